Context: an optimization exercise on an open-source flow, tuned for small area and few clock cycles. The choices shown serve that exercise and are no tape-out recipe. At most, simulation tests tie the RTL to the original design; equivalence was not proved. Runs are listed by start time; runs that overlapped did not see each other's results, and the first one shown may already differ from the original design. Some runs may be left out. An edit can pass the tests and still lose a function that they never use. Function not checked in runs 4 to 7: the RTL went through the layout flow alone. In runs 8, 10 to 17 and 19 the design's own scripts or RTL, not TritonCTS, make the clock network. The clock input has no modelled driver; a real chip could not lean on it and would need a root buffer or a full tree. Power figures rest on the tool's default switching activity, not on a simulated workload.

$ cat flow/constraint.sdc
create_clock -name core_clock -period 7.0 [get_ports {i_clk}]
set_input_delay 1.4000 -clock core_clock [delete_from_list [all_inputs] [get_ports {i_clk}]]
set_output_delay 1.4000 -clock core_clock [all_outputs]
set_load 0.01 [all_outputs]
$ cat flow/run.sh
#!/bin/bash
# synth_recipe.tcl (not shown) runs the flow's synth.tcl, then flattens the netlist and writes it again
# the make line also repeats each setting of config.mk as NAME=value (left out here)
make -C /OpenROAD-flow-scripts/flow DESIGN_CONFIG=/design/flow/config.mk WORK_HOME=/design/flow/orfs CLKGATE_MAP_FILE= SYNTH_SCRIPT=/design/flow/synth_recipe.tcl finish
$ cat flow/design.v
`default_nettype none
package dsv_pkg;
    localparam logic [7:0] CHAR_SLASH = 8'h2F;
    localparam logic [7:0] CHAR_ZERO  = 8'h30;
    localparam logic [7:0] CHAR_NINE  = 8'h39;
    localparam logic [30:0] VALUE_LIMIT = 31'h7FFF_FFFF;
    localparam logic [13:0] YEAR_MIN_RESET = 14'd2000;
    localparam logic [13:0] YEAR_MAX_RESET = 14'd2999;
    localparam logic CFG_YEAR_MIN = 1'b0;
    localparam logic CFG_YEAR_MAX = 1'b1;
    typedef enum logic [3:0] {
        ERR_OK       = 4'd0,
        ERR_MISSING  = 4'd1,
        ERR_EXTRA    = 4'd2,
        ERR_EMPTY    = 4'd3,
        ERR_NONDIGIT = 4'd4,
        ERR_OVERFLOW = 4'd5,
        ERR_MONTH    = 4'd6,
        ERR_YEAR     = 4'd7,
        ERR_DAY      = 4'd8
    } t_err;
    typedef struct packed {
        logic [7:0] char_in;
        logic       last_char;
    } t_in_beat;
    typedef struct packed {
        logic [3:0]  error_code;
        logic [4:0]  day_value;
        logic [3:0]  month_value;
        logic [13:0] year_value;
    } t_out_beat;
    typedef struct packed {
        logic [1:0]       slash_count;
        logic [2:0][30:0] values;
        logic [2:0]       empty;
        logic [2:0]       nondigit;
        logic [2:0]       overflow;
    } t_parts;
endpackage
`default_nettype wire
`default_nettype none
module dsv_accum (
    input  wire logic     i_clk,
    input  wire logic     i_rst_n,
    input  wire logic     i_valid,
    input  wire dsv_pkg::t_in_beat i_beat,
    output logic          o_take,
    output logic          o_snap_valid,
    output dsv_pkg::t_parts        o_snap,
    input  wire logic     i_snap_ready
);
    dsv_pkg::t_parts r_state;
    dsv_pkg::t_parts n_state;
    dsv_pkg::t_parts r_snap;
    logic   r_snap_valid;
    logic   snap_ready;
    logic [1:0]  part;
    logic [3:0]  diff;
    logic [34:0] wide;
    logic [34:0] sum;
    localparam dsv_pkg::t_parts PARTS_RESET = {2'd0, 93'd0, 3'b111, 3'b000, 3'b000};
    assign snap_ready = !r_snap_valid || i_snap_ready;
    assign o_take     = i_valid && (!i_beat.last_char || snap_ready);
    always_comb begin
        n_state = r_state;
        part    = r_state.slash_count;
        diff    = i_beat.char_in[3:0];
        wide    = {4'b0, r_state.values[part]};
        sum     = (wide << 3) + (wide << 1) + {31'b0, diff};
        if (i_beat.char_in == dsv_pkg::CHAR_SLASH) begin
            if (r_state.slash_count != 2'd3) begin
                n_state.slash_count = r_state.slash_count + 2'd1;
            end
        end else if (r_state.slash_count != 2'd3) begin
            n_state.empty[part] = 1'b0;
            if (i_beat.char_in < dsv_pkg::CHAR_ZERO || i_beat.char_in > dsv_pkg::CHAR_NINE) begin
                n_state.nondigit[part] = 1'b1;
            end else if (sum > {4'b0, dsv_pkg::VALUE_LIMIT}) begin
                n_state.values[part]   = dsv_pkg::VALUE_LIMIT;
                n_state.overflow[part] = 1'b1;
            end else begin
                n_state.values[part] = sum[30:0];
            end
        end
    end
    always_ff @(posedge i_clk) begin
        if (!i_rst_n) begin
            r_state <= PARTS_RESET;
        end else if (o_take) begin
            r_state <= i_beat.last_char ? PARTS_RESET : n_state;
        end
    end
    always_ff @(posedge i_clk) begin
        if (!i_rst_n) begin
            r_snap_valid <= 1'b0;
        end else if (snap_ready) begin
            r_snap_valid <= o_take && i_beat.last_char;
        end
    end
    always_ff @(posedge i_clk) begin
        if (o_take && i_beat.last_char) begin
            r_snap <= n_state;
        end
    end
    assign o_snap_valid = r_snap_valid;
    assign o_snap       = r_snap;
endmodule
`default_nettype wire
`default_nettype none
module dsv_judge (
    input  wire logic        i_clk,
    input  wire logic        i_rst_n,
    input  wire logic [13:0] i_year_min,
    input  wire logic [13:0] i_year_max,
    input  wire logic        i_snap_valid,
    input  wire dsv_pkg::t_parts      i_snap,
    output logic             o_snap_ready,
    output logic             o_valid,
    output dsv_pkg::t_out_beat        o_data,
    input  wire logic        i_stall
);
    typedef struct packed {
        dsv_pkg::t_err        code;
        logic        day_big;
        logic [4:0]  day;
        logic [3:0]  month;
        logic [13:0] year;
        logic [7:0]  century;
    } t_mid;
    t_mid      r_mid;
    t_mid      n_mid;
    logic      r_mid_valid;
    dsv_pkg::t_out_beat r_out;
    dsv_pkg::t_out_beat n_out;
    logic      r_out_valid;
    logic      out_ready;
    logic      mid_ready;
    logic [30:0] day_full;
    logic [30:0] month_full;
    logic [30:0] year_full;
    logic [26:0] recip;
    logic [13:0] century_base;
    logic        leap;
    logic [4:0]  month_len;
    function automatic logic [4:0] month_days(input logic [3:0] m, input logic is_leap);
        logic [4:0] len;
        case (m)
            4'd1, 4'd3, 4'd5, 4'd7, 4'd8, 4'd10, 4'd12: len = 5'd31;
            4'd4, 4'd6, 4'd9, 4'd11:                    len = 5'd30;
            4'd2:    len = is_leap ? 5'd29 : 5'd28;
            default: len = 5'd0;
        endcase
        month_days = len;
    endfunction
    assign out_ready    = !r_out_valid || !i_stall;
    assign mid_ready    = !r_mid_valid || out_ready;
    assign o_snap_ready = mid_ready;
    always_comb begin
        day_full   = i_snap.values[0];
        month_full = i_snap.values[1];
        year_full  = i_snap.values[2];
        recip      = year_full[13:0] * 13'd5243;
        n_mid.day_big = day_full > 31'd31;
        n_mid.day     = day_full[4:0];
        n_mid.month   = month_full[3:0];
        n_mid.year    = year_full[13:0];
        n_mid.century = recip[26:19];
        if (i_snap.slash_count < 2'd2) begin
            n_mid.code = dsv_pkg::ERR_MISSING;
        end else if (i_snap.slash_count == 2'd3) begin
            n_mid.code = dsv_pkg::ERR_EXTRA;
        end else if (i_snap.empty[0]) begin
            n_mid.code = dsv_pkg::ERR_EMPTY;
        end else if (i_snap.nondigit[0]) begin
            n_mid.code = dsv_pkg::ERR_NONDIGIT;
        end else if (i_snap.empty[1]) begin
            n_mid.code = dsv_pkg::ERR_EMPTY;
        end else if (i_snap.nondigit[1]) begin
            n_mid.code = dsv_pkg::ERR_NONDIGIT;
        end else if (i_snap.empty[2]) begin
            n_mid.code = dsv_pkg::ERR_EMPTY;
        end else if (i_snap.nondigit[2]) begin
            n_mid.code = dsv_pkg::ERR_NONDIGIT;
        end else if (|i_snap.overflow) begin
            n_mid.code = dsv_pkg::ERR_OVERFLOW;
        end else if (month_full < 31'd1 || month_full > 31'd12) begin
            n_mid.code = dsv_pkg::ERR_MONTH;
        end else if (year_full < {17'b0, i_year_min} || year_full > {17'b0, i_year_max}) begin
            n_mid.code = dsv_pkg::ERR_YEAR;
        end else begin
            n_mid.code = dsv_pkg::ERR_OK;
        end
    end
    always_comb begin
        century_base = {6'b0, r_mid.century} * 14'd100;
        if (r_mid.year == century_base) begin
            leap = r_mid.century[1:0] == 2'b00;
        end else begin
            leap = r_mid.year[1:0] == 2'b00;
        end
        month_len = month_days(r_mid.month, leap);
        n_out = '0;
        if (r_mid.code != dsv_pkg::ERR_OK) begin
            n_out.error_code = r_mid.code;
        end else if (r_mid.day_big || r_mid.day == 5'd0 || r_mid.day > month_len) begin
            n_out.error_code = dsv_pkg::ERR_DAY;
        end else begin
            n_out.error_code  = dsv_pkg::ERR_OK;
            n_out.day_value   = r_mid.day;
            n_out.month_value = r_mid.month;
            n_out.year_value  = r_mid.year;
        end
    end
    always_ff @(posedge i_clk) begin
        if (!i_rst_n) begin
            r_mid_valid <= 1'b0;
            r_out_valid <= 1'b0;
        end else begin
            if (mid_ready) begin
                r_mid_valid <= i_snap_valid;
            end
            if (out_ready) begin
                r_out_valid <= r_mid_valid;
            end
        end
    end
    always_ff @(posedge i_clk) begin
        if (mid_ready && i_snap_valid) begin
            r_mid <= n_mid;
        end
        if (out_ready && r_mid_valid) begin
            r_out <= n_out;
        end
    end
    assign o_valid = r_out_valid;
    assign o_data  = r_out;
endmodule
`default_nettype wire
`default_nettype none
module date_string_validator (
    input  wire logic        i_clk,
    input  wire logic        i_rst_n,
    input  wire logic        i_valid,
    output logic             o_stall,
    input  wire logic [8:0]  i_data,
    output logic             o_valid,
    input  wire logic        i_stall,
    output logic [26:0] o_data,
    input  wire logic        i_cfg_we,
    input  wire logic        i_cfg_index,
    input  wire logic [13:0] i_cfg_data
);
    dsv_pkg::t_in_beat    r_in;
    logic        r_in_valid;
    logic        in_take;
    logic [13:0] r_year_min;
    logic [13:0] r_year_max;
    logic   snap_valid;
    logic   snap_ready;
    dsv_pkg::t_parts snap;
    assign o_stall = r_in_valid && !in_take;
    always_ff @(posedge i_clk) begin
        if (!i_rst_n) begin
            r_in_valid <= 1'b0;
        end else if (!o_stall) begin
            r_in_valid <= i_valid;
        end
    end
    always_ff @(posedge i_clk) begin
        if (!o_stall && i_valid) begin
            r_in <= i_data;
        end
    end
    always_ff @(posedge i_clk) begin
        if (!i_rst_n) begin
            r_year_min <= dsv_pkg::YEAR_MIN_RESET;
            r_year_max <= dsv_pkg::YEAR_MAX_RESET;
        end else if (i_cfg_we) begin
            if (i_cfg_index == dsv_pkg::CFG_YEAR_MIN) begin
                r_year_min <= i_cfg_data;
            end
            if (i_cfg_index == dsv_pkg::CFG_YEAR_MAX) begin
                r_year_max <= i_cfg_data;
            end
        end
    end
    dsv_accum u_accum (
        .i_clk        (i_clk),
        .i_rst_n      (i_rst_n),
        .i_valid      (r_in_valid),
        .i_beat       (r_in),
        .o_take       (in_take),
        .o_snap_valid (snap_valid),
        .o_snap       (snap),
        .i_snap_ready (snap_ready)
    );
    dsv_judge u_judge (
        .i_clk        (i_clk),
        .i_rst_n      (i_rst_n),
        .i_year_min   (r_year_min),
        .i_year_max   (r_year_max),
        .i_snap_valid (snap_valid),
        .i_snap       (snap),
        .o_snap_ready (snap_ready),
        .o_valid      (o_valid),
        .o_data       (o_data),
        .i_stall      (i_stall)
    );
endmodule
`default_nettype wire
$ cat flow/config.mk
export PLATFORM = sky130hd
export DESIGN_NAME = date_string_validator
export DESIGN_NICKNAME = date_string_validator
export VERILOG_FILES = /design/flow/design.v
export SDC_FILE = /design/flow/constraint.sdc
export NUM_CORES = 4
export LEC_CHECK = 0
export CAP_MARGIN = 20
export CORE_MARGIN = 2
export CORE_UTILIZATION = 40
export SLEW_MARGIN = 20
==> impl_metrics.py, run 1 <==
metrics = {
    "critical_path": {
        "cp_slowest_cell": "o21ai_0",
        "arrival_ns": 6.20,
        "startpoint_type": "flop",
        "crit_required_ns": 7.45,
        "path_class": "reg2reg",
        "path_cells": "buf_4 > buf_4 > mux2i_1 > o21ai_0 > ha_1 > ha_1 > a21oi_1 > o21ai_0 > nor4_1 > a31oi_2 > a21oi_1 > a211oi_1 > and2b_2 > nand2_4 > nand3_2 > buf_4 > o211ai_1",
        "r2r_slack_ns": 1.25,
        "crit-reg2reg-launch": "u_accum.r_state[103]",
        "rr_worst_depth": 17,
        "reg2reg_to": "u_accum.r_state[16]",
        "critPathMostFrequentCell": "buf_4",
        "end_kind": "flop",
        "cp_max_fo": 28,
        "cpPeakStageDelay_ns": 0.46,
    },
    "place": {
        "gp_congestion": 0.923,
        "port_buffers": 57,
        "hpwlAfterDp_um": 39800,
        "dp_slack_ns": 1.28,
    },
    "sta": {
        "period_needed_ns": 5.75,
        "final_hold_viol_count": 0,
        "fin_ws_ns": 1.25,
        "rsz0062_at_grt": "no",
        "fin_crit_sh_pct": 82.1,
        "clock.fmax_ghz": 0.174,
        "setup_viol": 0,
        "slew_headroom_pct": 22.4,
        "fin_setup_tns_ns": 0,
        "finalClockSkew_ns": 0.0350,
        "slew_viol_final": 0,
        "whs_ns": 0.417,
        "worst_pin_slew_ns": 1.15,
    },
    "clock_network": {
        "ctsHoldBuffers": 0,
        "clock_latency_ns": 0.57,
        "cts_tree": "done",
        "ctsHtreeMaxLevel": 2,
        "cts_inserted_buffers": 36,
        "cts_buffer_depth": 3,
        "post_cts_buffers": 0,
        "clockRootBuffer": "clkbuf_16",
        "cts.sinks": 311,
        "cts.clk_slew.worst_paths_ns": 0.06,
        "ctsResizeCount": 0,
    },
    "grt": {
        "grt_pass1_vias": 15303,
        "gr-usage-met3_pct": 2.87,
        "grt_pass1_wl_um": 86300,
        "met2_usage_pct": 35.2,
        "grtUsageTotal_pct": 21.6,
        "grt_max_degree": 55,
        "gr-total-overflow": 0,
        "use_met1_pct": 28.6,
        "grt_antenna_before_repair": 0,
        "grt-busiest-layer": "met2",
    },
    "power_and_ir_drop": {
        "cellPowerDensity_nw_per_um2": 195,
        "leakagePower_uw": 0.00920,
        "totalPowerFinal_uw": 4390,
        "ir_drop_v": 0.000129,
    },
    "hold_path": {
        "hp-class": "reg2reg",
        "hold_path_startpoint": "u_accum.r_snap[12]",
        "hold_end": "u_judge.r_mid[29]",
        "min_path_cells": 0,
    },
    "synth": {
        "synth_cells": 1967,
        "avgSynthCellArea_um2": 10.2,
        "synth_flop_cell": "edfxtp_1",
        "yosysUniqueCellTypes": 84,
        "syn-num-nets": 2284,
        "synth_area_um2": 20000,
        "synth.ff_latch_count": 311,
        "yosysWarnings": 3,
        "synth_edf_count": 175,
        "synthArstFlopShare_pct": 0,
        "ys_seq_area_share_pct": 40.0,
    },
    "finish": {
        "nFillCells": 4589,
        "syn_to_final_growth_pct": 12.7,
        "nets": 2322,
        "diodes": 0,
        "drive_above_1_share_pct": 7.18,
    },
    "outcome": {
        "outcome": "no timing/DRC/antenna violations",
    },
    "route": {
        "wl_per_cell_um": 20.2,
        "vias": 15419,
        "drtPass1Iterations": 6,
        "routed_via_density": 5.72,
        "drtAntennaViolNets": 0,
        "wl_um": 54600,
        "drc": 0,
        "drt_iter0_drc": 1472,
    },
    "floorplanning": {
        "core-area_um2": 49200,
        "die-area_um2": 51700,
        "ios": 58,
        "start_util_pct": 40.6,
        "die_w_um": 227,
        "die_h_um": 227,
        "num_rows": 81,
    },
    "run": {
        "cap_viol_max_count": 0,
    },
}
[power breakdown]
group	internal [uW]	switching [uW]	total (uW)
Sequential	1960	21.7	1980
Combinational	180	243	422
Clock	1200	786	1980
[placed cells by master (no fill, tap or decap), types with 35 or more instances in the layout]
cell             count
a21oi_1             56
clkbuf_16           36
clkdlybuf4s50_1     57
dfxtp_1            135
edfxtp_1           175
fa_1                68
ha_1               220
inv_1              166
nand2_1            194
nor2_1             130
o211ai_1            87
o21ai_0            130
o22ai_1             54
xnor2_1             35
[logic make-up (layout without fill, tap and decap cells)]
group           Yosys count  count (layout)  synth area share [%]
compound gates          526             526                  18.6
xor+xnor                 52              52                  2.28
fa+ha+maj               288             288                  20.6
buf+inv                 251             317                  4.94
flops                   311             311                  40.0
mux                      33              33                  1.66
simple gates            506             506                  11.9
[layout make-up]
cell class / instances / area, um^2 / area share, %
repair buffers: 84 / 773 / 3.44
multi-input cells: 1405 / 11000 / 49.1
clock buffers: 53 / 1010 / 4.51
flip-flops and latches: 311 / 7980 / 35.5
well taps: 664 / 831 / 3.69
clock inverters: 13 / 225 / 1.00
inverters: 167 / 629 / 2.80
[sequential cells by signal (all words and copies together), names as in the netlist]
signal	flops
r_in_valid	1
u_accum.r_snap	104
u_judge.r_mid	35
r_year_min	14
u_judge.r_mid_valid	1
u_accum.r_snap_valid	1
u_judge.r_out	27
u_accum.r_state	104
u_judge.r_out_valid	1
r_in	9
r_year_max	14
[through the flow]
step                      util [%]  cell area, um^2  instances
final                         45.8            22500       2697
after global routing          45.8            22500       2697
after CTS                     45.8            22500       2697
after detailed placement      43.2            21300       2631
after global placement        43.2            21300       2631
after floorplan                  -            20000       1967
[critical path, delay by kind of cell (launching register included)]
kind | cells | cell delay, ns
AOI/OAI and AO/OA | 7 | 1.76
and+or+nand+nor | 4 | 1.17
adders and majority gates | 2 | 0.78
muxes | 1 | 0.44
DFF | 1 | 0.33
buffers and inverters | 3 | 1.13
[per-layer routing]
| layer | vias up | wire length, um |
|---|---|---|
| met5 | - | 0 |
| met4 | 0 | 2370 |
| met3 | 138 | 3370 |
| met2 | 584 | 25300 |
| met1 | 7445 | 23500 |
| li1 | 7252 | - |
[worst max-delay path by stage]
stage                          from                   to  slack [ns]  cells after the start
6_report       u_accum.r_state[103]  u_accum.r_state[16]        1.25                     17
5_1_grt          u_accum.r_snap[79]     u_judge.r_mid[7]        0.94                     20
4_1_cts          u_accum.r_snap[81]     u_judge.r_mid[7]        1.28                     20
3_5_place_dp     u_accum.r_snap[81]     u_judge.r_mid[7]        1.28                     20
3_3_place_gp     u_accum.r_snap[81]     u_judge.r_mid[7]        1.38                     20
2_1_floorplan    u_accum.r_snap[79]     u_judge.r_mid[7]        1.95                     20
[Yosys cell counts (all sizes together), types with 23 or more instances]
master	number	share of area (%)
a21boi	28	1.1
a21o	29	1.1
a21oi	59	1.5
and2	33	1.0
buf	29	0.76
clkbuf	55	1.0
dfxtp	136	14
edfxtp	175	26
fa	68	6.8
ha	220	14
inv	167	3.1
mux2i	32	1.6
nand2	197	3.8
nand3	29	0.83
nand4	23	0.83
nor2	131	2.5
nor4	23	0.75
o211ai	108	4.6
o21ai	133	3.4
o22ai	54	1.7
xnor2	36	1.6
Testbench counts, summed over its fixed seeds: cycles 32,355.
==> inputs of run 2 (changes only) <==
==> flow/design.v (replaced) <==
`default_nettype none
package dsv_pkg;
    localparam logic [7:0] CHAR_SLASH = 8'h2F;
    localparam logic [13:0] YEAR_MIN_RESET = 14'd2000;
    localparam logic [13:0] YEAR_MAX_RESET = 14'd2999;
    localparam logic CFG_YEAR_MIN = 1'b0;
    localparam logic CFG_YEAR_MAX = 1'b1;
    localparam logic [3:0] ERR_OK       = 4'd0;
    localparam logic [3:0] ERR_MISSING  = 4'd1;
    localparam logic [3:0] ERR_EXTRA    = 4'd2;
    localparam logic [3:0] ERR_EMPTY    = 4'd3;
    localparam logic [3:0] ERR_NONDIGIT = 4'd4;
    localparam logic [3:0] ERR_OVERFLOW = 4'd5;
    localparam logic [3:0] ERR_MONTH    = 4'd6;
    localparam logic [3:0] ERR_YEAR     = 4'd7;
    localparam logic [3:0] ERR_DAY      = 4'd8;
    localparam logic [3:0] MONTH_BIG = 4'hF;
    localparam logic [1:0] CMP_EQ = 2'd0;
    localparam logic [1:0] CMP_LT = 2'd1;
    localparam logic [1:0] CMP_GT = 2'd2;
    typedef struct packed {
        logic [1:0]  slash_count;
        logic        lock;
        logic        empty;
        logic        nondigit;
        logic        overflow;
        logic [3:0]  ndig;
        logic [1:0]  cmp;
        logic        day_big;
        logic [4:0]  day;
        logic [3:0]  month;
        logic        year_big;
        logic [13:0] year;
        logic        zero1;
        logic        zero2;
    } t_parts;
    function automatic logic [15:0] add16(input logic [15:0] a, input logic [15:0] b);
        logic [15:0] s;
        logic        c;
        c = 1'b0;
        for (int i = 0; i < 16; i++) begin
            s[i] = a[i] ^ b[i] ^ c;
            c    = (a[i] & b[i]) | (c & (a[i] ^ b[i]));
        end
        add16 = s;
    endfunction
    function automatic logic lt16(input logic [15:0] a, input logic [15:0] b);
        logic lt;
        lt = 1'b0;
        for (int i = 0; i < 16; i++) begin
            lt = (~a[i] & b[i]) | (~a[i] & lt) | (b[i] & lt);
        end
        lt16 = lt;
    endfunction
endpackage
`default_nettype wire
`default_nettype none
module dsv_accum (
    input  wire logic     i_clk,
    input  wire logic     i_rst_n,
    input  wire logic     i_take,
    input  wire logic [8:0] i_beat,
    output dsv_pkg::t_parts o_state
);
    dsv_pkg::t_parts r_state;
    dsv_pkg::t_parts n_state;
    logic        r_fresh;
    logic [1:0]  slash_count;
    logic        lock;
    logic        empty;
    logic        nondigit;
    logic        overflow;
    logic [3:0]  ndig;
    logic [1:0]  cmp;
    logic [4:0]  day;
    logic        day_big;
    logic [7:0]  ch;
    logic [3:0]  d;
    logic        is_slash;
    logic        is_digit;
    logic        sig;
    logic [3:0]  lim;
    logic [1:0]  ncmp;
    logic [4:0]  day_sum;
    logic        day_carry;
    logic [13:0] year_sum;
    logic        year_carry;
    logic        c;
    assign ch       = i_beat[8:1];
    assign d        = ch[3:0];
    assign is_slash = ch == dsv_pkg::CHAR_SLASH;
    assign is_digit = ch[7:4] == 4'h3 && !(d[3] && (d[2] || d[1]));
    assign slash_count = r_fresh ? 2'd0 : r_state.slash_count;
    assign lock        = !r_fresh && r_state.lock;
    assign empty       = r_fresh || r_state.empty;
    assign nondigit    = !r_fresh && r_state.nondigit;
    assign overflow    = !r_fresh && r_state.overflow;
    assign ndig        = r_fresh ? 4'd0 : r_state.ndig;
    assign cmp         = r_fresh ? dsv_pkg::CMP_EQ : r_state.cmp;
    assign day         = r_fresh ? 5'd0 : r_state.day;
    assign day_big     = !r_fresh && r_state.day_big;
    always_comb begin
        case (ndig)
            4'd0: lim = 4'd2;
            4'd1: lim = 4'd1;
            4'd2: lim = 4'd4;
            4'd3: lim = 4'd7;
            4'd4: lim = 4'd4;
            4'd5: lim = 4'd8;
            4'd6: lim = 4'd3;
            4'd7: lim = 4'd6;
            4'd8: lim = 4'd4;
            default: lim = 4'd7;
        endcase
    end
    always_comb begin
        year_sum[0] = d[0];
        year_sum[1] = r_state.year[0] ^ d[1];
        c           = r_state.year[0] & d[1];
        year_sum[2] = r_state.year[1] ^ d[2] ^ c;
        c           = (r_state.year[1] & d[2]) | (c & (r_state.year[1] ^ d[2]));
        year_sum[3] = r_state.year[2] ^ r_state.year[0] ^ (d[3] | c);
        c           = (r_state.year[2] & r_state.year[0])
                    | ((d[3] | c) & (r_state.year[2] ^ r_state.year[0]));
        for (int i = 4; i < 14; i++) begin
            year_sum[i] = r_state.year[i-1] ^ r_state.year[i-3] ^ c;
            c           = (r_state.year[i-1] & r_state.year[i-3])
                        | (c & (r_state.year[i-1] ^ r_state.year[i-3]));
        end
        year_carry = c | r_state.year[13] | r_state.year[12] | r_state.year[11];
        day_sum[0] = d[0];
        day_sum[1] = day[0] ^ d[1];
        c          = day[0] & d[1];
        day_sum[2] = day[1] ^ d[2] ^ c;
        c          = (day[1] & d[2]) | (c & (day[1] ^ d[2]));
        day_sum[3] = day[2] ^ day[0] ^ (d[3] | c);
        c          = (day[2] & day[0]) | ((d[3] | c) & (day[2] ^ day[0]));
        day_sum[4] = day[3] ^ day[1] ^ c;
        c          = (day[3] & day[1]) | (c & (day[3] ^ day[1]));
        day_carry  = c | day[4] | day[3] | day[2];
    end
    always_comb begin
        n_state = r_state;
        n_state.slash_count = slash_count;
        n_state.lock        = lock;
        n_state.empty       = empty;
        n_state.nondigit    = nondigit;
        n_state.overflow    = overflow;
        n_state.ndig        = ndig;
        n_state.cmp         = cmp;
        n_state.day         = day;
        n_state.day_big     = day_big;
        sig = ndig != 4'd0 || d != 4'd0;
        if (cmp != dsv_pkg::CMP_EQ) begin
            ncmp = cmp;
        end else if (dsv_pkg::lt16({12'b0, d}, {12'b0, lim})) begin
            ncmp = dsv_pkg::CMP_LT;
        end else if (d != lim) begin
            ncmp = dsv_pkg::CMP_GT;
        end else begin
            ncmp = dsv_pkg::CMP_EQ;
        end
        if (is_slash) begin
            n_state.slash_count = {slash_count[1] | slash_count[0], slash_count[1] | ~slash_count[0]};
            n_state.ndig = 4'd0;
            n_state.cmp  = dsv_pkg::CMP_EQ;
            if (!lock) begin
                if (empty || nondigit) begin
                    n_state.lock = 1'b1;
                end else begin
                    n_state.empty = 1'b1;
                end
            end
            if (slash_count == 2'd0) begin
                n_state.month = 4'd0;
            end
            if (slash_count == 2'd1) begin
                n_state.year_big = 1'b0;
                n_state.year     = 14'd0;
                n_state.zero1    = 1'b1;
                n_state.zero2    = 1'b1;
            end
        end else if (slash_count != 2'd3) begin
            if (!lock) begin
                n_state.empty = 1'b0;
                if (!is_digit) begin
                    n_state.nondigit = 1'b1;
                end
            end
            if (is_digit) begin
                if (sig) begin
                    if (ndig == 4'd10) begin
                        n_state.overflow = 1'b1;
                    end else begin
                        n_state.ndig = 4'(dsv_pkg::add16({12'b0, ndig}, 16'd1));
                        n_state.cmp  = ncmp;
                        if (ndig == 4'd9 && ncmp == dsv_pkg::CMP_GT) begin
                            n_state.overflow = 1'b1;
                        end
                    end
                end
                case (slash_count)
                    2'd0: begin
                        n_state.day = day_sum;
                        if (day_carry) begin
                            n_state.day_big = 1'b1;
                        end
                    end
                    2'd1: begin
                        if (r_state.month == 4'd0) begin
                            n_state.month = d;
                        end else if (r_state.month == 4'd1 && !d[3] && !d[2] && !(d[1] && d[0])) begin
                            n_state.month = {1'b1, d[1], !d[1], d[0]};
                        end else begin
                            n_state.month = dsv_pkg::MONTH_BIG;
                        end
                    end
                    default: begin
                        n_state.year = year_sum;
                        if (year_carry) begin
                            n_state.year_big = 1'b1;
                        end
                        n_state.zero2 = r_state.zero1;
                        n_state.zero1 = d == 4'd0;
                    end
                endcase
            end
        end
    end
    always_ff @(posedge i_clk) begin
        if (!i_rst_n) begin
            r_fresh <= 1'b1;
        end else if (i_take) begin
            r_fresh <= i_beat[0];
        end
    end
    always_ff @(posedge i_clk) begin
        if (i_take) begin
            r_state <= n_state;
        end
    end
    assign o_state = r_state;
endmodule
`default_nettype wire
`default_nettype none
module dsv_judge (
    input  wire logic [13:0] i_year_min,
    input  wire logic [13:0] i_year_max,
    input  wire dsv_pkg::t_parts i_snap,
    output logic [26:0]      o_data
);
    logic       leap;
    logic       feb;
    logic       m30;
    logic       day_bad;
    logic [3:0] code;
    always_comb begin
        leap = i_snap.year[1:0] == 2'b00
            && (!(i_snap.zero1 && i_snap.zero2) || i_snap.year[3:2] == 2'b00);
        feb  = i_snap.month == 4'd2;
        m30  = i_snap.month == 4'd4 || i_snap.month == 4'd6
            || i_snap.month == 4'd9 || i_snap.month == 4'd11;
        day_bad = i_snap.day_big || i_snap.day == 5'd0
               || (i_snap.day == 5'd29 && feb && !leap)
               || (i_snap.day == 5'd30 && feb)
               || (i_snap.day == 5'd31 && (feb || m30));
        if (i_snap.slash_count < 2'd2) begin
            code = dsv_pkg::ERR_MISSING;
        end else if (i_snap.slash_count == 2'd3) begin
            code = dsv_pkg::ERR_EXTRA;
        end else if (i_snap.empty) begin
            code = dsv_pkg::ERR_EMPTY;
        end else if (i_snap.nondigit) begin
            code = dsv_pkg::ERR_NONDIGIT;
        end else if (i_snap.overflow) begin
            code = dsv_pkg::ERR_OVERFLOW;
        end else if (i_snap.month == 4'd0 || (i_snap.month[3] && i_snap.month[2] && (i_snap.month[1] || i_snap.month[0]))) begin
            code = dsv_pkg::ERR_MONTH;
        end else if (i_snap.year_big || dsv_pkg::lt16({2'b0, i_snap.year}, {2'b0, i_year_min})
                || dsv_pkg::lt16({2'b0, i_year_max}, {2'b0, i_snap.year})) begin
            code = dsv_pkg::ERR_YEAR;
        end else if (day_bad) begin
            code = dsv_pkg::ERR_DAY;
        end else begin
            code = dsv_pkg::ERR_OK;
        end
        o_data = '0;
        o_data[26:23] = code;
        if (code == dsv_pkg::ERR_OK) begin
            o_data[22:18] = i_snap.day;
            o_data[17:14] = i_snap.month;
            o_data[13:0]  = i_snap.year;
        end
    end
endmodule
`default_nettype wire
`default_nettype none
module date_string_validator (
    input  wire logic        i_clk,
    input  wire logic        i_rst_n,
    input  wire logic        i_valid,
    output logic             o_stall,
    input  wire logic [8:0]  i_data,
    output logic             o_valid,
    input  wire logic        i_stall,
    output logic [26:0] o_data,
    input  wire logic        i_cfg_we,
    input  wire logic        i_cfg_index,
    input  wire logic [13:0] i_cfg_data
);
    logic        r_valid;
    logic        take;
    logic [13:0] r_year_min;
    logic [13:0] r_year_max;
    dsv_pkg::t_parts state;
    assign o_stall = r_valid && i_stall;
    assign take    = i_valid && !o_stall;
    assign o_valid = r_valid;
    always_ff @(posedge i_clk) begin
        if (!i_rst_n) begin
            r_valid <= 1'b0;
        end else if (!o_stall) begin
            r_valid <= take && i_data[0];
        end
    end
    always_ff @(posedge i_clk) begin
        if (!i_rst_n) begin
            r_year_min <= dsv_pkg::YEAR_MIN_RESET;
            r_year_max <= dsv_pkg::YEAR_MAX_RESET;
        end else if (i_cfg_we) begin
            if (i_cfg_index == dsv_pkg::CFG_YEAR_MIN) begin
                r_year_min <= i_cfg_data;
            end
            if (i_cfg_index == dsv_pkg::CFG_YEAR_MAX) begin
                r_year_max <= i_cfg_data;
            end
        end
    end
    dsv_accum u_accum (
        .i_clk   (i_clk),
        .i_rst_n (i_rst_n),
        .i_take  (take && i_rst_n),
        .i_beat  (i_data),
        .o_state (state)
    );
    dsv_judge u_judge (
        .i_year_min (r_year_min),
        .i_year_max (r_year_max),
        .i_snap     (state),
        .o_data     (o_data)
    );
endmodule
`default_nettype wire
==> run 2 against run 1 <==
  * Still clean on timing, DRC and antenna
  * Worst hold slack improved by 0.072 ns
  * Global-route usage decreased by 1.0 points
  * Critical path depth up 2
  * Core utilization up 3.4 points
  * First-iteration DRC count fell by 83%
  * Via count is 75% lower
  * Maximum frequency down 12%
  * Critical path type is now in2reg
  * Critical endpoint is now u_accum.r_state[16]
  * Largest cell class unchanged
  * Largest power group unchanged
==> impl_metrics.py, run 2 <==
metrics = {
    "route": {
        "drc": 0,
        "drtPass1Iterations": 7,
        "wl_per_cell_um": 16.9,
        "routed_via_density": 5.63,
        "vias": 3870,
        "drt_iter0_drc": 251,
        "drtAntennaViolNets": 0,
        "wl_um": 11600,
    },
    "finish": {
        "syn_to_final_growth_pct": 20.2,
        "mostFrequentLayoutCells": "nand2_1 (70), clkdlybuf4s50_1 (57), edfxtp_1 (39)",
        "stdcell_count": 688,
        "largest_register": "u_accum.r_state",
        "largest_reg_flops": 39,
        "post-route-util_pct": 49.1,
        "top_regs": "u_accum.r_state (39), r_year_max (14), r_year_min (14)",
        "seqCellArea_um2": 1770,
        "diodes": 0,
        "nets": 598,
        "multiInputGateArea_um2": 2380,
        "nFillCells": 1033,
        "layout_commonest_cell": "nand2_1",
        "drive_above_1_share_pct": 6.93,
        "fin_area_um2": 5300,
    },
    "critical_path": {
        "arrival_ns": 6.56,
        "path_class": "in2reg",
        "startpoint_type": "input port",
        "cp_max_fo": 2,
        "crit_required_ns": 7.05,
        "end_kind": "flop",
    },
    "run": {
        "cap_viol_max_count": 0,
    },
    "floorplanning": {
        "start_util_pct": 40.9,
        "num_rows": 38,
        "die_w_um": 109,
        "die-area_um2": 11900,
        "die_h_um": 109,
        "core-area_um2": 10800,
        "ios": 58,
    },
    "synth": {
        "synth.area.top_cells": "edfxtp_1 (27%), dfxtp_1 (14%), fa_1 (6.8%)",
        "synth_area_um2": 4410,
        "synth.ff_latch_count": 69,
        "synth_cells": 495,
        "ys_seq_area_share_pct": 40.2,
        "synth_common_cells": "nand2_1 (70), edfxtp_1 (39), inv_1 (38), nor2_1 (38), dfxtp_1 (30)",
        "synthArstFlopShare_pct": 0,
        "synth_edf_count": 39,
        "yosysUniqueCellTypes": 60,
        "synth_flop_cell": "edfxtp_1",
        "synth_top_area_share_pct": 26.5,
        "avgSynthCellArea_um2": 8.91,
        "yosysMostFrequentCell": "nand2_1",
        "synth_top_cell_by_area": "edfxtp_1",
        "yosysWarnings": 3,
        "syn-num-nets": 550,
    },
    "clock_network": {
        "cts_inserted_buffers": 9,
        "cts_tree": "done",
        "cts.sinks": 69,
        "ctsHoldBuffers": 0,
        "post_cts_buffers": 0,
        "cts_buffer_depth": 2,
        "cts.clk_slew.worst_paths_ns": 0.10,
        "clockRootBuffer": "clkbuf_8",
        "ctsResizeCount": 0,
        "clock_latency_ns": 0.36,
        "ctsHtreeMaxLevel": 3,
    },
    "sta": {
        "rsz0062_at_grt": "no",
        "whs_ns": 0.489,
        "fin_setup_tns_ns": 0,
        "final_hold_viol_count": 0,
        "clock.fmax_ghz": 0.154,
        "setup_viol": 0,
        "slew_viol_final": 0,
        "finalClockSkew_ns": 0.00677,
        "slew_headroom_pct": 30.0,
        "fin_crit_sh_pct": 93.0,
        "worst_pin_slew_ns": 1.05,
        "period_needed_ns": 6.51,
    },
    "grt": {
        "grt_antenna_before_repair": 0,
        "grt_max_degree": 32,
        "gr-total-overflow": 0,
        "grtUsageTotal_pct": 20.5,
        "grt_pass1_wl_um": 18800,
        "grt_pass1_vias": 3673,
    },
    "place": {
        "placed_cells": 671,
        "hpwlAfterDp_um": 8590,
        "port_buffers": 57,
        "gp_congestion": 0.853,
        "place_area_um2": 5090,
    },
    "power_and_ir_drop": {
        "ir_drop_v": 0.0000766,
        "leakagePower_uw": 0.00202,
        "cellPowerDensity_nw_per_um2": 170,
    },
    "outcome": {
        "outcome": "no timing/DRC/antenna violations",
    },
    "hold_path": {
        "hp-class": "reg2reg",
    },
}
==> run 2: cell count changes in the layout (fill, tap and decap cells not counted), sizes merged, moves of 35 or more <==
cell	previous run	this run
fa	68	15
nand2	197	70
nor2	131	38
inv	167	47
a21oi	59	15
ha	220	11
o21ai	133	23
dfxtp	136	30
xnor2	36	1
edfxtp	175	39
clkbuf	53	9
o211ai	108	9
o22ai	54	10
==> run 2: kinds of logic (layout without fill, tap and decap cells) <==
kind of cell               count (synthesis)  in the layout  share of synthesized area (%)
AOI/OAI and AO/OA                        117            117                           18.2
xor gates and xnor gates                   1              1                          0.199
adders and majority gates                 27             27                           10.2
buffers and inverters                     67            120                           5.96
DFF                                       69             69                           40.2
muxes                                      3              3                          0.737
and+or+nand+nor                          211            211                           24.6
==> run 2: layer usage <==
metal  up-vias  global-route usage, %  wire length (um)  part of all wire [%]
met1      1852                   28.2              5350                    46
li1       1879                      -                 -                     -
met2       112                   32.6              5480                    47
met4         0                   8.52               260                   2.2
met5         -                      0                 0                     0
met3        27                   2.69               542                   4.7
==> run 2: area by class of cell <==
class	count	share of cell area [%]
clock buffers	9	2.34
clock inverters	7	1.39
inverters	41	2.90
multi-input cells	359	45.0
flip-flops and latches	69	33.4
well taps	140	3.30
repair buffers	63	11.7
==> run 2: stage by stage <==
stage	setup slack, ns	power [uW]
4_1_cts	0.483	909
6_report	0.488	900
3_5_place_dp	0.0966	573
5_1_grt	0.282	938
2_1_floorplan	0.808	528
3_3_place_gp	0.189	570
==> run 2: final timing paths <==
path,start,to,slack [ns],depth (start not counted)
max reg2reg,u_accum.r_state[2],u_accum.r_state[16],1.59,18
max,i_data[2],u_accum.r_state[16],0.49,19
min,r_year_max[0],r_year_max[0],0.49,2
min reg2reg,r_year_max[0],r_year_max[0],0.49,2
==> run 2: power breakdown <==
group          switching (uW)  total [uW]  internal (uW)
logic                    56.8         107           49.7
clock network             193         334            142
registers                17.3         459            442
==> run 2: worst max-delay path, stage by stage <==
cell	delay (ns)
clkdlybuf4s50_1	0.48
ha_1	0.16
fa_1	0.16
nor2_1	0.06
fa_1	0.38
fa_1	0.39
fa_1	0.40
fa_1	0.39
fa_1	0.39
fa_1	0.39
fa_1	0.39
fa_1	0.38
fa_1	0.37
inv_1	0.08
fa_1	0.18
fa_1	0.15
or4_1	0.10
nand3_1	0.08
a211oi_1	0.24
Testbench counts for the RTL of run 2, summed over its fixed seeds: cycles 32,331.
==> inputs of run 3 (changes only) <==
==> flow/flow/run.sh (new file) <==
#!/bin/bash
# The standard layout, with the port buffers made from the smallest
# buffer cell instead of the flow's default choice.
set -euo pipefail
bash standard.sh "BUFFER_PORTS_ARGS=-buffer_cell sky130_fd_sc_hd__buf_1" finish > standard.log 2>&1
==> flow/standard.sh (new file) <==
#!/bin/bash
# synth_recipe.tcl (not shown) runs the flow's synth.tcl, then flattens the netlist and writes it again
# the make line also repeats each setting of config.mk as NAME=value (left out here)
make -C /OpenROAD-flow-scripts/flow DESIGN_CONFIG=/design/flow/config.mk WORK_HOME=/design/flow/orfs CLKGATE_MAP_FILE= SYNTH_SCRIPT=/design/flow/synth_recipe.tcl "${@:-finish}"
removed: flow/run.sh
==> run 3 against run 2 <==
  * Still clean
  * Register-to-register slack gained 0.04 ns
  * Sequential power is essentially flat
  * Wire length shrank 0.83%
  * Clock skew grew 0.0077 ns
==> impl_metrics.py, run 3 <==
metrics = {
    "outcome": {
        "outcome": "no timing/DRC/antenna violations",
    },
    "clock_network": {
        "cts_buffer_depth": 2,
        "ctsHtreeMaxLevel": 3,
        "clock_latency_ns": 0.37,
        "ctsHoldBuffers": 0,
        "post_cts_buffers": 0,
        "cts.clk_slew.worst_paths_ns": 0.09,
        "clockRootBuffer": "clkbuf_8",
        "cts.sinks": 69,
        "cts_inserted_buffers": 9,
        "cts_tree": "done",
        "ctsResizeCount": 0,
    },
    "synth": {
        "synth_area_um2": 4410,
        "synth_top_cell_by_area": "edfxtp_1",
        "avgSynthCellArea_um2": 8.91,
        "yosysWarnings": 3,
        "synth_flop_cell": "edfxtp_1",
        "synthArstFlopShare_pct": 0,
        "synth_top_area_share_pct": 26.5,
        "ys_seq_area_share_pct": 40.2,
        "synth_edf_count": 39,
        "synth.ff_latch_count": 69,
        "syn-num-nets": 550,
        "synth.area.top_cells": "edfxtp_1 (27%), dfxtp_1 (14%), fa_1 (6.8%)",
        "synth_cells": 495,
        "yosysMostFrequentCell": "nand2_1",
        "yosysUniqueCellTypes": 60,
        "synth_common_cells": "nand2_1 (70), edfxtp_1 (39), inv_1 (38), nor2_1 (38), dfxtp_1 (30)",
    },
    "sta": {
        "fin_setup_tns_ns": 0,
        "worst_pin_slew_ns": 0.939,
        "slew_viol_final": 0,
        "period_needed_ns": 6.14,
        "slew_headroom_pct": 37.4,
        "final_hold_viol_count": 0,
        "setup_viol": 0,
        "fin_crit_sh_pct": 87.7,
        "clock.fmax_ghz": 0.163,
        "rsz0062_at_grt": "no",
        "finalClockSkew_ns": 0.0145,
    },
    "floorplanning": {
        "die_h_um": 109,
        "num_rows": 38,
        "core-area_um2": 10800,
        "start_util_pct": 40.9,
        "die_w_um": 109,
        "ios": 58,
        "die-area_um2": 11900,
    },
    "route": {
        "vias": 3855,
        "wl_per_cell_um": 16.7,
        "wl_um": 11500,
        "drtPass1Iterations": 6,
        "drc": 0,
        "routed_via_density": 5.60,
        "drtAntennaViolNets": 0,
        "drt_iter0_drc": 240,
    },
    "hold_path": {
        "hp-class": "reg2reg",
        "min_path_cells": 2,
    },
    "critical_path": {
        "cp_max_fo": 2,
        "end_kind": "flop",
        "critPathMostFrequentCell": "fa_1",
        "arrival_ns": 6.20,
        "cp_slowest_cell": "fa_1",
        "startpoint_type": "input port",
        "crit_required_ns": 7.06,
        "rr_worst_depth": 18,
        "cpPeakStageDelay_ns": 0.40,
        "path_cells": "buf_1 > ha_1 > fa_1 > nor2_1 > fa_1 > fa_1 > fa_1 > fa_1 > fa_1 > fa_1 > fa_1 > fa_1 > fa_1 > inv_1 > fa_1 > fa_1 > or4_1 > nand3_1 > a211oi_1",
        "path_class": "in2reg",
    },
    "finish": {
        "largest_register": "u_accum.r_state",
        "top_regs": "u_accum.r_state (39), r_year_max (14), r_year_min (14)",
        "largest_reg_flops": 39,
        "layout_commonest_cell": "nand2_1",
        "seqCellArea_um2": 1770,
        "nets": 599,
        "multiInputGateArea_um2": 2390,
        "syn_to_final_growth_pct": 12.2,
        "diodes": 0,
        "nFillCells": 1090,
        "drive_above_1_share_pct": 7.29,
        "mostFrequentLayoutCells": "nand2_1 (70), buf_1 (57), edfxtp_1 (39)",
    },
    "grt": {
        "grtUsageTotal_pct": 20.5,
        "grt_pass1_vias": 3713,
        "grt_max_degree": 32,
        "gr-total-overflow": 0,
        "grt_antenna_before_repair": 0,
        "grt_pass1_wl_um": 18700,
    },
    "power_and_ir_drop": {
        "cellPowerDensity_nw_per_um2": 179,
        "leakagePower_uw": 0.00188,
        "totalPowerFinal_uw": 886,
        "ir_drop_v": 0.0000749,
    },
    "run": {
        "cap_viol_max_count": 0,
    },
    "place": {
        "gp_congestion": 0.842,
        "hpwlAfterDp_um": 8570,
        "port_buffers": 57,
    },
}
-- run 3: cell types whose count changed in the layout (fill, tap and decap cells not counted), sizes merged --
cell / delta
clkdlybuf4s50: -57
buf: +58
-- run 3: final timing paths --
kind	startpoint	endpoint	slack, ns
max	i_data[2]	u_accum.r_state[16]	0.86
min reg2reg	r_year_max[12]	r_year_max[12]	0.48
max reg2reg	u_accum.r_state[2]	u_accum.r_state[16]	1.63
min	r_year_max[12]	r_year_max[12]	0.48
-- run 3: final cells by class --
type | instances | area share, %
clock inverters | 7 | 1.49
flip-flops and latches | 69 | 35.8
repair buffers | 64 | 5.38
multi-input cells | 359 | 48.2
inverters | 41 | 3.11
well taps | 140 | 3.54
clock buffers | 9 | 2.50
-- run 3: cells by family after synthesis --
kind of cell               Yosys count  share of synthesized area (%)
and+or+nand+nor                    211                           24.6
AOI/OAI and AO/OA                  117                           18.2
DFF                                 69                           40.2
buffers and inverters               67                           5.96
adders and majority gates           27                           10.2
muxes                                3                          0.737
xor gates and xnor gates             1                          0.199
-- run 3: worst max-delay path, delay by kind of cell --
family	cells	cell delay (ns)
adder cells (fa/ha/maj)	13	4.15
AO/OA/AOI/OAI	1	0.24
AND/OR/NAND/NOR	3	0.23
buffers and inverters	2	0.17
-- run 3: power by group --
| part | internal (uW) | total, uW | switching (uW) |
|---|---|---|---|
| combinational | 37.4 | 96.7 | 59.4 |
| sequential | 442 | 456 | 13.9 |
| clock | 142 | 334 | 192 |
-- run 3: layer usage --
layer	vias up	global-route usage (%)	part of all wire, %
met2	90	32.9	48
met4	0	6.96	1.5
li1	1871	-	-
met1	1880	28.1	46
met3	14	3.41	4.4
met5	-	0	0
-- run 3: metrics by stage --
stage / instances / util (%) / hold WS [ns] / setup WS [ns] / area, um^2
final: 689 / 45.9 / 0.480 / 0.863 / 4950
after global routing: 689 / 45.9 / 0.511 / 0.680 / 4950
after CTS: 689 / 45.8 / 0.488 / 0.861 / 4950
after detailed placement: 673 / 44.0 / 0.475 / 0.476 / 4750
after global placement: 673 / 44.0 / 0.469 / 0.587 / 4750
after floorplan: 495 / - / 0.442 / 0.808 / 4410
==> inputs of run 4 (changes only) <==
--- a/flow/design.v
+++ b/flow/design.v
@@ -245,6 +245,6 @@
 `default_nettype none
 module dsv_judge (
-    input  wire logic [13:0] i_year_min,
-    input  wire logic [13:0] i_year_max,
+    input  wire logic [13:0] i_year_min_n,
+    input  wire logic [13:0] i_year_max_n,
     input  wire dsv_pkg::t_parts i_snap,
     output logic [26:0]      o_data
@@ -255,4 +255,18 @@
     logic       day_bad;
     logic [3:0] code;
+    logic       c_max;
+    logic       c_min;
+    logic       above_max;
+    logic       below_min;
+    always_comb begin
+        c_max = 1'b0;
+        c_min = 1'b1;
+        for (int i = 0; i < 14; i++) begin
+            c_max = (i_snap.year[i] & i_year_max_n[i]) | (c_max & (i_snap.year[i] | i_year_max_n[i]));
+            c_min = (i_snap.year[i] & i_year_min_n[i]) | (c_min & (i_snap.year[i] | i_year_min_n[i]));
+        end
+        above_max = c_max;
+        below_min = !c_min;
+    end
     always_comb begin
         leap = i_snap.year[1:0] == 2'b00
@@ -277,6 +291,5 @@
         end else if (i_snap.month == 4'd0 || (i_snap.month[3] && i_snap.month[2] && (i_snap.month[1] || i_snap.month[0]))) begin
             code = dsv_pkg::ERR_MONTH;
-        end else if (i_snap.year_big || dsv_pkg::lt16({2'b0, i_snap.year}, {2'b0, i_year_min})
-                || dsv_pkg::lt16({2'b0, i_year_max}, {2'b0, i_snap.year})) begin
+        end else if (i_snap.year_big || below_min || above_max) begin
             code = dsv_pkg::ERR_YEAR;
         end else if (day_bad) begin
@@ -311,6 +324,6 @@
     logic        r_valid;
     logic        take;
-    logic [13:0] r_year_min;
-    logic [13:0] r_year_max;
+    logic [13:0] r_year_min_n;
+    logic [13:0] r_year_max_n;
     dsv_pkg::t_parts state;
     assign o_stall = r_valid && i_stall;
@@ -326,12 +339,12 @@
     always_ff @(posedge i_clk) begin
         if (!i_rst_n) begin
-            r_year_min <= dsv_pkg::YEAR_MIN_RESET;
-            r_year_max <= dsv_pkg::YEAR_MAX_RESET;
+            r_year_min_n <= ~dsv_pkg::YEAR_MIN_RESET;
+            r_year_max_n <= ~dsv_pkg::YEAR_MAX_RESET;
         end else if (i_cfg_we) begin
             if (i_cfg_index == dsv_pkg::CFG_YEAR_MIN) begin
-                r_year_min <= i_cfg_data;
+                r_year_min_n <= ~i_cfg_data;
             end
             if (i_cfg_index == dsv_pkg::CFG_YEAR_MAX) begin
-                r_year_max <= i_cfg_data;
+                r_year_max_n <= ~i_cfg_data;
             end
         end
@@ -345,6 +358,6 @@
     );
     dsv_judge u_judge (
-        .i_year_min (r_year_min),
-        .i_year_max (r_year_max),
+        .i_year_min_n (r_year_min_n),
+        .i_year_max_n (r_year_max_n),
         .i_snap     (state),
         .o_data     (o_data)
--- a/flow/config.mk
+++ b/flow/config.mk
@@ -6,6 +6,9 @@
 export NUM_CORES = 4
 export LEC_CHECK = 0
+export ABC_AREA = 1
 export CAP_MARGIN = 20
 export CORE_MARGIN = 2
-export CORE_UTILIZATION = 40
+export CORE_UTILIZATION = 70
+export CTS_CLUSTER_DIAMETER = 150
+export CTS_CLUSTER_SIZE = 40
 export SLEW_MARGIN = 20
==> run 4 against run 3 <==
  * Via count shrank 0.47%
  * Design area shrank 4.8%
  * Non-clock buffer count shrank 2
  * Setup slack lost 0.51 ns
  * Still clean on timing, DRC and antenna
  * Clock power grew 2%
  * Synthesized cell count grew 11%
  * Total power grew 1.5%
  * Count of clock-buffer cells in the layout grew 4
  * Largest cell class unchanged
  * Area after synthesis shrank 4.8%
  * Wire length shrank 15%
  * Final cell count grew 0.29%
==> impl_metrics.py, run 4 <==
metrics = {
    "synth": {
        "synth_area_um2": 4200,
        "syn-num-nets": 603,
        "synthArstFlopShare_pct": 0,
        "synth.area.top_cells": "edfxtp_1 (28%), dfxtp_1 (14%), nand2_1 (9.4%)",
        "synth_cells": 548,
        "synth.ff_latch_count": 69,
        "yosysUniqueCellTypes": 33,
        "yosysWarnings": 3,
        "synth_top_cell_by_area": "edfxtp_1",
        "synth_top_area_share_pct": 27.9,
        "ys_seq_area_share_pct": 42.2,
        "synth_common_cells": "nand2_1 (105), inv_1 (98), nor2_1 (79), o21ai_0 (58), a21oi_1 (55)",
        "yosysMostFrequentCell": "nand2_1",
        "avgSynthCellArea_um2": 7.66,
        "synth_edf_count": 39,
        "synth_flop_cell": "edfxtp_1",
    },
    "sta": {
        "rsz0062_at_grt": "no",
        "setup_viol": 0,
        "slew_headroom_pct": 38.8,
        "fin_ws_ns": 0.351,
        "finalClockSkew_ns": 0.00874,
        "period_needed_ns": 6.65,
        "fin_crit_sh_pct": 95.0,
        "clock.fmax_ghz": 0.150,
        "slew_viol_final": 0,
        "worst_pin_slew_ns": 0.909,
        "fin_setup_tns_ns": 0,
        "final_hold_viol_count": 0,
    },
    "critical_path": {
        "cp_max_fo": 2,
        "crit_buf_inv": 2,
        "startpoint_type": "input port",
        "cpLargestDelayFamily": "adder cells",
        "crit_required_ns": 6.99,
        "path_cells": "buf_1 > ha_1 > fa_1 > nor2_1 > fa_1 > fa_1 > fa_1 > fa_1 > fa_1 > fa_1 > fa_1 > fa_1 > fa_1 > inv_1 > fa_1 > fa_1 > nor4_1 > nand2_1 > nand2_1 > a2111oi_0",
        "cpPeakStageDelay_ns": 0.44,
        "path_class": "in2reg",
        "end_kind": "flop",
        "arrival_ns": 6.64,
        "cp_slowest_cell": "fa_1",
        "critPathMostFrequentCell": "fa_1",
    },
    "floorplanning": {
        "core-area_um2": 5850,
        "ios": 58,
        "start_util_pct": 71.8,
        "num_rows": 28,
        "die_w_um": 81.5,
        "die-area_um2": 6640,
        "die_h_um": 81.5,
    },
    "power_and_ir_drop": {
        "p_sw_share_pct": 26.5,
        "intPower_uw": 661,
        "totalPowerFinal_uw": 899,
        "power_frac_seq_pct": 50.7,
        "leakagePower_uw": 0.00218,
        "cellPowerDensity_nw_per_um2": 191,
        "net-switching-power_uw": 238,
        "ir_drop_v": 0.000175,
        "p_clk_share_pct": 37.8,
        "pwr-share-comb_pct": 11.5,
    },
    "place": {
        "dp_slack_ns": 0.175,
        "placed_cells": 675,
        "port_buffers": 57,
        "gp_congestion": 0.913,
        "hpwlAfterDp_um": 7220,
    },
    "grt": {
        "grt_antenna_before_repair": 0,
        "grtUsageTotal_pct": 31.1,
        "grt_pass1_vias": 3400,
        "grt_max_degree": 24,
        "gr-total-overflow": 0,
        "grt_pass1_wl_um": 15200,
    },
    "clock_network": {
        "ctsResizeCount": 0,
        "cts_tree": "done",
        "clockRootBuffer": "clkbuf_8",
        "cts.sinks": 69,
        "ctsHoldBuffers": 0,
        "cts_buffer_depth": 2,
        "clock_latency_ns": 0.35,
        "post_cts_buffers": 0,
        "cts.clk_slew.worst_paths_ns": 0.08,
        "ctsHtreeMaxLevel": 3,
        "cts_inserted_buffers": 9,
    },
    "finish": {
        "mostFrequentLayoutCells": "nand2_1 (105), inv_1 (98), nor2_1 (79)",
        "largest_reg_flops": 39,
        "diodes": 0,
        "largest_register": "u_accum.r_state",
        "drive_above_1_share_pct": 5.03,
        "layout_commonest_cell": "nand2_1",
        "syn_to_final_growth_pct": 12.2,
        "nets": 666,
        "top_regs": "u_accum.r_state (39), r_year_max_n (14), r_year_min_n (14)",
        "stdcell_count": 691,
    },
    "route": {
        "wl_per_cell_um": 14.2,
        "vias": 3837,
        "drtAntennaViolNets": 0,
        "drtPass1Iterations": 5,
        "drc": 0,
        "routed_via_density": 5.55,
        "wl_um": 9800,
        "drt_iter0_drc": 364,
    },
    "outcome": {
        "outcome": "no timing/DRC/antenna violations",
    },
    "run": {
        "cap_viol_max_count": 0,
    },
    "hold_path": {
        "hp-class": "reg2reg",
    },
}
==> run 4: cell count changes after synthesis, moves of 8 or more <==
cell	previous run	this run
nand2_1	70	105
inv_1	38	98
nor2b_1	13	0
nand3_1	17	4
o21ai_0	22	58
nor2_1	38	79
nor4_1	17	4
clkbuf_1	19	7
a21boi_0	15	0
o211ai_1	9	1
a21oi_1	15	55
nand2b_1	16	0
==> run 4: layer usage <==
| layer | vias to the layer above | share of wire (%) | track usage, % |
|---|---|---|---|
| li1 | 1904 | - | - |
| met1 | 1753 | 41 | 36.1 |
| met2 | 154 | 50 | 55.4 |
| met3 | 26 | 6.1 | 7.36 |
| met4 | 0 | 2.2 | 12.0 |
| met5 | - | 0 | 0 |
==> run 4: tightest hold or removal path, delay by kind of cell (launching register included) <==
| kind | cells | cell delay, ns |
|---|---|---|
| flops | 1 | 0.34 |
| compound gates | 2 | 0.12 |
==> run 4: logic make-up (layout without fill, tap and decap cells) <==
group	after synthesis	count (layout)	share of synthesized area, %
AND/OR/NAND/NOR	212	212	20.3
adder cells (fa/ha/maj)	26	26	10.4
flip-flops	69	69	42.2
buffers and inverters	110	178	10.2
AO/OA/AOI/OAI	131	131	16.9
==> run 4: area by class of cell <==
type,count,area [um^2]
Clock buffer,13,191
Clock inverter,3,22.5
Fill cell,416,1140
Inverter,100,375
Multi-Input combinational cell,369,2010
Sequential cell,69,1770
Tap cell,75,93.8
Timing Repair Buffer,62,251
==> run 4: path summary, 6_finish.rpt <==
kind                                         start                   to  slack [ns]  depth (start not counted)
worst max-delay path                     i_data[2]  u_accum.r_state[16]        0.35                         20
worst min-delay path              r_year_max_n[12]     r_year_max_n[12]        0.48                          2
worst max register to register  u_accum.r_state[2]  u_accum.r_state[16]        1.12                         19
worst min register to register    r_year_max_n[12]     r_year_max_n[12]        0.48                          2
==> run 4: through the flow <==
stage / hold slack (ns) / utilization (%) / cell area, um^2
2_1_floorplan: 0.443 / - / 4200
3_3_place_gp: 0.455 / 76.9 / 4500
3_5_place_dp: 0.466 / 76.9 / 4500
4_1_cts: 0.486 / 80.5 / 4710
5_1_grt: 0.514 / 80.5 / 4710
6_report: 0.481 / 80.5 / 4710
==> run 4: power groups by stage <==
stage               Clock [uW]  Sequential [uW]  Combinational, uW
detailed placement           0              465                101
global route               357              458                117
CTS                        343              455                101
floorplan                    0              460               72.0
finish                     340              456                103
global placement             0              464               97.2
==> inputs of run 5 (changes only) <==
--- a/flow/config.mk
+++ b/flow/config.mk
@@ -10,5 +10,3 @@
 export CORE_MARGIN = 2
 export CORE_UTILIZATION = 70
-export CTS_CLUSTER_DIAMETER = 150
-export CTS_CLUSTER_SIZE = 40
 export SLEW_MARGIN = 20
==> run 5 against run 4 <==
  * Core utilization unchanged
  * Largest cell class unchanged
  * Wire length unchanged
  * Maximum frequency unchanged
  * Largest power group unchanged
  * Sequential share of layout area unchanged
  * Worst hold slack unchanged
  * Setup slack unchanged
  * Via count unchanged
  * Combinational power about the same
  * Total power unchanged
  * First-iteration DRC count unchanged
==> impl_metrics.py, run 5 <==
metrics = {
    "critical_path": {
        "critPathMostFrequentCell": "fa_1",
        "reg2reg_to": "u_accum.r_state[16]",
        "end_kind": "flop",
        "cp_slowest_cell": "fa_1",
        "cpPeakStageDelay_ns": 0.44,
        "cp_max_fo": 2,
        "startpoint_type": "input port",
        "path_cells": "buf_1 > ha_1 > fa_1 > nor2_1 > fa_1 > fa_1 > fa_1 > fa_1 > fa_1 > fa_1 > fa_1 > fa_1 > fa_1 > inv_1 > fa_1 > fa_1 > nor4_1 > nand2_1 > nand2_1 > a2111oi_0",
        "path_class": "in2reg",
        "r2r_slack_ns": 1.12,
        "crit-reg2reg-launch": "u_accum.r_state[2]",
        "cpLargestDelayFamily": "adder cells",
        "arrival_ns": 6.64,
        "crit_required_ns": 6.99,
        "crit_buf_inv": 2,
        "rr_worst_depth": 19,
    },
    "finish": {
        "largest_reg_flops": 39,
        "largest_register": "u_accum.r_state",
        "fin_area_um2": 4710,
        "nets": 666,
        "nFillCells": 416,
        "drive_above_1_share_pct": 5.03,
        "seqCellArea_um2": 1770,
        "mostFrequentLayoutCells": "nand2_1 (105), inv_1 (98), nor2_1 (79)",
        "post-route-util_pct": 80.5,
        "syn_to_final_growth_pct": 12.2,
        "multiInputGateArea_um2": 2010,
        "layout_commonest_cell": "nand2_1",
        "top_regs": "u_accum.r_state (39), r_year_max_n (14), r_year_min_n (14)",
        "diodes": 0,
    },
    "synth": {
        "synthArstFlopShare_pct": 0,
        "synth_common_cells": "nand2_1 (105), inv_1 (98), nor2_1 (79), o21ai_0 (58), a21oi_1 (55)",
        "synth_edf_count": 39,
        "synth.ff_latch_count": 69,
        "avgSynthCellArea_um2": 7.66,
        "synth.area.top_cells": "edfxtp_1 (28%), dfxtp_1 (14%), nand2_1 (9.4%)",
        "yosysUniqueCellTypes": 33,
        "yosysWarnings": 3,
        "synth_area_um2": 4200,
        "synth_cells": 548,
        "synth_top_cell_by_area": "edfxtp_1",
        "syn-num-nets": 603,
        "synth_top_area_share_pct": 27.9,
        "synth_flop_cell": "edfxtp_1",
        "ys_seq_area_share_pct": 42.2,
        "yosysMostFrequentCell": "nand2_1",
    },
    "hold_path": {
        "hold_path_startpoint": "r_year_max_n[12]",
        "min_path_cells": 2,
        "hold_end": "r_year_max_n[12]",
        "hp-class": "reg2reg",
    },
    "grt": {
        "grtUsageTotal_pct": 31.1,
        "gr-total-overflow": 0,
        "grt_pass1_vias": 3400,
        "grt_max_degree": 24,
        "grt_pass1_wl_um": 15200,
        "grt_antenna_before_repair": 0,
    },
    "sta": {
        "clock.fmax_ghz": 0.150,
        "rsz0062_at_grt": "no",
        "final_hold_viol_count": 0,
        "finalClockSkew_ns": 0.00874,
        "setup_viol": 0,
        "fin_crit_sh_pct": 95.0,
        "slew_headroom_pct": 38.8,
        "slew_viol_final": 0,
        "period_needed_ns": 6.65,
        "worst_pin_slew_ns": 0.909,
        "fin_setup_tns_ns": 0,
    },
    "power_and_ir_drop": {
        "leakagePower_uw": 0.00218,
        "cellPowerDensity_nw_per_um2": 191,
        "ir_drop_v": 0.000175,
    },
    "clock_network": {
        "cts_tree": "done",
        "cts.sinks": 69,
        "cts.clk_slew.worst_paths_ns": 0.08,
        "cts_inserted_buffers": 9,
        "cts_buffer_depth": 2,
        "clock_latency_ns": 0.35,
        "ctsHoldBuffers": 0,
        "ctsHtreeMaxLevel": 3,
        "post_cts_buffers": 0,
        "clockRootBuffer": "clkbuf_8",
        "ctsResizeCount": 0,
    },
    "route": {
        "vias": 3837,
        "drc": 0,
        "wl_per_cell_um": 14.2,
        "wl_um": 9800,
        "routed_via_density": 5.55,
        "drt_iter0_drc": 364,
        "drtAntennaViolNets": 0,
        "drtPass1Iterations": 5,
    },
    "run": {
        "cap_viol_max_count": 0,
    },
    "floorplanning": {
        "die_w_um": 81.5,
        "core-area_um2": 5850,
        "die-area_um2": 6640,
        "start_util_pct": 71.8,
        "ios": 58,
        "num_rows": 28,
        "die_h_um": 81.5,
    },
    "place": {
        "place_area_um2": 4500,
        "hpwlAfterDp_um": 7220,
        "port_buffers": 57,
        "gp_congestion": 0.913,
    },
    "outcome": {
        "outcome": "no timing/DRC/antenna violations",
    },
}
-- run 5: routing by layer --
metal	global-route usage, %	wire (um)	vias up
met2	55.4	4950	154
met1	36.1	4050	1753
met5	0	0	-
met4	12.0	214	0
li1	-	-	1904
met3	7.36	597	26
-- run 5: worst max path at each step --
stage / start / endpoint / slack [ns] / cells after the start
2_1_floorplan: i_data[2] / u_accum.r_state[16] / 0.70 / 19
3_3_place_gp: i_data[2] / u_accum.r_state[16] / 0.39 / 20
3_5_place_dp: i_data[2] / u_accum.r_state[16] / 0.18 / 20
4_1_cts: i_data[2] / u_accum.r_state[16] / 0.41 / 20
5_1_grt: i_data[2] / u_accum.r_state[16] / 0.08 / 20
6_report: i_data[2] / u_accum.r_state[16] / 0.35 / 20
-- run 5: where the power goes --
part | switching [uW] | leakage, uW | internal [uW]
Combinational | 68.0 | 0.00145 | 35.0
Clock | 157 | 0.000110 | 183
Sequential | 12.7 | 0.000618 | 443
-- run 5: layout make-up --
class / count / share of cell area, %
repair buffers: 62 / 5.34
clock inverters: 3 / 0.478
inverters: 100 / 7.97
clock buffers: 13 / 4.06
multi-input cells: 369 / 42.6
well taps: 75 / 1.99
flip-flops and latches: 69 / 37.6
-- run 5: kinds of logic after synthesis --
logic type / count (synthesis) / share of synthesized area (%)
AND/OR/NAND/NOR: 212 / 20.3
AO/OA/AOI/OAI: 131 / 16.9
buffers and inverters: 110 / 10.2
flip-flops: 69 / 42.2
adder cells (fa/ha/maj): 26 / 10.4
-- run 5: metrics by stage --
| step | hold slack, ns | total power [uW] | setup WS (ns) | cells |
|---|---|---|---|---|
| finish | 0.481 | 899 | 0.351 | 691 |
| global route | 0.514 | 933 | 0.0798 | 691 |
| CTS | 0.486 | 900 | 0.408 | 691 |
| detailed placement | 0.466 | 565 | 0.175 | 675 |
| global placement | 0.455 | 561 | 0.389 | 675 |
| floorplan | 0.443 | 532 | 0.705 | 548 |
-- run 5: worst register-to-register path, cell delays in order, from the launching register on --
cell and delay (ns):
edfxtp_1 0.40, ha_1 0.20, fa_1 0.17, nor2_1 0.06, fa_1 0.40, fa_1 0.40, fa_1 0.41, fa_1 0.41
fa_1 0.42, fa_1 0.44, fa_1 0.41, fa_1 0.39, fa_1 0.36, inv_1 0.07, fa_1 0.20, fa_1 0.18
nor4_1 0.04, nand2_1 0.08, nand2_1 0.06, a2111oi_0 0.42
==> inputs of run 6 (changes only) <==
==> flow/flow/run.sh (replaced) <==
#!/bin/bash
# The standard synthesis, then its combinational logic re-mapped for area
# by ABC (every register kept, same cell and name), then the standard
# layout with the port buffers made from the smallest buffer cell.
set -euo pipefail
HERE=$(pwd)
R=$HERE/orfs/results/$FLOW_PLATFORM/date_string_validator/base
L=$HERE/orfs/logs/$FLOW_PLATFORM/date_string_validator/base
YOSYS=$(command -v yosys || echo "$FLOW_HOME/../tools/install/yosys/bin/yosys")

bash standard.sh synth > standard_synth.log 2>&1
cp "$R/1_2_yosys.v" "$HERE/synth_standard.v"

LIB=$FLOW_HOME/platforms/$FLOW_PLATFORM/lib/sky130_fd_sc_hd__tt_025C_1v80.lib
DU=$(grep -o -- "-dont_use [A-Za-z0-9_]*" "$L/1_2_yosys.log" | sort -u | tr '\n' ' ')
SEQ=$(grep -o "sky130_fd_sc_hd__[a-z0-9_]*" synth_standard.v | sort -u | grep -E "__(e?s?df|dl|sedf)" | tr '\n' ' ')
sed -e "s#@LIB@#$LIB#g" -e "s#@SEQ@#$SEQ#" -e "s#@DU@#$DU#" \
    -e "s#@IN@#$HERE/synth_standard.v#" -e "s#@OUT@#$R/1_2_yosys.v#" \
    -e "s#@SCRIPT@#$HERE/flow/area.abc#" -e "s#@TOP@#$FLOW_TOP#" flow/reopt.ys > reopt.ys
"$YOSYS" -s reopt.ys > reopt.log 2>&1
rm -f "$R/1_synth.odb" "$R/1_synth.sdc"

bash standard.sh "BUFFER_PORTS_ARGS=-buffer_cell sky130_fd_sc_hd__buf_1" finish > standard.log 2>&1
==> flow/flow/area.abc (new file) <==
strash
balance -l; resub -K 6 -l; rewrite -l; resub -K 6 -N 2 -l; refactor -l; resub -K 8 -l; balance -l; resub -K 8 -N 2 -l; rewrite -l; resub -K 10 -l; rewrite -z -l; resub -K 10 -N 2 -l; balance -l; resub -K 12 -l; refactor -z -l; resub -K 12 -N 2 -l; rewrite -z -l; balance -l
&get -n
&st
&dch -f
&nf -a -R 1000
&put
topo
==> flow/flow/reopt.ys (new file) <==
# Re-map the standard synthesis's combinational logic for area. Registers
# (sequential cells) stay as they are, as black boxes with their names.
read_liberty -ignore_miss_func @LIB@
blackbox @SEQ@
read_verilog @IN@
hierarchy -top @TOP@
flatten
opt_clean -purge
abc -liberty @LIB@ @DU@ -script @SCRIPT@
opt_clean -purge
hilomap -singleton -hicell sky130_fd_sc_hd__conb_1 HI -locell sky130_fd_sc_hd__conb_1 LO
insbuf -buf sky130_fd_sc_hd__buf_4 A X
splitnets
opt_clean -purge
stat -liberty @LIB@
write_verilog -noattr -nohex -nodec @OUT@

# The written netlist on its own, with every cell a library black box.
design -reset
read_liberty -lib @LIB@
read_verilog @OUT@
hierarchy -check -top @TOP@
check -assert -mapped
stat -liberty @LIB@
==> run 6 against run 5 <==
  * Core utilization is 3.8 points higher
  * Combinational power down 18%
  * Synthesized cell count shrank 22%
  * Wire length decreased by 0.59%
==> impl_metrics.py, run 6 <==
metrics = {
    "outcome": {
        "outcome": "no timing/DRC/antenna violations",
    },
    "critical_path": {
        "cp_max_fo": 3,
        "end_kind": "flop",
        "critPathMostFrequentCell": "maj3_1",
        "arrival_ns": 6.13,
        "crit_required_ns": 7.06,
        "startpoint_type": "input port",
        "path_cells": "buf_1 > xor2_1 > and3_1 > a211o_1 > nand2_1 > nand2_1 > maj3_1 > maj3_1 > maj3_1 > maj3_1 > maj3_1 > maj3_1 > maj3_1 > xor2_1 > nand2_1 > a31oi_1 > nand2_1 > a21boi_0",
        "path_class": "in2reg",
        "cp_slowest_cell": "maj3_1",
        "cpPeakStageDelay_ns": 0.41,
    },
    "hold_path": {
        "hp-class": "reg2reg",
    },
    "synth": {
        "syn-num-nets": 457,
        "synth_area_um2": 3800,
        "yosysWarnings": 3,
        "synth_cells": 428,
        "avgSynthCellArea_um2": 8.88,
    },
    "route": {
        "drtAntennaViolNets": 0,
        "drt_iter0_drc": 467,
        "vias": 3769,
        "drtPass1Iterations": 6,
        "wl_per_cell_um": 17.0,
        "routed_via_density": 6.58,
        "drc": 0,
        "wl_um": 9750,
    },
    "finish": {
        "diodes": 0,
        "fin_area_um2": 4360,
        "syn_to_final_growth_pct": 14.8,
        "mostFrequentLayoutCells": "nand2_1 (57), buf_1 (56), o21ai_0 (49)",
        "drive_above_1_share_pct": 3.78,
        "nets": 527,
        "top_regs": "u_accum.r_state (39), r_year_max_n (14), r_year_min_n (14)",
        "seqCellArea_um2": 1770,
        "largest_register": "u_accum.r_state",
        "largest_reg_flops": 39,
        "layout_commonest_cell": "nand2_1",
        "nFillCells": 313,
        "multiInputGateArea_um2": 2010,
    },
    "clock_network": {
        "clockRootBuffer": "clkbuf_8",
        "cts.clk_slew.worst_paths_ns": 0.08,
        "ctsHtreeMaxLevel": 3,
        "cts_tree": "done",
        "ctsHoldBuffers": 0,
        "cts.sinks": 69,
        "clock_latency_ns": 0.35,
        "cts_inserted_buffers": 9,
        "post_cts_buffers": 0,
        "ctsResizeCount": 0,
        "cts_buffer_depth": 2,
    },
    "sta": {
        "slew_headroom_pct": 39.5,
        "period_needed_ns": 6.08,
        "worst_pin_slew_ns": 0.908,
        "finalClockSkew_ns": 0.00814,
        "fin_ws_ns": 0.925,
        "rsz0062_at_grt": "no",
        "fin_setup_tns_ns": 0,
        "setup_viol": 0,
        "clock.fmax_ghz": 0.165,
        "final_hold_viol_count": 0,
        "slew_viol_final": 0,
        "fin_crit_sh_pct": 86.8,
        "whs_ns": 0.507,
    },
    "grt": {
        "gr-total-overflow": 0,
        "grt_antenna_before_repair": 0,
        "grt_max_degree": 32,
        "grtUsageTotal_pct": 34.0,
        "grt_pass1_vias": 3557,
        "grt_pass1_wl_um": 16300,
    },
    "power_and_ir_drop": {
        "leakagePower_uw": 0.00156,
        "ir_drop_v": 0.000152,
        "cellPowerDensity_nw_per_um2": 212,
    },
    "floorplanning": {
        "start_util_pct": 73.5,
        "die-area_um2": 6040,
        "core-area_um2": 5170,
        "die_h_um": 77.7,
        "ios": 58,
        "num_rows": 26,
        "die_w_um": 77.7,
    },
    "place": {
        "place_area_um2": 4120,
        "hpwlAfterDp_um": 6570,
        "dp_slack_ns": 0.638,
        "port_buffers": 57,
        "gp_congestion": 0.907,
    },
    "run": {
        "cap_viol_max_count": 0,
    },
}
==> run 6: final timing paths <==
check	startpoint	to	slack, ns	cells past startpoint
worst max-delay path	i_data[3]	u_accum.r_state[16]	0.92	18
worst min-delay path	r_year_min_n[0]	r_year_min_n[0]	0.51	2
worst max register to register	u_accum.r_state[3]	u_accum.r_state[16]	1.42	17
worst min register to register	r_year_min_n[0]	r_year_min_n[0]	0.51	2
==> run 6: area by class of cell <==
class,count,area share (%)
clock buffer,14,5.22
clock inverter,2,0.344
inverter,7,0.602
multi-input combinational,352,46.0
sequential,69,40.6
tap,70,2.01
timing repair buffer,59,5.28
==> run 6: critical path: cells and delay by family <==
kind                     cells  cell delay [ns]
AO/OA/AOI/OAI                3             0.80
XOR/XNOR                     2             0.41
adder cells (fa/ha/maj)      7             2.83
buffers and inverters        1             0.09
AND/OR/NAND/NOR              5             0.59
==> run 6: metrics by stage <==
stage	utilization, %	total power (uW)	instances
3_5_place_dp	79.6	549	557
5_1_grt	84.4	944	573
3_3_place_gp	79.6	544	557
2_1_floorplan	-	517	428
4_1_cts	84.3	916	573
6_report	84.4	924	573
==> run 6: power by group <==
part | internal (uW) | switching (uW) | leakage (uW)
registers | 444 | 15.5 | 0.000618
clock network | 216 | 164 | 0.000124
logic | 31.5 | 53.3 | 0.000816
==> run 6: metal layers <==
layer  GRT usage, %  routed length [um]  vias to the layer above
met5              0                   0                        -
met4           16.6                 325                        0
met3           6.74                 884                       46
met2           52.3                4520                      225
met1           46.3                4010                     1742
li1               -                   -                     1756
==> inputs of run 7 (changes only) <==
--- a/flow/flow/run.sh
+++ b/flow/flow/run.sh
@@ -21,3 +21,4 @@
 rm -f "$R/1_synth.odb" "$R/1_synth.sdc"
 
-bash standard.sh "BUFFER_PORTS_ARGS=-buffer_cell sky130_fd_sc_hd__buf_1" finish > standard.log 2>&1
+bash standard.sh "BUFFER_PORTS_ARGS=-buffer_cell sky130_fd_sc_hd__buf_1" \
+    "CTS_ARGS=-sink_clustering_enable -repair_clock_nets -sink_clustering_size 35 -sink_clustering_max_diameter 100 -dont_use_dummy_load" finish > standard.log 2>&1
==> run 7 against run 6 <==
  * Critical endpoint unchanged
  * Still clean on timing, DRC and antenna
  * Worst hold slack improved by 0.0017 ns
  * Global-route usage shrank 1.1 points
  * Total power down 14%
  * Via count is 2.4% lower
  * Design area shrank 2.7%
  * Largest cell class unchanged
  * Non-clock buffer count unchanged
  * Die area did not move
  * Area after synthesis did not move
==> impl_metrics.py, run 7 <==
metrics = {
    "route": {
        "vias": 3679,
        "drtAntennaViolNets": 0,
        "routed_via_density": 6.50,
        "drc": 0,
        "drtPass1Iterations": 5,
        "drt_iter0_drc": 432,
        "wl_per_cell_um": 16.5,
        "wl_um": 9330,
    },
    "sta": {
        "finalClockSkew_ns": 0.0181,
        "rsz0062_at_grt": "no",
        "worst_pin_slew_ns": 0.907,
        "period_needed_ns": 6.00,
        "clock.fmax_ghz": 0.167,
        "setup_viol": 0,
        "fin_crit_sh_pct": 85.7,
        "fin_setup_tns_ns": 0,
        "slew_viol_final": 0,
        "fin_ws_ns": 0.998,
        "slew_headroom_pct": 39.5,
        "final_hold_viol_count": 0,
    },
    "critical_path": {
        "arrival_ns": 6.04,
        "cpLargestDelayFamily": "adder cells",
        "path_cells": "buf_1 > xor2_1 > and3_1 > a211o_1 > nand2_1 > nand2_1 > maj3_1 > maj3_1 > maj3_1 > maj3_1 > maj3_1 > maj3_1 > maj3_1 > xor2_1 > nand2_1 > a31oi_1 > nand2_1 > a21boi_0",
        "crit_required_ns": 7.04,
        "crit_buf_inv": 1,
        "end_kind": "flop",
        "cpPeakStageDelay_ns": 0.41,
        "critPathMostFrequentCell": "maj3_1",
        "cp_slowest_cell": "maj3_1",
        "cp_max_fo": 3,
        "path_class": "in2reg",
        "startpoint_type": "input port",
    },
    "grt": {
        "gr-total-overflow": 0,
        "grt_pass1_vias": 3543,
        "grtUsageTotal_pct": 32.9,
        "grt_pass1_wl_um": 15800,
        "grt_max_degree": 32,
        "grt_antenna_before_repair": 0,
    },
    "synth": {
        "yosysWarnings": 3,
        "syn-num-nets": 457,
        "avgSynthCellArea_um2": 8.88,
        "synth_area_um2": 3800,
        "synth_cells": 428,
    },
    "finish": {
        "top_regs": "u_accum.r_state (39), r_year_max_n (14), r_year_min_n (14)",
        "layout_commonest_cell": "nand2_1",
        "drive_above_1_share_pct": 2.62,
        "diodes": 0,
        "nFillCells": 349,
        "nets": 527,
        "largest_register": "u_accum.r_state",
        "largest_reg_flops": 39,
        "syn_to_final_growth_pct": 11.7,
        "mostFrequentLayoutCells": "nand2_1 (57), buf_1 (56), o21ai_0 (49)",
    },
    "floorplanning": {
        "ios": 58,
        "num_rows": 26,
        "start_util_pct": 73.5,
        "die_w_um": 77.7,
        "die-area_um2": 6040,
        "die_h_um": 77.7,
        "core-area_um2": 5170,
    },
    "clock_network": {
        "cts_tree": "done",
        "cts_inserted_buffers": 9,
        "cts_buffer_depth": 2,
        "clockRootBuffer": "clkbuf_8",
        "ctsResizeCount": 0,
        "ctsHoldBuffers": 0,
        "post_cts_buffers": 0,
        "cts.sinks": 69,
        "ctsHtreeMaxLevel": 3,
        "clock_latency_ns": 0.35,
        "cts.clk_slew.worst_paths_ns": 0.06,
    },
    "hold_path": {
        "hp-class": "reg2reg",
    },
    "run": {
        "cap_viol_max_count": 0,
    },
    "place": {
        "dp_slack_ns": 0.638,
        "port_buffers": 57,
        "hpwlAfterDp_um": 6570,
        "gp_congestion": 0.907,
    },
    "outcome": {
        "outcome": "no timing/DRC/antenna violations",
    },
    "power_and_ir_drop": {
        "cellPowerDensity_nw_per_um2": 186,
        "ir_drop_v": 0.000160,
        "leakagePower_uw": 0.00150,
    },
}
[run 7: cell types whose count changed in the layout (fill, tap and decap cells not counted)]
cell,before,now
clkbuf_16,4,0
clkbuf_1,1,0
clkinv_4,1,0
inv_4,1,0
[run 7: tightest hold or removal path: stages, from the launching register on]
cell,delay [ns]
dfxtp_1,0.33
nand2_1,0.06
o211ai_1,0.08
[run 7: layout make-up]
class	count	area [um^2]	share of cell area (%)
Tap cell	70	87.6	2.06
Multi-Input combinational cell	352	2010	47.2
Sequential cell	69	1770	41.7
Inverter	7	26.3	0.619
Timing Repair Buffer	59	230	5.42
Clock buffer	9	124	2.92
[run 7: path summary, 6_finish.rpt]
check	from	end	slack [ns]	cells after the start
max	i_data[3]	u_accum.r_state[16]	1.0	18
min	r_year_min_n[0]	r_year_min_n[0]	0.51	2
min reg2reg	r_year_min_n[0]	r_year_min_n[0]	0.51	2
max reg2reg	u_accum.r_state[3]	u_accum.r_state[16]	1.51	17
[run 7: layer usage]
| layer | up-vias | wire, um | GRT usage (%) |
|---|---|---|---|
| li1 | 1753 | - | - |
| met1 | 1704 | 3900 | 43.5 |
| met2 | 192 | 4400 | 52.3 |
| met3 | 30 | 798 | 7.09 |
| met4 | 0 | 232 | 14.5 |
| met5 | - | 0 | 0 |
[run 7: stage by stage]
step	hold WS, ns	cells	area, um^2	total power (uW)	util (%)
after floorplan	0.454	428	3800	517	-
after global placement	0.471	557	4120	544	79.6
final	0.508	566	4250	792	82.1
after CTS	0.508	566	4240	787	82.0
after global routing	0.537	566	4250	814	82.1
after detailed placement	0.495	557	4120	549	79.6
[run 7: power breakdown]
group	total [uW]	switching, uW	internal, uW
registers	460	15.5	444
clock network	249	134	115
logic	83.6	52.1	31.5
==> inputs of run 8 (changes only) <==
--- a/flow/design.v
+++ b/flow/design.v
@@ -16,16 +16,15 @@
     localparam logic [3:0] ERR_DAY      = 4'd8;
     localparam logic [3:0] MONTH_BIG = 4'hF;
-    localparam logic [1:0] CMP_EQ = 2'd0;
-    localparam logic [1:0] CMP_LT = 2'd1;
-    localparam logic [1:0] CMP_GT = 2'd2;
+    localparam logic [3:0] NDIG_OVF  = 4'd14;
+    localparam logic [3:0] NDIG_LOCK = 4'd15;
+    localparam logic [1:0] CMP_EQ    = 2'd0;
+    localparam logic [1:0] CMP_LT    = 2'd1;
+    localparam logic [1:0] CMP_GT    = 2'd2;
+    localparam logic [1:0] CMP_EMPTY = 2'd3;
     typedef struct packed {
         logic [1:0]  slash_count;
-        logic        lock;
-        logic        empty;
-        logic        nondigit;
-        logic        overflow;
         logic [3:0]  ndig;
         logic [1:0]  cmp;
-        logic        day_big;
+        logic        nondigit;
         logic [4:0]  day;
         logic [3:0]  month;
@@ -67,16 +66,13 @@
     logic        r_fresh;
     logic [1:0]  slash_count;
-    logic        lock;
-    logic        empty;
-    logic        nondigit;
-    logic        overflow;
     logic [3:0]  ndig;
     logic [1:0]  cmp;
+    logic        nondigit;
     logic [4:0]  day;
-    logic        day_big;
     logic [7:0]  ch;
     logic [3:0]  d;
     logic        is_slash;
     logic        is_digit;
+    logic        sticky;
     logic        sig;
     logic [3:0]  lim;
@@ -92,12 +88,9 @@
     assign is_digit = ch[7:4] == 4'h3 && !(d[3] && (d[2] || d[1]));
     assign slash_count = r_fresh ? 2'd0 : r_state.slash_count;
-    assign lock        = !r_fresh && r_state.lock;
-    assign empty       = r_fresh || r_state.empty;
-    assign nondigit    = !r_fresh && r_state.nondigit;
-    assign overflow    = !r_fresh && r_state.overflow;
     assign ndig        = r_fresh ? 4'd0 : r_state.ndig;
-    assign cmp         = r_fresh ? dsv_pkg::CMP_EQ : r_state.cmp;
+    assign cmp         = r_fresh ? dsv_pkg::CMP_EMPTY : r_state.cmp;
+    assign nondigit    = !r_fresh && r_state.nondigit;
     assign day         = r_fresh ? 5'd0 : r_state.day;
-    assign day_big     = !r_fresh && r_state.day_big;
+    assign sticky = ndig[3] && ndig[2] && ndig[1];
     always_comb begin
         case (ndig)
@@ -143,14 +136,10 @@
         n_state = r_state;
         n_state.slash_count = slash_count;
-        n_state.lock        = lock;
-        n_state.empty       = empty;
-        n_state.nondigit    = nondigit;
-        n_state.overflow    = overflow;
         n_state.ndig        = ndig;
         n_state.cmp         = cmp;
+        n_state.nondigit    = nondigit;
         n_state.day         = day;
-        n_state.day_big     = day_big;
         sig = ndig != 4'd0 || d != 4'd0;
-        if (cmp != dsv_pkg::CMP_EQ) begin
+        if (cmp != dsv_pkg::CMP_EQ && cmp != dsv_pkg::CMP_EMPTY) begin
             ncmp = cmp;
         end else if (dsv_pkg::lt16({12'b0, d}, {12'b0, lim})) begin
@@ -163,12 +152,9 @@
         if (is_slash) begin
             n_state.slash_count = {slash_count[1] | slash_count[0], slash_count[1] | ~slash_count[0]};
-            n_state.ndig = 4'd0;
-            n_state.cmp  = dsv_pkg::CMP_EQ;
-            if (!lock) begin
-                if (empty || nondigit) begin
-                    n_state.lock = 1'b1;
-                end else begin
-                    n_state.empty = 1'b1;
-                end
+            n_state.cmp = dsv_pkg::CMP_EMPTY;
+            if (ndig == dsv_pkg::NDIG_LOCK || cmp == dsv_pkg::CMP_EMPTY || nondigit) begin
+                n_state.ndig = dsv_pkg::NDIG_LOCK;
+            end else if (ndig != dsv_pkg::NDIG_OVF) begin
+                n_state.ndig = 4'd0;
             end
             if (slash_count == 2'd0) begin
@@ -182,27 +168,25 @@
             end
         end else if (slash_count != 2'd3) begin
-            if (!lock) begin
-                n_state.empty = 1'b0;
-                if (!is_digit) begin
-                    n_state.nondigit = 1'b1;
-                end
+            if (ndig != dsv_pkg::NDIG_LOCK && !is_digit) begin
+                n_state.nondigit = 1'b1;
+            end
+            if (cmp == dsv_pkg::CMP_EMPTY) begin
+                n_state.cmp = dsv_pkg::CMP_EQ;
             end
             if (is_digit) begin
-                if (sig) begin
-                    if (ndig == 4'd10) begin
-                        n_state.overflow = 1'b1;
+                if (sig && !sticky) begin
+                    n_state.cmp = ncmp;
+                    if (ndig == 4'd10 || (ndig == 4'd9 && ncmp == dsv_pkg::CMP_GT)) begin
+                        n_state.ndig = dsv_pkg::NDIG_OVF;
                     end else begin
                         n_state.ndig = 4'(dsv_pkg::add16({12'b0, ndig}, 16'd1));
-                        n_state.cmp  = ncmp;
-                        if (ndig == 4'd9 && ncmp == dsv_pkg::CMP_GT) begin
-                            n_state.overflow = 1'b1;
-                        end
                     end
                 end
                 case (slash_count)
                     2'd0: begin
-                        n_state.day = day_sum;
-                        if (day_carry) begin
-                            n_state.day_big = 1'b1;
+                        if (day_carry || (ndig != 4'd0 && day == 5'd0)) begin
+                            n_state.day = 5'd0;
+                        end else begin
+                            n_state.day = day_sum;
                         end
                     end
@@ -275,5 +259,5 @@
         m30  = i_snap.month == 4'd4 || i_snap.month == 4'd6
             || i_snap.month == 4'd9 || i_snap.month == 4'd11;
-        day_bad = i_snap.day_big || i_snap.day == 5'd0
+        day_bad = i_snap.day == 5'd0
                || (i_snap.day == 5'd29 && feb && !leap)
                || (i_snap.day == 5'd30 && feb)
@@ -283,9 +267,11 @@
         end else if (i_snap.slash_count == 2'd3) begin
             code = dsv_pkg::ERR_EXTRA;
-        end else if (i_snap.empty) begin
+        end else if (i_snap.ndig == dsv_pkg::NDIG_LOCK) begin
+            code = i_snap.nondigit ? dsv_pkg::ERR_NONDIGIT : dsv_pkg::ERR_EMPTY;
+        end else if (i_snap.cmp == dsv_pkg::CMP_EMPTY) begin
             code = dsv_pkg::ERR_EMPTY;
         end else if (i_snap.nondigit) begin
             code = dsv_pkg::ERR_NONDIGIT;
-        end else if (i_snap.overflow) begin
+        end else if (i_snap.ndig == dsv_pkg::NDIG_OVF) begin
             code = dsv_pkg::ERR_OVERFLOW;
         end else if (i_snap.month == 4'd0 || (i_snap.month[3] && i_snap.month[2] && (i_snap.month[1] || i_snap.month[0]))) begin
==> flow/flow/run.sh (replaced) <==
#!/bin/bash
# The standard synthesis, then its combinational logic re-mapped for area
# by ABC (every register kept, same cell and name), then the standard
# layout with two changes: the port buffers are made from the smallest
# buffer cell, and the clock tree is a flat one of a few buffers
# (flow/pre_cts.tcl).
set -euo pipefail
HERE=$(pwd)
R=$HERE/orfs/results/$FLOW_PLATFORM/date_string_validator/base
L=$HERE/orfs/logs/$FLOW_PLATFORM/date_string_validator/base
YOSYS=$(command -v yosys || echo "$FLOW_HOME/../tools/install/yosys/bin/yosys")

bash standard.sh synth > standard_synth.log 2>&1
cp "$R/1_2_yosys.v" "$HERE/synth_standard.v"

LIB=$FLOW_HOME/platforms/$FLOW_PLATFORM/lib/sky130_fd_sc_hd__tt_025C_1v80.lib
DU=$(grep -o -- "-dont_use [A-Za-z0-9_]*" "$L/1_2_yosys.log" | sort -u | tr '\n' ' ')
SEQ=$(grep -o "sky130_fd_sc_hd__[a-z0-9_]*" synth_standard.v | sort -u | grep -E "__(e?s?df|dl|sedf)" | tr '\n' ' ')
sed -e "s#@LIB@#$LIB#g" -e "s#@SEQ@#$SEQ#" -e "s#@DU@#$DU#" \
    -e "s#@IN@#$HERE/synth_standard.v#" -e "s#@OUT@#$R/1_2_yosys.v#g" \
    -e "s#@SCRIPT@#$HERE/flow/area.abc#" -e "s#@TOP@#$FLOW_TOP#g" flow/reopt.ys > reopt.ys
"$YOSYS" -s reopt.ys > reopt.log 2>&1
rm -f "$R/1_synth.odb" "$R/1_synth.sdc"

export FLAT_CTS_BUFFER=sky130_fd_sc_hd__clkbuf_8
export FLAT_CTS_GROUPS=4
bash standard.sh "BUFFER_PORTS_ARGS=-buffer_cell sky130_fd_sc_hd__buf_1" \
    "PRE_CTS_TCL=$HERE/flow/pre_cts.tcl" finish > standard.log 2>&1
==> flow/flow/area.abc (replaced) <==
strash
&get -n
&deepsyn -T 60
&put
balance -l; resub -K 6 -l; rewrite -l; resub -K 6 -N 2 -l; refactor -l; resub -K 8 -l; balance -l; resub -K 8 -N 2 -l; rewrite -l; resub -K 10 -l; rewrite -z -l; resub -K 10 -N 2 -l; balance -l; resub -K 12 -l; refactor -z -l; resub -K 12 -N 2 -l; rewrite -z -l; balance -l
&get -n
&st
&dch -f
&nf -a -R 1000
&put
mfs3 -a
topo
==> flow/flow/flat_clock_tree.tcl (new file) <==
# A flat clock tree: the register clock pins are split into k groups by
# place (k-means on their positions), and each group is driven by one clock
# buffer placed at the group's centre. The clock port feeds only the k
# buffer inputs.
proc flat_clock_tree { port_net_name master_name k } {
  set block [ord::get_db_block]
  set master [[ord::get_db] findMaster $master_name]
  set clk [$block findNet $port_net_name]
  set pins {}
  foreach it [$clk getITerms] {
    set loc [[$it getInst] getLocation]
    lappend pins [list $it [lindex $loc 0] [lindex $loc 1]]
  }
  set n [llength $pins]
  # Start the centres on pins spread through the list sorted by x.
  set sorted [lsort -integer -index 1 $pins]
  set cx {}
  set cy {}
  for {set c 0} {$c < $k} {incr c} {
    set p [lindex $sorted [expr {($c * $n + $n / 2) / $k}]]
    lappend cx [lindex $p 1]
    lappend cy [lindex $p 2]
  }
  for {set iter 0} {$iter < 20} {incr iter} {
    set assign {}
    foreach p $pins {
      set best 0
      set bd -1
      for {set c 0} {$c < $k} {incr c} {
        set dx [expr {[lindex $p 1] - [lindex $cx $c]}]
        set dy [expr {[lindex $p 2] - [lindex $cy $c]}]
        set d [expr {abs($dx) + abs($dy)}]
        if {$bd < 0 || $d < $bd} { set bd $d; set best $c }
      }
      lappend assign $best
    }
    for {set c 0} {$c < $k} {incr c} {
      set sx 0; set sy 0; set m 0
      foreach p $pins a $assign {
        if {$a == $c} { incr sx [lindex $p 1]; incr sy [lindex $p 2]; incr m }
      }
      if {$m > 0} {
        lset cx $c [expr {$sx / $m}]
        lset cy $c [expr {$sy / $m}]
      }
    }
  }
  for {set c 0} {$c < $k} {incr c} {
    set leaf [odb::dbNet_create $block "${port_net_name}_leaf_$c"]
    $leaf setSigType CLOCK
    set buf [odb::dbInst_create $block $master "${port_net_name}_leaf_buf_$c"]
    [$buf findITerm A] connect $clk
    [$buf findITerm X] connect $leaf
    $buf setLocation [lindex $cx $c] [lindex $cy $c]
    $buf setPlacementStatus PLACED
    set m 0
    foreach p $pins a $assign {
      if {$a == $c} {
        set it [lindex $p 0]
        $it disconnect
        $it connect $leaf
        incr m
      }
    }
    puts "flat_clock_tree: $master_name $c drives $m clock pins"
  }
}
==> flow/flow/pre_cts.tcl (new file) <==
# Sourced by ORFS's cts.tcl just before it calls clock_tree_synthesis.
# The design's few registers need no multi-level tree: the call is replaced
# by flat_clock_tree, which clusters the register clock pins into a few
# groups by place and drives each group from one clock buffer, all fed
# straight from the clock port.
source [file join [file dirname [info script]] flat_clock_tree.tcl]
rename clock_tree_synthesis orfs_clock_tree_synthesis
proc clock_tree_synthesis { args } {
  set clk_port [lindex [get_property [lindex [all_clocks] 0] sources] 0]
  flat_clock_tree [get_full_name $clk_port] $::env(FLAT_CTS_BUFFER) $::env(FLAT_CTS_GROUPS)
  set_propagated_clock [all_clocks]
}
==> run 8 against run 7 <==
  * Maximum frequency up 18%
  * Global-route usage down 3.5 points
  * Synthesized cell count is 1.4% lower
  * Largest cell class unchanged
  * Die area down 5.9%
  * Core utilization is 0.47 points lower
  * Sequential power fell by 7.0%
  * Final cell count shrank 2.5%
  * Clock power is 43% lower
  * Worst hold slack lost 0.026 ns
  * Setup slack better by 0.90 ns
  * Combinational power is 22% lower
==> impl_metrics.py, run 8 <==
metrics = {
    "synth": {
        "synth_area_um2": 3560,
        "synth_cells": 422,
        "syn-num-nets": 451,
        "avgSynthCellArea_um2": 8.44,
        "yosysWarnings": 3,
    },
    "critical_path": {
        "cpLargestDelayFamily": "compound AO/OA/AOI/OAI gates",
        "end_kind": "flop",
        "crit_buf_inv": 1,
        "critPathMostFrequentCell": "o21ai_0",
        "cp_max_fo": 14,
        "startpoint_type": "input port",
        "arrival_ns": 5.03,
        "crit_required_ns": 6.93,
        "cp_slowest_cell": "buf_1",
        "path_cells": "buf_1 > o21ai_0 > nand2_1 > a21oi_1 > nor2b_1 > o21ai_0 > o21ai_0 > a21oi_1 > nand2_1 > nand3_1 > o21ai_0 > o21ai_0 > nand2_1 > a31oi_1 > maj3_1 > and2_0 > a21oi_1 > xnor2_1 > o21ai_0 > a21oi_1",
        "cpPeakStageDelay_ns": 0.44,
        "path_class": "in2reg",
    },
    "place": {
        "placed_cells": 548,
        "port_buffers": 57,
        "hpwlAfterDp_um": 6370,
        "gp_congestion": 0.968,
        "place_area_um2": 3880,
        "dp_slack_ns": 1.83,
    },
    "outcome": {
        "outcome": "no timing/DRC/antenna violations",
    },
    "route": {
        "met1Wirelength_um": 3590,
        "drt_iter0_drc": 377,
        "wl_met2_um": 4030,
        "wl_met3_um": 781,
        "wl_um": 8560,
        "top_layer": "met4",
        "drc": 0,
        "drtAntennaViolNets": 0,
        "wl_per_cell_um": 15.5,
        "routed_via_density": 6.39,
        "drtPass1Iterations": 6,
        "vias": 3527,
    },
    "finish": {
        "drive_above_1_share_pct": 1.24,
        "nFillCells": 343,
        "stdcell_count": 552,
        "layout_commonest_cell": "nand2_1",
        "multiInputGateArea_um2": 1870,
        "largest_reg_flops": 35,
        "nets": 516,
        "largest_register": "u_accum.r_state",
        "diodes": 0,
        "syn_to_final_growth_pct": 10.3,
        "mostFrequentLayoutCells": "nand2_1 (63), buf_1 (57), a21oi_1 (49)",
        "top_regs": "u_accum.r_state (35), r_year_max_n (14), r_year_min_n (14)",
        "fin_area_um2": 3930,
        "seqCellArea_um2": 1650,
    },
    "power_and_ir_drop": {
        "power_frac_seq_pct": 67.4,
        "cellPowerDensity_nw_per_um2": 161,
        "pwr-share-comb_pct": 10.2,
        "p_clk_share_pct": 22.4,
        "leakagePower_uw": 0.00131,
        "net-switching-power_uw": 143,
        "ir_drop_v": 0.000198,
        "intPower_uw": 492,
        "p_sw_share_pct": 22.6,
    },
    "grt": {
        "grt_antenna_before_repair": 0,
        "grt_pass1_wl_um": 13400,
        "grt_max_degree": 23,
        "gr-total-overflow": 0,
        "grtUsageTotal_pct": 29.5,
        "grt_pass1_vias": 2986,
    },
    "floorplanning": {
        "num_rows": 25,
        "die_w_um": 75.4,
        "ios": 58,
        "die-area_um2": 5680,
        "core-area_um2": 4820,
        "die_h_um": 75.4,
        "start_util_pct": 74.0,
    },
    "sta": {
        "slew_headroom_pct": 33.6,
        "whs_ns": 0.482,
        "worst_pin_slew_ns": 0.983,
        "period_needed_ns": 5.10,
        "fin_setup_tns_ns": 0,
        "clock.fmax_ghz": 0.196,
        "fin_crit_sh_pct": 72.9,
        "final_hold_viol_count": 0,
        "rsz0062_at_grt": "no",
        "setup_viol": 0,
        "fin_ws_ns": 1.90,
        "slew_viol_final": 0,
        "finalClockSkew_ns": 0.0312,
    },
    "run": {
        "cap_viol_max_count": 0,
    },
    "clock_network": {
        "post_cts_buffers": 0,
        "ctsHoldBuffers": 0,
        "clock_latency_ns": 0.17,
        "cts.clk_slew.worst_paths_ns": 0.12,
        "ctsResizeCount": 0,
    },
    "hold_path": {
        "hp-class": "reg2reg",
    },
}
## run 8: cell count changes in the layout (fill, tap and decap cells not counted), sizes merged, moves of 4 or more
cell / change
xor2: -8
o211ai: -13
nand2: +6
o21ai: -5
a22o: +4
clkbuf: -6
edfxtp: -4
nand2b: +4
maj3: -6
a31oi: +6
and3: -5
nor2: +10
## run 8: power groups by stage
stage | combinational [uW] | clock, uW | sequential [uW]
floorplan | 42.0 | 0 | 432
global placement | 61.1 | 0 | 435
detailed placement | 63.4 | 0 | 436
CTS | 63.8 | 140 | 427
global route | 72.4 | 152 | 430
finish | 65.0 | 142 | 428
## run 8: path summary, 6_finish.rpt
path                      startpoint             endpoint  slack, ns  cells after the start
setup / recovery           i_data[2]  u_accum.r_state[15]       1.90                     20
hold / removal       r_year_max_n[0]      r_year_max_n[0]       0.48                      2
setup reg to reg  u_accum.r_state[3]  u_accum.r_state[15]       2.85                     18
hold reg to reg      r_year_max_n[0]      r_year_max_n[0]       0.48                      2
## run 8: layer usage
metal  GRT usage, %  up-vias
li1               -     1686
met1           43.1     1612
met2           49.3      210
met3           1.85       19
met4           5.46        0
met5              0        -
## run 8: worst reg2reg max path, cell delays in order (launching register included)
cell and delay (ns):
edfxtp_1 0.60, a211oi_1 0.38, a21oi_1 0.11, nor2b_1 0.16, o21ai_0 0.24, o21ai_0 0.19
a21oi_1 0.24, nand2_1 0.10, nand3_1 0.11, o21ai_0 0.13, o21ai_0 0.30, nand2_1 0.12
a31oi_1 0.34, maj3_1 0.26, and2_0 0.17, a21oi_1 0.08, xnor2_1 0.17, o21ai_0 0.16
a21oi_1 0.06
## run 8: stage by stage
stage	power, uW	util (%)
final	635	81.6
after global routing	654	81.6
after CTS	631	81.6
after detailed placement	499	80.5
after global placement	496	80.5
after floorplan	474	-
## run 8: cell type report
cell class              instances  share of cell area [%]
multi-input cells             347                    47.7
well taps                      67                    2.13
plain buffers                   4                    1.40
repair buffers                 59                    5.82
flip-flops and latches         65                    42.0
inverters                      10                   0.955
Testbench counts for the RTL of run 8, summed over its fixed seeds: cycles 32,331.
==> inputs of run 9 (changes only) <==
==> flow/flow/run.sh (replaced) <==
#!/bin/bash
# The standard synthesis, then its combinational logic re-mapped for area
# by ABC (every register kept, same cell and name), then the standard
# layout with the port buffers made from the smallest buffer cell.
set -euo pipefail
HERE=$(pwd)
R=$HERE/orfs/results/$FLOW_PLATFORM/date_string_validator/base
L=$HERE/orfs/logs/$FLOW_PLATFORM/date_string_validator/base
YOSYS=$(command -v yosys || echo "$FLOW_HOME/../tools/install/yosys/bin/yosys")

bash standard.sh synth > standard_synth.log 2>&1
cp "$R/1_2_yosys.v" "$HERE/synth_standard.v"

LIB=$FLOW_HOME/platforms/$FLOW_PLATFORM/lib/sky130_fd_sc_hd__tt_025C_1v80.lib
DU=$(grep -o -- "-dont_use [A-Za-z0-9_]*" "$L/1_2_yosys.log" | sort -u | tr '\n' ' ')
SEQ=$(grep -o "sky130_fd_sc_hd__[a-z0-9_]*" synth_standard.v | sort -u | grep -E "__(e?s?df|dl|sedf)" | tr '\n' ' ')
sed -e "s#@LIB@#$LIB#g" -e "s#@SEQ@#$SEQ#" -e "s#@DU@#$DU#" \
    -e "s#@IN@#$HERE/synth_standard.v#" -e "s#@OUT@#$R/1_2_yosys.v#" \
    -e "s#@SCRIPT@#$HERE/flow/area.abc#" -e "s#@TOP@#$FLOW_TOP#" flow/reopt.ys > reopt.ys
"$YOSYS" -s reopt.ys > reopt.log 2>&1
rm -f "$R/1_synth.odb" "$R/1_synth.sdc"

bash standard.sh "BUFFER_PORTS_ARGS=-buffer_cell sky130_fd_sc_hd__buf_1" \
    "CTS_ARGS=-sink_clustering_enable -repair_clock_nets -sink_clustering_size 35 -sink_clustering_max_diameter 100 -dont_use_dummy_load" finish > standard.log 2>&1
removed: flow/flow/flat_clock_tree.tcl
removed: flow/flow/pre_cts.tcl
==> run 9 against run 8 <==
  * Worst hold slack lost 0.011 ns
  * Register-to-register slack better by 0.02 ns
  * Final cell count grew 0.91%
  * Combinational power up 0.6%
  * Clock skew down 0.012 ns
  * Via count increased by 2.7%
  * Critical path type is now reg2out
  * Critical endpoint is now o_data[5]
  * Largest power group unchanged
==> impl_metrics.py, run 9 <==
metrics = {
    "finish": {
        "mostFrequentLayoutCells": "nand2_1 (63), buf_1 (57), a21oi_1 (49)",
        "syn_to_final_growth_pct": 12.3,
        "top_regs": "u_accum.r_state (35), r_year_max_n (14), r_year_min_n (14)",
        "largest_reg_flops": 35,
        "multiInputGateArea_um2": 1870,
        "layout_commonest_cell": "nand2_1",
        "largest_register": "u_accum.r_state",
        "drive_above_1_share_pct": 2.24,
        "nFillCells": 331,
        "diodes": 0,
        "seqCellArea_um2": 1650,
        "fin_area_um2": 4000,
        "stdcell_count": 557,
        "nets": 521,
        "post-route-util_pct": 83.0,
    },
    "critical_path": {
        "end_kind": "output port",
        "arrival_ns": 3.66,
        "crit-reg2reg-launch": "u_accum.r_state[3]",
        "crit_required_ns": 5.60,
        "cp_slowest_cell": "edfxtp_1",
        "path_class": "reg2out",
        "cp_max_fo": 22,
        "startpoint": "u_accum.r_state[3]",
        "cpPeakStageDelay_ns": 0.62,
        "startpoint_type": "flop",
        "path_cells": "o22ai_1 > a31oi_1 > a221oi_1 > nor2_1 > a221oi_1 > o21ai_0 > o21ai_0 > a21oi_1 > a221oi_1 > o21ai_0 > o2111ai_1 > nor2_1 > nand2_1 > nor3_1 > buf_4 > and2_0 > buf_1",
        "cpLargestDelayFamily": "compound AO/OA/AOI/OAI gates",
        "r2r_slack_ns": 2.87,
        "crit_buf_inv": 2,
    },
    "sta": {
        "period_needed_ns": 5.06,
        "fin_crit_sh_pct": 72.3,
        "slew_viol_final": 0,
        "slew_headroom_pct": 30.0,
        "setup_viol": 0,
        "final_hold_viol_count": 0,
        "clock.fmax_ghz": 0.197,
        "worst_pin_slew_ns": 1.04,
        "fin_setup_tns_ns": 0,
        "whs_ns": 0.471,
        "rsz0062_at_grt": "no",
        "finalClockSkew_ns": 0.0194,
    },
    "clock_network": {
        "cts.clk_slew.worst_paths_ns": 0.06,
        "cts.sinks": 65,
        "clock_latency_ns": 0.35,
        "cts_tree": "done",
        "cts_buffer_depth": 2,
        "ctsHtreeMaxLevel": 3,
        "ctsHoldBuffers": 0,
        "clockRootBuffer": "clkbuf_8",
        "post_cts_buffers": 0,
        "cts_inserted_buffers": 9,
        "ctsResizeCount": 0,
    },
    "place": {
        "hpwlAfterDp_um": 6370,
        "gp_congestion": 0.968,
        "placed_cells": 548,
        "place_area_um2": 3880,
        "port_buffers": 57,
    },
    "route": {
        "drtAntennaViolNets": 0,
        "wl_um": 8860,
        "routed_via_density": 6.50,
        "vias": 3622,
        "wl_per_cell_um": 15.9,
        "drc": 0,
        "drt_iter0_drc": 397,
        "drtPass1Iterations": 6,
    },
    "power_and_ir_drop": {
        "cellPowerDensity_nw_per_um2": 182,
        "ir_drop_v": 0.000171,
        "leakagePower_uw": 0.00134,
    },
    "floorplanning": {
        "num_rows": 25,
        "die-area_um2": 5680,
        "ios": 58,
        "die_h_um": 75.4,
        "start_util_pct": 74.0,
        "core-area_um2": 4820,
        "die_w_um": 75.4,
    },
    "grt": {
        "grt_antenna_before_repair": 0,
        "grt_pass1_vias": 3067,
        "gr-total-overflow": 0,
        "grtUsageTotal_pct": 32.3,
        "grt_max_degree": 23,
        "grt_pass1_wl_um": 13800,
    },
    "hold_path": {
        "hold_path_startpoint": "r_year_max_n[0]",
        "hp-class": "reg2reg",
    },
    "synth": {
        "yosysWarnings": 3,
        "syn-num-nets": 451,
        "synth_area_um2": 3560,
        "avgSynthCellArea_um2": 8.44,
        "synth_cells": 422,
    },
    "run": {
        "cap_viol_max_count": 0,
    },
    "outcome": {
        "outcome": "no timing/DRC/antenna violations",
    },
}
[run 9: final timing paths]
path | endpoint | depth (start not counted)
worst max-delay path | o_data[5] | 17
worst min-delay path | r_year_max_n[0] | 2
worst max register to register | u_accum.r_state[15] | 18
worst min register to register | r_year_max_n[0] | 2
[run 9: tightest hold or removal path: stages, from the launching register on]
cell and delay, ns:
dfxtp_1 0.33, nand2_1 0.05, o21ai_0 0.06
[run 9: layout make-up]
class	instances	share of cell area (%)
Clock buffer	9	3.10
Inverter	10	0.938
Multi-Input combinational cell	347	46.9
Sequential cell	65	41.3
Tap cell	67	2.10
Timing Repair Buffer	59	5.72
[run 9: per-stage QoR]
step / worst slack [ns] / total power (uW)
4_1_cts: 2.03 / 727
5_1_grt: 1.65 / 750
6_report: 1.94 / 729
3_3_place_gp: 2.11 / 496
3_5_place_dp: 1.83 / 499
2_1_floorplan: 2.47 / 474
[run 9: power by group]
part           internal (uW)  switching [uW]  leakage (uW)
clock network            114             121     0.0000647
registers                414            14.5      0.000566
logic                   25.4            40.0      0.000713
[run 9: metal layers]
layer / up-vias / GRT usage, % / share of wire [%]
li1: 1697 / - / -
met5: - / 0 / 0
met4: 0 / 15.0 / 3.1
met3: 30 / 6.48 / 10
met2: 238 / 49.0 / 46
met1: 1657 / 44.8 / 41
==> inputs of run 10 (changes only) <==
==> flow/flow/run.sh (replaced) <==
#!/bin/bash
# The standard synthesis, then its combinational logic re-mapped for area
# by ABC (every register kept, same cell and name), then the standard
# layout with two changes: the port buffers are made from the smallest
# buffer cell, and the clock tree is a flat one of a few buffers
# (flow/pre_cts.tcl).
set -euo pipefail
HERE=$(pwd)
R=$HERE/orfs/results/$FLOW_PLATFORM/date_string_validator/base
L=$HERE/orfs/logs/$FLOW_PLATFORM/date_string_validator/base
YOSYS=$(command -v yosys || echo "$FLOW_HOME/../tools/install/yosys/bin/yosys")

bash standard.sh synth > standard_synth.log 2>&1
cp "$R/1_2_yosys.v" "$HERE/synth_standard.v"

LIB=$FLOW_HOME/platforms/$FLOW_PLATFORM/lib/sky130_fd_sc_hd__tt_025C_1v80.lib
DU=$(grep -o -- "-dont_use [A-Za-z0-9_]*" "$L/1_2_yosys.log" | sort -u | tr '\n' ' ')
SEQ=$(grep -o "sky130_fd_sc_hd__[a-z0-9_]*" synth_standard.v | sort -u | grep -E "__(e?s?df|dl|sedf)" | tr '\n' ' ')
sed -e "s#@LIB@#$LIB#g" -e "s#@SEQ@#$SEQ#" -e "s#@DU@#$DU#" \
    -e "s#@IN@#$HERE/synth_standard.v#" -e "s#@OUT@#$R/1_2_yosys.v#g" \
    -e "s#@SCRIPT@#$HERE/flow/area.abc#" -e "s#@TOP@#$FLOW_TOP#g" flow/reopt.ys > reopt.ys
"$YOSYS" -s reopt.ys > reopt.log 2>&1
rm -f "$R/1_synth.odb" "$R/1_synth.sdc"

export FLAT_CTS_BUFFER=sky130_fd_sc_hd__clkbuf_8
export FLAT_CTS_GROUPS=4
bash standard.sh "BUFFER_PORTS_ARGS=-buffer_cell sky130_fd_sc_hd__buf_1" \
    "PRE_CTS_TCL=$HERE/flow/pre_cts.tcl" finish > standard.log 2>&1
==> flow/flow/flat_clock_tree.tcl (new file) <==
# A flat clock tree: the register clock pins are split into k groups of
# nearly equal size by place (balanced k-means on their positions), and
# each group is driven by one clock buffer placed at the group's centre.
# The clock port feeds only the k buffer inputs.
proc flat_clock_tree { port_net_name master_name k } {
  set block [ord::get_db_block]
  set master [[ord::get_db] findMaster $master_name]
  set clk [$block findNet $port_net_name]
  set pins {}
  foreach it [$clk getITerms] {
    set loc [[$it getInst] getLocation]
    lappend pins [list $it [lindex $loc 0] [lindex $loc 1]]
  }
  set n [llength $pins]
  # Start the centres on pins spread through the list sorted by x.
  set sorted [lsort -integer -index 1 $pins]
  set cx {}
  set cy {}
  for {set c 0} {$c < $k} {incr c} {
    set p [lindex $sorted [expr {($c * $n + $n / 2) / $k}]]
    lappend cx [lindex $p 1]
    lappend cy [lindex $p 2]
  }
  # Balanced k-means: each group takes at most ceil(n / k) pins, handed out
  # nearest first.
  set cap [expr {($n + $k - 1) / $k}]
  for {set iter 0} {$iter < 20} {incr iter} {
    set pairs {}
    for {set i 0} {$i < $n} {incr i} {
      set p [lindex $pins $i]
      for {set c 0} {$c < $k} {incr c} {
        set d [expr {abs([lindex $p 1] - [lindex $cx $c]) + abs([lindex $p 2] - [lindex $cy $c])}]
        lappend pairs [list $d $i $c]
      }
    }
    set assign [lrepeat $n -1]
    set size [lrepeat $k 0]
    foreach pr [lsort -integer -index 0 $pairs] {
      lassign $pr d i c
      if {[lindex $assign $i] < 0 && [lindex $size $c] < $cap} {
        lset assign $i $c
        lset size $c [expr {[lindex $size $c] + 1}]
      }
    }
    for {set c 0} {$c < $k} {incr c} {
      set sx 0; set sy 0; set m 0
      foreach p $pins a $assign {
        if {$a == $c} { incr sx [lindex $p 1]; incr sy [lindex $p 2]; incr m }
      }
      if {$m > 0} {
        lset cx $c [expr {$sx / $m}]
        lset cy $c [expr {$sy / $m}]
      }
    }
  }
  for {set c 0} {$c < $k} {incr c} {
    set leaf [odb::dbNet_create $block "${port_net_name}_leaf_$c"]
    $leaf setSigType CLOCK
    set buf [odb::dbInst_create $block $master "${port_net_name}_leaf_buf_$c"]
    [$buf findITerm A] connect $clk
    [$buf findITerm X] connect $leaf
    $buf setLocation [lindex $cx $c] [lindex $cy $c]
    $buf setPlacementStatus PLACED
    set m 0
    foreach p $pins a $assign {
      if {$a == $c} {
        set it [lindex $p 0]
        $it disconnect
        $it connect $leaf
        incr m
      }
    }
    puts "flat_clock_tree: $master_name $c drives $m clock pins"
  }
}
==> flow/flow/pre_cts.tcl (new file) <==
# Sourced by ORFS's cts.tcl just before it calls clock_tree_synthesis.
# The design's few registers need no multi-level tree: the call is replaced
# by flat_clock_tree, which clusters the register clock pins into a few
# groups by place and drives each group from one clock buffer, all fed
# straight from the clock port.
source [file join [file dirname [info script]] flat_clock_tree.tcl]
rename clock_tree_synthesis orfs_clock_tree_synthesis
proc clock_tree_synthesis { args } {
  set clk_port [lindex [get_property [lindex [all_clocks] 0] sources] 0]
  flat_clock_tree [get_full_name $clk_port] $::env(FLAT_CTS_BUFFER) $::env(FLAT_CTS_GROUPS)
  set_propagated_clock [all_clocks]
}
==> run 10 against run 9 <==
  * Still clean
  * Sequential share of layout area is 0.72 points higher
  * Register-to-register slack improved by 0.02 ns
  * Maximum frequency shrank 0.25%
  * Core utilization is 1.4 points lower
  * Die area did not move
  * Via count down 2.8%
  * Setup slack got worse by 0.013 ns
==> impl_metrics.py, run 10 <==
metrics = {
    "grt": {
        "grt_max_degree": 23,
        "grt_pass1_vias": 2976,
        "grt_pass1_wl_um": 13400,
        "grt_antenna_before_repair": 0,
        "grtUsageTotal_pct": 29.4,
        "gr-total-overflow": 0,
    },
    "place": {
        "port_buffers": 57,
        "gp_congestion": 0.968,
        "place_area_um2": 3880,
        "dp_slack_ns": 1.83,
        "placed_cells": 548,
        "hpwlAfterDp_um": 6370,
    },
    "power_and_ir_drop": {
        "leakagePower_uw": 0.00131,
        "p_sw_share_pct": 22.8,
        "power_frac_seq_pct": 67.1,
        "cellPowerDensity_nw_per_um2": 162,
        "ir_drop_v": 0.000204,
        "net-switching-power_uw": 145,
        "p_clk_share_pct": 22.7,
        "intPower_uw": 492,
        "pwr-share-comb_pct": 10.2,
    },
    "finish": {
        "drive_above_1_share_pct": 1.24,
        "nets": 516,
        "mostFrequentLayoutCells": "nand2_1 (63), buf_1 (57), a21oi_1 (49)",
        "stdcell_count": 552,
        "syn_to_final_growth_pct": 10.3,
        "largest_reg_flops": 35,
        "layout_commonest_cell": "nand2_1",
        "top_regs": "u_accum.r_state (35), r_year_max_n (14), r_year_min_n (14)",
        "largest_register": "u_accum.r_state",
        "post-route-util_pct": 81.6,
        "nFillCells": 343,
        "fin_area_um2": 3930,
        "diodes": 0,
    },
    "sta": {
        "final_hold_viol_count": 0,
        "slew_headroom_pct": 33.6,
        "rsz0062_at_grt": "no",
        "period_needed_ns": 5.08,
        "setup_viol": 0,
        "slew_viol_final": 0,
        "clock.fmax_ghz": 0.197,
        "fin_setup_tns_ns": 0,
        "fin_crit_sh_pct": 72.5,
        "worst_pin_slew_ns": 0.983,
        "fin_ws_ns": 1.92,
        "finalClockSkew_ns": 0.0135,
    },
    "critical_path": {
        "cp_max_fo": 14,
        "end_kind": "flop",
        "arrival_ns": 4.99,
        "path_class": "in2reg",
        "r2r_slack_ns": 2.89,
        "crit_required_ns": 6.92,
        "startpoint_type": "input port",
    },
    "clock_network": {
        "clock_latency_ns": 0.16,
        "ctsResizeCount": 0,
        "ctsHoldBuffers": 0,
        "cts.clk_slew.worst_paths_ns": 0.10,
        "post_cts_buffers": 0,
    },
    "floorplanning": {
        "num_rows": 25,
        "die-area_um2": 5680,
        "core-area_um2": 4820,
        "die_h_um": 75.4,
        "ios": 58,
        "die_w_um": 75.4,
        "start_util_pct": 74.0,
    },
    "route": {
        "drtPass1Iterations": 5,
        "wl_per_cell_um": 15.3,
        "wl_um": 8440,
        "drt_iter0_drc": 373,
        "routed_via_density": 6.38,
        "drtAntennaViolNets": 0,
        "vias": 3522,
        "drc": 0,
    },
    "synth": {
        "avgSynthCellArea_um2": 8.44,
        "yosysWarnings": 3,
        "synth_cells": 422,
        "syn-num-nets": 451,
        "synth_area_um2": 3560,
    },
    "hold_path": {
        "hp-class": "reg2reg",
    },
    "run": {
        "cap_viol_max_count": 0,
    },
    "outcome": {
        "outcome": "no timing/DRC/antenna violations",
    },
}
==> run 10: layout make-up <==
cell class / count / area (um^2) / area share (%)
Tap cell: 67 / 83.8 / 2.13
Sequential cell: 65 / 1650 / 42.0
Buffer: 4 / 55.1 / 1.40
Multi-Input combinational cell: 347 / 1870 / 47.7
Inverter: 10 / 37.5 / 0.955
Timing Repair Buffer: 59 / 229 / 5.82
==> run 10: routing by layer <==
metal  global-route usage [%]  part of all wire (%)  up-vias
met2                     48.9                    47      196
met5                        0                     0        -
met3                     1.85                   8.8       15
met1                     43.1                    42     1623
met4                     5.85                   1.8        0
li1                         -                     -     1688
==> run 10: final timing paths <==
path,end,start,cells after the start
worst max-delay path,u_accum.r_state[15],i_data[2],20
worst min-delay path,r_year_max_n[0],r_year_max_n[0],2
worst max register to register,u_accum.r_state[15],u_accum.r_state[3],18
worst min register to register,r_year_max_n[0],r_year_max_n[0],2
==> run 10: power by group through the flow <==
stage          combinational [uW]  sequential [uW]  clock (uW)
2_1_floorplan                42.0              432           0
3_5_place_dp                 63.4              436           0
4_1_cts                      63.7              427         142
3_3_place_gp                 61.1              435           0
5_1_grt                      72.4              430         153
6_report                     64.7              428         145
==> run 10: worst max-delay path: stages <==
cell     delay, ns
buf_1         0.42
o21ai_0       0.19
nand2_1       0.10
a21oi_1       0.08
nor2b_1       0.16
o21ai_0       0.25
o21ai_0       0.20
a21oi_1       0.25
nand2_1       0.10
nand3_1       0.11
o21ai_0       0.12
o21ai_0       0.29
nand2_1       0.12
a31oi_1       0.33
maj3_1        0.26
and2_0        0.17
a21oi_1       0.07
xnor2_1       0.17
o21ai_0       0.16
a21oi_1       0.06
==> run 10: through the flow <==
stage                     hold WS [ns]  power (uW)
final                            0.487         637
after global routing             0.528         655
after CTS                        0.486         633
after detailed placement         0.463         499
after global placement           0.453         496
after floorplan                  0.426         474
==> inputs of run 11 (changes only) <==
--- a/flow/design.v
+++ b/flow/design.v
@@ -161,10 +161,8 @@
                 n_state.month = 4'd0;
             end
-            if (slash_count == 2'd1) begin
-                n_state.year_big = 1'b0;
-                n_state.year     = 14'd0;
-                n_state.zero1    = 1'b1;
-                n_state.zero2    = 1'b1;
-            end
+            n_state.year_big = 1'b0;
+            n_state.year     = 14'd0;
+            n_state.zero1    = 1'b1;
+            n_state.zero2    = 1'b1;
         end else if (slash_count != 2'd3) begin
             if (ndig != dsv_pkg::NDIG_LOCK && !is_digit) begin
==> run 11 against run 10 <==
  * Clock skew is 0.0015 ns lower
  * First-iteration DRC count fell by 14%
  * Largest power group unchanged
  * Design area fell by 0.45%
==> impl_metrics.py, run 11 <==
metrics = {
    "finish": {
        "drive_above_1_share_pct": 1.27,
        "nets": 503,
        "layout_commonest_cell": "buf_1",
        "post-route-util_pct": 81.2,
        "largest_register": "u_accum.r_state",
        "top_regs": "u_accum.r_state (35), r_year_max_n (14), r_year_min_n (14)",
        "largest_reg_flops": 35,
        "mostFrequentLayoutCells": "buf_1 (57), nand2_1 (51), a21oi_1 (46)",
        "syn_to_final_growth_pct": 10.2,
        "diodes": 0,
        "stdcell_count": 539,
    },
    "critical_path": {
        "arrival_ns": 5.32,
        "startpoint": "i_data[2]",
        "path_class": "in2reg",
        "end_kind": "flop",
        "startpoint_type": "input port",
        "crit-reg2reg-launch": "u_accum.r_state[4]",
        "cp_max_fo": 14,
        "crit_required_ns": 6.91,
    },
    "place": {
        "port_buffers": 57,
        "placed_cells": 535,
        "dp_slack_ns": 1.52,
        "hpwlAfterDp_um": 6480,
        "gp_congestion": 0.932,
    },
    "sta": {
        "period_needed_ns": 5.41,
        "slew_headroom_pct": 50.9,
        "worst_pin_slew_ns": 0.737,
        "whs_ns": 0.497,
        "slew_viol_final": 0,
        "setup_viol": 0,
        "final_hold_viol_count": 0,
        "rsz0062_at_grt": "no",
        "fin_crit_sh_pct": 77.3,
        "fin_setup_tns_ns": 0,
        "clock.fmax_ghz": 0.185,
        "finalClockSkew_ns": 0.0120,
        "fin_ws_ns": 1.59,
    },
    "power_and_ir_drop": {
        "p_clk_share_pct": 23.0,
        "pwr-share-comb_pct": 10.0,
        "intPower_uw": 490,
        "cellPowerDensity_nw_per_um2": 163,
        "net-switching-power_uw": 149,
        "ir_drop_v": 0.000206,
        "leakagePower_uw": 0.00131,
        "p_sw_share_pct": 23.3,
        "power_frac_seq_pct": 66.9,
    },
    "floorplanning": {
        "ios": 58,
        "die-area_um2": 5660,
        "die_h_um": 75.2,
        "core-area_um2": 4820,
        "die_w_um": 75.2,
        "num_rows": 25,
        "start_util_pct": 73.7,
    },
    "synth": {
        "avgSynthCellArea_um2": 8.66,
        "syn-num-nets": 439,
        "synth_cells": 410,
        "yosysWarnings": 3,
        "synth_area_um2": 3550,
    },
    "hold_path": {
        "hold_path_startpoint": "r_year_min_n[8]",
        "hp-class": "reg2reg",
    },
    "route": {
        "drtPass1Iterations": 5,
        "vias": 3552,
        "wl_per_cell_um": 16.6,
        "wl_um": 8920,
        "routed_via_density": 6.59,
        "drc": 0,
        "drt_iter0_drc": 322,
        "drtAntennaViolNets": 0,
    },
    "grt": {
        "grt_max_degree": 24,
        "grt_pass1_wl_um": 14300,
        "grt_pass1_vias": 3140,
        "grtUsageTotal_pct": 32.0,
        "gr-total-overflow": 0,
        "grt_antenna_before_repair": 0,
    },
    "clock_network": {
        "post_cts_buffers": 0,
        "cts.clk_slew.worst_paths_ns": 0.10,
        "ctsResizeCount": 0,
        "clock_latency_ns": 0.16,
        "ctsHoldBuffers": 0,
    },
    "run": {
        "cap_viol_max_count": 0,
    },
    "outcome": {
        "outcome": "no timing/DRC/antenna violations",
    },
}
[run 11: power groups by stage]
stage | combinational (uW) | clock (uW) | sequential [uW]
after global routing | 71.4 | 155 | 430
final | 64.1 | 147 | 427
after global placement | 59.3 | 0 | 435
after detailed placement | 62.0 | 0 | 436
after floorplan | 39.9 | 0 | 431
after CTS | 62.4 | 145 | 427
[run 11: layout make-up]
cell class                 count  area, um^2
multi-input combinational    334        1860
sequential                    65        1650
fill                         338         903
timing repair buffer          58         221
tap                           67        83.8
buffer                         4        55.1
inverter                      11        41.3
[run 11: metrics by stage]
stage	cell area [um^2]	total power, uW
after global routing	3910	656
after CTS	3910	635
after global placement	3860	494
after detailed placement	3860	498
final	3910	639
after floorplan	3550	471
[run 11: per-layer routing]
| layer | vias up | track usage (%) | share of wire, % |
|---|---|---|---|
| met1 | 1667 | 46.1 | 43 |
| met4 | 0 | 6.24 | 1.4 |
| met5 | - | 0 | 0 |
| li1 | 1658 | - | - |
| met2 | 209 | 54.5 | 47 |
| met3 | 18 | 1.74 | 8.6 |
[run 11: worst paths after layout]
path / endpoint / slack (ns) / cells past startpoint
min: r_year_min_n[8] / 0.50 / 2
max: u_accum.r_state[15] / 1.59 / 20
max reg2reg: u_accum.r_state[15] / 2.42 / 19
min reg2reg: r_year_min_n[8] / 0.50 / 2
[run 11: critical path, stage by stage]
cell and delay [ns]:
buf_1 0.25, nand2_1 0.20, a21oi_1 0.11, nor3_1 0.25, o21ai_0 0.16, o21ai_0 0.15
nor2_1 0.12, a21o_1 0.20, maj3_1 0.39, nand2_1 0.10, nand4_1 0.15, a21oi_1 0.23
nor2_1 0.10, maj3_1 0.40, maj3_1 0.38, and2_0 0.20, a21oi_1 0.18, xnor2_1 0.10
o21ai_0 0.17, a21oi_1 0.06
Testbench counts for the RTL of run 11, summed over its fixed seeds: cycles 32,331.
==> inputs of run 12 (changes only) <==
--- a/flow/design.v
+++ b/flow/design.v
@@ -165,5 +165,5 @@
             n_state.zero1    = 1'b1;
             n_state.zero2    = 1'b1;
-        end else if (slash_count != 2'd3) begin
+        end else begin
             if (ndig != dsv_pkg::NDIG_LOCK && !is_digit) begin
                 n_state.nondigit = 1'b1;
@@ -172,40 +172,34 @@
                 n_state.cmp = dsv_pkg::CMP_EQ;
             end
-            if (is_digit) begin
-                if (sig && !sticky) begin
-                    n_state.cmp = ncmp;
-                    if (ndig == 4'd10 || (ndig == 4'd9 && ncmp == dsv_pkg::CMP_GT)) begin
-                        n_state.ndig = dsv_pkg::NDIG_OVF;
-                    end else begin
-                        n_state.ndig = 4'(dsv_pkg::add16({12'b0, ndig}, 16'd1));
-                    end
+            if (sig && !sticky) begin
+                n_state.cmp = ncmp;
+                if (ndig == 4'd10 || (ndig == 4'd9 && ncmp == dsv_pkg::CMP_GT)) begin
+                    n_state.ndig = dsv_pkg::NDIG_OVF;
+                end else begin
+                    n_state.ndig = 4'(dsv_pkg::add16({12'b0, ndig}, 16'd1));
                 end
-                case (slash_count)
-                    2'd0: begin
-                        if (day_carry || (ndig != 4'd0 && day == 5'd0)) begin
-                            n_state.day = 5'd0;
-                        end else begin
-                            n_state.day = day_sum;
-                        end
-                    end
-                    2'd1: begin
-                        if (r_state.month == 4'd0) begin
-                            n_state.month = d;
-                        end else if (r_state.month == 4'd1 && !d[3] && !d[2] && !(d[1] && d[0])) begin
-                            n_state.month = {1'b1, d[1], !d[1], d[0]};
-                        end else begin
-                            n_state.month = dsv_pkg::MONTH_BIG;
-                        end
-                    end
-                    default: begin
-                        n_state.year = year_sum;
-                        if (year_carry) begin
-                            n_state.year_big = 1'b1;
-                        end
-                        n_state.zero2 = r_state.zero1;
-                        n_state.zero1 = d == 4'd0;
-                    end
-                endcase
             end
+            if (slash_count == 2'd0) begin
+                if (day_carry || (ndig != 4'd0 && day == 5'd0)) begin
+                    n_state.day = 5'd0;
+                end else begin
+                    n_state.day = day_sum;
+                end
+            end
+            if (slash_count == 2'd1) begin
+                if (r_state.month == 4'd0) begin
+                    n_state.month = d;
+                end else if (r_state.month == 4'd1 && !d[3] && !d[2] && !(d[1] && d[0])) begin
+                    n_state.month = {1'b1, d[1], !d[1], d[0]};
+                end else begin
+                    n_state.month = dsv_pkg::MONTH_BIG;
+                end
+            end
+            n_state.year = year_sum;
+            if (year_carry) begin
+                n_state.year_big = 1'b1;
+            end
+            n_state.zero2 = r_state.zero1;
+            n_state.zero1 = d == 4'd0;
         end
     end
--- a/flow/flow/area.abc
+++ b/flow/flow/area.abc
@@ -10,3 +10,10 @@
 &put
 mfs3 -a
+strash
+&get -n
+&st
+&dch -f
+&nf -a -R 1000
+&put
+mfs3 -a
 topo
==> run 12 against run 11 <==
  * Critical path depth decreased by 3
  * Setup slack got worse by 0.34 ns
  * Wire length decreased by 1.6%
  * Highest routed layer unchanged
  * Core utilization decreased by 0.23 points
  * Still clean on timing, DRC and antenna
  * Critical endpoint is now o_data[18]
==> impl_metrics.py, run 12 <==
metrics = {
    "outcome": {
        "outcome": "no timing/DRC/antenna violations",
    },
    "sta": {
        "finalClockSkew_ns": 0.0274,
        "fin_crit_sh_pct": 82.2,
        "fin_setup_tns_ns": 0,
        "setup_viol": 0,
        "period_needed_ns": 5.75,
        "slew_viol_final": 0,
        "clock.fmax_ghz": 0.174,
        "whs_ns": 0.497,
        "rsz0062_at_grt": "no",
        "slew_headroom_pct": 42.1,
        "worst_pin_slew_ns": 0.869,
        "final_hold_viol_count": 0,
    },
    "critical_path": {
        "crit_required_ns": 5.60,
        "startpoint_type": "flop",
        "cp_max_fo": 15,
        "arrival_ns": 4.35,
        "path_depth": 17,
        "rr_worst_depth": 18,
        "critPathMostFrequentCell": "o21ai_0",
        "cp_slowest_cell": "edfxtp_1",
        "cpPeakStageDelay_ns": 0.60,
        "cpLargestDelayFamily": "compound AO/OA/AOI/OAI gates",
        "path_cells": "a211oi_1 > o21ai_0 > o221ai_1 > a21oi_1 > a221oi_1 > o21ai_0 > o221ai_1 > a21oi_1 > a221oi_1 > a2111oi_0 > o21ai_0 > nand2b_1 > or3_1 > nor3_2 > buf_4 > and2_0 > buf_1",
        "end_kind": "output port",
        "path_class": "reg2out",
        "crit_buf_inv": 2,
    },
    "place": {
        "place_area_um2": 3810,
        "hpwlAfterDp_um": 6290,
        "gp_congestion": 0.898,
        "port_buffers": 57,
        "placed_cells": 521,
    },
    "grt": {
        "gr-usage-met3_pct": 4.02,
        "met2_usage_pct": 49.1,
        "grt_pass1_wl_um": 13600,
        "grt_max_degree": 31,
        "grt_antenna_before_repair": 0,
        "grt_pass1_vias": 3016,
        "use_met1_pct": 44.2,
        "grt-busiest-layer": "met2",
        "grtUsageTotal_pct": 30.5,
        "gr-total-overflow": 0,
    },
    "finish": {
        "diodes": 0,
        "largest_reg_flops": 35,
        "mostFrequentLayoutCells": "buf_1 (57), o21ai_0 (44), nor2_1 (41), a21oi_1 (41), nand2_1 (39)",
        "fin_area_um2": 3880,
        "largest_register": "u_accum.r_state",
        "syn_to_final_growth_pct": 10.4,
        "top_regs": "u_accum.r_state (35), r_year_max_n (14), r_year_min_n (14)",
        "nets": 490,
        "drive_above_1_share_pct": 1.53,
        "layout_commonest_cell": "buf_1",
        "stdcell_count": 526,
    },
    "floorplanning": {
        "core-area_um2": 4790,
        "die_w_um": 74.8,
        "die-area_um2": 5600,
        "start_util_pct": 73.4,
        "num_rows": 25,
        "die_h_um": 74.8,
        "ios": 58,
    },
    "synth": {
        "synth_area_um2": 3510,
        "synth_cells": 397,
        "avgSynthCellArea_um2": 8.85,
        "syn-num-nets": 426,
        "yosysWarnings": 3,
    },
    "run": {
        "cap_viol_max_count": 0,
    },
    "route": {
        "drtPass1Iterations": 5,
        "drt_iter0_drc": 285,
        "wl_um": 8780,
        "drc": 0,
        "routed_via_density": 6.46,
        "vias": 3396,
        "drtAntennaViolNets": 0,
        "wl_per_cell_um": 16.7,
    },
    "clock_network": {
        "ctsHoldBuffers": 0,
        "clock_latency_ns": 0.17,
        "cts.clk_slew.worst_paths_ns": 0.10,
        "ctsResizeCount": 0,
        "post_cts_buffers": 0,
    },
    "power_and_ir_drop": {
        "ir_drop_v": 0.000213,
        "cellPowerDensity_nw_per_um2": 189,
        "leakagePower_uw": 0.00125,
    },
    "hold_path": {
        "hp-class": "reg2reg",
        "min_path_cells": 2,
    },
}
run 12: cell count changes in the layout (fill, tap and decap cells not counted), sizes merged, moves of 5 or more:
| cell | before | now |
|---|---|---|
| or2 | 5 | 0 |
| clkinv | 11 | 6 |
| a21oi | 46 | 41 |
| nand2 | 51 | 39 |
run 12: layout make-up:
cell class              instances  area, um^2
repair buffers                 58         221
inverters                       7        26.3
plain buffers                   4        55.1
fillers                       345         908
well taps                      67        83.8
multi-input cells             325        1840
flip-flops and latches         65        1650
run 12: final timing paths:
path                            from             endpoint  slack [ns]
setup / recovery  u_accum.r_state[3]           o_data[18]        1.25
hold / removal       r_year_min_n[9]      r_year_min_n[9]        0.50
setup reg to reg  u_accum.r_state[3]  u_accum.r_state[15]        2.72
hold reg to reg      r_year_min_n[9]      r_year_min_n[9]        0.50
run 12: worst min-delay path: stages (launching register included):
cell and delay, ns:
dfxtp_1 0.34, nand2_1 0.05, o21ai_0 0.06
run 12: power by group:
| group | internal (uW) | switching [uW] | leakage, uW |
|---|---|---|---|
| combinational | 51.4 | 68.4 | 0.000659 |
| clock | 53.2 | 97.3 | 0.0000288 |
| sequential | 430 | 32.5 | 0.000567 |
run 12: through the flow:
step / setup slack [ns] / util (%) / power (uW)
6_report: 1.25 / 81.0 / 733
3_5_place_dp: 1.36 / 79.7 / 587
4_1_cts: 1.09 / 80.9 / 726
5_1_grt: 0.729 / 81.0 / 756
3_3_place_gp: 1.52 / 79.7 / 580
2_1_floorplan: 1.99 / - / 547
run 12: layer usage:
| layer | up-vias | share of wire, % |
|---|---|---|
| li1 | 1618 | - |
| met1 | 1596 | 43 |
| met2 | 164 | 46 |
| met3 | 18 | 8.1 |
| met4 | 0 | 2.0 |
| met5 | - | 0 |
Testbench counts for the RTL of run 12, summed over its fixed seeds: cycles 32,331.
==> inputs of run 13 (changes only) <==
--- a/flow/config.mk
+++ b/flow/config.mk
@@ -10,3 +10,4 @@
 export CORE_MARGIN = 2
 export CORE_UTILIZATION = 70
+export GPL_TIMING_DRIVEN = 0
 export SLEW_MARGIN = 20
==> run 13 against run 12 <==
  * Final cell count shrank 1.7%
  * Flip-flop and latch count is the same
  * Design area shrank 0.26%
  * Total power shrank 1.9%
  * Sequential share of layout area grew 0.11 points
  * Area after synthesis shrank 0.28%
  * Die area shrank 0.27%
  * Global-route usage shrank 0.90 points
  * First-iteration DRC count grew 11%
  * Synthesized cell count shrank 2.3%
  * Setup slack lost 0.77 ns
  * Core utilization shrank 0.21 points
  * Critical path type is now in2reg
  * Critical endpoint is now u_accum.r_state[16]
  * Largest cell class unchanged
  * Largest power group unchanged
==> impl_metrics.py, run 13 <==
metrics = {
    "outcome": {
        "outcome": "no timing/DRC/antenna violations",
    },
    "finish": {
        "diodes": 0,
        "top_regs": "u_accum.r_state (35), r_year_max_n (14), r_year_min_n (14)",
        "drive_above_1_share_pct": 1.56,
        "multiInputGateArea_um2": 1820,
        "mostFrequentLayoutCells": "buf_1 (57), o21ai_0 (44), a21oi_1 (42)",
        "largest_register": "u_accum.r_state",
        "post-route-util_pct": 80.8,
        "seqCellArea_um2": 1650,
        "layout_commonest_cell": "buf_1",
        "largest_reg_flops": 35,
        "nets": 481,
        "syn_to_final_growth_pct": 10.4,
        "nFillCells": 332,
    },
    "grt": {
        "grtUsageTotal_pct": 29.6,
        "grt_pass1_vias": 2830,
        "gr-total-overflow": 0,
        "grt_pass1_wl_um": 13000,
        "grt_max_degree": 31,
        "grt_antenna_before_repair": 0,
    },
    "power_and_ir_drop": {
        "p_clk_share_pct": 20.7,
        "power_frac_seq_pct": 63.9,
        "cellPowerDensity_nw_per_um2": 186,
        "pwr-share-comb_pct": 15.4,
        "leakagePower_uw": 0.00125,
        "net-switching-power_uw": 189,
        "intPower_uw": 529,
        "ir_drop_v": 0.000160,
        "p_sw_share_pct": 26.3,
    },
    "sta": {
        "period_needed_ns": 6.52,
        "final_hold_viol_count": 0,
        "setup_viol": 0,
        "slew_headroom_pct": 39.4,
        "fin_setup_tns_ns": 0,
        "fin_crit_sh_pct": 93.1,
        "clock.fmax_ghz": 0.153,
        "slew_viol_final": 0,
        "rsz0062_at_grt": "no",
        "finalClockSkew_ns": 0.0130,
        "worst_pin_slew_ns": 0.909,
    },
    "route": {
        "vias": 3268,
        "routed_via_density": 6.32,
        "drtAntennaViolNets": 0,
        "drt_iter0_drc": 316,
        "drc": 0,
        "drtPass1Iterations": 5,
        "wl_per_cell_um": 15.9,
        "wl_um": 8230,
    },
    "place": {
        "hpwlAfterDp_um": 6030,
        "port_buffers": 57,
        "gp_congestion": 0.929,
    },
    "critical_path": {
        "end_kind": "flop",
        "startpoint_type": "input port",
        "path_class": "in2reg",
        "arrival_ns": 6.44,
        "cp_max_fo": 16,
        "crit_required_ns": 6.92,
    },
    "run": {
        "cap_viol_max_count": 0,
    },
    "synth": {
        "synth_cells": 388,
        "synth_area_um2": 3500,
        "yosysWarnings": 3,
        "avgSynthCellArea_um2": 9.03,
        "syn-num-nets": 417,
    },
    "clock_network": {
        "post_cts_buffers": 0,
        "clock_latency_ns": 0.16,
        "cts.clk_slew.worst_paths_ns": 0.11,
        "ctsHoldBuffers": 0,
        "ctsResizeCount": 0,
    },
    "floorplanning": {
        "die_w_um": 74.7,
        "die_h_um": 74.7,
        "start_util_pct": 73.2,
        "ios": 58,
        "core-area_um2": 4790,
        "die-area_um2": 5580,
        "num_rows": 25,
    },
    "hold_path": {
        "hp-class": "reg2reg",
    },
}
[run 13: stage by stage]
step | hold WS (ns) | worst slack [ns] | cells | cell area (um^2) | total power, uW
floorplan | 0.425 | 1.09 | 388 | 3500 | 538
global placement | 0.443 | 0.410 | 512 | 3800 | 569
detailed placement | 0.469 | 0.352 | 513 | 3810 | 576
CTS | 0.492 | 0.531 | 517 | 3870 | 716
global route | 0.524 | 0.305 | 517 | 3870 | 747
finish | 0.488 | 0.480 | 517 | 3870 | 718
[run 13: area by class of cell]
class / instances / share of cell area (%)
Multi-Input combinational cell: 314 / 47.1
Timing Repair Buffer: 58 / 5.73
Tap cell: 67 / 2.17
Sequential cell: 65 / 42.7
Inverter: 9 / 0.874
Buffer: 4 / 1.42
[run 13: path summary, 6_finish.rpt]
| kind | startpoint | to | slack [ns] | depth (start not counted) |
|---|---|---|---|---|
| worst max-delay path | i_data[3] | u_accum.r_state[16] | 0.48 | 16 |
| worst min-delay path | r_year_max_n[0] | r_year_max_n[0] | 0.49 | 2 |
| worst max register to register | u_accum.r_state[3] | u_accum.r_state[16] | 1.45 | 15 |
| worst min register to register | r_year_max_n[0] | r_year_max_n[0] | 0.49 | 2 |
[run 13: worst max-delay path, stage by stage]
cell	delay (ns)
buf_1	0.31
a21oi_1	0.22
o21ai_0	0.17
maj3_1	0.41
and2_0	0.19
a21o_1	0.19
maj3_1	0.41
maj3_1	0.40
maj3_1	0.40
maj3_1	0.40
maj3_1	0.40
maj3_1	0.41
maj3_1	0.40
maj3_1	0.39
a21oi_1	0.22
a21oi_1	0.13
[run 13: per-layer routing]
layer  up-vias  part of all wire (%)  global-route usage, %  routed length [um]
met5         -                     0                      0                   0
met4         0                   1.5                   5.95                 124
met3        14                   7.4                   2.68                 608
met2       144                    47                   48.4                3840
met1      1524                    45                   43.7                3670
li1       1586                     -                      -                   -
[run 13: power by group through the flow]
| stage | sequential [uW] | combinational (uW) | clock, uW |
|---|---|---|---|
| final | 459 | 111 | 149 |
| after global routing | 462 | 126 | 159 |
| after CTS | 458 | 110 | 148 |
| after detailed placement | 467 | 109 | 0 |
| after global placement | 466 | 104 | 0 |
| after floorplan | 458 | 80.1 | 0 |
==> inputs of run 14 (changes only) <==
--- a/flow/flow/run.sh
+++ b/flow/flow/run.sh
@@ -17,12 +17,33 @@
 DU=$(grep -o -- "-dont_use [A-Za-z0-9_]*" "$L/1_2_yosys.log" | sort -u | tr '\n' ' ')
 SEQ=$(grep -o "sky130_fd_sc_hd__[a-z0-9_]*" synth_standard.v | sort -u | grep -E "__(e?s?df|dl|sedf)" | tr '\n' ' ')
-sed -e "s#@LIB@#$LIB#g" -e "s#@SEQ@#$SEQ#" -e "s#@DU@#$DU#" \
-    -e "s#@IN@#$HERE/synth_standard.v#" -e "s#@OUT@#$R/1_2_yosys.v#g" \
-    -e "s#@SCRIPT@#$HERE/flow/area.abc#" -e "s#@TOP@#$FLOW_TOP#g" flow/reopt.ys > reopt.ys
-"$YOSYS" -s reopt.ys > reopt.log 2>&1
+# ABC's deep synthesis is a randomised search: run it from a few seeds side by
+# side and keep the smallest netlist.
+best=""
+best_area=""
+for seed in 1 2 3 4; do
+  mkdir -p "reopt_$seed"
+  sed "s/&deepsyn -T 60/\&deepsyn -T 60 -S $seed/" flow/area.abc > "reopt_$seed/area.abc"
+  sed -e "s#@LIB@#$LIB#g" -e "s#@SEQ@#$SEQ#" -e "s#@DU@#$DU#" \
+      -e "s#@IN@#$HERE/synth_standard.v#" -e "s#@OUT@#$HERE/reopt_$seed/out.v#g" \
+      -e "s#@SCRIPT@#$HERE/reopt_$seed/area.abc#" -e "s#@TOP@#$FLOW_TOP#g" flow/reopt.ys > "reopt_$seed/reopt.ys"
+  ( cd "reopt_$seed" && "$YOSYS" -s reopt.ys > "$HERE/reopt_$seed.log" 2>&1 ) &
+done
+wait
+for seed in 1 2 3 4; do
+  area=$(grep "Chip area" "reopt_$seed.log" | tail -1 | awk '{print $NF}')
+  [[ -n "$area" && -f "reopt_$seed/out.v" ]] || continue
+  if [[ -z "$best" ]] || awk "BEGIN{exit !($area < $best_area)}"; then
+    best=$seed
+    best_area=$area
+  fi
+done
+echo "reopt: seed $best, area $best_area" > reopt.log
+cp "reopt_$best/out.v" "$R/1_2_yosys.v"
 rm -f "$R/1_synth.odb" "$R/1_synth.sdc"
 
 export FLAT_CTS_BUFFER=sky130_fd_sc_hd__clkbuf_8
 export FLAT_CTS_GROUPS=4
+export FLAT_CTS_BIG_BUFFER=sky130_fd_sc_hd__clkbuf_16
+export FLAT_CTS_MAX_SLEW=0.105
 bash standard.sh "BUFFER_PORTS_ARGS=-buffer_cell sky130_fd_sc_hd__buf_1" \
     "PRE_CTS_TCL=$HERE/flow/pre_cts.tcl" finish > standard.log 2>&1
--- a/flow/flow/flat_clock_tree.tcl
+++ b/flow/flow/flat_clock_tree.tcl
@@ -73,3 +73,19 @@
     puts "flat_clock_tree: $master_name $c drives $m clock pins"
   }
+  # Give a group whose register clock pins would see a slow edge (by the
+  # placement estimate) the next larger buffer.
+  set_propagated_clock [all_clocks]
+  estimate_parasitics -placement
+  for {set c 0} {$c < $k} {incr c} {
+    set mx 0
+    foreach p [get_pins -of_objects [get_nets "${port_net_name}_leaf_$c"] -filter "direction==input"] {
+      set sl [get_property $p slew_max]
+      if {$sl > $mx} { set mx $sl }
+    }
+    if {$mx > $::env(FLAT_CTS_MAX_SLEW)} {
+      set buf [$block findInst "${port_net_name}_leaf_buf_$c"]
+      $buf swapMaster [[ord::get_db] findMaster $::env(FLAT_CTS_BIG_BUFFER)]
+      puts "flat_clock_tree: group $c slew $mx, buffer now $::env(FLAT_CTS_BIG_BUFFER)"
+    }
+  }
 }
==> run 14 against run 13 <==
  * Core utilization fell by 0.074 points
  * Still clean on timing, DRC and antenna
  * Global-route usage rose by 1.9 points
  * Wire length rose by 4.2%
  * Area after synthesis fell by 1.3%
  * Largest power group unchanged
==> impl_metrics.py, run 14 <==
metrics = {
    "outcome": {
        "outcome": "no timing/DRC/antenna violations",
    },
    "grt": {
        "grt_max_degree": 31,
        "grt_pass1_vias": 2902,
        "grtUsageTotal_pct": 31.4,
        "grt_pass1_wl_um": 13700,
        "gr-total-overflow": 0,
        "grt_antenna_before_repair": 0,
    },
    "floorplanning": {
        "die_h_um": 74.3,
        "die-area_um2": 5520,
        "die_w_um": 74.3,
        "start_util_pct": 72.7,
        "num_rows": 25,
        "ios": 58,
        "core-area_um2": 4750,
    },
    "clock_network": {
        "ctsHoldBuffers": 0,
        "ctsResizeCount": 0,
        "post_cts_buffers": 0,
        "clock_latency_ns": 0.16,
        "cts.clk_slew.worst_paths_ns": 0.10,
    },
    "finish": {
        "fin_area_um2": 3840,
        "layout_commonest_cell": "buf_1",
        "syn_to_final_growth_pct": 11.0,
        "largest_reg_flops": 35,
        "drive_above_1_share_pct": 1.52,
        "nets": 491,
        "mostFrequentLayoutCells": "buf_1 (57), nand2_1 (49), o21ai_0 (47)",
        "seqCellArea_um2": 1650,
        "largest_register": "u_accum.r_state",
        "diodes": 0,
        "top_regs": "u_accum.r_state (35), r_year_max_n (14), r_year_min_n (14)",
        "nFillCells": 319,
        "multiInputGateArea_um2": 1770,
    },
    "critical_path": {
        "path_class": "in2reg",
        "r2r_slack_ns": 2.15,
        "path_cells": "buf_1 > a21oi_1 > nand2_1 > a21o_1 > nor2_1 > or3_1 > nand2_1 > maj3_1 > and2_0 > a21oi_1 > o21ai_0 > maj3_1 > maj3_1 > maj3_1 > maj3_1 > maj3_1 > o21ai_0 > a21oi_1",
        "critPathMostFrequentCell": "maj3_1",
        "cp_slowest_cell": "maj3_1",
        "reg2reg_to": "u_accum.r_state[15]",
        "crit_required_ns": 6.92,
        "startpoint_type": "input port",
        "cpPeakStageDelay_ns": 0.43,
        "rr_worst_depth": 17,
        "arrival_ns": 6.00,
        "cp_max_fo": 16,
        "end_kind": "flop",
        "crit-reg2reg-launch": "u_accum.r_state[3]",
    },
    "place": {
        "place_area_um2": 3770,
        "gp_congestion": 0.868,
        "port_buffers": 57,
        "hpwlAfterDp_um": 6140,
    },
    "sta": {
        "clock.fmax_ghz": 0.164,
        "fin_setup_tns_ns": 0,
        "slew_headroom_pct": 51.6,
        "period_needed_ns": 6.08,
        "finalClockSkew_ns": 0.0211,
        "rsz0062_at_grt": "no",
        "fin_crit_sh_pct": 86.9,
        "worst_pin_slew_ns": 0.726,
        "final_hold_viol_count": 0,
        "setup_viol": 0,
        "slew_viol_final": 0,
    },
    "power_and_ir_drop": {
        "ir_drop_v": 0.000224,
        "p_clk_share_pct": 22.4,
        "net-switching-power_uw": 195,
        "intPower_uw": 540,
        "power_frac_seq_pct": 62.4,
        "pwr-share-comb_pct": 15.2,
        "leakagePower_uw": 0.00127,
        "p_sw_share_pct": 26.5,
        "cellPowerDensity_nw_per_um2": 192,
        "totalPowerFinal_uw": 735,
    },
    "synth": {
        "yosysWarnings": 3,
        "synth_area_um2": 3460,
        "avgSynthCellArea_um2": 8.69,
        "synth_cells": 398,
        "syn-num-nets": 427,
    },
    "route": {
        "drc": 0,
        "vias": 3334,
        "wl_per_cell_um": 16.3,
        "routed_via_density": 6.33,
        "drt_iter0_drc": 360,
        "wl_um": 8580,
        "drtPass1Iterations": 5,
        "drtAntennaViolNets": 0,
    },
    "run": {
        "cap_viol_max_count": 0,
    },
    "hold_path": {
        "min_path_cells": 2,
        "hold_end": "r_year_min_n[4]",
        "hp-class": "reg2reg",
        "hold_path_startpoint": "r_year_min_n[4]",
    },
}
[run 14: power groups by stage]
stage	combinational, uW	clock [uW]	sequential, uW
6_report	112	165	459
5_1_grt	125	175	463
4_1_cts	110	164	458
3_5_place_dp	109	0	467
3_3_place_gp	102	0	466
2_1_floorplan	78.8	0	458
[run 14: area by class of cell]
class	count	share of cell area (%)
Multi-Input combinational cell	323	46.2
Sequential cell	65	43.0
Timing Repair Buffer	58	5.87
Tap cell	67	2.18
Buffer	4	1.73
Inverter	10	0.978
[run 14: metal layers]
layer | global-route usage [%] | part of all wire (%) | routed length [um]
met3 | 2.98 | 7.9 | 677
met2 | 52.0 | 48 | 4080
met4 | 7.14 | 1.5 | 128
met5 | 0 | 0 | 0
met1 | 45.5 | 43 | 3690
[run 14: worst max-delay path by stage]
stage / to / startpoint / cells past startpoint
after global placement: u_accum.r_state[15] / i_data[2] / 18
after floorplan: u_accum.r_state[15] / i_data[2] / 17
final: u_accum.r_state[15] / i_data[2] / 18
after global routing: u_accum.r_state[15] / i_data[2] / 18
after detailed placement: u_accum.r_state[15] / i_data[2] / 18
after CTS: u_accum.r_state[15] / i_data[2] / 18
[run 14: metrics by stage]
stage	hold WS [ns]	std cells	utilization, %	setup slack, ns
after floorplan	0.426	398	-	1.66
after global placement	0.440	522	79.0	0.967
after detailed placement	0.458	523	79.3	0.844
after CTS	0.481	527	80.7	0.991
after global routing	0.512	527	80.7	0.685
final	0.478	527	80.7	0.916
[run 14: worst max-delay path: cells and delay by family]
kind,cells,cell delay [ns]
AND/OR/NAND/NOR,5,0.61
adder cells (fa/ha/maj),6,2.46
buffers and inverters,1,0.31
AO/OA/AOI/OAI,6,1.21
==> inputs of run 15 (changes only) <==
--- a/flow/flow/run.sh
+++ b/flow/flow/run.sh
@@ -27,10 +27,10 @@
       -e "s#@IN@#$HERE/synth_standard.v#" -e "s#@OUT@#$HERE/reopt_$seed/out.v#g" \
       -e "s#@SCRIPT@#$HERE/reopt_$seed/area.abc#" -e "s#@TOP@#$FLOW_TOP#g" flow/reopt.ys > "reopt_$seed/reopt.ys"
-  ( cd "reopt_$seed" && "$YOSYS" -s reopt.ys > "$HERE/reopt_$seed.log" 2>&1 ) &
+  ( cd "reopt_$seed" && "$YOSYS" -s reopt.ys > "$HERE/reopt_$seed.log" 2>&1 && touch done ) &
 done
 wait
 for seed in 1 2 3 4; do
-  area=$(grep "Chip area" "reopt_$seed.log" | tail -1 | awk '{print $NF}')
-  [[ -n "$area" && -f "reopt_$seed/out.v" ]] || continue
+  area=$( (grep "Chip area" "reopt_$seed.log" || true) | tail -1 | awk '{print $NF}')
+  [[ -n "$area" && -f "reopt_$seed/done" ]] || continue
   if [[ -z "$best" ]] || awk "BEGIN{exit !($area < $best_area)}"; then
     best=$seed
@@ -38,6 +38,9 @@
   fi
 done
-echo "reopt: seed $best, area $best_area" > reopt.log
-cp "reopt_$best/out.v" "$R/1_2_yosys.v"
+# A seed on which ABC fails is skipped; if all fail, the standard netlist stays.
+echo "reopt: seed ${best:-none}, area ${best_area:-none}" > reopt.log
+if [[ -n "$best" ]]; then
+  cp "reopt_$best/out.v" "$R/1_2_yosys.v"
+fi
 rm -f "$R/1_synth.odb" "$R/1_synth.sdc"
 
==> run 15 against run 14 <==
  * Largest cell class unchanged
  * Core utilization rose by 0.53 points
  * Design area rose by 0.65%
  * Still clean on timing, DRC and antenna
  * Clock power fell by 11%
  * Largest power group unchanged
  * Maximum frequency rose by 1.1%
  * Die area rose by 0.96%
  * Global-route usage fell by 2.1 points
  * Combinational power barely moved
==> impl_metrics.py, run 15 <==
metrics = {
    "run": {
        "cap_viol_max_count": 0,
    },
    "finish": {
        "seqCellArea_um2": 1650,
        "drive_above_1_share_pct": 1.30,
        "multiInputGateArea_um2": 1820,
        "syn_to_final_growth_pct": 10.6,
        "nFillCells": 331,
        "largest_reg_flops": 35,
        "top_regs": "u_accum.r_state (35), r_year_max_n (14), r_year_min_n (14)",
        "largest_register": "u_accum.r_state",
        "mostFrequentLayoutCells": "buf_1 (57), o21ai_0 (50), nand2_1 (49)",
        "diodes": 0,
        "layout_commonest_cell": "buf_1",
        "nets": 493,
    },
    "hold_path": {
        "hp-class": "reg2reg",
        "hold_end": "r_year_max_n[0]",
        "hold_path_startpoint": "r_year_max_n[0]",
        "min_path_cells": 2,
    },
    "critical_path": {
        "critPathMostFrequentCell": "maj3_1",
        "arrival_ns": 5.89,
        "path_class": "in2reg",
        "startpoint_type": "input port",
        "cpPeakStageDelay_ns": 0.44,
        "crit_required_ns": 6.87,
        "reg2reg_to": "u_accum.r_state[16]",
        "end_kind": "flop",
        "r2r_slack_ns": 2.11,
        "crit-reg2reg-launch": "u_accum.r_state[3]",
        "cp_max_fo": 14,
        "cp_slowest_cell": "buf_1",
        "path_cells": "buf_1 > a21oi_1 > nand2_1 > a21oi_1 > a22o_1 > nand2_1 > a31oi_1 > and2_0 > a21o_1 > maj3_1 > maj3_1 > maj3_1 > maj3_1 > maj3_1 > maj3_1 > xor2_1 > a21oi_1 > a21oi_1",
        "rr_worst_depth": 16,
    },
    "route": {
        "wl_per_cell_um": 15.7,
        "drt_iter0_drc": 358,
        "wl_um": 8280,
        "drtPass1Iterations": 5,
        "vias": 3293,
        "routed_via_density": 6.22,
        "drtAntennaViolNets": 0,
        "drc": 0,
    },
    "clock_network": {
        "ctsHoldBuffers": 0,
        "post_cts_buffers": 0,
        "clock_latency_ns": 0.16,
        "cts.clk_slew.worst_paths_ns": 0.10,
        "ctsResizeCount": 0,
    },
    "synth": {
        "yosysWarnings": 3,
        "avgSynthCellArea_um2": 8.73,
        "syn-num-nets": 429,
        "synth_cells": 400,
        "synth_area_um2": 3490,
    },
    "sta": {
        "rsz0062_at_grt": "no",
        "fin_setup_tns_ns": 0,
        "slew_headroom_pct": 44.4,
        "worst_pin_slew_ns": 0.833,
        "fin_crit_sh_pct": 86.0,
        "whs_ns": 0.474,
        "slew_viol_final": 0,
        "period_needed_ns": 6.02,
        "finalClockSkew_ns": 0.0121,
        "setup_viol": 0,
        "final_hold_viol_count": 0,
        "clock.fmax_ghz": 0.166,
    },
    "place": {
        "hpwlAfterDp_um": 5840,
        "port_buffers": 57,
        "gp_congestion": 0.846,
    },
    "grt": {
        "grt_pass1_wl_um": 13100,
        "grt_pass1_vias": 2824,
        "gr-total-overflow": 0,
        "grt_max_degree": 31,
        "grt_antenna_before_repair": 0,
        "grtUsageTotal_pct": 29.4,
    },
    "floorplanning": {
        "start_util_pct": 73.5,
        "die_w_um": 74.6,
        "core-area_um2": 4750,
        "ios": 58,
        "die_h_um": 74.6,
        "die-area_um2": 5570,
        "num_rows": 25,
    },
    "power_and_ir_drop": {
        "cellPowerDensity_nw_per_um2": 186,
        "leakagePower_uw": 0.00127,
        "ir_drop_v": 0.000165,
    },
    "outcome": {
        "outcome": "no timing/DRC/antenna violations",
    },
}
[run 15: changes by cell type in the layout (fill, tap and decap cells not counted), moves of 3 or more]
cell and change:
a21oi_1 +4, a22o_1 +3, nor2_1 -5, nor2b_1 +3
o211ai_1 -3, o21ai_0 +3
[run 15: final cells by class]
type	count	area share [%]
multi-input cells	328	47.1
flip-flops and latches	65	42.7
repair buffers	58	5.93
well taps	67	2.17
plain buffers	4	1.42
inverters	7	0.680
[run 15: worst max-delay path: cells and delay by family]
family | cells | cell delay [ns]
AND/OR/NAND/NOR | 3 | 0.36
buffers and inverters | 1 | 0.44
AO/OA/AOI/OAI | 7 | 1.12
XOR/XNOR | 1 | 0.18
adder cells (fa/ha/maj) | 6 | 2.38
[run 15: power by group]
| group | leakage, uW | total, uW | switching, uW | internal [uW] |
|---|---|---|---|---|
| clock | 0.0000288 | 147 | 93.9 | 53.1 |
| combinational | 0.000677 | 115 | 65.3 | 50.0 |
| sequential | 0.000565 | 458 | 30.0 | 428 |
| total | 0.00127 | 721 | 189 | 531 |
[run 15: routing by layer]
| metal | track usage [%] | wire length (um) | vias to the layer above |
|---|---|---|---|
| met4 | 4.76 | 130 | 0 |
| met3 | 3.08 | 528 | 16 |
| li1 | - | - | 1613 |
| met1 | 42.3 | 3650 | 1535 |
| met5 | 0 | 0 | - |
| met2 | 49.6 | 3970 | 129 |
[run 15: stage by stage]
step	worst slack [ns]	total power [uW]	cell area (um^2)	std cells	util [%]
after global routing	0.750	751	3860	529	81.3
after floorplan	1.62	541	3490	400	-
after detailed placement	0.819	579	3790	524	79.8
after CTS	0.985	716	3850	528	80.9
after global placement	0.917	572	3790	524	79.7
final	0.979	721	3860	529	81.3
[run 15: worst max path at each step]
stage | slack (ns) | to | from
finish | 0.98 | u_accum.r_state[16] | i_data[2]
global route | 0.75 | u_accum.r_state[16] | i_data[2]
CTS | 0.98 | u_accum.r_state[16] | i_data[3]
detailed placement | 0.82 | u_accum.r_state[16] | i_data[3]
global placement | 0.92 | u_accum.r_state[16] | i_data[2]
floorplan | 1.62 | u_accum.r_state[16] | i_data[2]
==> inputs of run 16 (changes only) <==
--- a/flow/flow/run.sh
+++ b/flow/flow/run.sh
@@ -19,7 +19,6 @@
 # ABC's deep synthesis is a randomised search: run it from a few seeds side by
 # side and keep the smallest netlist.
-best=""
-best_area=""
-for seed in 1 2 3 4; do
+SEEDS="1 2 3 4 5 6 7 8"
+for seed in $SEEDS; do
   mkdir -p "reopt_$seed"
   sed "s/&deepsyn -T 60/\&deepsyn -T 60 -S $seed/" flow/area.abc > "reopt_$seed/area.abc"
@@ -27,8 +26,11 @@
       -e "s#@IN@#$HERE/synth_standard.v#" -e "s#@OUT@#$HERE/reopt_$seed/out.v#g" \
       -e "s#@SCRIPT@#$HERE/reopt_$seed/area.abc#" -e "s#@TOP@#$FLOW_TOP#g" flow/reopt.ys > "reopt_$seed/reopt.ys"
-  ( cd "reopt_$seed" && "$YOSYS" -s reopt.ys > "$HERE/reopt_$seed.log" 2>&1 && touch done ) &
 done
-wait
-for seed in 1 2 3 4; do
+export YOSYS HERE
+printf '%s\n' $SEEDS | xargs -P "${NUM_CORES:-4}" -I{} bash -c \
+  'cd "$HERE/reopt_{}" && "$YOSYS" -s reopt.ys > "$HERE/reopt_{}.log" 2>&1 && touch done || true'
+best=""
+best_area=""
+for seed in $SEEDS; do
   area=$( (grep "Chip area" "reopt_$seed.log" || true) | tail -1 | awk '{print $NF}')
   [[ -n "$area" && -f "reopt_$seed/done" ]] || continue
==> run 16 against run 15 <==
  * Setup slack better by 0.18 ns
  * Clock power about the same
  * Flip-flop and latch count unchanged
  * Sequential power about the same
  * Critical endpoint is now u_accum.r_state[15]
  * Highest routed layer unchanged
  * Global-route usage up 0.79 points
  * Maximum frequency up 3.1%
  * Still clean
==> impl_metrics.py, run 16 <==
metrics = {
    "finish": {
        "diodes": 0,
        "nFillCells": 340,
        "syn_to_final_growth_pct": 11.4,
        "mostFrequentLayoutCells": "buf_1 (57), o21ai_0 (44), a21oi_1 (43)",
        "largest_register": "u_accum.r_state",
        "largest_reg_flops": 35,
        "drive_above_1_share_pct": 1.55,
        "seqCellArea_um2": 1650,
        "nets": 484,
        "multiInputGateArea_um2": 1810,
        "fin_area_um2": 3880,
        "top_regs": "u_accum.r_state (35), r_year_max_n (14), r_year_min_n (14)",
        "layout_commonest_cell": "buf_1",
    },
    "sta": {
        "finalClockSkew_ns": 0.0108,
        "slew_headroom_pct": 46.5,
        "worst_pin_slew_ns": 0.802,
        "period_needed_ns": 5.84,
        "fin_crit_sh_pct": 83.4,
        "slew_viol_final": 0,
        "setup_viol": 0,
        "rsz0062_at_grt": "no",
        "final_hold_viol_count": 0,
        "fin_setup_tns_ns": 0,
        "clock.fmax_ghz": 0.171,
    },
    "run": {
        "cap_viol_max_count": 0,
    },
    "critical_path": {
        "startpoint": "i_data[2]",
        "cp_slowest_cell": "maj3_1",
        "crit_buf_inv": 1,
        "cpLargestDelayFamily": "adder cells",
        "path_cells": "buf_1 > nand2_1 > o21ai_0 > nand2b_1 > o21ai_0 > a21oi_1 > maj3_1 > maj3_1 > maj3_1 > maj3_1 > and2_0 > a21o_1 > maj3_1 > o21ai_0 > a21oi_1 > a21oi_1 > xnor2_1 > o21ai_0 > a21oi_1",
        "crit-reg2reg-launch": "u_accum.r_state[3]",
        "startpoint_type": "input port",
        "arrival_ns": 5.75,
        "end_kind": "flop",
        "critPathMostFrequentCell": "maj3_1",
        "cp_max_fo": 16,
        "path_class": "in2reg",
        "crit_required_ns": 6.91,
        "cpPeakStageDelay_ns": 0.41,
    },
    "place": {
        "gp_congestion": 0.895,
        "port_buffers": 57,
        "place_area_um2": 3790,
        "hpwlAfterDp_um": 6070,
    },
    "floorplanning": {
        "core-area_um2": 4750,
        "die_w_um": 74.5,
        "start_util_pct": 73.2,
        "die_h_um": 74.5,
        "die-area_um2": 5550,
        "ios": 58,
        "num_rows": 25,
    },
    "clock_network": {
        "post_cts_buffers": 0,
        "ctsResizeCount": 0,
        "clock_latency_ns": 0.16,
        "cts.clk_slew.worst_paths_ns": 0.10,
        "ctsHoldBuffers": 0,
    },
    "hold_path": {
        "hold_path_startpoint": "r_year_min_n[6]",
        "hp-class": "reg2reg",
    },
    "route": {
        "drtAntennaViolNets": 0,
        "wl_um": 8660,
        "vias": 3374,
        "drc": 0,
        "drt_iter0_drc": 435,
        "wl_per_cell_um": 16.6,
        "routed_via_density": 6.49,
        "drtPass1Iterations": 5,
    },
    "power_and_ir_drop": {
        "ir_drop_v": 0.000190,
        "cellPowerDensity_nw_per_um2": 186,
        "leakagePower_uw": 0.00127,
    },
    "synth": {
        "synth_cells": 390,
        "synth_area_um2": 3480,
        "avgSynthCellArea_um2": 8.92,
        "yosysWarnings": 3,
        "syn-num-nets": 419,
    },
    "grt": {
        "grt_antenna_before_repair": 0,
        "gr-total-overflow": 0,
        "grt_pass1_wl_um": 13200,
        "grt_pass1_vias": 2804,
        "grtUsageTotal_pct": 30.2,
        "grt_max_degree": 31,
    },
    "outcome": {
        "outcome": "no timing/DRC/antenna violations",
    },
}
[run 16: through the flow]
stage,util (%),hold WS [ns],cells,power (uW),worst slack [ns]
after CTS,80.9,0.493,519,716,1.26
after detailed placement,79.8,0.449,515,576,1.11
after global routing,81.5,0.509,520,748,0.877
after floorplan,-,0.425,390,537,1.86
after global placement,79.4,0.438,514,569,1.23
final,81.5,0.491,520,721,1.16
[run 16: worst paths after layout]
check / endpoint / slack (ns) / cells after the start
min reg2reg: r_year_min_n[6] / 0.49 / 2
min: r_year_min_n[6] / 0.49 / 2
max: u_accum.r_state[15] / 1.16 / 19
max reg2reg: u_accum.r_state[15] / 2.21 / 18
[run 16: power by group]
part           switching, uW  internal, uW  leakage, uW
logic                   67.0          48.3     0.000674
clock network           93.9          53.1    0.0000288
registers               30.6           428     0.000565
total                    192           529      0.00127
[run 16: metal layers]
| metal | track usage (%) | vias to the layer above | wire length [um] |
|---|---|---|---|
| met4 | 5.75 | 0 | 207 |
| met3 | 1.90 | 24 | 745 |
| met2 | 50.4 | 189 | 4020 |
| met1 | 44.0 | 1556 | 3680 |
| li1 | - | 1605 | - |
| met5 | 0 | - | 0 |
[run 16: final cells by class]
cell class	count	share of cell area [%]
Multi-Input combinational cell	319	46.7
Sequential cell	65	42.6
Timing Repair Buffer	59	6.52
Tap cell	67	2.16
Buffer	4	1.42
Inverter	6	0.581
[run 16: worst register-to-register path: stages (launching register included)]
cell      delay [ns]
edfxtp_1        0.58
a21oi_1         0.19
o21ai_0         0.14
nand2b_1        0.18
o21ai_0         0.14
a21oi_1         0.16
maj3_1          0.41
maj3_1          0.41
maj3_1          0.41
maj3_1          0.38
and2_0          0.18
a21o_1          0.18
maj3_1          0.39
o21ai_0         0.14
a21oi_1         0.16
a21oi_1         0.18
xnor2_1         0.10
o21ai_0         0.15
a21oi_1         0.06
==> inputs of run 17 (changes only) <==
--- a/flow/design.v
+++ b/flow/design.v
@@ -188,7 +188,8 @@
             end
             if (slash_count == 2'd1) begin
-                if (r_state.month == 4'd0) begin
+                if (ndig == 4'd0) begin
                     n_state.month = d;
-                end else if (r_state.month == 4'd1 && !d[3] && !d[2] && !(d[1] && d[0])) begin
+                end else if (ndig == 4'd1 && r_state.month[3:1] == 3'd0
+                             && !d[3] && !d[2] && !(d[1] && d[0])) begin
                     n_state.month = {1'b1, d[1], !d[1], d[0]};
                 end else begin
==> run 17 against run 16 <==
  * Wire length is 0.23% lower
  * Setup slack better by 0.27 ns
  * Die area is 0.13% lower
  * Combinational power hardly changed
  * Sequential share of layout area is 0.11 points higher
  * Final cell count is 1.7% higher
  * Core utilization is 0.21 points lower
  * Clock skew hardly changed
  * Largest power group unchanged
==> impl_metrics.py, run 17 <==
metrics = {
    "outcome": {
        "outcome": "no timing/DRC/antenna violations",
    },
    "hold_path": {
        "hp-class": "reg2reg",
        "min_path_cells": 2,
        "hold_end": "r_year_max_n[0]",
        "hold_path_startpoint": "r_year_max_n[0]",
    },
    "sta": {
        "whs_ns": 0.491,
        "fin_crit_sh_pct": 79.6,
        "final_hold_viol_count": 0,
        "slew_viol_final": 0,
        "worst_pin_slew_ns": 0.643,
        "clock.fmax_ghz": 0.179,
        "period_needed_ns": 5.57,
        "rsz0062_at_grt": "no",
        "slew_headroom_pct": 56.7,
        "setup_viol": 0,
        "fin_setup_tns_ns": 0,
        "finalClockSkew_ns": 0.0107,
    },
    "route": {
        "vias": 3412,
        "drc": 0,
        "routed_via_density": 6.45,
        "drtPass1Iterations": 5,
        "drtAntennaViolNets": 0,
        "drt_iter0_drc": 370,
        "wl_um": 8640,
        "wl_per_cell_um": 16.3,
    },
    "power_and_ir_drop": {
        "p_sw_share_pct": 26.8,
        "power_frac_seq_pct": 63.2,
        "ir_drop_v": 0.000226,
        "net-switching-power_uw": 194,
        "cellPowerDensity_nw_per_um2": 187,
        "leakagePower_uw": 0.00132,
        "p_clk_share_pct": 20.6,
        "intPower_uw": 529,
        "pwr-share-comb_pct": 16.2,
    },
    "critical_path": {
        "cpLargestDelayFamily": "compound AO/OA/AOI/OAI gates",
        "arrival_ns": 4.17,
        "rr_worst_depth": 24,
        "cp_max_fo": 17,
        "startpoint_type": "flop",
        "reg2reg_to": "u_accum.r_state[15]",
        "end_kind": "output port",
        "path_class": "reg2out",
        "cp_slowest_cell": "edfxtp_1",
        "path_depth": 16,
        "cpPeakStageDelay_ns": 0.58,
        "r2r_slack_ns": 2.70,
        "crit-reg2reg-launch": "u_accum.r_state[3]",
        "crit_required_ns": 5.60,
        "path_cells": "a22oi_1 > a21oi_1 > a21oi_1 > o21ai_0 > o221ai_1 > a21oi_1 > a221oi_1 > o21ai_0 > a222oi_1 > o221ai_1 > o21ai_0 > nand3_1 > nor3_2 > buf_6 > and2_0 > buf_1",
        "crit_buf_inv": 2,
    },
    "place": {
        "placed_cells": 525,
        "hpwlAfterDp_um": 6160,
        "port_buffers": 57,
        "gp_congestion": 0.929,
    },
    "synth": {
        "yosysWarnings": 3,
        "syn-num-nets": 428,
        "synth_cells": 399,
        "avgSynthCellArea_um2": 8.71,
        "synth_area_um2": 3470,
    },
    "clock_network": {
        "clock_latency_ns": 0.16,
        "ctsHoldBuffers": 0,
        "cts.clk_slew.worst_paths_ns": 0.10,
        "post_cts_buffers": 0,
        "ctsResizeCount": 0,
    },
    "floorplanning": {
        "die-area_um2": 5540,
        "num_rows": 25,
        "start_util_pct": 73.1,
        "core-area_um2": 4750,
        "die_w_um": 74.5,
        "die_h_um": 74.5,
        "ios": 58,
    },
    "finish": {
        "mostFrequentLayoutCells": "buf_1 (57), nand2_1 (52), a21oi_1 (47)",
        "diodes": 0,
        "largest_reg_flops": 35,
        "nFillCells": 334,
        "drive_above_1_share_pct": 1.95,
        "nets": 493,
        "stdcell_count": 529,
        "layout_commonest_cell": "buf_1",
        "largest_register": "u_accum.r_state",
        "syn_to_final_growth_pct": 11.3,
        "top_regs": "u_accum.r_state (35), r_year_max_n (14), r_year_min_n (14)",
    },
    "grt": {
        "grt_antenna_before_repair": 0,
        "grt_pass1_wl_um": 13700,
        "grt_max_degree": 31,
        "grtUsageTotal_pct": 31.1,
        "gr-total-overflow": 0,
        "grt_pass1_vias": 2916,
    },
    "run": {
        "cap_viol_max_count": 0,
    },
}
## run 17: cell type report
cell class	count	area [um^2]	share of cell area [%]
inverters	8	30.0	0.777
multi-input cells	326	1810	46.9
plain buffers	4	55.1	1.42
repair buffers	59	233	6.02
well taps	67	83.8	2.17
flip-flops and latches	65	1650	42.7
## run 17: metal layers
layer	wire [um]	track usage, %
met5	0	0
met4	102	4.56
met3	783	2.44
met2	4210	51.2
met1	3540	46.5
## run 17: how the worst max path moves through the flow
stage / from / endpoint
2_1_floorplan: u_accum.r_state[3] / o_data[0]
3_3_place_gp: i_data[2] / u_accum.r_state[18]
3_5_place_dp: i_data[3] / u_accum.r_state[15]
4_1_cts: u_accum.r_state[3] / o_data[12]
5_1_grt: u_accum.r_state[3] / o_data[12]
6_report: u_accum.r_state[3] / o_data[8]
## run 17: tightest hold or removal path, stage by stage, from the launching register on
cell and delay [ns]:
dfxtp_1 0.34, nand2_1 0.05, o21ai_0 0.06
## run 17: power by group through the flow
stage	logic (uW)	registers (uW)	clock network, uW
after global placement	107	464	0
after detailed placement	114	465	0
after floorplan	82.6	457	0
after CTS	115	456	146
final	117	457	149
after global routing	131	461	162
## run 17: through the flow
| step | total power, uW | instance area, um^2 | setup slack [ns] | util (%) |
|---|---|---|---|---|
| after floorplan | 539 | 3470 | 2.16 | - |
| after global placement | 571 | 3770 | 0.492 | 79.3 |
| after detailed placement | 579 | 3810 | 1.65 | 80.2 |
| after CTS | 718 | 3870 | 1.51 | 81.3 |
| after global routing | 754 | 3870 | 0.939 | 81.3 |
| final | 724 | 3870 | 1.43 | 81.3 |
Testbench counts for the RTL of run 17, summed over its fixed seeds: cycles 32,331.
==> inputs of run 18 (changes only) <==
--- a/flow/config.mk
+++ b/flow/config.mk
@@ -9,5 +9,5 @@
 export CAP_MARGIN = 20
 export CORE_MARGIN = 2
-export CORE_UTILIZATION = 70
+export CORE_UTILIZATION = 85
 export GPL_TIMING_DRIVEN = 0
 export SLEW_MARGIN = 20
==> run 18 against run 17 <==
  * The flow now stops in 3_1_place_gp_skip_io
  * Area after synthesis unchanged
  * Synthesized cell count unchanged
==> impl_metrics.py, run 18 <==
metrics = {
    "outcome": {
        "outcome": "did not finish",
        "stop_stage": "3_1_place_gp_skip_io",
        "error": "[ERROR GPL-0301] Utilization 100.852 % exceeds 100%.",
    },
    "floorplanning": {
        "num_rows": 23,
        "die_w_um": 67.9,
        "die_h_um": 67.9,
        "start_util_pct": 87.5,
    },
    "synth": {
        "synth_area_um2": 3470,
        "avgSynthCellArea_um2": 8.71,
        "synth_cells": 399,
        "yosysWarnings": 3,
        "syn-num-nets": 428,
    },
}
==> inputs of run 19 (changes only) <==
--- a/flow/config.mk
+++ b/flow/config.mk
@@ -9,5 +9,5 @@
 export CAP_MARGIN = 20
 export CORE_MARGIN = 2
-export CORE_UTILIZATION = 85
+export CORE_UTILIZATION = 55
 export GPL_TIMING_DRIVEN = 0
 export SLEW_MARGIN = 20
==> run 19 against run 18 <==
  * The run now finishes clean
  * Synthesized cell count unchanged
  * Area after synthesis unchanged
==> impl_metrics.py, run 19 <==
metrics = {
    "outcome": {
        "outcome": "no timing/DRC/antenna violations",
    },
    "critical_path": {
        "reg2reg_to": "u_accum.r_state[15]",
        "end_kind": "output port",
        "cp_max_fo": 14,
        "r2r_slack_ns": 2.87,
        "cp_slowest_cell": "nor3_2",
        "rr_worst_depth": 24,
        "startpoint_type": "flop",
        "path_class": "reg2out",
        "crit-reg2reg-launch": "u_accum.r_state[3]",
        "path_cells": "a22oi_1 > a21oi_1 > a21oi_1 > o21ai_0 > o221ai_1 > a21oi_1 > a221oi_1 > o21ai_0 > a222oi_1 > o221ai_1 > o21ai_0 > nand3_1 > nor3_2 > buf_4 > and2_0 > buf_1",
        "crit_required_ns": 5.60,
        "cpPeakStageDelay_ns": 0.58,
        "arrival_ns": 4.23,
    },
    "power_and_ir_drop": {
        "leakagePower_uw": 0.00133,
        "totalPowerFinal_uw": 735,
        "intPower_uw": 543,
        "pwr-share-comb_pct": 15.8,
        "cellPowerDensity_nw_per_um2": 188,
        "p_sw_share_pct": 26.0,
        "ir_drop_v": 0.000213,
        "power_frac_seq_pct": 62.2,
        "p_clk_share_pct": 22.0,
        "net-switching-power_uw": 191,
    },
    "grt": {
        "grt_max_degree": 22,
        "grt_antenna_before_repair": 0,
        "grtUsageTotal_pct": 23.8,
        "grt_pass1_wl_um": 14100,
        "grt_pass1_vias": 2853,
        "gr-total-overflow": 0,
    },
    "hold_path": {
        "hp-class": "reg2reg",
        "hold_path_startpoint": "r_year_min_n[6]",
        "hold_end": "r_year_min_n[6]",
        "min_path_cells": 2,
    },
    "finish": {
        "nFillCells": 532,
        "mostFrequentLayoutCells": "buf_1 (57), nand2_1 (52), a21oi_1 (47)",
        "syn_to_final_growth_pct": 12.7,
        "top_regs": "u_accum.r_state (35), r_year_max_n (14), r_year_min_n (14)",
        "diodes": 0,
        "largest_reg_flops": 35,
        "largest_register": "u_accum.r_state",
        "nets": 494,
        "drive_above_1_share_pct": 1.94,
        "layout_commonest_cell": "buf_1",
        "stdcell_count": 538,
        "post-route-util_pct": 65.0,
    },
    "sta": {
        "slew_headroom_pct": 55.7,
        "final_hold_viol_count": 0,
        "worst_pin_slew_ns": 0.664,
        "fin_crit_sh_pct": 80.5,
        "rsz0062_at_grt": "no",
        "setup_viol": 0,
        "fin_setup_tns_ns": 0,
        "clock.fmax_ghz": 0.178,
        "period_needed_ns": 5.63,
        "slew_viol_final": 0,
        "whs_ns": 0.484,
        "finalClockSkew_ns": 0.0239,
    },
    "synth": {
        "synth_cells": 399,
        "avgSynthCellArea_um2": 8.71,
        "syn-num-nets": 428,
        "synth_area_um2": 3470,
        "yosysWarnings": 3,
    },
    "floorplanning": {
        "num_rows": 28,
        "die_w_um": 83.5,
        "die_h_um": 83.5,
        "start_util_pct": 57.7,
        "ios": 58,
        "die-area_um2": 6970,
        "core-area_um2": 6030,
    },
    "place": {
        "hpwlAfterDp_um": 6260,
        "gp_congestion": 0.847,
        "placed_cells": 534,
        "port_buffers": 57,
    },
    "clock_network": {
        "post_cts_buffers": 0,
        "cts.clk_slew.worst_paths_ns": 0.10,
        "ctsHoldBuffers": 0,
        "ctsResizeCount": 0,
        "clock_latency_ns": 0.16,
    },
    "run": {
        "cap_viol_max_count": 0,
    },
    "route": {
        "routed_via_density": 6.22,
        "drtAntennaViolNets": 0,
        "wl_um": 8490,
        "wl_per_cell_um": 15.8,
        "drt_iter0_drc": 281,
        "vias": 3344,
        "drtPass1Iterations": 6,
        "drc": 0,
    },
}
[run 19: worst max-delay path, delay by kind of cell (launching register included)]
kind | cells | cell delay (ns)
AOI/OAI and AO/OA | 11 | 2.13
buffers and inverters | 2 | 0.45
and+or+nand+nor | 3 | 0.96
DFF | 1 | 0.55
[run 19: through the flow]
step	area (um^2)	setup slack [ns]
2_1_floorplan	3470	2.16
3_3_place_gp	3780	0.289
3_5_place_dp	3850	1.63
5_1_grt	3920	1.03
4_1_cts	3920	1.44
6_report	3920	1.37
[run 19: layout make-up]
class	count	area [um^2]	share of cell area, %
inverters	8	30.0	0.767
well taps	75	93.8	2.40
repair buffers	60	260	6.65
multi-input cells	326	1810	46.3
flip-flops and latches	65	1650	42.2
plain buffers	4	66.3	1.69
[run 19: layer usage]
layer | wire (um) | track usage (%) | part of all wire (%)
met2 | 3840 | 38.4 | 45
met3 | 634 | 1.78 | 7.5
met1 | 3910 | 36.1 | 46
met5 | 0 | 0 | 0
met4 | 106 | 3.52 | 1.2
[run 19: power groups by stage]
stage	combinational, uW	sequential [uW]	clock [uW]
finish	116	457	161
global route	133	461	175
CTS	116	456	162
detailed placement	115	465	0
global placement	108	465	0
floorplan	82.6	457	0
[run 19: how the worst max path moves through the flow]
stage / startpoint / to / slack (ns) / depth (start not counted)
final: u_accum.r_state[3] / o_data[8] / 1.37 / 16
after floorplan: u_accum.r_state[3] / o_data[0] / 2.16 / 14
after detailed placement: u_accum.r_state[3] / o_data[13] / 1.63 / 16
after global routing: u_accum.r_state[3] / o_data[9] / 1.03 / 16
after CTS: u_accum.r_state[3] / o_data[13] / 1.44 / 16
after global placement: i_data[2] / u_accum.r_state[19] / 0.29 / 6

## port drivers added, routing unchanged
How much do the figures lean on ideal ports? The routed layouts below were timed once more, with nothing changed but the port constraints. Step 1: set_driving_cell puts a clkbuf_16 on i_clk and a buf_2 on each other input, an assumption about the parent block. Step 2 also shifts input and output timing later by t, the mid clock arrival at the registers, as if the neighbouring blocks saw the same clock. a / b / c = ideal / step 1 / step 2; a / b = the first two.
run | t, ns | setup WS [ns] | slew at the worst register clock pin (ns)
run 1 | 0.603 | 1.251 / 1.251 / 1.251 | 0.07 / 0.07
run 2 | 0.396 | 0.488 / 0.500 / 0.105 | 0.10 / 0.10
run 3 | 0.397 | 0.863 / 0.872 / 0.476 | 0.10 / 0.10
run 4 | 0.382 | 0.351 / 0.361 / -0.021 | 0.08 / 0.08
run 5 | 0.382 | 0.351 / 0.361 / -0.021 | 0.08 / 0.08
run 6 | 0.379 | 0.925 / 0.932 / 0.553 | 0.08 / 0.08
run 7 | 0.374 | 0.998 / 1.006 / 0.632 | 0.08 / 0.08
run 8 | 0.213 | 1.898 / 1.929 / 1.716 | 0.12 / 0.12
run 9 | 0.364 | 1.936 / 1.906 / 1.717 | 0.08 / 0.08
run 10 | 0.213 | 1.923 / 1.958 / 1.745 | 0.10 / 0.10
run 11 | 0.210 | 1.589 / 1.574 / 1.411 | 0.10 / 0.10
run 12 | 0.229 | 1.248 / 1.180 / 1.409 | 0.12 / 0.12
run 13 | 0.211 | 0.480 / 0.517 / 0.306 | 0.11 / 0.11
run 14 | 0.210 | 0.916 / 0.958 / 0.749 | 0.10 / 0.10
run 15 | 0.213 | 0.979 / 1.011 / 0.798 | 0.10 / 0.10
run 16 | 0.213 | 1.159 / 1.195 / 0.981 | 0.10 / 0.10
run 17 | 0.221 | 1.428 / 1.366 / 1.477 | 0.11 / 0.11
run 19 | 0.215 | 1.366 / 1.298 / 1.513 | 0.10 / 0.10
With both steps, setup timing fails in run 4 and run 5, where it was met with ideal ports. For run 3, which loses most, drivers alone change the setup slack by +0.009 ns; drivers and shift together by -0.387 ns.
